Source: an optimization exercise on an open RTL-to-GDS flow (aim: small area). Production flows keep margins and buffers that such runs may drop.
RTL that was checked went through simulation tests only; none was proved equivalent to the original.
The runs stand in the order in which they began. Some may have run side by side, so a run need not build on the results above it, and the first need not be the original design.
Some runs may be left out. An edit can pass the tests and still lose a function that they never use.
Function not checked in runs 11, 14, 16, 17, 19, 21, 22, 26 and 31: the RTL went through the layout flow alone.
Power and IR drop assume default switching activity. The flow treats the clock pin as an ideal source, which a real chip does not have.

--- flow/constraint.sdc ---
create_clock -name core_clock -period 7.0 [get_ports {clk}]
set_input_delay 1.4000 -clock core_clock [delete_from_list [all_inputs] [get_ports {clk}]]
set_output_delay 1.4000 -clock core_clock [all_outputs]
set_load 0.01 [all_outputs]
--- flow/config.mk ---
export PLATFORM = sky130hd
export DESIGN_NAME = core_top
export DESIGN_NICKNAME = core_top
export VERILOG_FILES = /design/flow/design.v
export SDC_FILE = /design/flow/constraint.sdc
export NUM_CORES = 8
export LEC_CHECK = 0
export CAP_MARGIN = 20
export CORE_MARGIN = 2
export CORE_UTILIZATION = 25
export SLEW_MARGIN = 20
--- flow/run.sh ---
#!/bin/bash
# synth_recipe.tcl (not shown) runs the flow's synth.tcl, then flattens the netlist and writes it again
# the make line also repeats each setting of config.mk as NAME=value (left out here)
make -C /OpenROAD-flow-scripts/flow DESIGN_CONFIG=/design/flow/config.mk WORK_HOME=/design/flow/orfs CLKGATE_MAP_FILE= SYNTH_SCRIPT=/design/flow/synth_recipe.tcl finish
--- flow/design.v ---
`timescale 1ns/1ps
`default_nettype none
module core_top (
    input  wire        clk,
    input  wire        rst,
    output wire        imem_req_valid,
    input  wire        imem_req_ready,
    output wire [63:0] imem_req_addr,
    input  wire        imem_rsp_valid,
    output wire        imem_rsp_ready,
    input  wire [63:0] imem_rsp_rdata,
    output wire        dmem_req_valid,
    input  wire        dmem_req_ready,
    output wire [63:0] dmem_req_addr,
    output wire        dmem_req_we,
    output wire [63:0] dmem_req_wdata,
    input  wire        dmem_rsp_valid,
    output wire        dmem_rsp_ready,
    input  wire [63:0] dmem_rsp_rdata,
    output wire        retire_valid,
    output wire [63:0] retire_pc,
    output wire [4:0]  retire_rd,
    output wire        retire_rd_we,
    output wire [63:0] retire_rd_data
);
    reg  [1:0]  ph;      
    reg         clr;     
    reg         act;     
    reg         ldw;     
    reg         ireq;    
    reg         dpend;   
    reg  [2:0]  dout;    
    reg  [63:2] pc;
    reg         carry;
    reg         eqacc;
    reg  [63:0] rr;      
    reg  [63:0] ww;      
    wire ph0 = (ph == 2'd0);
    wire ph3 = (ph == 2'd3);
    wire [31:0] inst   = pc[2] ? imem_rsp_rdata[63:32] : imem_rsp_rdata[31:0];
    wire [6:0]  opcode = inst[6:0];
    wire [2:0]  f3     = inst[14:12];
    wire [4:0]  rd     = inst[11:7];
    wire [4:0]  rs1    = inst[19:15];
    wire [4:0]  rs2    = inst[24:20];
    wire is_op   = (opcode == 7'b0110011) && (f3 == 3'b000 || f3 == 3'b100 || f3[2:1] == 2'b11);
    wire is_addi = (opcode == 7'b0010011) && (f3 == 3'b000);
    wire is_ld   = (opcode == 7'b0000011) && (f3 == 3'b011);
    wire is_sd   = (opcode == 7'b0100011) && (f3 == 3'b011);
    wire is_br   = (opcode == 7'b1100011) && (f3[2:1] == 2'b00);
    wire is_jal  = (opcode == 7'b1101111);
    wire known   = is_op | is_addi | is_ld | is_sd | is_br | is_jal;
    wire writes  = is_op | is_addi | is_ld | is_jal;
    wire is_sub  = is_op && (f3 == 3'b000) && inst[30];
    wire use_imm = is_addi | is_ld | is_sd;
    wire        run;
    wire        wen;
    wire [15:0] wd;
    wire [16*32-1:0] ring_out;
    assign ring_out[15:0] = 16'd0;
    genvar g;
    generate
        for (g = 1; g < 32; g = g + 1) begin : gr
            reg  [63:0] s;
            wire        we_g = clr | (wen && rd == g);
            always @(posedge clk) begin
                s <= {s[47:0], we_g ? wd : s[63:48]};
            end
            assign ring_out[16*g +: 16] = s[63:48];
        end
    endgenerate
    wire [15:0] a_rf = ring_out[16*rs1 +: 16];
    wire [15:0] b_rf = ring_out[16*rs2 +: 16];
    wire [11:0] imm12 = is_sd ? {inst[31:25], inst[11:7]} : inst[31:20];
    wire [15:0] immc  = ph0 ? {{4{imm12[11]}}, imm12} : {16{imm12[11]}};
    wire [63:0] pcx   = {pc, 2'b00};
    reg  [15:0] pcc;
    always @(*) begin
        case (ph)
            2'd0:    pcc = pcx[15:0];
            2'd1:    pcc = pcx[31:16];
            2'd2:    pcc = pcx[47:32];
            default: pcc = pcx[63:48];
        endcase
    end
    wire [15:0] op_a = is_jal ? pcc : a_rf;
    wire [15:0] op_b = is_jal ? {13'd0, ph0, 2'b00} : (use_imm ? immc : b_rf);
    wire        cin  = ph0 ? is_sub : carry;
    wire [16:0] sum  = {1'b0, op_a} + {1'b0, is_sub ? ~op_b : op_b} + {16'd0, cin};
    reg  [15:0] alu;
    always @(*) begin
        if (is_op && f3[2]) begin
            case (f3[1:0])
                2'b00:   alu = op_a ^ op_b;
                2'b10:   alu = op_a | op_b;
                default: alu = op_a & op_b;
            endcase
        end else begin
            alu = sum[15:0];
        end
    end
    reg [15:0] ldc;
    always @(*) begin
        case (ph)
            2'd0:    ldc = dmem_rsp_rdata[15:0];
            2'd1:    ldc = dmem_rsp_rdata[31:16];
            2'd2:    ldc = dmem_rsp_rdata[47:32];
            default: ldc = dmem_rsp_rdata[63:48];
        endcase
    end
    wire [15:0] res = ldw ? ldc : alu;
    assign wd  = clr ? 16'd0 : res;
    assign wen = run && (ldw || (writes && !is_ld));
    wire eq    = eqacc && (a_rf == b_rf);
    wire taken = is_br && (f3[0] ? !eq : eq);
    wire word_ok = ireq && imem_rsp_valid;
    wire ld_rsp  = ldw && !dpend && dout == 3'd1 && dmem_rsp_valid;
    wire start   = !clr && !dpend && (ldw ? ld_rsp : word_ok);
    assign run   = ph0 ? start : act;
    wire end_rnd  = run && ph3;
    wire mem_iss  = end_rnd && !ldw && (is_ld || is_sd);
    wire complete = (end_rnd && !(!ldw && is_ld) && !(!ldw && is_sd && !dmem_req_ready))
                  || (dpend && !ldw && dmem_req_ready);
    wire redirect = end_rnd && !ldw && (is_jal || taken);
    wire wordchg  = redirect || pc[2];
    wire [18:0] joff = is_jal ? {inst[31], inst[19:12], inst[20], inst[30:22]}
                              : {{9{inst[31]}}, inst[7], inst[30:25], inst[11:9]};
    wire [63:2] addend = !complete ? 62'd0 : redirect ? {{43{joff[18]}}, joff} : 62'd1;
    wire [63:2] npc    = pc + addend;
    assign imem_req_valid = !ireq || (complete && wordchg);
    assign imem_req_addr  = {npc[63:3], 3'b000};
    assign imem_rsp_ready = complete && wordchg;
    wire byp = end_rnd;
    assign dmem_req_valid = dpend || mem_iss;
    assign dmem_req_we    = is_sd;
    assign dmem_req_addr  = {byp ? res : rr[63:48], rr[47:0]};
    assign dmem_req_wdata = {byp ? b_rf : ww[63:48], ww[47:0]};
    assign dmem_rsp_ready = !(ldw && !dpend && dout == 3'd1) || (end_rnd && ldw);
    assign retire_valid   = complete && known;
    assign retire_pc      = pcx;
    assign retire_rd      = rd;
    assign retire_rd_we   = writes;
    assign retire_rd_data = dmem_req_addr;
    wire ifire  = imem_req_valid && imem_req_ready;
    wire irfire = imem_rsp_valid && imem_rsp_ready;
    wire dfire  = dmem_req_valid && dmem_req_ready;
    wire drfire = dmem_rsp_valid && dmem_rsp_ready;
    always @(posedge clk or posedge rst) begin
        if (rst) begin
            ph    <= 2'd0;
            clr   <= 1'b1;
            act   <= 1'b0;
            ldw   <= 1'b0;
            ireq  <= 1'b0;
            dpend <= 1'b0;
            dout  <= 3'd0;
            pc    <= 62'd0;
        end else begin
            ph    <= ph + 2'd1;
            if (ph3) clr <= 1'b0;
            act   <= run && !ph3;
            if (end_rnd) ldw <= !ldw && is_ld;
            if (ifire) ireq <= 1'b1;
            else if (irfire) ireq <= 1'b0;
            dpend <= dmem_req_valid && !dmem_req_ready;
            dout  <= dout + {2'd0, dfire} - {2'd0, drfire};
            pc    <= npc;
        end
    end
    always @(posedge clk) begin
        if (run) begin
            carry <= sum[16];
            eqacc <= (ph0 || eqacc) && (a_rf == b_rf);
            case (ph)
                2'd0:    begin rr[15:0]  <= res; ww[15:0]  <= b_rf; end
                2'd1:    begin rr[31:16] <= res; ww[31:16] <= b_rf; end
                2'd2:    begin rr[47:32] <= res; ww[47:32] <= b_rf; end
                default: begin rr[63:48] <= res; ww[63:48] <= b_rf; end
            endcase
        end
    end
endmodule
`default_nettype wire
==> impl_metrics.toml, run 1 <==
[grt]
antenna_found_initial = 25
overflow = 0
grt_max_degree = 102
grt_usage_pct = 21.4
grt_pass1_wl_um = 464000
grt_pass1_vias = 60700

[die]
die_h_um = 550
coreArea_um2 = 297000
die_area_um2 = 302000
die_w_um = 550
rows = 200
start_util_pct = 25.1
io_pins = 466

[clock_network]
insertion_delay_ns = 0.92
clkSinkCount = 2186
h-tree-depth = 4
cts_buffer_depth = 4
cts_root_buffer = "clkbuf_16"
cts_made_buffers = 221
clkSlewWorstSetupHoldPaths_ns = 0.07
cts_hold_buf = 0
cts_tree = "done"

[worst_setup_path]
arrival_ns = 8.57
required_ns = 5.60
cp_max_fo = 9
max_stage_delay_ns = 0.55
worstSetupEndpointType = "primary output"
r2r_cells = 43
crit_top_cell = "buf_12"
crit_type = "in2out"
startpoint_type = "primary input"
crit_slowest_cell = "mux4_2"

[layout]
fin_nets = 9183
drive_above_1_share_pct = 29.8
area.growth.synth_to_final_pct = 42.8
fin_util_pct = 35.8

[detailed_routing]
drt-initial-drc-count = 7318
via_per_inst = 4.89
vias = 63800
post_drt_wl_per_cell_um = 26.3
drt-pass1-iter-count = 10
wl_um = 343000
drc = 0
ant_nets = 0

[yosys]
synth-edff-count = 130
yosysTopAreaCell = "dfxtp_1"
yosys_warnings = 1
synth_ff_type = "dfxtp_1"
synthTopCellsByArea = "dfxtp_1 53%, edfxtp_1 5.2%, nand2_1 5.2%"
synth_area_um2 = 74500
syn_area_per_cell_um2 = 10.2
syn_inst = 7317
synth-async-reset-ratio_pct = 3.29
yosysSeqAreaShare_pct = 61.0
ys_types = 106
synth_common_cells = "1984 x dfxtp_1, 1034 x nand2_1, 738 x nor2_1, 543 x a21oi_1, 354 x o21ai_0"
synth.most_common_cell = "dfxtp_1"
synth.top_cell.area_share_pct = 53.3
ys_ff_latch = 2186

[sta]
holdWs_ns = 0.255
period_share_pct = 142
fin_tns_setup_ns = -356.42
rsz0062_at_grt = "yes"
setup_viol = 487
finalHoldViolCount = 0
tightest_slew_ns = 1.19
fin_crit_ns = 9.97
fin_skew_ns = 0.0912
max_freq_ghz = 0.100
setup_ws_ns = -2.97
slew_violations = 0
max_slew_margin_pct = 20.4

[placement]
port-buffer-count = 460
place_ws_ns = -4.10
hpwl_um = 247000
gp_congestion = 0.999

[power_and_ir_drop]
p_leak_nw = 43.4
power_density_nw_per_um2 = 493
vdd_drop_max_v = 0.000680
power_mw = 52.5

[outcome]
violations = "setup timing"
run_status = "finished with violations"

[min_path]
hp-class = "reg2reg"
hold-path-cell-count = 0

[job]
maxCapViolations = 0
==> power breakdown <==
part | leakage, nW | total [mW] | switching (mW) | internal [mW]
logic | 21.3 | 24.2 | 15.5 | 8.73
registers | 18.2 | 15.6 | 0.901 | 14.7
clock network | 3.84 | 12.6 | 5.20 | 7.41
==> repair_timing <==
item | in CTS | in global routing
resized for setup | 815 | 458
setup endpoints to repair | 350 | 452
pin swaps | 189 | 178
setup buffers | 137 | 78
gates cloned | 3 | 14
==> layout by cell type, fill, tap and decap left out, types with 60 or more instances in the layout <==
cell and n:
inv_1 83, o22ai_1 96, buf_6 167, dfxtp_1 1984, edfxtp_1 130, clkbuf_16 235
mux2i_1 60, nand2_1 958, clkdlybuf4s50_1 348, a21oi_1 439, a211oi_1 229, ha_1 98
buf_12 136, nand3_1 128, o21ai_0 303, dfrtp_1 69, nor2_1 705, a21oi_2 84
buf_4 1381, a21o_1 62, o211ai_1 125
==> sequential cells by signal, summed over array words and instances (netlist names) <==
signal,flops
act,1
carry,1
pc,62
dpend,1
ireq,1
gr.s,1984
clr,1
rr,64
ldw,1
eqacc,1
dout,3
ph,2
ww,64
==> stage by stage <==
stage / cells / cell area (um^2)
global route: 13100 / 106000
global placement: 12500 / 92900
CTS: 13000 / 104000
finish: 13100 / 106000
detailed placement: 12500 / 92900
floorplan: 7321 / 75000
==> metal layers <==
layer,global-route usage [%],share of wire [%],vias to the layer above
met3,4.45,8.2,729
met1,28.9,43,31500
met2,32.8,43,3188
met4,9.57,5.2,14
met5,0,0.029,-
li1,-,-,28400
==> cells by family after synthesis <==
logic type                 Yosys count  share of synthesized area [%]
DFF                               2186                           61.0
and+or+nand+nor                   2159                           12.0
AOI/OAI and AO/OA                 1807                           15.5
buffers and inverters              803                           5.76
muxes                              142                           2.57
adders and majority gates          119                           2.04
xor gates and xnor gates           100                           1.18
other                                1                        0.00503
==> area by class of cell <==
| cell class | instances | area (um^2) |
|---|---|---|
| diodes | 12 | 30.0 |
| clock buffers | 295 | 6340 |
| clock inverters | 109 | 1470 |
| fillers | 29400 | 190000 |
| inverters | 92 | 354 |
| multi-input cells | 4332 | 28500 |
| flip-flops and latches | 2186 | 45400 |
| well taps | 3939 | 4930 |
| repair buffers | 2097 | 19300 |
==> final timing paths <==
check                                   start                end  slack (ns)
hold reg to reg                  gr[23].s[27]       gr[23].s[43]        0.25
hold / removal                   gr[23].s[27]       gr[23].s[43]        0.25
min in group asynchronous                 rst             pc[42]        1.01
max in group asynchronous                 rst              pc[2]        5.35
setup reg to reg                        pc[2]             rr[31]       -0.84
setup / recovery           imem_rsp_rdata[21]  imem_req_addr[59]       -2.97
==> critical path: cells and delay by family <==
kind | cells | cell delay (ns)
fa+ha+maj | 1 | 0.28
simple gates | 11 | 2.37
mux | 3 | 0.99
buf+inv | 15 | 2.14
compound gates | 8 | 1.08
xor+xnor | 1 | 0.24
==> inputs of run 2 (changes only) <==
--- a/flow/design.v
+++ b/flow/design.v
@@ -28,8 +28,14 @@
     reg         act;     
     reg         ldw;     
-    reg         ireq;    
+    reg         irv;     
+    reg  [31:0] ir;
+    reg  [63:2] pc;      
+    reg         nf;      
+    reg         drop;    
+    reg         flip;    
+    reg         xd;      
+    reg         tk;      
     reg         dpend;   
     reg  [2:0]  dout;    
-    reg  [63:2] pc;
     reg         carry;
     reg         eqacc;
@@ -38,10 +44,9 @@
     wire ph0 = (ph == 2'd0);
     wire ph3 = (ph == 2'd3);
-    wire [31:0] inst   = pc[2] ? imem_rsp_rdata[63:32] : imem_rsp_rdata[31:0];
-    wire [6:0]  opcode = inst[6:0];
-    wire [2:0]  f3     = inst[14:12];
-    wire [4:0]  rd     = inst[11:7];
-    wire [4:0]  rs1    = inst[19:15];
-    wire [4:0]  rs2    = inst[24:20];
+    wire [6:0]  opcode = ir[6:0];
+    wire [2:0]  f3     = ir[14:12];
+    wire [4:0]  rd     = ir[11:7];
+    wire [4:0]  rs1    = ir[19:15];
+    wire [4:0]  rs2    = ir[24:20];
     wire is_op   = (opcode == 7'b0110011) && (f3 == 3'b000 || f3 == 3'b100 || f3[2:1] == 2'b11);
     wire is_addi = (opcode == 7'b0010011) && (f3 == 3'b000);
@@ -52,5 +57,5 @@
     wire known   = is_op | is_addi | is_ld | is_sd | is_br | is_jal;
     wire writes  = is_op | is_addi | is_ld | is_jal;
-    wire is_sub  = is_op && (f3 == 3'b000) && inst[30];
+    wire is_sub  = is_op && (f3 == 3'b000) && ir[30];
     wire use_imm = is_addi | is_ld | is_sd;
     wire        run;
@@ -72,5 +77,5 @@
     wire [15:0] a_rf = ring_out[16*rs1 +: 16];
     wire [15:0] b_rf = ring_out[16*rs2 +: 16];
-    wire [11:0] imm12 = is_sd ? {inst[31:25], inst[11:7]} : inst[31:20];
+    wire [11:0] imm12 = is_sd ? {ir[31:25], ir[11:7]} : ir[31:20];
     wire [15:0] immc  = ph0 ? {{4{imm12[11]}}, imm12} : {16{imm12[11]}};
     wire [63:0] pcx   = {pc, 2'b00};
@@ -113,22 +118,28 @@
     assign wen = run && (ldw || (writes && !is_ld));
     wire eq    = eqacc && (a_rf == b_rf);
-    wire taken = is_br && (f3[0] ? !eq : eq);
-    wire word_ok = ireq && imem_rsp_valid;
-    wire ld_rsp  = ldw && !dpend && dout == 3'd1 && dmem_rsp_valid;
-    wire start   = !clr && !dpend && (ldw ? ld_rsp : word_ok);
-    assign run   = ph0 ? start : act;
-    wire end_rnd  = run && ph3;
-    wire mem_iss  = end_rnd && !ldw && (is_ld || is_sd);
-    wire complete = (end_rnd && !(!ldw && is_ld) && !(!ldw && is_sd && !dmem_req_ready))
-                  || (dpend && !ldw && dmem_req_ready);
-    wire redirect = end_rnd && !ldw && (is_jal || taken);
-    wire wordchg  = redirect || pc[2];
-    wire [18:0] joff = is_jal ? {inst[31], inst[19:12], inst[20], inst[30:22]}
-                              : {{9{inst[31]}}, inst[7], inst[30:25], inst[11:9]};
-    wire [63:2] addend = !complete ? 62'd0 : redirect ? {{43{joff[18]}}, joff} : 62'd1;
+    wire taken = f3[0] ? !eq : eq;
+    wire ld_rsp = !dpend && dout == 3'd1 && dmem_rsp_valid;
+    wire start  = !clr && irv && !xd && !dpend && (ldw ? ld_rsp : known);
+    assign run  = ph0 ? start : act;
+    wire end_rnd = run && ph3;
+    wire end_fin = end_rnd && (ldw || !is_ld);    
+    wire mem_iss = end_rnd && !ldw && (is_ld || is_sd);
+    wire pred     = is_jal || (is_br && f3[0]);   
+    wire guess    = pred ^ flip;
+    wire tk_now   = end_fin ? taken : tk;
+    wire mis      = is_br && (tk_now != guess);
+    wire done     = irv && (end_fin || xd || !known);
+    wire store_ok = !is_sd || !dmem_req_valid || dmem_req_ready;
+    wire advance  = done && nf && !mis && store_ok;
+    wire fixup    = done && nf && mis;
+    wire [18:0] joff = is_jal ? {ir[31], ir[19:12], ir[20], ir[30:22]}
+                              : {{9{ir[31]}}, ir[7], ir[30:25], ir[11:9]};
+    wire [63:2] addend = !irv ? 62'd0 : guess ? {{43{joff[18]}}, joff} : 62'd1;
     wire [63:2] npc    = pc + addend;
-    assign imem_req_valid = !ireq || (complete && wordchg);
+    wire [63:2] pc_d   = advance ? npc : pc;
+    wire ld_ir = (!irv || advance) && nf && !drop && imem_rsp_valid;
+    assign imem_req_valid = !nf;
     assign imem_req_addr  = {npc[63:3], 3'b000};
-    assign imem_rsp_ready = complete && wordchg;
+    assign imem_rsp_ready = drop || ((!irv || advance) && nf);
     wire byp = end_rnd;
     assign dmem_req_valid = dpend || mem_iss;
@@ -137,11 +148,9 @@
     assign dmem_req_wdata = {byp ? b_rf : ww[63:48], ww[47:0]};
     assign dmem_rsp_ready = !(ldw && !dpend && dout == 3'd1) || (end_rnd && ldw);
-    assign retire_valid   = complete && known;
+    assign retire_valid   = advance && known;
     assign retire_pc      = pcx;
     assign retire_rd      = rd;
     assign retire_rd_we   = writes;
     assign retire_rd_data = dmem_req_addr;
-    wire ifire  = imem_req_valid && imem_req_ready;
-    wire irfire = imem_rsp_valid && imem_rsp_ready;
     wire dfire  = dmem_req_valid && dmem_req_ready;
     wire drfire = dmem_rsp_valid && dmem_rsp_ready;
@@ -152,8 +161,12 @@
             act   <= 1'b0;
             ldw   <= 1'b0;
-            ireq  <= 1'b0;
+            irv   <= 1'b0;
+            pc    <= 62'd0;
+            nf    <= 1'b0;
+            drop  <= 1'b0;
+            flip  <= 1'b0;
+            xd    <= 1'b0;
             dpend <= 1'b0;
             dout  <= 3'd0;
-            pc    <= 62'd0;
         end else begin
             ph    <= ph + 2'd1;
@@ -161,12 +174,22 @@
             act   <= run && !ph3;
             if (end_rnd) ldw <= !ldw && is_ld;
-            if (ifire) ireq <= 1'b1;
-            else if (irfire) ireq <= 1'b0;
+            pc    <= pc_d;
+            if (ld_ir) irv <= 1'b1;
+            else if (advance) irv <= 1'b0;
+            if (imem_req_ready) nf <= 1'b1;    
+            if (ld_ir || fixup) nf <= 1'b0;
+            if (fixup) drop <= 1'b1;
+            else if (imem_rsp_valid) drop <= 1'b0;
+            if (advance) flip <= 1'b0;
+            else if (fixup) flip <= 1'b1;
+            if (advance) xd <= 1'b0;
+            else if (end_fin || fixup) xd <= 1'b1;
             dpend <= dmem_req_valid && !dmem_req_ready;
             dout  <= dout + {2'd0, dfire} - {2'd0, drfire};
-            pc    <= npc;
         end
     end
     always @(posedge clk) begin
+        if (ld_ir) ir <= pc_d[2] ? imem_rsp_rdata[63:32] : imem_rsp_rdata[31:0];
+        if (end_fin) tk <= taken;
         if (run) begin
             carry <= sum[16];
==> run 2 against run 1 <==
Compared with the run above:
- still fails the layout checks on setup timing
- die area is 1.5% lower
- count of clock-buffer cells in the layout is 30 lower
- worst hold slack better by 0.027 ns
- sequential share of layout area is 6.6 points higher
- fmax is 33% higher
- non-clock buffer count is 968 lower
- global-route usage is 4.3 points lower
- synthesized cell count is 15% lower
- sequential power is 13% lower
==> impl_metrics.toml, run 2 <==
[grt]
antenna_found_initial = 12
grt_usage_pct = 17.1
overflow = 0
grt_max_degree = 167
grt_pass1_wl_um = 374000
grt_pass1_vias = 50400

[sta]
setup_viol = 39
fin_tns_setup_ns = -8.68
fin_skew_ns = 0.0821
max_slew_margin_pct = 28.2
setup_ws_ns = -0.492
finalHoldViolCount = 0
tightest_slew_ns = 1.07
period_share_pct = 107
fin_crit_ns = 7.49
rsz0062_at_grt = "yes"
max_freq_ghz = 0.133
slew_violations = 0

[power_and_ir_drop]
combPwrFrac_pct = 27.7
switchingPower_mw = 11.5
p_leak_nw = 36.5
swShare_pct = 33.1
internal-power_mw = 23.2
power_frac_clock_pct = 32.9
power_mw = 34.6
seqPwrFrac_pct = 39.4
vdd_drop_max_v = 0.000389
power_density_nw_per_um2 = 367

[yosys]
syn_area_per_cell_um2 = 11.8
synthTopCellsByArea = "dfxtp_1 54%, edfxtp_1 6.6%, mux4_2 6.0%"
synth_ff_type = "dfxtp_1"
ys_types = 92
ys_ff_latch = 2223
yosys_warnings = 1
syn_inst = 6228
synth-async-reset-ratio_pct = 3.42
synth-edff-count = 162
synth.most_common_cell = "dfxtp_1"
synth_area_um2 = 73400
synth_common_cells = "1985 x dfxtp_1, 854 x nand2_1, 494 x a21oi_1, 311 x clkbuf_1, 305 x nor2_1"
yosysTopAreaCell = "dfxtp_1"
yosysSeqAreaShare_pct = 63.4
synth.top_cell.area_share_pct = 54.1

[detailed_routing]
drt-initial-drc-count = 4626
post_drt_wl_per_cell_um = 24.0
ant_nets = 0
wl_um = 265000
drc = 0
drt-pass1-iter-count = 7
vias = 51300
via_per_inst = 4.63

[layout]
drive_above_1_share_pct = 22.8
fin_nets = 7241
final_cell_mix = "1985 x dfxtp_1, 850 x nand2_1, 586 x buf_4"
layout_commonest_cell = "dfxtp_1"
fin_util_pct = 32.4
largest_register = "gr.s"
finalNonFillerCells = 11100
largest_register_ffs = 1984
top_regs = "gr.s x1984, rr x64, ww x64"
area.growth.synth_to_final_pct = 28.6

[clock_network]
cts_tree = "done"
cts_buffer_depth = 3
cts_made_buffers = 195
clkSinkCount = 2223
cts_root_buffer = "clkbuf_16"
insertion_delay_ns = 0.87
clkSlewWorstSetupHoldPaths_ns = 0.07
h-tree-depth = 4

[die]
die_w_um = 546
rows = 198
die_h_um = 546
coreArea_um2 = 292000
start_util_pct = 25.2
die_area_um2 = 298000
io_pins = 466

[worst_setup_path]
cp_top_family = "compound AO/OA/AOI/OAI gates"
startpoint_type = "flop"
max_stage_delay_ns = 0.47
cp-endpoint = "retire_rd_data[62]"
timing.rr.end = "ir[21]"
crit_slowest_cell = "edfxtp_1"
worstSetupEndpointType = "primary output"
crit_type = "reg2out"
path_cells = "buf_6 -> buf_6 -> mux4_2 -> nand2_1 -> and3_4 -> o31ai_4 -> nor2_1 -> or3_4 -> xor2_2 -> fa_2 -> fa_2 -> nor2b_4 -> o21ai_2 -> a21boi_2 -> o21ai_2 -> a21boi_2 -> o21ai_2 -> a21oi_2 -> o2111ai_2 -> a2111oi_2 -> buf_4 -> nor3_4 -> mux2_4 -> buf_6"
r2r_slack_ns = 0.87
cp_num_cells = 24
required_ns = 5.60
r2r_cells = 19
arrival_ns = 6.09
rr_startpoint = "ir[15]"
cp_num_buf_inv = 4
cp_max_fo = 4
startpoint = "ir[20]"

[placement]
gp_congestion = 0.953
hpwl_um = 191000
port-buffer-count = 460
dp.cells = 10600
place_ws_ns = -1.29

[min_path]
hp-class = "reg2reg"

[outcome]
run_status = "finished with violations"
violations = "setup timing"

[job]
maxCapViolations = 0
==> run 2: power groups by stage <==
stage / logic (mW) / clock network [mW] / registers, mW
2_1_floorplan: 4.21 / 0 / 13.7
3_3_place_gp: 8.85 / 0 / 13.9
5_1_grt: 9.95 / 12.0 / 13.6
3_5_place_dp: 8.92 / 0 / 13.9
6_report: 9.60 / 11.4 / 13.6
4_1_cts: 9.32 / 11.5 / 13.6
==> run 2: layer usage <==
metal / vias to the layer above / global-route usage, % / wire, um
li1: 23000 / - / -
met1: 25600 / 22.0 / 111000
met2: 2194 / 27.5 / 121000
met3: 453 / 3.49 / 19600
met4: 2 / 8.32 / 13700
met5: - / 0 / 13
==> run 2: timing repair <==
item / in CTS / in global routing
endpoints found under the hold margin: 0 / 0
gates resized for setup: 478 / 225
hold buffers: 0 / 0
endpoints found under the setup margin: 89 / 78
setup buffers: 50 / 36
cloned: 3 / 0
pin swaps: 98 / 110
==> run 2: final cells by class <==
cell class / count / area (um^2)
diodes: 6 / 15.0
clock buffers: 265 / 5570
clock inverters: 100 / 1360
fillers: 28900 / 197000
inverters: 91 / 352
multi-input cells: 3348 / 25500
flip-flops and latches: 2223 / 46500
well taps: 3900 / 4880
repair buffers: 1129 / 10300
==> run 2: cell families after synthesis <==
logic type | Yosys count | share of synthesized area [%]
DFF | 2223 | 63.4
and+or+nand+nor | 1526 | 8.96
AOI/OAI and AO/OA | 1175 | 10.4
buffers and inverters | 662 | 4.69
muxes | 420 | 9.30
adders and majority gates | 119 | 2.07
xor gates and xnor gates | 102 | 1.22
other | 1 | 0.00511
==> run 2: how the worst min path moves through the flow <==
stage	from	endpoint	slack (ns)	cells past startpoint
after detailed placement	gr[19].s[7]	gr[19].s[23]	0.31	0
after floorplan	gr[10].s[0]	gr[10].s[16]	0.31	0
after global placement	gr[30].s[25]	gr[30].s[41]	0.31	0
after global routing	gr[25].s[13]	gr[25].s[29]	0.29	0
after CTS	gr[27].s[29]	gr[27].s[45]	0.27	0
final	gr[27].s[29]	gr[27].s[45]	0.28	0
==> run 2: stage by stage <==
step / area [um^2] / hold slack (ns)
floorplan: 73400 / 0.310
global placement: 84700 / 0.310
detailed placement: 84700 / 0.312
CTS: 93300 / 0.273
global route: 94400 / 0.293
finish: 94400 / 0.282
==> run 2: worst register-to-register path: cells and delay by family, from the launching register on <==
family,cells,cell delay (ns)
XOR/XNOR,1,0.14
multiplexers,3,1.52
AND/OR/NAND/NOR,5,1.17
AO/OA/AOI/OAI,2,0.89
buffers and inverters,8,1.69
flip-flops,1,0.41
==> inputs of run 3 (changes only) <==
--- a/flow/config.mk
+++ b/flow/config.mk
@@ -8,4 +8,5 @@
 export CAP_MARGIN = 20
 export CORE_MARGIN = 2
-export CORE_UTILIZATION = 25
+export CORE_UTILIZATION = 55
+export CTS_BUF_LIST = sky130_fd_sc_hd__clkbuf_4 sky130_fd_sc_hd__clkbuf_8
 export SLEW_MARGIN = 20
==> run 3 against run 2 <==
Compared with the run above:
- still fails the layout checks on setup timing
- largest cell class unchanged
- largest power group unchanged
- highest routed layer unchanged
- global-route usage rose by 17 points
- sequential cell count did not move
- critical path depth fell by 2
- sequential share of layout area rose by 2.0 points
- count of clock-buffer cells in the layout rose by 277
- clock power barely moved
==> impl_metrics.toml, run 3 <==
[yosys]
synth_ff_type = "dfxtp_1"
ys_types = 92
yosysTopAreaCell = "dfxtp_1"
syn_area_per_cell_um2 = 11.8
syn_inst = 6228
synthTopCellsByArea = "dfxtp_1 54%, edfxtp_1 6.6%, mux4_2 6.0%"
synth.most_common_cell = "dfxtp_1"
synth-edff-count = 162
synth_common_cells = "1985 x dfxtp_1, 854 x nand2_1, 494 x a21oi_1, 311 x clkbuf_1, 305 x nor2_1"
yosys_warnings = 1
synth.top_cell.area_share_pct = 54.1
yosysSeqAreaShare_pct = 63.4
synth-async-reset-ratio_pct = 3.42
synth_area_um2 = 73400
ys_ff_latch = 2223

[layout]
layout_commonest_cell = "dfxtp_1"
fin_nets = 7288
area.growth.synth_to_final_pct = 23.5
largest_register = "gr.s"
multi_input_area_um2 = 25000
final-seq-area_um2 = 46500
final_cell_mix = "1985 x dfxtp_1, 851 x nand2_1, 482 x buf_4"
fin_util_pct = 68.2
drive_above_1_share_pct = 23.7
top_regs = "gr.s x1984, rr x64, ww x64"
num-fill-cells = 10100
largest_register_ffs = 1984

[placement]
hpwl_um = 161000
gp_congestion = 0.965
port-buffer-count = 460
place_ws_ns = -0.734

[sta]
max_freq_ghz = 0.133
fin_tns_setup_ns = -8.68
slew_violations = 0
period_share_pct = 108
setup_ws_ns = -0.544
fin_crit_ns = 7.54
rsz0062_at_grt = "yes"
max_slew_margin_pct = 21.6
tightest_slew_ns = 1.18
setup_viol = 31
finalHoldViolCount = 0
fin_skew_ns = 0.0906

[power_and_ir_drop]
seqPwrFrac_pct = 40.2
vdd_drop_max_v = 0.000357
power_frac_clock_pct = 32.8
p_leak_nw = 36.3
swShare_pct = 32.1
combPwrFrac_pct = 27.0
power_density_nw_per_um2 = 373
internal-power_mw = 22.9
switchingPower_mw = 10.9

[worst_setup_path]
required_ns = 5.60
cp_max_fo = 6
startpoint_type = "flop"
crit_type = "reg2out"
arrival_ns = 6.14
worstSetupEndpointType = "primary output"

[outcome]
violations = "setup timing"
run_status = "finished with violations"

[grt]
grt_usage_pct = 34.0
met2_usage_pct = 52.6
grt_pass1_wl_um = 339000
grt_max_degree = 175
overflow = 0
busiest_layer = "met2"
grt_util_met3_pct = 7.40
grtUsageMet1_pct = 45.8
antenna_found_initial = 9
grt_pass1_vias = 50100

[detailed_routing]
drt-initial-drc-count = 4565
post_drt_wl_per_cell_um = 26.0
ant_nets = 0
wl_um = 235000
via_per_inst = 5.62
vias = 50800
drt-pass1-iter-count = 6
drc = 0

[die]
rows = 134
start_util_pct = 55.2
io_pins = 466
die_h_um = 369
die_area_um2 = 136000
die_w_um = 369
coreArea_um2 = 133000

[clock_network]
cts_root_buffer = "clkbuf_8"
clkSinkCount = 2223
cts_hold_buf = 0
cts_tree = "done"
insertion_delay_ns = 1.04
clkSlewWorstSetupHoldPaths_ns = 0.07
cts_made_buffers = 346
h-tree-depth = 5
cts_buffer_depth = 4

[job]
maxCapViolations = 0

[min_path]
hp-class = "reg2reg"
run 3: cell counts after synthesis:
Identical to the previous run, type by type.
run 3: stage by stage:
stage	hold slack, ns	instance area [um^2]	instances	power (mW)
after CTS	0.269	89700	8987	33.6
final	0.275	90600	9032	33.8
after global routing	0.270	90600	9030	34.9
after detailed placement	0.312	81100	8344	22.2
after floorplan	0.310	73400	6232	17.9
after global placement	0.309	81100	8344	22.2
run 3: power by group through the flow:
stage | combinational (mW) | sequential, mW | clock [mW]
final | 9.13 | 13.6 | 11.1
after detailed placement | 8.40 | 13.8 | 0
after global placement | 8.32 | 13.8 | 0
after global routing | 9.49 | 13.6 | 11.8
after floorplan | 4.21 | 13.7 | 0
after CTS | 8.80 | 13.6 | 11.2
run 3: metal layers:
layer | routed length (um) | up-vias
li1 | - | 23100
met1 | 99800 | 25000
met2 | 105000 | 2132
met3 | 18700 | 514
met4 | 11400 | 2
met5 | 13 | -
run 3: final timing paths:
path                             start           endpoint  cells past startpoint  slack (ns)
max in group asynchronous          rst                ldw                      3        5.08
setup reg to reg                ir[15]             ir[20]                     20        1.09
setup / recovery                ir[20]  dmem_req_addr[53]                     22       -0.54
min in group asynchronous          rst             pc[36]                      2        0.90
hold reg to reg            gr[7].s[23]        gr[7].s[39]                      0        0.27
hold / removal             gr[7].s[23]        gr[7].s[39]                      0        0.27
run 3: cell families (layout without fill, tap and decap cells):
kind of cell | count (synthesis) | after routing | share of synthesized area, %
multiplexers | 420 | 420 | 9.30
other | 1 | 8 | 0.00511
XOR/XNOR | 102 | 102 | 1.22
buffers and inverters | 662 | 1691 | 4.69
AO/OA/AOI/OAI | 1175 | 1175 | 10.4
adder cells (fa/ha/maj) | 119 | 119 | 2.07
flip-flops | 2223 | 2223 | 63.4
AND/OR/NAND/NOR | 1526 | 1526 | 8.96
run 3: cell type report:
cell class                 count  area share (%)
clock buffer                 542            7.39
antenna                        3         0.00828
multi-input combinational   3347            27.6
tap                         1768            2.44
sequential                  2223            51.3
clock inverter                32           0.410
timing repair buffer        1026            10.4
inverter                      91           0.384
run 3: repair_timing:
action / CTS / global route
pin swaps: 102 / 93
gates resized for setup: 457 / 148
endpoints found under the setup margin: 79 / 81
gates cloned: 3 / 0
setup buffers: 72 / 49
run 3: critical path, cell delays in order, from the launching register on:
cell and delay [ns]:
edfxtp_1 0.40, buf_12 0.16, buf_16 0.11, mux4_2 0.53, and2_4 0.19, o31ai_4 0.25
a32o_2 0.32, nor2_1 0.06, o32a_1 0.31, xor2_1 0.15, ha_1 0.31, buf_6 0.13
o21ai_4 0.05, a21boi_2 0.07, o21a_1 0.19, o21a_1 0.21, buf_4 0.14, buf_4 0.12
nor3_1 0.24, nor3_1 0.13, a21oi_4 0.24, mux2_2 0.25, clkdlybuf4s50_1 0.56
==> inputs of run 4 (changes only) <==
--- a/flow/design.v
+++ b/flow/design.v
@@ -1,2 +1,143 @@
+`timescale 1ns/1ps
+`default_nettype none
+module fetch_stage (
+    input  wire [63:2] pc,
+    input  wire        inc,
+    input  wire        jump,
+    input  wire [18:0] off,
+    output wire [63:2] npc
+);
+    localparam integer N = 19;
+    wire [N-1:0] a = pc[20:2];
+    wire [N-1:0] b = jump ? off : {{(N-1){1'b0}}, inc};
+    wire [N-1:0] p [0:5];
+    wire [N-1:0] g [0:5];
+    assign p[0] = a ^ b;
+    assign g[0] = a & b;
+    genvar l, i;
+    generate
+        for (l = 0; l < 5; l = l + 1) begin : lv
+            for (i = 0; i < N; i = i + 1) begin : bt
+                if (i >= (1 << l)) begin : c
+                    assign g[l+1][i] = g[l][i] | (p[l][i] & g[l][i - (1 << l)]);
+                    assign p[l+1][i] = p[l][i] & p[l][i - (1 << l)];
+                end else begin : n
+                    assign g[l+1][i] = g[l][i];
+                    assign p[l+1][i] = p[l][i];
+                end
+            end
+        end
+    endgenerate
+    wire [N-1:0] lo = p[0] ^ {g[5][N-2:0], 1'b0};
+    wire         c  = g[5][N-1];
+    wire         sgn = jump & off[18];
+    wire [42:0]  h   = pc[63:21];
+    wire [42:0]  t   = sgn ? ~h : h;
+    wire [42:0]  q [0:6];
+    assign q[0] = t;
+    generate
+        for (l = 0; l < 6; l = l + 1) begin : hv
+            for (i = 0; i < 43; i = i + 1) begin : bt
+                if (i >= (1 << l)) begin : c
+                    assign q[l+1][i] = q[l][i] & q[l][i - (1 << l)];
+                end else begin : n
+                    assign q[l+1][i] = q[l][i];
+                end
+            end
+        end
+    endgenerate
+    wire [42:0] fl = {q[6][41:0], 1'b1};
+    wire [42:0] hi = (sgn != c) ? h ^ fl : h;
+    assign npc = {hi, lo};
+endmodule
+`default_nettype wire
+`timescale 1ns/1ps
+`default_nettype none
+module reg_file (
+    input  wire        clk,
+    input  wire        clr,
+    input  wire        wen,
+    input  wire [4:0]  rd,
+    input  wire [15:0] wd,
+    input  wire [4:0]  rs1,
+    input  wire [4:0]  rs2,
+    output reg  [15:0] a,
+    output reg  [15:0] b
+);
+    wire [16*32-1:0] ring_out;
+    assign ring_out[15:0] = 16'd0;
+    genvar g;
+    generate
+        for (g = 1; g < 32; g = g + 1) begin : gr
+            reg  [63:0] s;
+            wire        we_g = clr | (wen && rd == g);
+            always @(posedge clk) begin
+                s <= {s[47:0], we_g ? wd : s[63:48]};
+            end
+            assign ring_out[16*g +: 16] = s[63:48];
+        end
+    endgenerate
+    integer k;
+    always @(*) begin
+        a = 16'd0;
+        b = 16'd0;
+        for (k = 1; k < 32; k = k + 1) begin
+            a = a | (ring_out[16*k +: 16] & {16{rs1 == k}});
+            b = b | (ring_out[16*k +: 16] & {16{rs2 == k}});
+        end
+    end
+endmodule
+`default_nettype wire
+`timescale 1ns/1ps
+`default_nettype none
+module execute_stage (
+    input  wire [15:0] a,
+    input  wire [15:0] b,
+    input  wire        sub,
+    input  wire        cin,
+    input  wire [1:0]  op,      
+    output reg  [15:0] y,
+    output wire        cout
+);
+    wire [15:0] bx = sub ? ~b : b;
+    wire [15:0] p0 = a ^ bx;
+    wire [15:0] g0 = (a & bx) | {15'd0, p0[0] & cin};
+    wire [15:0] p1 = {p0[15:1] & p0[14:0], p0[0]};
+    wire [15:0] g1 = {g0[15:1] | (p0[15:1] & g0[14:0]), g0[0]};
+    wire [15:0] p2 = {p1[15:2] & p1[13:0], p1[1:0]};
+    wire [15:0] g2 = {g1[15:2] | (p1[15:2] & g1[13:0]), g1[1:0]};
+    wire [15:0] p3 = {p2[15:4] & p2[11:0], p2[3:0]};
+    wire [15:0] g3 = {g2[15:4] | (p2[15:4] & g2[11:0]), g2[3:0]};
+    wire [15:0] g4 = {g3[15:8] | (p3[15:8] & g3[7:0]), g3[7:0]};
+    wire [15:0] s  = p0 ^ {g4[14:0], cin};
+    assign cout = g4[15];
+    always @(*) begin
+        case (op)
+            2'd0:    y = s;
+            2'd1:    y = a ^ b;
+            2'd2:    y = a | b;
+            default: y = a & b;
+        endcase
+    end
+endmodule
+`default_nettype wire
+`timescale 1ns/1ps
+`default_nettype none
+module writeback_stage (
+    input  wire [15:0] a,
+    input  wire        sgn,
+    input  wire        c,
+    output wire [15:0] y
+);
+    wire [15:0] t  = sgn ? ~a : a;        
+    wire [15:0] q0 = t;
+    wire [15:0] q1 = {q0[15:1] & q0[14:0], q0[0]};
+    wire [15:0] q2 = {q1[15:2] & q1[13:0], q1[1:0]};
+    wire [15:0] q3 = {q2[15:4] & q2[11:0], q2[3:0]};
+    wire [15:0] q4 = {q3[15:8] & q3[7:0], q3[7:0]};
+    wire [15:0] fl = {q4[14:0], 1'b1};    
+    assign y = (sgn != c) ? a ^ fl : a;
+endmodule
+`default_nettype wire
 `timescale 1ns/1ps
 `default_nettype none
@@ -33,5 +174,5 @@
     reg         nf;      
     reg         drop;    
-    reg         flip;    
+    reg         guess;   
     reg         xd;      
     reg         tk;      
@@ -62,19 +203,17 @@
     wire        wen;
     wire [15:0] wd;
-    wire [16*32-1:0] ring_out;
-    assign ring_out[15:0] = 16'd0;
-    genvar g;
-    generate
-        for (g = 1; g < 32; g = g + 1) begin : gr
-            reg  [63:0] s;
-            wire        we_g = clr | (wen && rd == g);
-            always @(posedge clk) begin
-                s <= {s[47:0], we_g ? wd : s[63:48]};
-            end
-            assign ring_out[16*g +: 16] = s[63:48];
-        end
-    endgenerate
-    wire [15:0] a_rf = ring_out[16*rs1 +: 16];
-    wire [15:0] b_rf = ring_out[16*rs2 +: 16];
+    wire [15:0] a_rf;
+    wire [15:0] b_rf;
+    reg_file u_rf (
+        .clk (clk),
+        .clr (clr),
+        .wen (wen),
+        .rd  (rd),
+        .wd  (wd),
+        .rs1 (rs1),
+        .rs2 (rs2),
+        .a   (a_rf),
+        .b   (b_rf)
+    );
     wire [11:0] imm12 = is_sd ? {ir[31:25], ir[11:7]} : ir[31:20];
     wire [15:0] immc  = ph0 ? {{4{imm12[11]}}, imm12} : {16{imm12[11]}};
@@ -89,20 +228,4 @@
         endcase
     end
-    wire [15:0] op_a = is_jal ? pcc : a_rf;
-    wire [15:0] op_b = is_jal ? {13'd0, ph0, 2'b00} : (use_imm ? immc : b_rf);
-    wire        cin  = ph0 ? is_sub : carry;
-    wire [16:0] sum  = {1'b0, op_a} + {1'b0, is_sub ? ~op_b : op_b} + {16'd0, cin};
-    reg  [15:0] alu;
-    always @(*) begin
-        if (is_op && f3[2]) begin
-            case (f3[1:0])
-                2'b00:   alu = op_a ^ op_b;
-                2'b10:   alu = op_a | op_b;
-                default: alu = op_a & op_b;
-            endcase
-        end else begin
-            alu = sum[15:0];
-        end
-    end
     reg [15:0] ldc;
     always @(*) begin
@@ -114,5 +237,20 @@
         endcase
     end
-    wire [15:0] res = ldw ? ldc : alu;
+    wire [15:0] op_a = ldw ? ldc : is_jal ? pcc : a_rf;
+    wire [15:0] op_b = (ldw || (is_jal && !ph0)) ? 16'd0 : is_jal ? 16'd4 : use_imm ? immc : b_rf;
+    wire        cin  = ph0 ? is_sub : carry;
+    wire [15:0] alu;
+    wire        cout;
+    wire [1:0]  aop = (is_op && f3[2] && !ldw) ? (f3[1] ? (f3[0] ? 2'd3 : 2'd2) : 2'd1) : 2'd0;
+    execute_stage u_alu (
+        .a    (op_a),
+        .b    (op_b),
+        .sub  (is_sub && !ldw),
+        .cin  (cin),
+        .op   (aop),
+        .y    (alu),
+        .cout (cout)
+    );
+    wire [15:0] res = alu;
     assign wd  = clr ? 16'd0 : res;
     assign wen = run && (ldw || (writes && !is_ld));
@@ -125,32 +263,45 @@
     wire end_fin = end_rnd && (ldw || !is_ld);    
     wire mem_iss = end_rnd && !ldw && (is_ld || is_sd);
-    wire pred     = is_jal || (is_br && f3[0]);   
-    wire guess    = pred ^ flip;
     wire tk_now   = end_fin ? taken : tk;
     wire mis      = is_br && (tk_now != guess);
     wire done     = irv && (end_fin || xd || !known);
     wire store_ok = !is_sd || !dmem_req_valid || dmem_req_ready;
-    wire advance  = done && nf && !mis && store_ok;
+    wire adv_any  = done && nf && store_ok;
+    wire advance  = adv_any && !mis;
     wire fixup    = done && nf && mis;
     wire [18:0] joff = is_jal ? {ir[31], ir[19:12], ir[20], ir[30:22]}
                               : {{9{ir[31]}}, ir[7], ir[30:25], ir[11:9]};
-    wire [63:2] addend = !irv ? 62'd0 : guess ? {{43{joff[18]}}, joff} : 62'd1;
-    wire [63:2] npc    = pc + addend;
+    wire [63:2] npc;
+    fetch_stage u_pcadd (
+        .pc   (pc),
+        .inc  (irv),
+        .jump (irv && guess),
+        .off  (joff),
+        .npc  (npc)
+    );
     wire [63:2] pc_d   = advance ? npc : pc;
     wire ld_ir = (!irv || advance) && nf && !drop && imem_rsp_valid;
+    wire [31:0] nxt = pc_d[2] ? imem_rsp_rdata[63:32] : imem_rsp_rdata[31:0];
     assign imem_req_valid = !nf;
     assign imem_req_addr  = {npc[63:3], 3'b000};
-    assign imem_rsp_ready = drop || ((!irv || advance) && nf);
+    assign imem_rsp_ready = drop || ((!irv || adv_any) && nf);
     wire byp = end_rnd;
     assign dmem_req_valid = dpend || mem_iss;
     assign dmem_req_we    = is_sd;
-    assign dmem_req_addr  = {byp ? res : rr[63:48], rr[47:0]};
+    wire [15:0] addr3;
+    writeback_stage u_addr3 (
+        .a   (a_rf),
+        .sgn (imm12[11]),
+        .c   (carry),
+        .y   (addr3)
+    );
+    assign dmem_req_addr  = {byp ? addr3 : rr[63:48], rr[47:0]};
     assign dmem_req_wdata = {byp ? b_rf : ww[63:48], ww[47:0]};
     assign dmem_rsp_ready = !(ldw && !dpend && dout == 3'd1) || (end_rnd && ldw);
-    assign retire_valid   = advance && known;
+    assign retire_valid   = end_fin;
     assign retire_pc      = pcx;
     assign retire_rd      = rd;
     assign retire_rd_we   = writes;
-    assign retire_rd_data = dmem_req_addr;
+    assign retire_rd_data = {res, rr[47:0]};
     wire dfire  = dmem_req_valid && dmem_req_ready;
     wire drfire = dmem_rsp_valid && dmem_rsp_ready;
@@ -165,5 +316,4 @@
             nf    <= 1'b0;
             drop  <= 1'b0;
-            flip  <= 1'b0;
             xd    <= 1'b0;
             dpend <= 1'b0;
@@ -179,8 +329,6 @@
             if (imem_req_ready) nf <= 1'b1;    
             if (ld_ir || fixup) nf <= 1'b0;
-            if (fixup) drop <= 1'b1;
+            if (fixup) drop <= !imem_rsp_valid;   
             else if (imem_rsp_valid) drop <= 1'b0;
-            if (advance) flip <= 1'b0;
-            else if (fixup) flip <= 1'b1;
             if (advance) xd <= 1'b0;
             else if (end_fin || fixup) xd <= 1'b1;
@@ -190,8 +338,14 @@
     end
     always @(posedge clk) begin
-        if (ld_ir) ir <= pc_d[2] ? imem_rsp_rdata[63:32] : imem_rsp_rdata[31:0];
+        if (ld_ir) begin
+            ir    <= nxt;
+            guess <= (nxt[6:0] == 7'b1101111) ||
+                     (nxt[6:0] == 7'b1100011 && nxt[14:12] == 3'b001);
+        end else if (fixup) begin
+            guess <= !guess;
+        end
         if (end_fin) tk <= taken;
         if (run) begin
-            carry <= sum[16];
+            carry <= cout;
             eqacc <= (ph0 || eqacc) && (a_rf == b_rf);
             case (ph)
--- a/flow/config.mk
+++ b/flow/config.mk
@@ -9,4 +9,7 @@
 export CORE_MARGIN = 2
 export CORE_UTILIZATION = 55
-export CTS_BUF_LIST = sky130_fd_sc_hd__clkbuf_4 sky130_fd_sc_hd__clkbuf_8
+export CTS_CLUSTER_DIAMETER = 120
+export CTS_CLUSTER_SIZE = 25
 export SLEW_MARGIN = 20
+export SYNTH_HIERARCHICAL = 1
+export SYNTH_MINIMUM_KEEP_SIZE = 0
==> run 4 against run 3 <==
Compared with the run above:
- the layout still fails its checks (setup timing)
- synthesized area fell by 3.9%
- via count fell by 6.2%
- clock skew decreased by 0.038 ns
- critical path depth down 2
- combinational power is 2% lower
- sequential cell count unchanged
- power shrank 8.7%
- non-clock buffer count fell by 68
- critical path type unchanged
- highest routed layer unchanged
==> impl_metrics.toml, run 4 <==
[die]
die_area_um2 = 131000
coreArea_um2 = 127000
io_pins = 466
die_w_um = 362
rows = 131
die_h_um = 362
start_util_pct = 55.4

[yosys]
synth-async-reset-ratio_pct = 3.37
ys_ff_latch = 2223
yosysTopAreaCell = "dfxtp_1"
synth.top_cell.area_share_pct = 56.4
synth_ff_type = "dfxtp_1"
yosys_warnings = 10
yosysSeqAreaShare_pct = 66.0
synth-edff-count = 163
synth_common_cells = "1985 x dfxtp_1, 553 x mux2_2, 273 x a22oi_1, 209 x clkbuf_1, 200 x and3_1"
syn_area_per_cell_um2 = 13.1
synth_area_um2 = 70500
synth.most_common_cell = "dfxtp_1"
synthTopCellsByArea = "dfxtp_1 56%, mux2_2 8.8%, edfxtp_1 6.9%"
ys_types = 128
syn_inst = 5384

[layout]
final_cell_mix = "1985 x dfxtp_1, 553 x mux2_2, 446 x clkdlybuf4s50_1"
fin_area_um2 = 83300
largest_register_ffs = 1984
top_regs = "u_rf.gr.s x1984, rr x64, ww x64"
drive_above_1_share_pct = 24.9
finalNonFillerCells = 7692
largest_register = "u_rf.gr.s"
num-fill-cells = 9537
area.growth.synth_to_final_pct = 18.2
fin_nets = 6209
layout_commonest_cell = "dfxtp_1"
fin_util_pct = 65.4

[clock_network]
cts_made_buffers = 100
cts_hold_buf = 0
clkSinkCount = 2223
cts_tree = "done"
clkSlewWorstSetupHoldPaths_ns = 0.11
h-tree-depth = 3
cts_root_buffer = "clkbuf_16"
insertion_delay_ns = 0.78
cts_buffer_depth = 3

[sta]
fin_tns_setup_ns = -0.117
period_share_pct = 101
fin_crit_ns = 7.07
max_slew_margin_pct = 8.03
holdWs_ns = 0.297
slew_violations = 0
setup_ws_ns = -0.0667
max_freq_ghz = 0.142
setup_viol = 4
rsz0062_at_grt = "yes"
fin_skew_ns = 0.0530
finalHoldViolCount = 0
tightest_slew_ns = 1.37

[grt]
grt_usage_pct = 38.8
grt_max_degree = 76
antenna_found_initial = 16
overflow = 0
grt_pass1_vias = 44700
grt_pass1_wl_um = 355000

[min_path]
holdPathEnd = "u_rf.gr[25].s[38]"
hold_start = "u_rf.gr[25].s[22]"
hold-path-cell-count = 0
hp-class = "reg2reg"

[worst_setup_path]
crit_top_cell = "buf_4"
crit_type = "reg2out"
required_ns = 5.60
worstSetupEndpointType = "primary output"
rr_startpoint = "ir[16]"
cp_num_buf_inv = 6
timing.rr.end = "ir[17]"
arrival_ns = 5.67
path_cells = "buf_4 -> buf_4 -> nand2_1 -> buf_4 -> nor2_1 -> buf_4 -> a22oi_1 -> nand4_1 -> or4_4 -> a211oi_1 -> a21oi_1 -> ha_2 -> a21oi_1 -> o21ai_0 -> a21oi_1 -> o41ai_2 -> xnor2_1 -> o21ai_2 -> buf_4 -> buf_6"
crit_slowest_cell = "nor2_1"
cp_top_family = "simple AND/OR/NAND/NOR gates"
max_stage_delay_ns = 1.02
r2r_cells = 19
cp_max_fo = 7
r2r_slack_ns = 0.98
startpoint_type = "flop"

[detailed_routing]
drc = 0
drt-pass1-iter-count = 14
ant_nets = 0
wl_um = 262000
drt-initial-drc-count = 6402
vias = 47600
via_per_inst = 6.19
post_drt_wl_per_cell_um = 34.1

[power_and_ir_drop]
power_density_nw_per_um2 = 370
p_leak_nw = 34.3
vdd_drop_max_v = 0.000295
power_mw = 30.8

[placement]
dp.cells = 7485
port-buffer-count = 460
place_ws_ns = -0.181
placed_area_um2 = 78700
hpwl_um = 189000
gp_congestion = 1.09

[job]
maxCapViolations = 0

[outcome]
run_status = "finished with violations"
violations = "setup timing"
run 4: worst max path at each step:
| stage | startpoint | endpoint | slack (ns) | cells after the start |
|---|---|---|---|---|
| 5_1_grt | ir[16] | retire_rd_data[63] | -0.15 | 21 |
| 3_5_place_dp | ir[16] | retire_rd_data[63] | -0.18 | 18 |
| 6_report | ir[16] | retire_rd_data[63] | -0.07 | 20 |
| 4_1_cts | ir[21] | retire_rd_data[63] | -0.15 | 20 |
| 3_3_place_gp | ir[16] | retire_rd_data[60] | -0.21 | 20 |
| 2_1_floorplan | dmem_rsp_valid | rr[32] | 0.59 | 4 |
run 4: Yosys stat by module (local to each module, per instance):
module / times used / flip-flops and latches / area (um^2) / cells inside
core_top: 1 / 239 / 12100 / 979
execute_stage: 1 / 0 / 1960 / 266
fetch_stage: 1 / 0 / 2910 / 387
reg_file: 1 / 1984 / 53000 / 3684
writeback_stage: 1 / 0 / 498 / 68
run 4: logic make-up (layout without fill, tap and decap cells):
group / Yosys count / count (layout) / share of synthesized area [%]
DFF: 2223 / 2223 / 66.0
muxes: 661 / 661 / 10.6
other: 1 / 12 / 0.00532
and+or+nand+nor: 990 / 990 / 8.11
adders and majority gates: 77 / 77 / 1.41
buffers and inverters: 518 / 1153 / 3.99
xor gates and xnor gates: 126 / 126 / 1.59
AOI/OAI and AO/OA: 788 / 788 / 8.37
run 4: layer usage:
metal	track usage [%]	part of all wire, %
met3	10.2	10
met1	49.8	40
met5	0	0.060
met4	20.6	6.6
met2	59.9	44
run 4: area by class of cell:
| class | count | area (um^2) | area share, % |
|---|---|---|---|
| tap | 1662 | 2080 | 2.50 |
| clock inverter | 10 | 215 | 0.258 |
| timing repair buffer | 958 | 8890 | 10.7 |
| sequential | 2223 | 46500 | 55.8 |
| antenna | 7 | 17.5 | 0.0210 |
| multi-input combinational | 2647 | 22800 | 27.4 |
| clock buffer | 117 | 2570 | 3.08 |
| inverter | 68 | 259 | 0.311 |
run 4: what timing repair did:
action	CTS	global route
hold endpoints to repair	0	0
setup buffers	26	45
pin swaps	21	70
endpoints found under the setup margin	54	59
gates resized for setup	136	189
cloned	0	3
run 4: power by group:
part,total [mW],internal (mW),switching [mW]
logic,8.99,3.56,5.43
registers,15.3,14.2,1.09
clock network,6.53,2.65,3.88
total,30.8,20.4,10.4
==> inputs of run 5 (changes only) <==
==> flow/flow/run.sh (new file) <==
#!/bin/bash
# The standard layout (standard.sh, ORFS from synthesis to the final
# layout) with one change: the buffers that buffer_ports puts on every input
# and output port are sky130_fd_sc_hd__buf_1 instead of the cell it picks by
# default.  The full make output goes to standard.log in this folder; ORFS's
# own per-step logs are under orfs/logs.
set -euo pipefail
bash standard.sh "BUFFER_PORTS_ARGS=-buffer_cell sky130_fd_sc_hd__buf_1" finish > standard.log 2>&1
==> flow/standard.sh (new file) <==
#!/bin/bash
# synth_recipe.tcl (not shown) runs the flow's synth.tcl, then flattens the netlist and writes it again
# the make line also repeats each setting of config.mk as NAME=value (left out here)
make -C /OpenROAD-flow-scripts/flow DESIGN_CONFIG=/design/flow/config.mk WORK_HOME=/design/flow/orfs CLKGATE_MAP_FILE= SYNTH_SCRIPT=/design/flow/synth_recipe.tcl "${@:-finish}"
removed: flow/run.sh
==> run 5 against run 4 <==
Compared with the run above:
- synthesized cell count is the same
- die area unchanged
- worst setup slack better by 0.023 ns
- global-route usage fell by 0.37 points
- core utilization decreased by 3.0 points
- register-to-register slack lost 0.10 ns
- count of clock-buffer cells in the layout is the same
- the layout still fails its checks (setup timing)
- clock power down 0.9%
- cell area decreased by 4.5%
==> impl_metrics.toml, run 5 <==
[worst_setup_path]
startpoint_type = "flop"
crit_type = "reg2out"
worstSetupEndpointType = "primary output"
cp_max_fo = 5
max_stage_delay_ns = 0.61
arrival_ns = 5.64
path_cells = "clkbuf_16 -> nand3b_1 -> buf_6 -> nor3_4 -> a2111oi_2 -> nand3_1 -> or4_4 -> a211oi_4 -> a21oi_2 -> inv_2 -> fa_2 -> inv_2 -> fa_2 -> a21o_1 -> a311o_2 -> o2111ai_4 -> buf_6 -> nand2_4 -> xnor2_2 -> o21ai_2 -> buf_2"
cp_top_family = "compound AO/OA/AOI/OAI gates"
crit_slowest_cell = "or4_4"
required_ns = 5.60
cp_num_buf_inv = 6

[detailed_routing]
ant_nets = 0
vias = 46800
drt-pass1-iter-count = 14
wl_met2_um = 112000
wl_um = 259000
wl_met1_um = 105000
drt-initial-drc-count = 5911
via_per_inst = 6.16
drc = 0
post_drt_wl_per_cell_um = 34.0
route.met3.wl_um = 24100
top_layer_used = "met5"

[placement]
port-buffer-count = 460
place_ws_ns = 0.164
hpwl_um = 186000
gp_congestion = 1.08
placed_area_um2 = 75000
dp.cells = 7378

[power_and_ir_drop]
vdd_drop_max_v = 0.000319
p_leak_nw = 32.5
power_density_nw_per_um2 = 376

[clock_network]
cts_buffer_depth = 3
clkSinkCount = 2223
cts_tree = "done"
clkSlewWorstSetupHoldPaths_ns = 0.10
h-tree-depth = 3
cts_root_buffer = "clkbuf_16"
cts_made_buffers = 99
cts_hold_buf = 0
insertion_delay_ns = 0.77

[die]
die_h_um = 362
die_w_um = 362
coreArea_um2 = 127000
start_util_pct = 55.4
io_pins = 466
rows = 131
die_area_um2 = 131000

[yosys]
synth-async-reset-ratio_pct = 3.37
synth-edff-count = 163
syn_inst = 5384
yosysTopAreaCell = "dfxtp_1"
synth.top_cell.area_share_pct = 56.4
synth_common_cells = "1985 x dfxtp_1, 553 x mux2_2, 273 x a22oi_1, 209 x clkbuf_1, 200 x and3_1"
yosys_warnings = 10
ys_types = 128
syn_area_per_cell_um2 = 13.1
synth_area_um2 = 70500
synthTopCellsByArea = "dfxtp_1 56%, mux2_2 8.8%, edfxtp_1 6.9%"
synth_ff_type = "dfxtp_1"
yosysSeqAreaShare_pct = 66.0
synth.most_common_cell = "dfxtp_1"
ys_ff_latch = 2223

[grt]
antenna_found_initial = 13
grt_max_degree = 76
overflow = 0
grt_pass1_wl_um = 350000
grt_usage_pct = 38.4
grt_pass1_vias = 44100

[sta]
period_share_pct = 101
slew_violations = 0
max_freq_ghz = 0.142
fin_skew_ns = 0.0434
max_slew_margin_pct = 20.9
holdWs_ns = 0.312
fin_tns_setup_ns = -0.122
fin_crit_ns = 7.04
finalHoldViolCount = 0
rsz0062_at_grt = "yes"
tightest_slew_ns = 1.19
setup_viol = 3
setup_ws_ns = -0.0438

[layout]
finalNonFillerCells = 7600
fin_area_um2 = 79600
area.growth.synth_to_final_pct = 12.9
num-fill-cells = 10100
top_regs = "u_rf.gr.s x1984, rr x64, ww x64"
final_cell_mix = "1985 x dfxtp_1, 553 x mux2_2, 452 x buf_1"
layout_commonest_cell = "dfxtp_1"
multi_input_area_um2 = 22700
final-seq-area_um2 = 46500
fin_nets = 6112
largest_register_ffs = 1984
drive_above_1_share_pct = 23.5
largest_register = "u_rf.gr.s"

[job]
maxCapViolations = 0

[outcome]
violations = "setup timing"
run_status = "finished with violations"

[min_path]
hp-class = "reg2reg"
==> run 5: cell count changes in the layout (fill, tap and decap cells not counted), sizes merged <==
cell           delta
buf             +356
bufbuf            +1
bufinv            +1
clkbuf            -2
clkdlybuf4s15     -1
clkdlybuf4s50   -446
clkinv            -1
diode             +6
dlygate4sd2       -1
dlymetal6s2s      -3
inv               -2
==> run 5: per-module statistics from Yosys, one instance, submodules excluded <==
module           copies in the design  cell area (um^2)  cells inside  flip-flops and latches
reg_file                            1             53000          3684                    1984
core_top                            1             12100           979                     239
writeback_stage                     1               498            68                       0
fetch_stage                         1              2910           387                       0
execute_stage                       1              1960           266                       0
==> run 5: cells by family (layout without fill, tap and decap cells) <==
kind of cell | count (synthesis) | in the layout | share of synthesized area (%)
AOI/OAI and AO/OA | 788 | 788 | 8.37
xor gates and xnor gates | 126 | 126 | 1.59
adders and majority gates | 77 | 77 | 1.41
buffers and inverters | 518 | 1055 | 3.99
DFF | 2223 | 2223 | 66.0
muxes | 661 | 661 | 10.6
other | 1 | 18 | 0.00532
and+or+nand+nor | 990 | 990 | 8.11
==> run 5: final cells by class <==
| type | count | share of cell area (%) |
|---|---|---|
| sequential | 2223 | 58.5 |
| multi-input combinational | 2647 | 28.5 |
| timing repair buffer | 862 | 6.61 |
| clock buffer | 117 | 3.22 |
| tap | 1662 | 2.61 |
| inverter | 68 | 0.325 |
| clock inverter | 8 | 0.215 |
| antenna | 13 | 0.0409 |
==> run 5: path summary, 6_finish.rpt <==
path                       slack, ns                  to  depth (start not counted)              from
max                            -0.04  retire_rd_data[56]                         21            ir[17]
min                             0.31    u_rf.gr[4].s[42]                          0  u_rf.gr[4].s[26]
max reg2reg                     0.88              ir[24]                         18            ir[20]
min reg2reg                     0.31    u_rf.gr[4].s[42]                          0  u_rf.gr[4].s[26]
max in group asynchronous       5.65             dout[2]                          3               rst
min in group asynchronous       0.79              pc[34]                          3               rst
==> run 5: stage by stage <==
| stage | util (%) | total power [mW] |
|---|---|---|
| after floorplan | - | 19.1 |
| after global placement | 58.8 | 22.8 |
| after detailed placement | 58.9 | 22.8 |
| after CTS | 61.7 | 29.4 |
| after global routing | 62.5 | 30.8 |
| final | 62.5 | 29.9 |
==> run 5: layer usage <==
metal	up-vias	track usage, %
met2	2690	57.9
met5	-	0
li1	20100	-
met4	10	22.6
met3	825	10.4
met1	23200	49.6
==> run 5: repair_timing <==
action	in CTS	in global routing
endpoints found under the setup margin	18	43
gates cloned	2	2
pin swaps	32	67
gates resized for setup	132	153
hold endpoints to repair	0	0
setup buffers	47	32
==> run 5: worst register-to-register path: cells and delay by family (launching register included) <==
family	cells	cell delay (ns)
xor gates and xnor gates	1	0.18
DFF	1	0.50
muxes	2	0.90
and+or+nand+nor	7	2.04
buffers and inverters	5	1.22
AOI/OAI and AO/OA	3	0.94
==> run 5: power breakdown <==
part | internal (mW) | leakage [nW] | switching, mW
Sequential | 14.2 | 18.5 | 1.08
Combinational | 2.80 | 12.6 | 5.35
Clock | 2.67 | 1.33 | 3.80
Total | 19.7 | 32.5 | 10.2
==> inputs of run 6 (changes only) <==
--- a/flow/design.v
+++ b/flow/design.v
@@ -2,17 +2,17 @@
 `default_nettype none
 module fetch_stage (
-    input  wire [63:2] pc,
+    input  wire [18:0] pc,
     input  wire        inc,
     input  wire        jump,
     input  wire [18:0] off,
-    output wire [63:2] npc
+    output wire [18:0] lo,
+    output wire        c
 );
     localparam integer N = 19;
-    wire [N-1:0] a = pc[20:2];
     wire [N-1:0] b = jump ? off : {{(N-1){1'b0}}, inc};
     wire [N-1:0] p [0:5];
     wire [N-1:0] g [0:5];
-    assign p[0] = a ^ b;
-    assign g[0] = a & b;
+    assign p[0] = pc ^ b;
+    assign g[0] = pc & b;
     genvar l, i;
     generate
@@ -29,25 +29,6 @@
         end
     endgenerate
-    wire [N-1:0] lo = p[0] ^ {g[5][N-2:0], 1'b0};
-    wire         c  = g[5][N-1];
-    wire         sgn = jump & off[18];
-    wire [42:0]  h   = pc[63:21];
-    wire [42:0]  t   = sgn ? ~h : h;
-    wire [42:0]  q [0:6];
-    assign q[0] = t;
-    generate
-        for (l = 0; l < 6; l = l + 1) begin : hv
-            for (i = 0; i < 43; i = i + 1) begin : bt
-                if (i >= (1 << l)) begin : c
-                    assign q[l+1][i] = q[l][i] & q[l][i - (1 << l)];
-                end else begin : n
-                    assign q[l+1][i] = q[l][i];
-                end
-            end
-        end
-    endgenerate
-    wire [42:0] fl = {q[6][41:0], 1'b1};
-    wire [42:0] hi = (sgn != c) ? h ^ fl : h;
-    assign npc = {hi, lo};
+    assign lo = p[0] ^ {g[5][N-2:0], 1'b0};
+    assign c  = g[5][N-1];
 endmodule
 `default_nettype wire
@@ -267,22 +248,39 @@
     wire done     = irv && (end_fin || xd || !known);
     wire store_ok = !is_sd || !dmem_req_valid || dmem_req_ready;
-    wire adv_any  = done && nf && store_ok;
+    wire fetched  = nf || skip;    
+    wire adv_any  = done && fetched && store_ok;
     wire advance  = adv_any && !mis;
-    wire fixup    = done && nf && mis;
+    wire fixup    = done && fetched && mis;
     wire [18:0] joff = is_jal ? {ir[31], ir[19:12], ir[20], ir[30:22]}
                               : {{9{ir[31]}}, ir[7], ir[30:25], ir[11:9]};
-    wire [63:2] npc;
+    wire [18:0] lo;
+    wire        lo_c;
+    wire        jump = irv && guess;
     fetch_stage u_pcadd (
-        .pc   (pc),
+        .pc   (pc[20:2]),
         .inc  (irv),
-        .jump (irv && guess),
+        .jump (jump),
         .off  (joff),
-        .npc  (npc)
+        .lo   (lo),
+        .c    (lo_c)
     );
-    wire [63:2] pc_d   = advance ? npc : pc;
+    wire        sgn  = jump && joff[18];
+    wire        hchg = lo_c != sgn;         
+    wire        skip = irv && hchg;
+    reg  [43:0] chain;
+    reg  [63:21] hi;
+    integer     h;
+    always @(*) begin
+        chain[0] = advance && hchg;
+        for (h = 0; h < 43; h = h + 1) begin
+            chain[h+1] = chain[h] && (pc[21+h] != sgn);
+            hi[21+h]   = pc[21+h] ^ chain[h];
+        end
+    end
+    wire [63:2] pc_d = {hi, advance ? lo : pc[20:2]};
     wire ld_ir = (!irv || advance) && nf && !drop && imem_rsp_valid;
     wire [31:0] nxt = pc_d[2] ? imem_rsp_rdata[63:32] : imem_rsp_rdata[31:0];
-    assign imem_req_valid = !nf;
-    assign imem_req_addr  = {npc[63:3], 3'b000};
+    assign imem_req_valid = !nf && !hchg;
+    assign imem_req_addr  = {pc[63:21], lo[18:1], 3'b000};
     assign imem_rsp_ready = drop || ((!irv || adv_any) && nf);
     wire byp = end_rnd;
@@ -327,7 +325,7 @@
             if (ld_ir) irv <= 1'b1;
             else if (advance) irv <= 1'b0;
-            if (imem_req_ready) nf <= 1'b1;    
+            if (imem_req_valid && imem_req_ready) nf <= 1'b1;
             if (ld_ir || fixup) nf <= 1'b0;
-            if (fixup) drop <= !imem_rsp_valid;   
+            if (fixup) drop <= nf && !imem_rsp_valid;   
             else if (imem_rsp_valid) drop <= 1'b0;
             if (advance) xd <= 1'b0;
==> flow/run.sh (new file) <==
#!/bin/bash
# synth_recipe.tcl (not shown) runs the flow's synth.tcl, then flattens the netlist and writes it again
# the make line also repeats each setting of config.mk as NAME=value (left out here)
make -C /OpenROAD-flow-scripts/flow DESIGN_CONFIG=/design/flow/config.mk WORK_HOME=/design/flow/orfs CLKGATE_MAP_FILE= SYNTH_SCRIPT=/design/flow/synth_recipe.tcl finish
--- a/flow/config.mk
+++ b/flow/config.mk
@@ -11,4 +11,5 @@
 export CTS_CLUSTER_DIAMETER = 120
 export CTS_CLUSTER_SIZE = 25
+export SETUP_SLACK_MARGIN = 0.25
 export SLEW_MARGIN = 20
 export SYNTH_HIERARCHICAL = 1
removed: flow/flow/run.sh
removed: flow/standard.sh
==> run 6 against run 5 <==
Compared with the run above:
- still fails the layout checks on setup timing
- final cell count increased by 0.38%
- fmax is 0.46% lower
- non-clock buffer count increased by 108
- die area decreased by 0.63%
- critical path type unchanged
- critical endpoint is now retire_rd_data[62]
==> impl_metrics.toml, run 6 <==
[outcome]
run_status = "finished with violations"
violations = "setup timing"

[worst_setup_path]
r2r_slack_ns = 0.79
cp_max_fo = 12
cp_num_buf_inv = 8
crit_type = "reg2out"
cp_top_family = "simple AND/OR/NAND/NOR gates"
max_stage_delay_ns = 0.57
path_cells = "buf_6 -> buf_4 -> nand3b_1 -> buf_4 -> nor2_2 -> buf_4 -> buf_12 -> a2111oi_4 -> nand4_1 -> or4_4 -> nor2_2 -> nor3_1 -> xor2_1 -> ha_1 -> buf_4 -> buf_4 -> o2111ai_4 -> o31a_1 -> or4b_4 -> o2111ai_4 -> buf_6"
worstSetupEndpointType = "primary output"
crit_top_cell = "buf_4"
required_ns = 5.60
crit_slowest_cell = "or4_4"
startpoint_type = "flop"
arrival_ns = 5.68

[detailed_routing]
via_per_inst = 6.17
wl_met1_um = 102000
post_drt_wl_per_cell_um = 34.2
drt-pass1-iter-count = 13
vias = 47100
wl_um = 261000
drc = 0
ant_nets = 0
wl_met2_um = 115000
route.met3.wl_um = 24500
top_layer_used = "met5"
drt-initial-drc-count = 5744

[power_and_ir_drop]
vdd_drop_max_v = 0.000281
swShare_pct = 33.4
power_mw = 30.6
switchingPower_mw = 10.2
p_leak_nw = 34.3
internal-power_mw = 20.4
power_frac_clock_pct = 21.2
seqPwrFrac_pct = 50.2
combPwrFrac_pct = 28.6
power_density_nw_per_um2 = 368

[yosys]
synth.most_common_cell = "dfxtp_1"
ys_types = 113
yosysTopAreaCell = "dfxtp_1"
synthTopCellsByArea = "dfxtp_1 57%, mux2_2 9.4%, edfxtp_1 7.0%"
yosys_warnings = 10
synth_ff_type = "dfxtp_1"
syn_inst = 5367
syn_area_per_cell_um2 = 13.1
synth-async-reset-ratio_pct = 3.37
synth_area_um2 = 70100
synth-edff-count = 163
ys_ff_latch = 2223
yosysSeqAreaShare_pct = 66.4
synth.top_cell.area_share_pct = 56.7
synth_common_cells = "1985 x dfxtp_1, 582 x mux2_2, 273 x a22oi_1, 215 x clkbuf_1, 207 x buf_4"

[clock_network]
cts_hold_buf = 0
clkSlewWorstSetupHoldPaths_ns = 0.11
cts_buffer_depth = 3
h-tree-depth = 3
insertion_delay_ns = 0.79
clkSinkCount = 2223
cts_made_buffers = 99
cts_tree = "done"
cts_root_buffer = "clkbuf_16"

[sta]
tightest_slew_ns = 1.22
rsz0062_at_grt = "yes"
fin_crit_ns = 7.08
max_freq_ghz = 0.141
setup_ws_ns = -0.0763
fin_skew_ns = 0.0666
period_share_pct = 101
max_slew_margin_pct = 18.5
finalHoldViolCount = 0
slew_violations = 0
fin_tns_setup_ns = -0.165
setup_viol = 4

[placement]
port-buffer-count = 460
hpwl_um = 185000
gp_congestion = 1.07

[die]
rows = 130
die_area_um2 = 130000
io_pins = 466
die_h_um = 361
coreArea_um2 = 126000
die_w_um = 361
start_util_pct = 55.6

[grt]
grt_usage_pct = 39.0
overflow = 0
grt_max_degree = 76
grt_pass1_wl_um = 353000
antenna_found_initial = 20
grt_pass1_vias = 44300

[layout]
area.growth.synth_to_final_pct = 18.7
largest_register = "u_rf.gr.s"
top_regs = "u_rf.gr.s x1984, rr x64, ww x64"
fin_nets = 6159
drive_above_1_share_pct = 26.0
largest_register_ffs = 1984
num-fill-cells = 9422
layout_commonest_cell = "dfxtp_1"
final_cell_mix = "1985 x dfxtp_1, 582 x mux2_2, 440 x clkdlybuf4s50_1"

[min_path]
hp-class = "reg2reg"

[job]
maxCapViolations = 0
## run 6: cell types whose count changed after synthesis, moves of 6 or more
cell	delta
xor2_1	+30
mux2_2	+29
clkbuf_1	+6
nor3_1	-8
nor4_1	+6
buf_4	+45
or3_1	+6
o211ai_1	+6
mux2_1	-76
xnor2_1	-19
## run 6: cell type report
| cell class | count | area (um^2) | share of cell area, % |
|---|---|---|---|
| Sequential cell | 2223 | 46500 | 55.9 |
| Multi-Input combinational cell | 2587 | 22300 | 26.8 |
| Timing Repair Buffer | 970 | 9250 | 11.1 |
| Clock buffer | 114 | 2530 | 3.05 |
| Tap cell | 1650 | 2060 | 2.48 |
| Inverter | 67 | 253 | 0.304 |
| Clock inverter | 9 | 204 | 0.245 |
| Antenna cell | 9 | 22.5 | 0.0271 |
## run 6: logic make-up (layout without fill, tap and decap cells)
kind of cell,count (synthesis),after routing,share of synthesized area [%]
compound gates,771,771,8.22
xor+xnor,136,136,1.70
fa+ha+maj,77,77,1.42
buf+inv,561,1160,4.43
flops,2223,2223,66.4
mux,617,617,9.92
other cells,1,14,0.00535
simple gates,981,981,7.92
## run 6: final timing paths
| check | start | endpoint | depth (start not counted) |
|---|---|---|---|
| worst max-delay path | ir[22] | retire_rd_data[62] | 21 |
| worst min-delay path | u_rf.gr[11].s[15] | u_rf.gr[11].s[31] | 0 |
| worst max register to register | ir[22] | ir[24] | 21 |
| worst min register to register | u_rf.gr[11].s[15] | u_rf.gr[11].s[31] | 0 |
| max in group asynchronous | rst | pc[47] | 3 |
| min in group asynchronous | rst | pc[43] | 3 |
## run 6: what timing repair did
action | 4_1_cts | 5_1_grt
setup buffers | 58 | 42
resized for setup | 264 | 167
endpoints found under the setup margin | 27 | 27
cloned | 3 | 1
pin swaps | 64 | 55
## run 6: power by group through the flow
| stage | registers [mW] | logic [mW] | clock network, mW |
|---|---|---|---|
| 2_1_floorplan | 15.1 | 3.97 | 0 |
| 3_3_place_gp | 15.5 | 7.84 | 0 |
| 3_5_place_dp | 15.6 | 7.89 | 0 |
| 4_1_cts | 15.3 | 8.26 | 6.51 |
| 5_1_grt | 15.4 | 9.07 | 6.95 |
| 6_report | 15.4 | 8.77 | 6.49 |
## run 6: modules after synthesis, one instance, submodules excluded
module           cells  times used
fetch_stage        175           1
core_top          1174           1
execute_stage      266           1
reg_file          3684           1
writeback_stage     68           1
## run 6: layer usage
| metal | up-vias | GRT usage, % |
|---|---|---|
| met5 | - | 0.555 |
| met4 | 20 | 22.8 |
| met3 | 930 | 10.5 |
| met2 | 2914 | 60.6 |
| met1 | 23100 | 48.9 |
| li1 | 20100 | - |
## run 6: stage by stage
step | area (um^2) | setup WS, ns | hold WS (ns) | utilization, % | std cells
floorplan | 70100 | 0.804 | 0.310 | - | 5371
global placement | 77900 | 0.0452 | 0.310 | 61.8 | 7392
detailed placement | 77900 | 0.0437 | 0.312 | 61.8 | 7392
CTS | 82000 | 0.0395 | 0.302 | 65.0 | 7576
global route | 83100 | -0.177 | 0.311 | 66.0 | 7621
finish | 83200 | -0.0763 | 0.307 | 66.0 | 7629
==> inputs of run 7 (changes only) <==
--- a/flow/design.v
+++ b/flow/design.v
@@ -157,4 +157,11 @@
     reg         guess;   
     reg         xd;      
+    reg         rt;      
+    reg         rval;    
+    reg  [4:0]  rrd;
+    reg         rwe;
+    reg  [20:2] opc;     
+    reg         nh;      
+    reg         ns;      
     reg         tk;      
     reg         dpend;   
@@ -250,5 +257,5 @@
     wire fetched  = nf || skip;    
     wire adv_any  = done && fetched && store_ok;
-    wire advance  = adv_any && !mis;
+    wire advance  = adv_any && !mis && !rt;
     wire fixup    = done && fetched && mis;
     wire [18:0] joff = is_jal ? {ir[31], ir[19:12], ir[20], ir[30:22]}
@@ -267,12 +274,12 @@
     wire        sgn  = jump && joff[18];
     wire        hchg = lo_c != sgn;         
-    wire        skip = irv && hchg;
+    wire        skip = irv && hchg && !rt;
     reg  [43:0] chain;
     reg  [63:21] hi;
     integer     h;
     always @(*) begin
-        chain[0] = advance && hchg;
+        chain[0] = rt && nh;
         for (h = 0; h < 43; h = h + 1) begin
-            chain[h+1] = chain[h] && (pc[21+h] != sgn);
+            chain[h+1] = chain[h] && (pc[21+h] != ns);
             hi[21+h]   = pc[21+h] ^ chain[h];
         end
@@ -281,5 +288,5 @@
     wire ld_ir = (!irv || advance) && nf && !drop && imem_rsp_valid;
     wire [31:0] nxt = pc_d[2] ? imem_rsp_rdata[63:32] : imem_rsp_rdata[31:0];
-    assign imem_req_valid = !nf && !hchg;
+    assign imem_req_valid = !nf && !hchg && !(rt && nh);
     assign imem_req_addr  = {pc[63:21], lo[18:1], 3'b000};
     assign imem_rsp_ready = drop || ((!irv || adv_any) && nf);
@@ -297,9 +304,9 @@
     assign dmem_req_wdata = {byp ? b_rf : ww[63:48], ww[47:0]};
     assign dmem_rsp_ready = !(ldw && !dpend && dout == 3'd1) || (end_rnd && ldw);
-    assign retire_valid   = end_fin;
-    assign retire_pc      = pcx;
-    assign retire_rd      = rd;
-    assign retire_rd_we   = writes;
-    assign retire_rd_data = {res, rr[47:0]};
+    assign retire_valid   = rt && rval;
+    assign retire_pc      = {pc[63:21], opc, 2'b00};
+    assign retire_rd      = rrd;
+    assign retire_rd_we   = rwe;
+    assign retire_rd_data = rr;
     wire dfire  = dmem_req_valid && dmem_req_ready;
     wire drfire = dmem_rsp_valid && dmem_rsp_ready;
@@ -315,4 +322,5 @@
             drop  <= 1'b0;
             xd    <= 1'b0;
+            rt    <= 1'b0;
             dpend <= 1'b0;
             dout  <= 3'd0;
@@ -329,4 +337,5 @@
             if (fixup) drop <= nf && !imem_rsp_valid;   
             else if (imem_rsp_valid) drop <= 1'b0;
+            rt    <= advance;
             if (advance) xd <= 1'b0;
             else if (end_fin || fixup) xd <= 1'b1;
@@ -344,4 +353,12 @@
         end
         if (end_fin) tk <= taken;
+        if (advance) begin
+            rval <= known;
+            rrd  <= rd;
+            rwe  <= writes;
+            opc  <= pc[20:2];
+            nh   <= hchg;
+            ns   <= sgn;
+        end
         if (run) begin
             carry <= cout;
==> flow/flow/run.sh (new file) <==
#!/bin/bash
# The standard layout (standard.sh, ORFS from synthesis to the final
# layout) with one change: the buffers that buffer_ports puts on every input
# and output port are sky130_fd_sc_hd__buf_1 instead of the cell it picks by
# default.  The full make output goes to standard.log in this folder; ORFS's
# own per-step logs are under orfs/logs.
set -euo pipefail
bash standard.sh "BUFFER_PORTS_ARGS=-buffer_cell sky130_fd_sc_hd__buf_1" finish > standard.log 2>&1
==> flow/standard.sh (new file) <==
#!/bin/bash
# synth_recipe.tcl (not shown) runs the flow's synth.tcl, then flattens the netlist and writes it again
# the make line also repeats each setting of config.mk as NAME=value (left out here)
make -C /OpenROAD-flow-scripts/flow DESIGN_CONFIG=/design/flow/config.mk WORK_HOME=/design/flow/orfs CLKGATE_MAP_FILE= SYNTH_SCRIPT=/design/flow/synth_recipe.tcl "${@:-finish}"
--- a/flow/config.mk
+++ b/flow/config.mk
@@ -11,5 +11,5 @@
 export CTS_CLUSTER_DIAMETER = 120
 export CTS_CLUSTER_SIZE = 25
-export SETUP_SLACK_MARGIN = 0.25
+export SETUP_SLACK_MARGIN = 0.2
 export SLEW_MARGIN = 20
 export SYNTH_HIERARCHICAL = 1
removed: flow/run.sh
==> run 7 against run 6 <==
Compared with the run above:
- now clean on timing, DRC and antenna
- core utilization fell by 5.7 points
- power fell by 6.8%
- sequential power about the same
- synthesized area increased by 0.76%
- first-iteration DRC count rose by 4.2%
- register-to-register slack worse by 0.42 ns
- fmax rose by 5.2%
- synthesized cell count is 0.52% lower
- critical endpoint is now dmem_req_addr[63]
==> impl_metrics.toml, run 7 <==
[outcome]
run_status = "complete, no violations"

[worst_setup_path]
worstSetupEndpointType = "primary output"
startpoint = "ir[17]"
timing.rr.end = "ir[24]"
crit_type = "reg2out"
r2r_slack_ns = 0.37
rr_startpoint = "ir[24]"
required_ns = 5.60
arrival_ns = 5.33
startpoint_type = "flop"
cp-endpoint = "dmem_req_addr[63]"
r2r_cells = 18
cp_max_fo = 24

[power_and_ir_drop]
power_density_nw_per_um2 = 371
swShare_pct = 32.8
p_leak_nw = 31.2
vdd_drop_max_v = 0.000266
seqPwrFrac_pct = 54.4
combPwrFrac_pct = 22.6
power_frac_clock_pct = 22.9
internal-power_mw = 19.2
switchingPower_mw = 9.35
power_mw = 28.6

[grt]
grt_pass1_wl_um = 339000
antenna_found_initial = 11
overflow = 0
grt_pass1_vias = 41900
grt_max_degree = 72
grt_usage_pct = 37.3

[yosys]
syn_inst = 5339
synthTopCellsByArea = "dfxtp_1 56%, mux2_2 9.4%, edfxtp_1 8.1%"
yosys_warnings = 10
syn_area_per_cell_um2 = 13.2
yosysTopAreaCell = "dfxtp_1"
yosysSeqAreaShare_pct = 67.1
ys_types = 110
synth_common_cells = "1985 x dfxtp_1, 592 x mux2_2, 272 x a22oi_1, 210 x clkbuf_1, 199 x and3_1"
synth.most_common_cell = "dfxtp_1"
synth_area_um2 = 70600
synth-edff-count = 191
synth_ff_type = "dfxtp_1"
ys_ff_latch = 2252
synth.top_cell.area_share_pct = 56.3
synth-async-reset-ratio_pct = 3.37

[sta]
max_freq_ghz = 0.149
rsz0062_at_grt = "no"
holdWs_ns = 0.300
fin_skew_ns = 0.0581
finalHoldViolCount = 0
period_share_pct = 96.1
setup_viol = 0
tightest_slew_ns = 1.15
slew_violations = 0
fin_tns_setup_ns = 0
fin_crit_ns = 6.73
max_slew_margin_pct = 23.1

[layout]
multi_input_area_um2 = 20900
final-seq-area_um2 = 47400
layout_commonest_cell = "dfxtp_1"
fin_nets = 5877
largest_register_ffs = 1984
num-fill-cells = 10300
fin_area_um2 = 76900
drive_above_1_share_pct = 19.5
largest_register = "u_rf.gr.s"
top_regs = "u_rf.gr.s x1984, rr x64, ww x64"
area.growth.synth_to_final_pct = 8.93
finalNonFillerCells = 7358
final_cell_mix = "1985 x dfxtp_1, 592 x mux2_2, 460 x buf_1"

[die]
die_w_um = 362
rows = 131
die_h_um = 362
io_pins = 466
start_util_pct = 55.4
coreArea_um2 = 128000
die_area_um2 = 131000

[clock_network]
cts_buffer_depth = 3
h-tree-depth = 3
cts_made_buffers = 100
insertion_delay_ns = 0.78
clkSlewWorstSetupHoldPaths_ns = 0.11
clkSinkCount = 2252
cts_root_buffer = "clkbuf_16"
cts_tree = "done"

[detailed_routing]
ant_nets = 0
via_per_inst = 6.16
vias = 45300
drt-pass1-iter-count = 13
wl_um = 251000
drt-initial-drc-count = 5986
post_drt_wl_per_cell_um = 34.1
drc = 0

[placement]
hpwl_um = 176000
gp_congestion = 1.05
port-buffer-count = 460
placed_area_um2 = 74000
dp.cells = 7216

[job]
maxCapViolations = 0

[min_path]
hold_start = "u_rf.gr[3].s[45]"
hp-class = "reg2reg"
-- run 7: cell types whose count changed in the layout (fill, tap and decap cells not counted), moves of 31 or more --
cell / delta
buf_12: -36
inv_1: +31
clkdlybuf4s50_1: -440
buf_1: +460
xnor2_1: +32
buf_6: -59
a2111oi_0: +36
buf_4: -180
-- run 7: worst min-delay path by stage --
stage / endpoint / slack [ns] / cells after the start
4_1_cts: u_rf.gr[3].s[61] / 0.30 / 0
2_1_floorplan: u_rf.gr[10].s[16] / 0.31 / 0
3_5_place_dp: u_rf.gr[21].s[63] / 0.31 / 0
5_1_grt: u_rf.gr[25].s[48] / 0.31 / 0
3_3_place_gp: u_rf.gr[9].s[19] / 0.31 / 0
6_report: u_rf.gr[3].s[61] / 0.30 / 0
-- run 7: final cells by class --
type                       instances  share of cell area, %
clock buffer                     120                   3.38
clock inverter                     7                  0.161
inverter                          96                  0.470
tap                             1662                   2.70
multi-input combinational       2526                   27.1
antenna                            5                 0.0163
timing repair buffer             690                   4.52
sequential                      2252                   61.6
-- run 7: per-stage QoR --
stage                     setup slack (ns)  utilization, %
final                                0.272            60.3
after global routing                 0.196            60.3
after global placement               0.370            58.0
after detailed placement             0.342            58.0
after CTS                            0.215            60.2
after floorplan                       1.03               -
-- run 7: power by group through the flow --
stage	Clock (mW)	Sequential [mW]	Combinational, mW
4_1_cts	6.64	15.5	6.24
3_5_place_dp	0	15.8	6.19
2_1_floorplan	0	15.3	3.84
3_3_place_gp	0	15.8	6.17
5_1_grt	7.08	15.6	6.76
6_report	6.54	15.5	6.46
-- run 7: per-layer routing --
| metal | global-route usage, % | share of wire, % | wire [um] |
|---|---|---|---|
| met5 | 0 | 0.026 | 65 |
| met4 | 22.2 | 7.1 | 17700 |
| met3 | 10.4 | 10 | 25500 |
| met2 | 56.4 | 43 | 108000 |
| met1 | 47.8 | 40 | 99800 |
-- run 7: repair_timing --
item / in CTS / in global routing
pin swaps: 0 / 2
setup buffers: 2 / 7
endpoints found under the setup margin: 12 / 146
resized for setup: 11 / 20
hold buffers: 0 / 0
endpoints found under the hold margin: 0 / 0
cloned: 0 / 1
-- run 7: per-module statistics from Yosys (local to each module, per instance) --
module | cells inside | copies in the design | flops+latches | area, um^2
core_top | 1146 | 1 | 268 | 13900
writeback_stage | 68 | 1 | 0 | 498
fetch_stage | 175 | 1 | 0 | 1210
execute_stage | 266 | 1 | 0 | 1960
reg_file | 3684 | 1 | 1984 | 53000
-- run 7: kinds of logic (layout without fill, tap and decap cells) --
logic type	after synthesis	after routing	synth area share (%)
flip-flops	2252	2252	67.1
AND/OR/NAND/NOR	940	941	7.42
AO/OA/AOI/OAI	736	736	7.71
multiplexers	627	627	10.2
buffers and inverters	566	913	4.38
XOR/XNOR	140	140	1.74
adder cells (fa/ha/maj)	77	77	1.41
other	1	10	0.00531
-- run 7: critical path, stage by stage, from the launching register on --
cell      delay [ns]
edfxtp_1        0.36
buf_4           0.35
nor3b_2         0.13
buf_4           0.23
and2_1          0.45
a22oi_1         0.28
nand4_1         0.16
or4_4           0.63
buf_4           0.20
or4b_4          0.50
o22ai_2         0.28
buf_4           0.25
nand4_1         0.15
xnor2_1         0.16
mux2_2          0.28
buf_1           0.14
==> inputs of run 8 (changes only) <==
==> flow/run.sh (new file) <==
#!/bin/bash
# synth_recipe.tcl (not shown) runs the flow's synth.tcl, then flattens the netlist and writes it again
# the make line also repeats each setting of config.mk as NAME=value (left out here)
make -C /OpenROAD-flow-scripts/flow DESIGN_CONFIG=/design/flow/config.mk WORK_HOME=/design/flow/orfs CLKGATE_MAP_FILE= SYNTH_SCRIPT=/design/flow/synth_recipe.tcl finish
removed: flow/flow/run.sh
removed: flow/standard.sh
==> run 8 against run 7 <==
Compared with the run above:
- still clean
- sequential share of layout area is 2.9 points lower
- fmax is 0.86% lower
- worst setup slack got worse by 0.058 ns
- combinational power increased by 12%
- register-to-register slack hardly changed
- clock skew decreased by 0.016 ns
- first-iteration DRC count fell by 0.57%
- global-route usage is 1.8 points higher
- wire length is 4.5% higher
- clock power up 2%
==> impl_metrics.toml, run 8 <==
[outcome]
run_status = "complete, no violations"

[power_and_ir_drop]
p_leak_nw = 32.8
internal-power_mw = 20.0
combPwrFrac_pct = 24.6
seqPwrFrac_pct = 52.8
swShare_pct = 32.4
power_density_nw_per_um2 = 366
switchingPower_mw = 9.57
vdd_drop_max_v = 0.000323
power_frac_clock_pct = 22.6

[yosys]
synthTopCellsByArea = "dfxtp_1 56%, mux2_2 9.4%, edfxtp_1 8.1%"
synth.top_cell.area_share_pct = 56.3
synth_common_cells = "1985 x dfxtp_1, 592 x mux2_2, 272 x a22oi_1, 210 x clkbuf_1, 199 x and3_1"
yosysTopAreaCell = "dfxtp_1"
synth_ff_type = "dfxtp_1"
synth_area_um2 = 70600
synth-edff-count = 191
ys_ff_latch = 2252
synth-async-reset-ratio_pct = 3.37
synth.most_common_cell = "dfxtp_1"
syn_inst = 5339
syn_area_per_cell_um2 = 13.2
yosys_warnings = 10
yosysSeqAreaShare_pct = 67.1
ys_types = 110

[detailed_routing]
drt-pass1-iter-count = 11
post_drt_wl_per_cell_um = 35.4
vias = 46000
ant_nets = 0
drc = 0
drt-initial-drc-count = 5952
via_per_inst = 6.19
wl_um = 262000

[grt]
grt_usage_pct = 39.1
met2_usage_pct = 59.6
grt_max_degree = 71
grt_util_met3_pct = 11.0
busiest_layer = "met2"
antenna_found_initial = 12
overflow = 0
grtUsageMet1_pct = 49.2
grt_pass1_vias = 43700
grt_pass1_wl_um = 355000

[layout]
final-seq-area_um2 = 47400
drive_above_1_share_pct = 21.0
fin_nets = 5934
fin_area_um2 = 80700
finalNonFillerCells = 7421
largest_register = "u_rf.gr.s"
multi_input_area_um2 = 21100
final_cell_mix = "1985 x dfxtp_1, 592 x mux2_2, 459 x clkdlybuf4s50_1"
area.growth.synth_to_final_pct = 14.3
num-fill-cells = 9797
largest_register_ffs = 1984
top_regs = "u_rf.gr.s x1984, rr x64, ww x64"
fin_util_pct = 63.3
layout_commonest_cell = "dfxtp_1"

[worst_setup_path]
cp_max_fo = 17
crit_type = "reg2out"
startpoint_type = "flop"
worstSetupEndpointType = "primary output"
arrival_ns = 5.39
rr_startpoint = "ir[23]"
r2r_slack_ns = 0.37
required_ns = 5.60
r2r_cells = 20
timing.rr.end = "u_rf.gr[29].s[9]"

[die]
io_pins = 466
rows = 131
die_h_um = 362
die_w_um = 362
coreArea_um2 = 128000
die_area_um2 = 131000
start_util_pct = 55.4

[sta]
slew_violations = 0
setup_viol = 0
rsz0062_at_grt = "yes"
max_freq_ghz = 0.147
max_slew_margin_pct = 22.1
fin_tns_setup_ns = 0
holdWs_ns = 0.310
fin_skew_ns = 0.0418
tightest_slew_ns = 1.17
period_share_pct = 96.9
finalHoldViolCount = 0
fin_crit_ns = 6.79

[clock_network]
cts_buffer_depth = 3
clkSlewWorstSetupHoldPaths_ns = 0.11
h-tree-depth = 3
clkSinkCount = 2252
cts_hold_buf = 0
cts_made_buffers = 101
cts_tree = "done"
insertion_delay_ns = 0.77
cts_root_buffer = "clkbuf_16"

[placement]
placed_area_um2 = 77200
gp_congestion = 1.03
hpwl_um = 189000
dp.cells = 7245
port-buffer-count = 460

[min_path]
hold_start = "u_rf.gr[19].s[2]"
hp-class = "reg2reg"
hold-path-cell-count = 0
holdPathEnd = "u_rf.gr[19].s[18]"

[job]
maxCapViolations = 0
## run 8: critical path, cell delays in order, from the launching register on
cell and delay [ns]:
edfxtp_1 0.43, buf_8 0.21, and2_4 0.27, and2_4 0.33, a2111oi_2 0.46, nand3_1 0.13
or4_4 0.68, or4b_4 0.59, o22ai_4 0.20, nand4_1 0.18, xnor2_2 0.35, mux2_2 0.22
clkdlybuf4s50_1 0.53
## run 8: how the worst max path moves through the flow
| stage | endpoint | start | slack, ns |
|---|---|---|---|
| after floorplan | guess | ir[5] | 1.03 |
| after global placement | u_rf.gr[28].s[6] | ir[18] | 0.09 |
| after detailed placement | u_rf.gr[5].s[6] | ir[18] | 0.13 |
| after CTS | dmem_req_addr[60] | ir[16] | 0.08 |
| after global routing | dmem_req_addr[60] | ir[19] | 0.08 |
| final | dmem_req_addr[60] | ir[16] | 0.21 |
## run 8: per-module statistics from Yosys, one instance, submodules excluded
module,cell area [um^2],cells
execute_stage,1960,266
writeback_stage,498,68
core_top,13900,1146
reg_file,53000,3684
fetch_stage,1210,175
## run 8: logic make-up after synthesis
group           synth area share [%]
other cells                  0.00531
buf+inv                         4.38
simple gates                    7.42
flops                           67.1
compound gates                  7.71
xor+xnor                        1.74
mux                             10.2
fa+ha+maj                       1.41
## run 8: what timing repair did
item                                    in CTS  in global routing
gates resized for setup                     49                 55
pin swaps                                    7                 15
endpoints found under the setup margin      47                 80
gates cloned                                 2                  1
setup buffers                               18                 16
## run 8: metal layers
layer | up-vias | wire length (um)
li1 | 19500 | -
met1 | 22700 | 103000
met2 | 2780 | 114000
met3 | 918 | 26200
met4 | 12 | 19800
met5 | - | 283
## run 8: layout make-up
type                       count  share of cell area, %
sequential                  2252                   58.7
multi-input combinational   2528                   26.1
timing repair buffer         744                   8.55
clock buffer                 124                   3.33
tap                         1662                   2.58
inverter                      96                  0.448
clock inverter                 9                  0.223
antenna                        6                 0.0186
## run 8: per-stage QoR
step           worst slack [ns]  power [mW]
6_report                  0.214        29.5
5_1_grt                  0.0815        30.4
4_1_cts                  0.0793        29.3
3_5_place_dp              0.134        22.7
3_3_place_gp             0.0862        22.6
2_1_floorplan              1.03        19.1
## run 8: power groups by stage
stage / clock, mW / sequential, mW / combinational, mW
after floorplan: 0 / 15.3 / 3.84
after global placement: 0 / 15.8 / 6.81
after detailed placement: 0 / 15.8 / 6.90
after CTS: 6.72 / 15.5 / 7.04
after global routing: 7.17 / 15.7 / 7.55
final: 6.69 / 15.6 / 7.26
==> inputs of run 9 (changes only) <==
==> flow/flow/run.sh (new file) <==
#!/bin/bash
# The standard layout (standard.sh, ORFS from synthesis to the final
# layout) with one change: the buffers that buffer_ports puts on every input
# and output port are sky130_fd_sc_hd__buf_1 instead of the cell it picks by
# default.  The full make output goes to standard.log in this folder; ORFS's
# own per-step logs are under orfs/logs.
set -euo pipefail
bash standard.sh "BUFFER_PORTS_ARGS=-buffer_cell sky130_fd_sc_hd__buf_1" finish > standard.log 2>&1
==> flow/standard.sh (new file) <==
#!/bin/bash
# synth_recipe.tcl (not shown) runs the flow's synth.tcl, then flattens the netlist and writes it again
# the make line also repeats each setting of config.mk as NAME=value (left out here)
make -C /OpenROAD-flow-scripts/flow DESIGN_CONFIG=/design/flow/config.mk WORK_HOME=/design/flow/orfs CLKGATE_MAP_FILE= SYNTH_SCRIPT=/design/flow/synth_recipe.tcl "${@:-finish}"
--- a/flow/config.mk
+++ b/flow/config.mk
@@ -8,8 +8,8 @@
 export CAP_MARGIN = 20
 export CORE_MARGIN = 2
-export CORE_UTILIZATION = 55
+export CORE_UTILIZATION = 60
 export CTS_CLUSTER_DIAMETER = 120
 export CTS_CLUSTER_SIZE = 25
-export SETUP_SLACK_MARGIN = 0.2
+export SETUP_SLACK_MARGIN = 0.1
 export SLEW_MARGIN = 20
 export SYNTH_HIERARCHICAL = 1
removed: flow/run.sh
==> run 9 against run 8 <==
Compared with the run above:
- still clean
- worst hold slack got worse by 0.020 ns
- critical path depth increased by 1
- global-route usage increased by 2.5 points
- wire length decreased by 2.7%
- first-iteration DRC count increased by 8.5%
- fmax decreased by 1.1%
- sequential power about the same
- via count increased by 0.51%
- largest cell class unchanged
- largest power group unchanged
==> impl_metrics.toml, run 9 <==
[outcome]
run_status = "complete, no violations"

[detailed_routing]
vias = 46200
drt-initial-drc-count = 6455
via_per_inst = 6.39
ant_nets = 0
drc = 0
drt-pass1-iter-count = 10
post_drt_wl_per_cell_um = 35.3
wl_um = 255000

[sta]
setup_viol = 0
fin_crit_ns = 6.86
setup_ws_ns = 0.139
finalHoldViolCount = 0
fin_tns_setup_ns = 0
rsz0062_at_grt = "no"
period_share_pct = 98.0
slew_violations = 0
max_freq_ghz = 0.146
max_slew_margin_pct = 19.2
tightest_slew_ns = 1.21
fin_skew_ns = 0.0581

[worst_setup_path]
startpoint_type = "flop"
r2r_slack_ns = 0.29
arrival_ns = 5.46
worstSetupEndpointType = "primary output"
required_ns = 5.60
crit_type = "reg2out"
cp_max_fo = 10

[layout]
drive_above_1_share_pct = 19.4
top_regs = "u_rf.gr.s x1984, rr x64, ww x64"
layout_commonest_cell = "dfxtp_1"
final_cell_mix = "1985 x dfxtp_1, 592 x mux2_2, 460 x buf_1"
largest_register_ffs = 1984
fin_nets = 5879
area.growth.synth_to_final_pct = 8.93
largest_register = "u_rf.gr.s"

[yosys]
synthTopCellsByArea = "dfxtp_1 56%, mux2_2 9.4%, edfxtp_1 8.1%"
syn_inst = 5339
synth.most_common_cell = "dfxtp_1"
syn_area_per_cell_um2 = 13.2
yosysSeqAreaShare_pct = 67.1
yosys_warnings = 10
synth-edff-count = 191
synth_common_cells = "1985 x dfxtp_1, 592 x mux2_2, 272 x a22oi_1, 210 x clkbuf_1, 199 x and3_1"
ys_types = 110
synth.top_cell.area_share_pct = 56.3
ys_ff_latch = 2252
yosysTopAreaCell = "dfxtp_1"
synth_ff_type = "dfxtp_1"
synth-async-reset-ratio_pct = 3.37
synth_area_um2 = 70600

[placement]
port-buffer-count = 460
hpwl_um = 183000
gp_congestion = 1.06
place_ws_ns = 0.293

[grt]
overflow = 0
grt_usage_pct = 41.5
grt_pass1_wl_um = 348000
grt_pass1_vias = 43600
grt_max_degree = 72
antenna_found_initial = 18

[die]
die_area_um2 = 120000
coreArea_um2 = 117000
start_util_pct = 60.6
die_w_um = 347
io_pins = 466
die_h_um = 347
rows = 125

[power_and_ir_drop]
vdd_drop_max_v = 0.000313
power_density_nw_per_um2 = 373
p_leak_nw = 31.3

[clock_network]
h-tree-depth = 3
insertion_delay_ns = 0.78
cts_hold_buf = 0
cts_buffer_depth = 3
clkSlewWorstSetupHoldPaths_ns = 0.09
clkSinkCount = 2252
cts_tree = "done"
cts_root_buffer = "clkbuf_16"
cts_made_buffers = 101

[job]
maxCapViolations = 0

[min_path]
hp-class = "reg2reg"
run 9: cell types whose count changed in the layout (fill, tap and decap cells not counted), sizes merged:
cell,previous run,this run
clkbuf,124,122
and2,56,54
inv,100,97
diode,6,12
nor2b,36,35
clkinv,5,8
buf,284,692
dlygate4sd2,1,0
clkdlybuf4s50,459,0
run 9: where the power goes:
part | switching (mW) | internal (mW) | total, mW
logic | 4.40 | 2.01 | 6.41
registers | 1.07 | 14.5 | 15.6
clock network | 3.91 | 2.73 | 6.64
total | 9.39 | 19.3 | 28.7
run 9: critical path, stage by stage (launching register included):
cell and delay (ns):
edfxtp_1 0.56, and3b_1 0.43, and2_1 0.66, a22oi_1 0.39, nand3_1 0.10, or4_1 0.68
buf_4 0.25, or4b_4 0.52, o22ai_4 0.15, buf_12 0.16, nand4_1 0.17, xnor2_1 0.21
mux2_2 0.28, buf_1 0.12
run 9: layer usage:
metal	part of all wire, %	vias up	wire, um	global-route usage (%)
met1	39	22800	99100	53.2
met3	10	918	25900	11.0
met5	0.052	-	132	0.360
met4	7.7	12	19800	26.4
met2	43	3056	111000	62.7
li1	-	19400	-	-
run 9: worst paths after layout:
kind,from,endpoint,cells past startpoint
max reg2reg,ir[22],u_rf.gr[15].s[4],22
min,u_rf.gr[26].s[35],u_rf.gr[26].s[51],0
min in group asynchronous,rst,pc[18],2
max in group asynchronous,rst,pc[3],3
min reg2reg,u_rf.gr[26].s[35],u_rf.gr[26].s[51],0
max,ir[17],dmem_req_addr[63],13
run 9: logic make-up (layout without fill, tap and decap cells):
group / Yosys count / after routing / synth area share [%]
AOI/OAI and AO/OA: 736 / 736 / 7.71
xor gates and xnor gates: 140 / 140 / 1.74
adders and majority gates: 77 / 77 / 1.41
buffers and inverters: 566 / 919 / 4.38
DFF: 2252 / 2252 / 67.1
muxes: 627 / 627 / 10.2
other: 1 / 17 / 0.00531
and+or+nand+nor: 940 / 940 / 7.42
run 9: area by class of cell:
class                           instances  area (um^2)
Antenna cell                           12         30.0
Clock buffer                          122         2650
Clock inverter                          9          223
Fill cell                            8515        39600
Inverter                               96          362
Multi-Input combinational cell       2525        20800
Sequential cell                      2252        47400
Tap cell                             1524         1910
Timing Repair Buffer                  692         3530
run 9: modules after synthesis (local to each module, per instance):
module	cells inside	cell area, um^2	flops+latches	times used
writeback_stage	68	498	0	1
core_top	1146	13900	268	1
fetch_stage	175	1210	0	1
reg_file	3684	53000	1984	1
execute_stage	266	1960	0	1
run 9: metrics by stage:
stage	cells	area (um^2)	total power, mW	hold WS, ns	util, %
after floorplan	5343	70600	19.1	0.310	-
after global placement	7078	73800	21.9	0.310	63.4
after detailed placement	7078	73800	22.0	0.312	63.4
after CTS	7216	76800	28.4	0.280	65.9
after global routing	7225	76900	29.5	0.288	66.0
final	7232	76900	28.7	0.289	66.0
run 9: timing repair:
item,CTS,global route
setup buffers,7,4
setup endpoints to repair,12,42
pin swaps,0,3
gates resized for setup,6,14
==> inputs of run 10 (changes only) <==
--- a/flow/config.mk
+++ b/flow/config.mk
@@ -8,5 +8,5 @@
 export CAP_MARGIN = 20
 export CORE_MARGIN = 2
-export CORE_UTILIZATION = 60
+export CORE_UTILIZATION = 55
 export CTS_CLUSTER_DIAMETER = 120
 export CTS_CLUSTER_SIZE = 25
==> run 10 against run 9 <==
Compared with the run above:
- synthesized cell count did not move
- count of clock-buffer cells in the layout down 2
- sequential share of layout area up 0.062 points
- sequential cell count unchanged
- critical path depth shrank 1
- die area grew 9.0%
- fmax is 0.93% lower
- clock skew fell by 0.00070 ns
- worst hold slack better by 0.0080 ns
- critical path type unchanged
- largest cell class unchanged
==> impl_metrics.toml, run 10 <==
[clock_network]
clkSlewWorstSetupHoldPaths_ns = 0.11
cts_buffer_depth = 3
h-tree-depth = 3
insertion_delay_ns = 0.78
cts_made_buffers = 100
clkSinkCount = 2252
cts_root_buffer = "clkbuf_16"
cts_tree = "done"

[layout]
fin_area_um2 = 76800
drive_above_1_share_pct = 19.2
multi_input_area_um2 = 20800
largest_register = "u_rf.gr.s"
final_cell_mix = "1985 x dfxtp_1, 592 x mux2_2, 460 x buf_1"
top_regs = "u_rf.gr.s x1984, rr x64, ww x64"
layout_commonest_cell = "dfxtp_1"
fin_nets = 5871
largest_register_ffs = 1984
final-seq-area_um2 = 47400
area.growth.synth_to_final_pct = 8.82
fin_util_pct = 60.2
num-fill-cells = 10300

[min_path]
hp-class = "reg2reg"

[grt]
grt_max_degree = 72
grt_usage_pct = 37.3
grt_pass1_wl_um = 339000
grt_pass1_vias = 41800
antenna_found_initial = 12
overflow = 0

[yosys]
synth_area_um2 = 70600
yosys_warnings = 10
synth.top_cell.area_share_pct = 56.3
synth-async-reset-ratio_pct = 3.37
synth-edff-count = 191
ys_types = 110
synth_ff_type = "dfxtp_1"
synth_common_cells = "1985 x dfxtp_1, 592 x mux2_2, 272 x a22oi_1, 210 x clkbuf_1, 199 x and3_1"
ys_ff_latch = 2252
syn_inst = 5339
syn_area_per_cell_um2 = 13.2
synthTopCellsByArea = "dfxtp_1 56%, mux2_2 9.4%, edfxtp_1 8.1%"
yosysTopAreaCell = "dfxtp_1"
yosysSeqAreaShare_pct = 67.1
synth.most_common_cell = "dfxtp_1"

[worst_setup_path]
arrival_ns = 5.53
cp_max_fo = 13
required_ns = 5.60
startpoint_type = "flop"
worstSetupEndpointType = "primary output"
crit_type = "reg2out"

[sta]
holdWs_ns = 0.297
slew_violations = 0
tightest_slew_ns = 1.14
fin_crit_ns = 6.93
max_freq_ghz = 0.144
fin_skew_ns = 0.0574
setup_viol = 0
period_share_pct = 98.9
fin_tns_setup_ns = 0
rsz0062_at_grt = "yes"
setup_ws_ns = 0.0743
max_slew_margin_pct = 24.2
finalHoldViolCount = 0

[power_and_ir_drop]
power_density_nw_per_um2 = 371
vdd_drop_max_v = 0.000266
p_leak_nw = 31.2

[job]
maxCapViolations = 0

[detailed_routing]
wl_um = 251000
via_per_inst = 6.15
ant_nets = 0
drc = 0
vias = 45300
drt-initial-drc-count = 5944
drt-pass1-iter-count = 10
post_drt_wl_per_cell_um = 34.1

[outcome]
run_status = "complete, no violations"

[placement]
place_ws_ns = 0.342
placed_area_um2 = 74000
port-buffer-count = 460
gp_congestion = 1.05
hpwl_um = 176000

[die]
start_util_pct = 55.4
die_h_um = 362
die_area_um2 = 131000
rows = 131
io_pins = 466
coreArea_um2 = 128000
die_w_um = 362
run 10: timing repair:
item                       in CTS  in global routing
gates cloned                    0                  0
setup buffers                   0                  4
resized for setup               7                 12
setup endpoints to repair      11                 44
hold buffers                    0                  0
pin swaps                       0                  1
run 10: kinds of logic (layout without fill, tap and decap cells):
| group | Yosys count | after routing | share of synthesized area (%) |
|---|---|---|---|
| compound gates | 736 | 736 | 7.71 |
| xor+xnor | 140 | 140 | 1.74 |
| fa+ha+maj | 77 | 77 | 1.41 |
| buf+inv | 566 | 908 | 4.38 |
| flops | 2252 | 2252 | 67.1 |
| mux | 627 | 627 | 10.2 |
| other cells | 1 | 12 | 0.00531 |
| simple gates | 940 | 940 | 7.42 |
run 10: metrics by stage:
| stage | std cells | total power, mW |
|---|---|---|
| 2_1_floorplan | 5343 | 19.1 |
| 5_1_grt | 7349 | 29.4 |
| 3_5_place_dp | 7216 | 22.0 |
| 4_1_cts | 7343 | 28.4 |
| 6_report | 7354 | 28.5 |
| 3_3_place_gp | 7216 | 21.9 |
run 10: cell type report:
class / instances / share of cell area [%]
timing repair buffer: 685 / 4.48
antenna: 7 / 0.0228
inverter: 96 / 0.471
clock inverter: 7 / 0.161
multi-input combinational: 2525 / 27.1
sequential: 2252 / 61.7
tap: 1662 / 2.71
clock buffer: 120 / 3.38
run 10: final timing paths:
check                                  from                 to  slack (ns)  depth (start not counted)
min reg2reg                u_rf.gr[3].s[45]   u_rf.gr[3].s[61]        0.30                          0
max in group asynchronous               rst             pc[60]        5.39                          3
min in group asynchronous               rst             pc[17]        0.46                          2
max reg2reg                          ir[24]  u_rf.gr[20].s[13]        0.31                         20
max                                  ir[18]  dmem_req_addr[63]        0.07                         12
min                        u_rf.gr[3].s[45]   u_rf.gr[3].s[61]        0.30                          0
run 10: modules after synthesis, one instance, submodules excluded:
module / cells inside / copies in the design / flip-flops and latches
reg_file: 3684 / 1 / 1984
core_top: 1146 / 1 / 268
execute_stage: 266 / 1 / 0
fetch_stage: 175 / 1 / 0
writeback_stage: 68 / 1 / 0
run 10: report_power, final:
group / switching [mW] / leakage (nW) / internal (mW)
logic: 4.44 / 11.1 / 1.98
registers: 1.01 / 18.8 / 14.5
clock network: 3.89 / 1.33 / 2.66
total: 9.33 / 31.2 / 19.2
run 10: worst max-delay path, cell delays in order, from the launching register on:
cell and delay, ns:
edfxtp_1 0.60, and3b_1 0.54, and2_1 0.38, buf_4 0.27
a22oi_1 0.38, nand4_1 0.14, or4_1 0.88, or4b_1 0.65
o22ai_1 0.15, nand4_1 0.17, xnor2_1 0.17, mux2_2 0.27
buf_1 0.14
run 10: per-layer routing:
layer  share of wire [%]  global-route usage [%]
met5              0.0052                       0
met4                 7.1                    21.8
met3                  10                    9.91
met2                  43                    56.7
met1                  40                    48.0
==> inputs of run 11 (changes only) <==
--- a/flow/design.v
+++ b/flow/design.v
@@ -72,37 +72,4 @@
 `timescale 1ns/1ps
 `default_nettype none
-module execute_stage (
-    input  wire [15:0] a,
-    input  wire [15:0] b,
-    input  wire        sub,
-    input  wire        cin,
-    input  wire [1:0]  op,      
-    output reg  [15:0] y,
-    output wire        cout
-);
-    wire [15:0] bx = sub ? ~b : b;
-    wire [15:0] p0 = a ^ bx;
-    wire [15:0] g0 = (a & bx) | {15'd0, p0[0] & cin};
-    wire [15:0] p1 = {p0[15:1] & p0[14:0], p0[0]};
-    wire [15:0] g1 = {g0[15:1] | (p0[15:1] & g0[14:0]), g0[0]};
-    wire [15:0] p2 = {p1[15:2] & p1[13:0], p1[1:0]};
-    wire [15:0] g2 = {g1[15:2] | (p1[15:2] & g1[13:0]), g1[1:0]};
-    wire [15:0] p3 = {p2[15:4] & p2[11:0], p2[3:0]};
-    wire [15:0] g3 = {g2[15:4] | (p2[15:4] & g2[11:0]), g2[3:0]};
-    wire [15:0] g4 = {g3[15:8] | (p3[15:8] & g3[7:0]), g3[7:0]};
-    wire [15:0] s  = p0 ^ {g4[14:0], cin};
-    assign cout = g4[15];
-    always @(*) begin
-        case (op)
-            2'd0:    y = s;
-            2'd1:    y = a ^ b;
-            2'd2:    y = a | b;
-            default: y = a & b;
-        endcase
-    end
-endmodule
-`default_nettype wire
-`timescale 1ns/1ps
-`default_nettype none
 module writeback_stage (
     input  wire [15:0] a,
@@ -230,18 +197,22 @@
     wire [15:0] alu;
     wire        cout;
-    wire [1:0]  aop = (is_op && f3[2] && !ldw) ? (f3[1] ? (f3[0] ? 2'd3 : 2'd2) : 2'd1) : 2'd0;
-    execute_stage u_alu (
-        .a    (op_a),
-        .b    (op_b),
-        .sub  (is_sub && !ldw),
-        .cin  (cin),
-        .op   (aop),
-        .y    (alu),
-        .cout (cout)
-    );
+    wire [1:0]  aop = (is_op && f3[2] && !ldw) ? (f3[1] ? (f3[0] ? 2'd3 : 2'd2) : 2'd1) :
+                      is_br ? 2'd1 : 2'd0;
+    wire [15:0] bx = (is_sub && !ldw) ? ~op_b : op_b;
+    wire [15:0] p0 = op_a ^ bx;
+    wire [15:0] g0 = op_a & bx;
+    reg  [16:0] cc;
+    integer     ci;
+    always @(*) begin
+        cc[0] = cin;
+        for (ci = 0; ci < 16; ci = ci + 1) cc[ci+1] = g0[ci] | (p0[ci] & cc[ci]);
+    end
+    assign cout = cc[16];
+    assign alu  = aop == 2'd0 ? p0 ^ cc[15:0] : aop == 2'd1 ? op_a ^ op_b : aop == 2'd2 ? op_a | op_b : op_a & op_b;
     wire [15:0] res = alu;
     assign wd  = clr ? 16'd0 : res;
     assign wen = run && (ldw || (writes && !is_ld));
-    wire eq    = eqacc && (a_rf == b_rf);
+    wire ceq   = (alu == 16'd0);            
+    wire eq    = eqacc && ceq;
     wire taken = f3[0] ? !eq : eq;
     wire ld_rsp = !dpend && dout == 3'd1 && dmem_rsp_valid;
@@ -363,5 +334,5 @@
         if (run) begin
             carry <= cout;
-            eqacc <= (ph0 || eqacc) && (a_rf == b_rf);
+            eqacc <= (ph0 || eqacc) && ceq;
             case (ph)
                 2'd0:    begin rr[15:0]  <= res; ww[15:0]  <= b_rf; end
--- a/flow/config.mk
+++ b/flow/config.mk
@@ -11,5 +11,5 @@
 export CTS_CLUSTER_DIAMETER = 120
 export CTS_CLUSTER_SIZE = 25
-export SETUP_SLACK_MARGIN = 0.1
+export SETUP_SLACK_MARGIN = 0.2
 export SLEW_MARGIN = 20
 export SYNTH_HIERARCHICAL = 1
==> run 11 against run 10 <==
Compared with the run above:
- now fails the layout checks on setup timing
- non-clock buffer count rose by 577
- sequential share of layout area fell by 4.1 points
- register-to-register slack got worse by 4.0 ns
- largest cell class unchanged
- largest power group unchanged
- highest routed layer unchanged
==> impl_metrics.toml, run 11 <==
[outcome]
run_status = "finished with violations"
violations = "setup timing"

[worst_setup_path]
startpoint_type = "flop"
worstSetupEndpointType = "flop"
timing.rr.end = "ir[22]"
cp_top_family = "adder cells"
r2r_slack_ns = -3.68
cp_max_fo = 8
crit_slowest_cell = "or4_4"
crit_top_cell = "fa_2"
cp_num_buf_inv = 4
arrival_ns = 11.18
required_ns = 7.50
crit_type = "reg2reg"
rr_startpoint = "ir[24]"
startpoint = "ir[24]"
max_stage_delay_ns = 0.62
r2r_cells = 37

[die]
die_h_um = 361
rows = 130
die_area_um2 = 130000
die_w_um = 361
start_util_pct = 55.6
io_pins = 466
coreArea_um2 = 126000

[grt]
grt_max_degree = 77
grt_pass1_wl_um = 363000
busiest_layer = "met2"
grt_usage_pct = 40.4
met2_usage_pct = 60.1
grt_util_met3_pct = 11.4
antenna_found_initial = 30
grtUsageMet1_pct = 53.7
overflow = 0
grt_pass1_vias = 45100

[yosys]
synth.top_cell.area_share_pct = 56.7
ys_types = 99
synth_ff_type = "dfxtp_1"
synthTopCellsByArea = "dfxtp_1 57%, mux2_2 9.1%, edfxtp_1 8.2%"
synth-edff-count = 191
synth_common_cells = "1985 x dfxtp_1, 565 x mux2_2, 268 x a22oi_1, 254 x nand2_1, 222 x clkbuf_1"
synth_area_um2 = 70100
synth.most_common_cell = "dfxtp_1"
ys_ff_latch = 2252
synth-async-reset-ratio_pct = 3.37
syn_area_per_cell_um2 = 13.1
yosysSeqAreaShare_pct = 67.6
yosys_warnings = 9
syn_inst = 5359
yosysTopAreaCell = "dfxtp_1"

[sta]
setup_viol = 393
tightest_slew_ns = 1.20
max_freq_ghz = 0.0936
setup_ws_ns = -3.68
rsz0062_at_grt = "yes"
slew_violations = 0
fin_skew_ns = 0.0949
period_share_pct = 153
finalHoldViolCount = 0
fin_crit_ns = 10.68
max_slew_margin_pct = 20.0

[placement]
gp_congestion = 1.07
hpwl_um = 192000
port-buffer-count = 460

[detailed_routing]
via_per_inst = 6.06
drt-pass1-iter-count = 10
ant_nets = 0
post_drt_wl_per_cell_um = 33.9
vias = 48200
drc = 0
wl_um = 270000
drt-initial-drc-count = 6402

[layout]
fin_util_pct = 65.3
area.growth.synth_to_final_pct = 17.5
top_regs = "u_rf.gr.s x1984, rr x64, ww x64"
largest_register = "u_rf.gr.s"
drive_above_1_share_pct = 26.9
num-fill-cells = 9397
final_cell_mix = "1985 x dfxtp_1, 719 x buf_4, 515 x mux2_2"
layout_commonest_cell = "dfxtp_1"
fin_nets = 6461
largest_register_ffs = 1984

[clock_network]
cts_buffer_depth = 3
cts_hold_buf = 0
h-tree-depth = 3
cts_root_buffer = "clkbuf_16"
insertion_delay_ns = 0.81
clkSlewWorstSetupHoldPaths_ns = 0.10
clkSinkCount = 2252
cts_tree = "done"
cts_made_buffers = 101

[power_and_ir_drop]
combPwrFrac_pct = 18.0
internal-power_mw = 17.8
power_frac_clock_pct = 27.0
p_leak_nw = 34.7
vdd_drop_max_v = 0.000282
power_mw = 24.6
seqPwrFrac_pct = 55.0
switchingPower_mw = 6.82
power_density_nw_per_um2 = 299
swShare_pct = 27.7

[job]
maxCapViolations = 0

[min_path]
hp-class = "reg2reg"
hold_start = "u_rf.gr[24].s[1]"
holdPathEnd = "u_rf.gr[24].s[17]"
hold-path-cell-count = 0
run 11: cell count changes in the layout (fill, tap and decap cells not counted), moves of 23 or more:
cell and change:
mux2_2 -77, inv_1 -39, xnor2_1 -23, mux2_4 +51
buf_4 +496, buf_12 +47, nand2_1 +101, nor2_1 +27
run 11: worst max-delay path by stage:
stage	endpoint	cells after the start	slack [ns]
final	ir[22]	37	-3.68
after CTS	ir[21]	37	-3.58
after global placement	ir[16]	37	-3.93
after floorplan	guess	37	-3.60
after detailed placement	ir[2]	37	-3.91
after global routing	ir[10]	37	-3.85
run 11: through the flow:
| step | setup TNS (ns) | area [um^2] | std cells | hold WS [ns] | setup slack, ns |
|---|---|---|---|---|---|
| after CTS | -732.22 | 81900 | 7917 | 0.291 | -3.58 |
| after detailed placement | -903.36 | 78000 | 7733 | 0.312 | -3.91 |
| after global routing | -830.91 | 82300 | 7938 | 0.305 | -3.85 |
| after global placement | -925.63 | 78000 | 7733 | 0.310 | -3.93 |
| final | -788.34 | 82300 | 7956 | 0.285 | -3.68 |
| after floorplan | -579.61 | 70700 | 5363 | 0.310 | -3.60 |
run 11: metal layers:
metal  part of all wire (%)  wire length (um)
met1                     40            109000
met2                     43            116000
met3                     10             28300
met4                    6.1             16300
met5                  0.087               235
run 11: area by class of cell:
| cell class | count | area, um^2 | share of cell area [%] |
|---|---|---|---|
| antenna | 27 | 67.6 | 0.0821 |
| clock buffer | 119 | 2590 | 3.15 |
| clock inverter | 12 | 244 | 0.296 |
| inverter | 61 | 234 | 0.284 |
| multi-input combinational | 2573 | 21000 | 25.6 |
| sequential | 2252 | 47400 | 57.5 |
| tap | 1650 | 2060 | 2.51 |
| timing repair buffer | 1262 | 8710 | 10.6 |
run 11: power by group through the flow:
stage / clock [mW] / sequential [mW] / combinational (mW)
after detailed placement: 0 / 13.8 / 3.95
after CTS: 6.68 / 13.5 / 4.19
after global placement: 0 / 13.8 / 3.90
final: 6.65 / 13.5 / 4.41
after floorplan: 0 / 13.8 / 2.21
after global routing: 7.13 / 13.5 / 4.54
run 11: what timing repair did:
action | CTS | global route
endpoints found under the setup margin | 436 | 441
pin swaps | 13 | 9
setup buffers | 38 | 8
resized for setup | 82 | 34
cloned | 15 | 4
run 11: kinds of logic after synthesis:
kind of cell	count (synthesis)	share of synthesized area, %
AOI/OAI and AO/OA	725	7.63
buffers and inverters	544	4.24
adders and majority gates	76	1.55
and+or+nand+nor	1068	8.21
xor gates and xnor gates	101	1.26
other	1	0.00535
muxes	592	9.47
DFF	2252	67.6
run 11: worst reg2reg max path: cells and delay by family, from the launching register on:
| kind | cells | cell delay, ns |
|---|---|---|
| DFF | 1 | 0.49 |
| buffers and inverters | 4 | 0.52 |
| muxes | 2 | 0.53 |
| xor gates and xnor gates | 1 | 0.15 |
| AOI/OAI and AO/OA | 6 | 1.54 |
| and+or+nand+nor | 8 | 1.71 |
| adders and majority gates | 16 | 5.52 |
run 11: Yosys stat by module, one instance, submodules excluded:
module / flip-flops and latches / cells / times used
reg_file: 1984 / 3684 / 1
core_top: 268 / 1432 / 1
fetch_stage: 0 / 175 / 1
writeback_stage: 0 / 68 / 1
==> inputs of run 12 (changes only) <==
==> flow/design.v: back to that of run 7 <==
==> flow/flow/run.sh (replaced) <==
#!/bin/bash
# The standard layout (standard.sh, ORFS from synthesis to the final
# layout) with two changes: the buffers that buffer_ports puts on every input
# and output port are sky130_fd_sc_hd__buf_1 instead of the cell it picks by
# default, and clock tree synthesis inserts no dummy loads.  The full make
# output goes to standard.log in this folder; ORFS's own per-step logs are
# under orfs/logs.
set -euo pipefail
bash standard.sh \
  "BUFFER_PORTS_ARGS=-buffer_cell sky130_fd_sc_hd__buf_1" \
  "CTS_ARGS=-sink_clustering_enable -repair_clock_nets -sink_clustering_size 25 -sink_clustering_max_diameter 120 -dont_use_dummy_load" \
  finish > standard.log 2>&1
==> run 12 against run 11 <==
Compared with the run above:
- the run now finishes clean
- clock power shrank 5.0%
- worst setup slack gained 3.9 ns
- worst hold slack got worse by 0.017 ns
- sequential power grew 15%
- cell area down 6.9%
- first-iteration DRC count shrank 10%
- clock skew grew 0.023 ns
- combinational power grew 46%
- register-to-register slack improved by 3.9 ns
- largest power group unchanged
==> impl_metrics.toml, run 12 <==
[grt]
grt_max_degree = 72
grt_usage_pct = 37.3
grt_pass1_wl_um = 339000
overflow = 0
grt_pass1_vias = 41800
antenna_found_initial = 16

[layout]
largest_register = "u_rf.gr.s"
drive_above_1_share_pct = 19.4
layout_commonest_cell = "dfxtp_1"
area.growth.synth_to_final_pct = 8.60
final_cell_mix = "1985 x dfxtp_1, 592 x mux2_2, 460 x buf_1"
largest_register_ffs = 1984
top_regs = "u_rf.gr.s x1984, rr x64, ww x64"
fin_nets = 5877

[yosys]
synth_area_um2 = 70600
yosysSeqAreaShare_pct = 67.1
yosys_warnings = 10
synth-async-reset-ratio_pct = 3.37
syn_area_per_cell_um2 = 13.2
synth.most_common_cell = "dfxtp_1"
ys_ff_latch = 2252
syn_inst = 5339
synth_common_cells = "1985 x dfxtp_1, 592 x mux2_2, 272 x a22oi_1, 210 x clkbuf_1, 199 x and3_1"
synthTopCellsByArea = "dfxtp_1 56%, mux2_2 9.4%, edfxtp_1 8.1%"
synth-edff-count = 191
synth.top_cell.area_share_pct = 56.3
ys_types = 110
yosysTopAreaCell = "dfxtp_1"
synth_ff_type = "dfxtp_1"

[clock_network]
cts_buffer_depth = 3
cts_root_buffer = "clkbuf_16"
cts_tree = "done"
cts_hold_buf = 0
clkSlewWorstSetupHoldPaths_ns = 0.10
h-tree-depth = 3
clkSinkCount = 2252
cts_made_buffers = 100
insertion_delay_ns = 0.77

[min_path]
hp-class = "reg2reg"

[sta]
fin_skew_ns = 0.117
fin_crit_ns = 6.80
setup_viol = 0
tightest_slew_ns = 1.14
max_freq_ghz = 0.147
setup_ws_ns = 0.198
max_slew_margin_pct = 24.2
fin_tns_setup_ns = 0
rsz0062_at_grt = "no"
period_share_pct = 97.2
finalHoldViolCount = 0
slew_violations = 0
holdWs_ns = 0.268

[worst_setup_path]
crit_top_cell = "buf_4"
arrival_ns = 5.40
startpoint_type = "flop"
path_cells = "buf_4 -> and3_2 -> and3_1 -> a2111oi_0 -> nand3_1 -> or4_4 -> buf_4 -> nand2b_1 -> o31ai_4 -> buf_4 -> nand4_1 -> xnor2_1 -> mux2_2 -> buf_1"
max_stage_delay_ns = 0.68
crit_type = "reg2out"
crit_slowest_cell = "or4_4"
required_ns = 5.60
worstSetupEndpointType = "primary output"
cp_max_fo = 17

[detailed_routing]
wl_um = 251000
vias = 45300
drt-pass1-iter-count = 12
drc = 0
via_per_inst = 6.18
post_drt_wl_per_cell_um = 34.2
ant_nets = 0
drt-initial-drc-count = 5746

[power_and_ir_drop]
p_leak_nw = 31.1
power_density_nw_per_um2 = 369
vdd_drop_max_v = 0.000266

[die]
rows = 131
die_h_um = 362
die_area_um2 = 131000
coreArea_um2 = 128000
die_w_um = 362
io_pins = 466
start_util_pct = 55.4

[placement]
port-buffer-count = 460
place_ws_ns = 0.342
hpwl_um = 176000
gp_congestion = 1.05

[outcome]
run_status = "complete, no violations"

[job]
maxCapViolations = 0
-- run 12: per-layer routing --
layer  vias up  share of wire, %  GRT usage (%)
met4         6               7.1           21.7
met2      2836                43           56.6
met1     22200                40           48.0
met3       868               9.8           10.1
li1      19400                 -              -
met5         -             0.034              0
-- run 12: Yosys stat by module (local to each module, per instance) --
| module | flip-flops and latches | times used | cells |
|---|---|---|---|
| execute_stage | 0 | 1 | 266 |
| reg_file | 1984 | 1 | 3684 |
| fetch_stage | 0 | 1 | 175 |
| writeback_stage | 0 | 1 | 68 |
| core_top | 268 | 1 | 1146 |
-- run 12: where the power goes --
part / internal (mW) / total (mW) / switching, mW
Sequential: 14.5 / 15.5 / 1.01
Combinational: 2.00 / 6.45 / 4.45
Clock: 2.55 / 6.32 / 3.77
-- run 12: kinds of logic after synthesis --
family,synth area share (%)
AO/OA/AOI/OAI,7.71
XOR/XNOR,1.74
adder cells (fa/ha/maj),1.41
buffers and inverters,4.38
flip-flops,67.1
multiplexers,10.2
other,0.00531
AND/OR/NAND/NOR,7.42
-- run 12: cell type report --
class	count	area (um^2)
Tap cell	1662	2080
Sequential cell	2252	47400
Fill cell	10300	50900
Clock buffer	100	2500
Antenna cell	5	12.5
Multi-Input combinational cell	2525	20800
Timing Repair Buffer	691	3490
Inverter	96	362
-- run 12: worst paths after layout --
| check | cells after the start | slack, ns | to | start |
|---|---|---|---|---|
| worst max-delay path | 14 | 0.20 | dmem_req_addr[63] | ir[18] |
| worst min-delay path | 0 | 0.27 | u_rf.gr[25].s[48] | u_rf.gr[25].s[32] |
| worst max register to register | 20 | 0.24 | ir[24] | ir[22] |
| worst min register to register | 0 | 0.27 | u_rf.gr[25].s[48] | u_rf.gr[25].s[32] |
| max in group asynchronous | 3 | 5.34 | pc[60] | rst |
| min in group asynchronous | 2 | 0.50 | pc[17] | rst |
-- run 12: metrics by stage --
| step | util [%] | cells | power (mW) | instance area, um^2 |
|---|---|---|---|---|
| 5_1_grt | 60.1 | 7328 | 29.2 | 76700 |
| 3_3_place_gp | 58.0 | 7216 | 21.9 | 74000 |
| 2_1_floorplan | - | 5343 | 19.1 | 70600 |
| 4_1_cts | 60.0 | 7318 | 28.2 | 76500 |
| 3_5_place_dp | 58.0 | 7216 | 22.0 | 74000 |
| 6_report | 60.1 | 7331 | 28.3 | 76700 |
-- run 12: repair_timing --
action	4_1_cts	5_1_grt
endpoints found under the setup margin	12	161
setup buffers	2	8
gates resized for setup	8	18
pin swaps	0	2
-- run 12: worst max-delay path: cells and delay by family, from the launching register on --
kind	cells	cell delay, ns
AOI/OAI and AO/OA	2	0.98
xor gates and xnor gates	1	0.16
buffers and inverters	4	0.78
DFF	1	0.50
muxes	1	0.28
and+or+nand+nor	6	1.96
==> inputs of run 13 (changes only) <==
--- a/flow/design.v
+++ b/flow/design.v
@@ -151,5 +151,6 @@
     reg         ldw;     
     reg         irv;     
-    reg  [31:0] ir;
+    reg  [31:7] ir;      
+    reg  [2:0]  cls;     
     reg  [63:2] pc;      
     reg         nf;      
@@ -173,16 +174,22 @@
     wire ph0 = (ph == 2'd0);
     wire ph3 = (ph == 2'd3);
-    wire [6:0]  opcode = ir[6:0];
     wire [2:0]  f3     = ir[14:12];
     wire [4:0]  rd     = ir[11:7];
     wire [4:0]  rs1    = ir[19:15];
     wire [4:0]  rs2    = ir[24:20];
-    wire is_op   = (opcode == 7'b0110011) && (f3 == 3'b000 || f3 == 3'b100 || f3[2:1] == 2'b11);
-    wire is_addi = (opcode == 7'b0010011) && (f3 == 3'b000);
-    wire is_ld   = (opcode == 7'b0000011) && (f3 == 3'b011);
-    wire is_sd   = (opcode == 7'b0100011) && (f3 == 3'b011);
-    wire is_br   = (opcode == 7'b1100011) && (f3[2:1] == 2'b00);
-    wire is_jal  = (opcode == 7'b1101111);
-    wire known   = is_op | is_addi | is_ld | is_sd | is_br | is_jal;
+    localparam [2:0] C_NONE = 3'd0;    
+    localparam [2:0] C_OP   = 3'd1;
+    localparam [2:0] C_ADDI = 3'd2;
+    localparam [2:0] C_LD   = 3'd3;
+    localparam [2:0] C_SD   = 3'd4;
+    localparam [2:0] C_BR   = 3'd5;
+    localparam [2:0] C_JAL  = 3'd6;
+    wire is_op   = (cls == C_OP);
+    wire is_addi = (cls == C_ADDI);
+    wire is_ld   = (cls == C_LD);
+    wire is_sd   = (cls == C_SD);
+    wire is_br   = (cls == C_BR);
+    wire is_jal  = (cls == C_JAL);
+    wire known   = (cls != C_NONE);
     wire writes  = is_op | is_addi | is_ld | is_jal;
     wire is_sub  = is_op && (f3 == 3'b000) && ir[30];
@@ -288,4 +295,12 @@
     wire ld_ir = (!irv || advance) && nf && !drop && imem_rsp_valid;
     wire [31:0] nxt = pc_d[2] ? imem_rsp_rdata[63:32] : imem_rsp_rdata[31:0];
+    wire [2:0]  nf3 = nxt[14:12];
+    wire [2:0]  nxt_cls =
+        (nxt[6:0] == 7'b0110011 && (nf3 == 3'b000 || nf3 == 3'b100 || nf3[2:1] == 2'b11)) ? C_OP :
+        (nxt[6:0] == 7'b0010011 && nf3 == 3'b000) ? C_ADDI :
+        (nxt[6:0] == 7'b0000011 && nf3 == 3'b011) ? C_LD :
+        (nxt[6:0] == 7'b0100011 && nf3 == 3'b011) ? C_SD :
+        (nxt[6:0] == 7'b1100011 && nf3[2:1] == 2'b00) ? C_BR :
+        (nxt[6:0] == 7'b1101111) ? C_JAL : C_NONE;
     assign imem_req_valid = !nf && !hchg && !(rt && nh);
     assign imem_req_addr  = {pc[63:21], lo[18:1], 3'b000};
@@ -346,22 +361,20 @@
     always @(posedge clk) begin
         if (ld_ir) begin
-            ir    <= nxt;
-            guess <= (nxt[6:0] == 7'b1101111) ||
-                     (nxt[6:0] == 7'b1100011 && nxt[14:12] == 3'b001);
+            ir    <= nxt[31:7];
+            cls   <= nxt_cls;
+            guess <= (nxt_cls == C_JAL) || (nxt_cls == C_BR && nxt[12]);
         end else if (fixup) begin
             guess <= !guess;
         end
         if (end_fin) tk <= taken;
-        if (advance) begin
-            rval <= known;
-            rrd  <= rd;
-            rwe  <= writes;
-            opc  <= pc[20:2];
-            nh   <= hchg;
-            ns   <= sgn;
-        end
+        rval <= known;
+        rrd  <= rd;
+        rwe  <= writes;
+        opc  <= pc[20:2];
+        nh   <= hchg;
+        ns   <= sgn;
+        carry <= cout;
+        eqacc <= (ph0 || eqacc) && (a_rf == b_rf);
         if (run) begin
-            carry <= cout;
-            eqacc <= (ph0 || eqacc) && (a_rf == b_rf);
             case (ph)
                 2'd0:    begin rr[15:0]  <= res; ww[15:0]  <= b_rf; end
==> run 13 against run 12 <==
Compared with the run above:
- combinational power decreased by 16%
- sequential share of layout area decreased by 0.66 points
- synthesized cell count increased by 4.3%
- critical path depth unchanged
- fmax increased by 0.30%
- power decreased by 4.1%
- largest power group unchanged
- critical path type unchanged
- cell area increased by 0.18%
- clock power about the same
==> impl_metrics.toml, run 13 <==
[power_and_ir_drop]
vdd_drop_max_v = 0.000239
switchingPower_mw = 8.42
swShare_pct = 31.0
power_density_nw_per_um2 = 353
internal-power_mw = 18.7
seqPwrFrac_pct = 56.9
p_leak_nw = 31.6
combPwrFrac_pct = 19.9
power_frac_clock_pct = 23.2

[yosys]
yosysTopAreaCell = "dfxtp_1"
synth_common_cells = "2015 x dfxtp_1, 517 x mux2_2, 432 x nand2_1, 286 x a22oi_1, 220 x clkbuf_1"
syn_area_per_cell_um2 = 12.6
ys_types = 112
synth-async-reset-ratio_pct = 3.38
synth_area_um2 = 70400
synth-edff-count = 157
synthTopCellsByArea = "dfxtp_1 57%, mux2_2 8.3%, edfxtp_1 6.7%"
synth.most_common_cell = "dfxtp_1"
yosys_warnings = 10
yosysSeqAreaShare_pct = 66.7
synth_ff_type = "dfxtp_1"
ys_ff_latch = 2248
syn_inst = 5566
synth.top_cell.area_share_pct = 57.3

[layout]
largest_register = "u_rf.gr.s"
num-fill-cells = 10200
final_cell_mix = "2014 x dfxtp_1, 517 x mux2_2, 460 x buf_1"
top_regs = "u_rf.gr.s x1984, rr x64, ww x64"
fin_nets = 6124
area.growth.synth_to_final_pct = 9.12
multi_input_area_um2 = 21100
final-seq-area_um2 = 47000
drive_above_1_share_pct = 17.6
finalNonFillerCells = 7584
fin_area_um2 = 76800
largest_register_ffs = 1984
layout_commonest_cell = "dfxtp_1"

[detailed_routing]
drc = 0
ant_nets = 0
vias = 46600
wl_um = 258000
drt-pass1-iter-count = 10
drt-initial-drc-count = 5838
post_drt_wl_per_cell_um = 34.0
via_per_inst = 6.15

[worst_setup_path]
startpoint = "ir[16]"
crit_slowest_cell = "or4_1"
r2r_slack_ns = 0.34
cp_max_fo = 14
startpoint_type = "flop"
worstSetupEndpointType = "primary output"
cp_num_buf_inv = 4
path_cells = "nor2b_2 -> buf_4 -> buf_4 -> and3_1 -> a2111oi_0 -> nand3_1 -> or4_1 -> o31ai_4 -> buf_12 -> nand3_1 -> xnor2_1 -> nand2_1 -> nand2_1 -> buf_1"
r2r_cells = 18
timing.rr.end = "u_rf.gr[25].s[7]"
max_stage_delay_ns = 0.91
required_ns = 5.60
crit_type = "reg2out"
rr_startpoint = "ir[22]"
cp_top_family = "simple AND/OR/NAND/NOR gates"
arrival_ns = 5.38

[sta]
slew_violations = 0
fin_tns_setup_ns = 0
tightest_slew_ns = 1.26
max_freq_ghz = 0.147
fin_skew_ns = 0.0964
setup_viol = 0
holdWs_ns = 0.255
period_share_pct = 96.9
finalHoldViolCount = 0
max_slew_margin_pct = 15.7
rsz0062_at_grt = "yes"
fin_crit_ns = 6.78

[clock_network]
cts_tree = "done"
clkSinkCount = 2248
cts_hold_buf = 0
cts_root_buffer = "clkbuf_16"
cts_made_buffers = 100
cts_buffer_depth = 3
clkSlewWorstSetupHoldPaths_ns = 0.09
h-tree-depth = 3
insertion_delay_ns = 0.78

[grt]
antenna_found_initial = 10
grt_pass1_vias = 43500
grt_pass1_wl_um = 349000
overflow = 0
grt_usage_pct = 38.4
grt_max_degree = 77

[placement]
port-buffer-count = 460
placed_area_um2 = 74000
hpwl_um = 183000
dp.cells = 7455
gp_congestion = 1.02

[die]
io_pins = 466
start_util_pct = 55.3
coreArea_um2 = 127000
die_w_um = 362
rows = 131
die_area_um2 = 131000
die_h_um = 362

[outcome]
run_status = "complete, no violations"

[min_path]
holdPathEnd = "u_rf.gr[30].s[55]"
hold-path-cell-count = 0
hold_start = "u_rf.gr[30].s[39]"
hp-class = "reg2reg"

[job]
maxCapViolations = 0
[run 13: cell count changes after synthesis, moves of 14 or more]
cell and change:
edfxtp_1 -34, a22oi_1 +14, nand2_1 +281, mux4_2 -14, mux2_2 -75, inv_1 -28
o21ai_0 +40, a21oi_1 -17, dfxtp_1 +30
[run 13: per-stage QoR]
| stage | setup WS [ns] | utilization [%] | power [mW] |
|---|---|---|---|
| after floorplan | 1.24 | - | 18.1 |
| after global placement | 0.400 | 58.1 | 20.8 |
| after detailed placement | 0.428 | 58.1 | 20.9 |
| after CTS | 0.177 | 60.1 | 27.0 |
| after global routing | 0.187 | 60.3 | 28.0 |
| final | 0.218 | 60.3 | 27.1 |
[run 13: cell families (layout without fill, tap and decap cells)]
logic type	Yosys count	in the layout	share of synthesized area (%)
adders and majority gates	77	77	1.41
AOI/OAI and AO/OA	789	789	8.26
other	1	16	0.00533
xor gates and xnor gates	138	138	1.72
and+or+nand+nor	1225	1226	9.02
buffers and inverters	555	895	4.34
DFF	2248	2248	66.7
muxes	533	533	8.53
[run 13: worst max-delay path by stage]
stage	endpoint	slack, ns	cells past startpoint
final	dmem_req_addr[57]	0.22	14
after global routing	dmem_req_addr[59]	0.19	16
after CTS	dmem_req_addr[57]	0.18	15
after detailed placement	u_rf.gr[15].s[10]	0.43	20
after global placement	u_rf.gr[4].s[9]	0.40	19
after floorplan	guess	1.24	20
[run 13: cell type report]
| class | instances | area share [%] |
|---|---|---|
| Antenna cell | 11 | 0.0358 |
| Sequential cell | 2248 | 61.1 |
| Multi-Input combinational cell | 2768 | 27.4 |
| Tap cell | 1662 | 2.71 |
| Inverter | 70 | 0.344 |
| Timing Repair Buffer | 725 | 5.09 |
| Clock buffer | 100 | 3.26 |
[run 13: metal layers]
layer	global-route usage, %	vias to the layer above	wire length [um]	part of all wire, %
li1	-	20000	-	-
met1	49.0	22900	103000	40
met2	59.2	2915	113000	44
met3	9.76	824	23300	9.0
met4	22.4	2	18300	7.1
met5	0	-	13	0.0050
[run 13: per-module statistics from Yosys (local to each module, per instance)]
module	times used	flops+latches	cell area [um^2]
writeback_stage	1	0	498
execute_stage	1	0	1960
reg_file	1	1984	53000
core_top	1	264	13700
fetch_stage	1	0	1210
[run 13: worst register-to-register path: cells and delay by family (launching register included)]
kind | cells | cell delay, ns
AO/OA/AOI/OAI | 4 | 0.60
adder cells (fa/ha/maj) | 1 | 0.33
multiplexers | 1 | 0.40
AND/OR/NAND/NOR | 9 | 4.12
XOR/XNOR | 1 | 0.21
buffers and inverters | 2 | 0.49
flip-flops | 1 | 0.43
[run 13: power groups by stage]
| stage | clock [mW] | sequential, mW | combinational [mW] |
|---|---|---|---|
| finish | 6.30 | 15.4 | 5.40 |
| global route | 6.79 | 15.5 | 5.66 |
| CTS | 6.36 | 15.4 | 5.23 |
| detailed placement | 0 | 15.7 | 5.19 |
| global placement | 0 | 15.7 | 5.16 |
| floorplan | 0 | 15.2 | 2.95 |
[run 13: repair_timing]
action | 4_1_cts | 5_1_grt
endpoints found under the setup margin | 11 | 126
gates resized for setup | 6 | 20
setup buffers | 3 | 14
gates cloned | 0 | 1
pin swaps | 1 | 3
==> inputs of run 14 (changes only) <==
--- a/flow/design.v
+++ b/flow/design.v
@@ -43,8 +43,35 @@
     input  wire [4:0]  rs1,
     input  wire [4:0]  rs2,
-    output reg  [15:0] a,
-    output reg  [15:0] b
+    output wire [15:0] a,
+    output wire [15:0] b
 );
     wire [16*32-1:0] ring_out;
+    rf_ring u_ring (
+        .clk      (clk),
+        .clr      (clr),
+        .wen      (wen),
+        .rd       (rd),
+        .wd       (wd),
+        .ring_out (ring_out)
+    );
+    rf_port_a u_ra (
+        .ring (ring_out),
+        .sel  (rs1),
+        .y    (a)
+    );
+    rf_port_b u_rb (
+        .ring (ring_out),
+        .sel  (rs2),
+        .y    (b)
+    );
+endmodule
+module rf_ring (
+    input  wire              clk,
+    input  wire              clr,
+    input  wire              wen,
+    input  wire [4:0]        rd,
+    input  wire [15:0]       wd,
+    output wire [16*32-1:0]  ring_out
+);
     assign ring_out[15:0] = 16'd0;
     genvar g;
@@ -59,11 +86,28 @@
         end
     endgenerate
+endmodule
+module rf_port_a (
+    input  wire [16*32-1:0] ring,
+    input  wire [4:0]       sel,
+    output reg  [15:0]      y
+);
+    integer k;
+    always @(*) begin
+        y = 16'd0;
+        for (k = 1; k < 32; k = k + 1) begin
+            y = y | (ring[16*k +: 16] & {16{sel == k}});
+        end
+    end
+endmodule
+module rf_port_b (
+    input  wire [16*32-1:0] ring,
+    input  wire [4:0]       sel,
+    output reg  [15:0]      y
+);
     integer k;
     always @(*) begin
-        a = 16'd0;
-        b = 16'd0;
+        y = 16'd0;
         for (k = 1; k < 32; k = k + 1) begin
-            a = a | (ring_out[16*k +: 16] & {16{rs1 == k}});
-            b = b | (ring_out[16*k +: 16] & {16{rs2 == k}});
+            y = y | (ring[16*k +: 16] & {16{sel == k}});
         end
     end
==> flow/flow/run.sh (replaced) <==
#!/bin/bash
# The standard layout (standard.sh, ORFS from synthesis to the final
# layout) with these changes:
#  - the buffers that buffer_ports puts on every input and output port are
#    sky130_fd_sc_hd__buf_1 instead of the cell it picks by default;
#  - clock tree synthesis inserts no dummy loads.
# The full make output goes to standard.log in this folder; ORFS's own
# per-step logs are under orfs/logs.
set -euo pipefail
here=$(pwd)
bash standard.sh \
  "SYNTH_SCRIPT=$here/flow/synth.tcl" \
  "BUFFER_PORTS_ARGS=-buffer_cell sky130_fd_sc_hd__buf_1" \
  "CTS_ARGS=-sink_clustering_enable -repair_clock_nets -sink_clustering_size 25 -sink_clustering_max_diameter 120 -dont_use_dummy_load" \
  finish > standard.log 2>&1
==> flow/flow/area.abc (new file) <==
strash
dch
map -a
topo
==> flow/flow/synth.tcl (new file) <==
proc synth {args} { yosys synth -nofsm -noshare {*}$args }
# Technology mapping: the register file's rings and its rs2 read port get an
# area-oriented ABC script; the other modules the standard one.
set ::area_abc [file join [file dirname [info script]] area.abc]
proc abc {args} {
  set a {}
  set skip 0
  foreach x $args {
    if {$skip} { lappend a $::area_abc; set skip 0; continue }
    if {$x eq "-script"} { lappend a $x; set skip 1; continue }
    lappend a $x
  }
  yosys abc {*}$a rf_ring rf_port_b
  yosys abc {*}$args core_top reg_file rf_port_a execute_stage fetch_stage writeback_stage
}
source $::env(SCRIPTS_DIR)/synth.tcl
# left out here: clear keep_hierarchy, flatten, clean up, hide names made inside functions, write 1_2_yosys.v
==> run 14 against run 13 <==
Compared with the run above:
- sequential share of layout area shrank 0.80 points
- largest cell class unchanged
- largest power group unchanged
- die area grew 3.0%
- critical path type is now reg2reg
- still clean
- synthesized area increased by 3.0%
- clock power about the same
- critical endpoint is now u_rf.u_ring.gr[16].s[10]
- wire length fell by 5.2%
- sequential power about the same
- via count increased by 4.1%
==> impl_metrics.toml, run 14 <==
[outcome]
run_status = "complete, no violations"

[detailed_routing]
drt-pass1-iter-count = 9
drc = 0
ant_nets = 0
wl_um = 244000
vias = 48500
drt-initial-drc-count = 5923
post_drt_wl_per_cell_um = 29.2
via_per_inst = 5.81

[sta]
period_share_pct = 97.4
fin_tns_setup_ns = 0
fin_crit_ns = 6.82
fin_skew_ns = 0.0905
rsz0062_at_grt = "yes"
setup_ws_ns = 0.181
max_slew_margin_pct = 17.7
slew_violations = 0
setup_viol = 0
finalHoldViolCount = 0
max_freq_ghz = 0.147
tightest_slew_ns = 1.24

[grt]
grt_max_degree = 77
busiest_layer = "met2"
met2_usage_pct = 51.4
grt_util_met3_pct = 7.47
grt_usage_pct = 34.9
grt_pass1_vias = 44000
antenna_found_initial = 12
overflow = 0
grtUsageMet1_pct = 49.5
grt_pass1_wl_um = 334000

[layout]
fin_nets = 6815
drive_above_1_share_pct = 12.4
final_cell_mix = "2014 x dfxtp_1, 984 x nand2_1, 458 x buf_1"
area.growth.synth_to_final_pct = 7.32
top_regs = "u_rf.u_ring.gr.s x1984, rr x64, ww x64"
largest_register = "u_rf.u_ring.gr.s"
num-fill-cells = 11000
largest_register_ffs = 1984
layout_commonest_cell = "dfxtp_1"
fin_util_pct = 59.3

[yosys]
syn_inst = 6525
synth_area_um2 = 72500
syn_area_per_cell_um2 = 11.1
yosys_warnings = 12

[die]
io_pins = 466
rows = 133
coreArea_um2 = 131000
die_h_um = 367
die_w_um = 367
die_area_um2 = 135000
start_util_pct = 55.3

[job]
maxCapViolations = 0

[worst_setup_path]
required_ns = 7.61
crit_slowest_cell = "edfxtp_1"
crit_top_cell = "a221oi_2"
arrival_ns = 7.43
r2r_slack_ns = 0.18
r2r_cells = 35
startpoint_type = "flop"
crit_type = "reg2reg"
max_stage_delay_ns = 0.52
cp_max_fo = 8
worstSetupEndpointType = "flop"

[min_path]
hp-class = "reg2reg"
hold-path-cell-count = 0

[clock_network]
cts_hold_buf = 0
clkSinkCount = 2248
cts_buffer_depth = 3
cts_made_buffers = 100
insertion_delay_ns = 0.76
h-tree-depth = 3
cts_root_buffer = "clkbuf_16"
clkSlewWorstSetupHoldPaths_ns = 0.10
cts_tree = "done"

[power_and_ir_drop]
vdd_drop_max_v = 0.000306
power_density_nw_per_um2 = 359
power_mw = 27.9
p_leak_nw = 30.1

[placement]
place_ws_ns = -0.354
port-buffer-count = 460
gp_congestion = 0.986
hpwl_um = 171000
run 14: power by group:
part / internal [mW] / total, mW / switching [mW]
Clock: 2.55 / 6.31 / 3.75
Combinational: 2.10 / 6.17 / 4.07
Sequential: 14.5 / 15.5 / 0.945
Total: 19.2 / 27.9 / 8.77
run 14: area by class of cell:
class / instances / area (um^2) / share of cell area, %
flip-flops and latches: 2248 / 47000 / 60.4
multi-input cells: 3230 / 20300 / 26.1
repair buffers: 803 / 4950 / 6.37
clock buffers: 100 / 2500 / 3.22
well taps: 1755 / 2200 / 2.82
inverters: 221 / 861 / 1.11
diodes: 4 / 10.0 / 0.0129
run 14: path summary, 6_finish.rpt:
| kind | start | to |
|---|---|---|
| setup / recovery | ir[21] | u_rf.u_ring.gr[16].s[10] |
| hold / removal | u_rf.u_ring.gr[4].s[33] | u_rf.u_ring.gr[4].s[49] |
| setup reg to reg | ir[21] | u_rf.u_ring.gr[16].s[10] |
| hold reg to reg | u_rf.u_ring.gr[4].s[33] | u_rf.u_ring.gr[4].s[49] |
| max in group asynchronous | rst | dout[1] |
| min in group asynchronous | rst | pc[57] |
run 14: critical path: cells and delay by family, from the launching register on:
family	cells	cell delay, ns
AOI/OAI and AO/OA	19	3.87
xor gates and xnor gates	2	0.32
adders and majority gates	1	0.37
buffers and inverters	7	1.01
DFF	1	0.52
and+or+nand+nor	6	0.60
run 14: layer usage:
layer  routed length (um)  vias to the layer above
met5                  301                        -
met4                11600                       16
met3                22900                      559
met2               104000                     2555
met1               106000                    23700
li1                     -                    21700
run 14: per-stage QoR:
step	cell area (um^2)	std cells	hold WS (ns)
2_1_floorplan	72500	6529	0.310
5_1_grt	77800	8358	0.273
6_report	77800	8361	0.279
3_3_place_gp	73400	8198	0.309
4_1_cts	76400	8325	0.250
3_5_place_dp	73400	8198	0.312
run 14: repair_timing:
action                                  in CTS  in global routing
setup buffers                               27                 20
cloned                                       0                 12
endpoints found under the setup margin     399                572
resized for setup                           73                397
pin swaps                                   21                 85
==> inputs of run 15 (changes only) <==
--- a/flow/design.v
+++ b/flow/design.v
@@ -43,35 +43,8 @@
     input  wire [4:0]  rs1,
     input  wire [4:0]  rs2,
-    output wire [15:0] a,
-    output wire [15:0] b
+    output reg  [15:0] a,
+    output reg  [15:0] b
 );
     wire [16*32-1:0] ring_out;
-    rf_ring u_ring (
-        .clk      (clk),
-        .clr      (clr),
-        .wen      (wen),
-        .rd       (rd),
-        .wd       (wd),
-        .ring_out (ring_out)
-    );
-    rf_port_a u_ra (
-        .ring (ring_out),
-        .sel  (rs1),
-        .y    (a)
-    );
-    rf_port_b u_rb (
-        .ring (ring_out),
-        .sel  (rs2),
-        .y    (b)
-    );
-endmodule
-module rf_ring (
-    input  wire              clk,
-    input  wire              clr,
-    input  wire              wen,
-    input  wire [4:0]        rd,
-    input  wire [15:0]       wd,
-    output wire [16*32-1:0]  ring_out
-);
     assign ring_out[15:0] = 16'd0;
     genvar g;
@@ -86,28 +59,11 @@
         end
     endgenerate
-endmodule
-module rf_port_a (
-    input  wire [16*32-1:0] ring,
-    input  wire [4:0]       sel,
-    output reg  [15:0]      y
-);
-    integer k;
-    always @(*) begin
-        y = 16'd0;
-        for (k = 1; k < 32; k = k + 1) begin
-            y = y | (ring[16*k +: 16] & {16{sel == k}});
-        end
-    end
-endmodule
-module rf_port_b (
-    input  wire [16*32-1:0] ring,
-    input  wire [4:0]       sel,
-    output reg  [15:0]      y
-);
     integer k;
     always @(*) begin
-        y = 16'd0;
+        a = 16'd0;
+        b = 16'd0;
         for (k = 1; k < 32; k = k + 1) begin
-            y = y | (ring[16*k +: 16] & {16{sel == k}});
+            a = a | (ring_out[16*k +: 16] & {16{rs1 == k}});
+            b = b | (ring_out[16*k +: 16] & {16{rs2 == k}});
         end
     end
==> flow/flow/run.sh (replaced) <==
#!/bin/bash
# The standard layout (standard.sh, ORFS from synthesis to the final
# layout) with two changes: the buffers that buffer_ports puts on every input
# and output port are sky130_fd_sc_hd__buf_1 instead of the cell it picks by
# default, and clock tree synthesis inserts no dummy loads.  The full make
# output goes to standard.log in this folder; ORFS's own per-step logs are
# under orfs/logs.
set -euo pipefail
bash standard.sh \
  "BUFFER_PORTS_ARGS=-buffer_cell sky130_fd_sc_hd__buf_1" \
  "CTS_ARGS=-sink_clustering_enable -repair_clock_nets -sink_clustering_size 25 -sink_clustering_max_diameter 120 -dont_use_dummy_load" \
  finish > standard.log 2>&1
--- a/flow/config.mk
+++ b/flow/config.mk
@@ -8,5 +8,5 @@
 export CAP_MARGIN = 20
 export CORE_MARGIN = 2
-export CORE_UTILIZATION = 55
+export CORE_UTILIZATION = 45
 export CTS_CLUSTER_DIAMETER = 120
 export CTS_CLUSTER_SIZE = 25
removed: flow/flow/area.abc
removed: flow/flow/synth.tcl
==> run 15 against run 14 <==
Compared with the run above:
- synthesized area fell by 2.9%
- critical path depth fell by 20
- clock skew rose by 0.018 ns
- sequential power barely moved
- clock power rose by 1%
- non-clock buffer count fell by 83
- cell area fell by 0.73%
- count of clock-buffer cells in the layout rose by 1
- power fell by 3.2%
- synthesized cell count fell by 15%
- first-iteration DRC count fell by 6.7%
- via count fell by 3.9%
- critical endpoint is now dmem_req_addr[62]
- largest cell class unchanged
==> impl_metrics.toml, run 15 <==
[outcome]
run_status = "complete, no violations"

[clock_network]
cts_made_buffers = 101
clkSinkCount = 2248
insertion_delay_ns = 0.81
cts_hold_buf = 0
cts_buffer_depth = 3
cts_root_buffer = "clkbuf_16"
h-tree-depth = 3
clkSlewWorstSetupHoldPaths_ns = 0.10
cts_tree = "done"

[worst_setup_path]
arrival_ns = 5.35
required_ns = 5.60
crit_type = "reg2out"
worstSetupEndpointType = "primary output"
startpoint_type = "flop"
cp_max_fo = 14

[detailed_routing]
drc = 0
vias = 46700
drt-initial-drc-count = 5526
wl_um = 268000
post_drt_wl_per_cell_um = 33.6
drt-pass1-iter-count = 8
via_per_inst = 5.85
ant_nets = 0

[die]
coreArea_um2 = 156000
start_util_pct = 45.2
io_pins = 466
die_w_um = 399
rows = 145
die_h_um = 399
die_area_um2 = 160000

[grt]
grt_pass1_wl_um = 357000
overflow = 0
antenna_found_initial = 15
grt_max_degree = 59
grt_pass1_vias = 43300
grt_usage_pct = 32.7

[yosys]
synth-edff-count = 157
synth.most_common_cell = "dfxtp_1"
ys_types = 112
yosysSeqAreaShare_pct = 66.7
synth.top_cell.area_share_pct = 57.3
yosysTopAreaCell = "dfxtp_1"
synth_common_cells = "2015 x dfxtp_1, 517 x mux2_2, 432 x nand2_1, 286 x a22oi_1, 220 x clkbuf_1"
syn_area_per_cell_um2 = 12.6
synth_ff_type = "dfxtp_1"
synth-async-reset-ratio_pct = 3.38
ys_ff_latch = 2248
synth_area_um2 = 70400
syn_inst = 5566
synthTopCellsByArea = "dfxtp_1 57%, mux2_2 8.3%, edfxtp_1 6.7%"
yosys_warnings = 10

[sta]
setup_ws_ns = 0.251
max_slew_margin_pct = 17.6
tightest_slew_ns = 1.23
slew_violations = 0
period_share_pct = 96.4
fin_skew_ns = 0.109
finalHoldViolCount = 0
max_freq_ghz = 0.148
fin_tns_setup_ns = 0
setup_viol = 0
rsz0062_at_grt = "no"
fin_crit_ns = 6.75

[layout]
layout_commonest_cell = "dfxtp_1"
fin_area_um2 = 77200
largest_register = "u_rf.gr.s"
drive_above_1_share_pct = 17.5
fin_util_pct = 49.6
finalNonFillerCells = 7973
top_regs = "u_rf.gr.s x1984, rr x64, ww x64"
final_cell_mix = "2014 x dfxtp_1, 517 x mux2_2, 460 x buf_1"
fin_nets = 6119
area.growth.synth_to_final_pct = 9.75
largest_register_ffs = 1984

[min_path]
hp-class = "reg2reg"

[placement]
gp_congestion = 1.05
placed_area_um2 = 74500
dp.cells = 7851
place_ws_ns = 0.403
port-buffer-count = 460
hpwl_um = 193000

[power_and_ir_drop]
combPwrFrac_pct = 19.4
power_density_nw_per_um2 = 350
internal-power_mw = 18.6
seqPwrFrac_pct = 57.0
power_frac_clock_pct = 23.6
swShare_pct = 31.2
p_leak_nw = 31.6
switchingPower_mw = 8.43
vdd_drop_max_v = 0.000230

[job]
maxCapViolations = 0
-- run 15: through the flow --
step                power [mW]  hold WS [ns]
global placement          20.7         0.310
floorplan                 18.1         0.310
finish                    27.0         0.263
global route              27.9         0.275
CTS                       27.0         0.255
detailed placement        20.7         0.312
-- run 15: final timing paths --
path | start | to | slack, ns | depth (start not counted)
setup / recovery | ir[19] | dmem_req_addr[62] | 0.25 | 15
hold / removal | u_rf.gr[4].s[27] | u_rf.gr[4].s[43] | 0.26 | 0
setup reg to reg | ir[20] | u_rf.gr[15].s[5] | 0.42 | 20
hold reg to reg | u_rf.gr[4].s[27] | u_rf.gr[4].s[43] | 0.26 | 0
max in group asynchronous | rst | pc[50] | 5.19 | 3
min in group asynchronous | rst | pc[16] | 0.58 | 2
-- run 15: timing repair --
item                                    4_1_cts  5_1_grt
pin swaps                                     0        1
endpoints found under the setup margin       12       11
resized for setup                            14        6
setup buffers                                 0       12
endpoints found under the hold margin         0        0
-- run 15: cell families after synthesis --
family                     after synthesis  share of synthesized area [%]
DFF                                   2248                           66.7
and+or+nand+nor                       1225                           9.02
AOI/OAI and AO/OA                      789                           8.26
buffers and inverters                  555                           4.34
muxes                                  533                           8.53
xor gates and xnor gates               138                           1.72
adders and majority gates               77                           1.41
other                                    1                        0.00533
-- run 15: power by group through the flow --
stage / clock network, mW / registers, mW / logic, mW
6_report: 6.38 / 15.4 / 5.24
5_1_grt: 6.90 / 15.5 / 5.49
4_1_cts: 6.47 / 15.4 / 5.09
3_5_place_dp: 0 / 15.7 / 5.06
3_3_place_gp: 0 / 15.7 / 5.02
2_1_floorplan: 0 / 15.2 / 2.95
-- run 15: routing by layer --
| metal | track usage, % | vias to the layer above | part of all wire (%) |
|---|---|---|---|
| li1 | - | 20000 | - |
| met1 | 40.9 | 23000 | 40 |
| met2 | 50.8 | 2790 | 44 |
| met3 | 7.85 | 859 | 8.8 |
| met4 | 20.6 | 12 | 7.6 |
| met5 | 0 | - | 0.083 |
-- run 15: worst max-delay path: stages (launching register included) --
cell and delay, ns:
edfxtp_1 0.52, buf_4 0.19, and3b_4 0.34, and3_1 0.28, a2111oi_1 0.65, nand3_1 0.14, or4_1 0.69, buf_4 0.25
or4b_4 0.52, o22ai_4 0.14, buf_12 0.16, nand4_1 0.11, xnor2_1 0.19, nand2_1 0.09, nand2_1 0.08, buf_1 0.15
-- run 15: per-module statistics from Yosys, one instance, submodules excluded --
module / cell area [um^2] / flip-flops and latches / cells
reg_file: 53000 / 1984 / 3684
core_top: 13700 / 264 / 1373
execute_stage: 1960 / 0 / 266
fetch_stage: 1210 / 0 / 175
writeback_stage: 498 / 0 / 68
-- run 15: area by class of cell --
| class | count | area, um^2 |
|---|---|---|
| sequential | 2248 | 47000 |
| clock buffer | 101 | 2530 |
| tap | 2058 | 2570 |
| fill | 13800 | 78600 |
| multi-input combinational | 2767 | 21000 |
| timing repair buffer | 720 | 3850 |
| antenna | 9 | 22.5 |
| inverter | 70 | 264 |
==> inputs of run 16 (changes only) <==
--- a/flow/design.v
+++ b/flow/design.v
@@ -43,8 +43,35 @@
     input  wire [4:0]  rs1,
     input  wire [4:0]  rs2,
-    output reg  [15:0] a,
-    output reg  [15:0] b
+    output wire [15:0] a,
+    output wire [15:0] b
 );
     wire [16*32-1:0] ring_out;
+    rf_ring u_ring (
+        .clk      (clk),
+        .clr      (clr),
+        .wen      (wen),
+        .rd       (rd),
+        .wd       (wd),
+        .ring_out (ring_out)
+    );
+    rf_port_a u_ra (
+        .ring (ring_out),
+        .sel  (rs1),
+        .y    (a)
+    );
+    rf_port_b u_rb (
+        .ring (ring_out),
+        .sel  (rs2),
+        .y    (b)
+    );
+endmodule
+module rf_ring (
+    input  wire              clk,
+    input  wire              clr,
+    input  wire              wen,
+    input  wire [4:0]        rd,
+    input  wire [15:0]       wd,
+    output wire [16*32-1:0]  ring_out
+);
     assign ring_out[15:0] = 16'd0;
     genvar g;
@@ -59,11 +86,28 @@
         end
     endgenerate
+endmodule
+module rf_port_a (
+    input  wire [16*32-1:0] ring,
+    input  wire [4:0]       sel,
+    output reg  [15:0]      y
+);
+    integer k;
+    always @(*) begin
+        y = 16'd0;
+        for (k = 1; k < 32; k = k + 1) begin
+            y = y | (ring[16*k +: 16] & {16{sel == k}});
+        end
+    end
+endmodule
+module rf_port_b (
+    input  wire [16*32-1:0] ring,
+    input  wire [4:0]       sel,
+    output reg  [15:0]      y
+);
     integer k;
     always @(*) begin
-        a = 16'd0;
-        b = 16'd0;
+        y = 16'd0;
         for (k = 1; k < 32; k = k + 1) begin
-            a = a | (ring_out[16*k +: 16] & {16{rs1 == k}});
-            b = b | (ring_out[16*k +: 16] & {16{rs2 == k}});
+            y = y | (ring[16*k +: 16] & {16{sel == k}});
         end
     end
==> flow/flow/run.sh (replaced) <==
#!/bin/bash
# The standard layout (standard.sh, ORFS from synthesis to the final
# layout) with these changes:
#  - the buffers that buffer_ports puts on every input and output port are
#    sky130_fd_sc_hd__buf_1 instead of the cell it picks by default;
#  - clock tree synthesis inserts no dummy loads.
# The full make output goes to standard.log in this folder; ORFS's own
# per-step logs are under orfs/logs.
set -euo pipefail
here=$(pwd)
bash standard.sh \
  "SYNTH_SCRIPT=$here/flow/synth.tcl" \
  "BUFFER_PORTS_ARGS=-buffer_cell sky130_fd_sc_hd__buf_1" \
  "CTS_ARGS=-sink_clustering_enable -repair_clock_nets -sink_clustering_size 25 -sink_clustering_max_diameter 120 -dont_use_dummy_load" \
  finish > standard.log 2>&1
==> flow/flow/area.abc (new file) <==
strash
dch
map -a
topo
==> flow/flow/synth.tcl (new file) <==
proc synth {args} { yosys synth -nofsm -noshare {*}$args }
# Technology mapping: the register file's rings and its rs2 read port get an
# area-oriented ABC script; the other modules the standard one.
set ::area_abc [file join [file dirname [info script]] area.abc]
proc abc {args} {
  set a {}
  set skip 0
  foreach x $args {
    if {$skip} { lappend a $::area_abc; set skip 0; continue }
    if {$x eq "-script"} { lappend a $x; set skip 1; continue }
    lappend a $x
  }
  yosys abc {*}$a rf_ring
  yosys abc {*}$args core_top reg_file rf_port_a rf_port_b execute_stage fetch_stage writeback_stage
}
source $::env(SCRIPTS_DIR)/synth.tcl
# left out here: clear keep_hierarchy, flatten, clean up, hide names made inside functions, write 1_2_yosys.v
--- a/flow/config.mk
+++ b/flow/config.mk
@@ -8,5 +8,5 @@
 export CAP_MARGIN = 20
 export CORE_MARGIN = 2
-export CORE_UTILIZATION = 45
+export CORE_UTILIZATION = 55
 export CTS_CLUSTER_DIAMETER = 120
 export CTS_CLUSTER_SIZE = 25
==> run 16 against run 15 <==
Compared with the run above:
- still clean
- power fell by 0.13%
- non-clock buffer count decreased by 49
- first-iteration DRC count fell by 2.8%
- die area fell by 15%
- critical path depth is 1 higher
- register-to-register slack worse by 0.04 ns
- combinational power grew 2%
- core utilization rose by 7.9 points
- clock skew down 0.030 ns
- global-route usage decreased by 1.3 points
- wire length down 18%
- worst hold slack improved by 0.031 ns
- critical endpoint is now dmem_req_addr[57]
==> impl_metrics.toml, run 16 <==
[clock_network]
clkSinkCount = 2248
cts_buffer_depth = 3
cts_hold_buf = 0
h-tree-depth = 3
clkSlewWorstSetupHoldPaths_ns = 0.10
insertion_delay_ns = 0.75
cts_made_buffers = 100
cts_root_buffer = "clkbuf_16"
cts_tree = "done"

[layout]
fin_nets = 6627
layout_commonest_cell = "dfxtp_1"
largest_register = "u_rf.u_ring.gr.s"
top_regs = "u_rf.u_ring.gr.s x1984, rr x64, ww x64"
num-fill-cells = 11200
final_cell_mix = "2014 x dfxtp_1, 912 x nand2_1, 557 x o21ai_0"
drive_above_1_share_pct = 7.39
area.growth.synth_to_final_pct = 3.34
fin_area_um2 = 75700
largest_register_ffs = 1984

[die]
coreArea_um2 = 132000
die_h_um = 369
start_util_pct = 55.6
die_area_um2 = 136000
io_pins = 466
die_w_um = 369
rows = 133

[yosys]
synth_area_um2 = 73200
syn_area_per_cell_um2 = 11.2
syn_inst = 6527
yosys_warnings = 12

[sta]
fin_crit_ns = 6.63
tightest_slew_ns = 1.15
setup_viol = 0
fin_tns_setup_ns = 0
period_share_pct = 94.7
finalHoldViolCount = 0
rsz0062_at_grt = "no"
max_slew_margin_pct = 23.2
fin_skew_ns = 0.0790
slew_violations = 0
max_freq_ghz = 0.151

[worst_setup_path]
crit_type = "reg2out"
crit_slowest_cell = "or4_4"
required_ns = 5.60
arrival_ns = 5.23
path_cells = "buf_12 -> buf_6 -> and3b_1 -> buf_4 -> and3_1 -> a2111oi_2 -> nand3_1 -> or4_4 -> or4b_4 -> o22ai_2 -> buf_4 -> nand3_1 -> xnor2_2 -> nand2_1 -> nand2_1 -> buf_1"
startpoint_type = "flop"
worstSetupEndpointType = "primary output"
r2r_slack_ns = 0.38
startpoint = "ir[17]"
max_stage_delay_ns = 0.72
cp_max_fo = 25
rr_startpoint = "ir[22]"

[power_and_ir_drop]
power_mw = 27.0
power_density_nw_per_um2 = 357
p_leak_nw = 29.8
vdd_drop_max_v = 0.000310

[detailed_routing]
ant_nets = 0
wl_um = 219000
post_drt_wl_per_cell_um = 26.7
drt-initial-drc-count = 5373
via_per_inst = 5.69
drt-pass1-iter-count = 6
vias = 46500
drc = 0

[placement]
port-buffer-count = 460
placed_area_um2 = 72800
hpwl_um = 158000
gp_congestion = 0.979

[grt]
grt_pass1_wl_um = 310000
grt_pass1_vias = 43200
grtUsageMet1_pct = 42.8
grt_max_degree = 77
grt_usage_pct = 31.4
overflow = 0
met2_usage_pct = 50.1
antenna_found_initial = 16
busiest_layer = "met2"
grt_util_met3_pct = 4.29

[min_path]
hp-class = "reg2reg"
hold_start = "u_rf.u_ring.gr[30].s[9]"

[outcome]
run_status = "complete, no violations"

[job]
maxCapViolations = 0
-- run 16: layout make-up --
class | count | area, um^2 | share of cell area (%)
repair buffers | 671 | 3540 | 4.68
flip-flops and latches | 2248 | 47000 | 62.0
clock buffers | 100 | 2500 | 3.31
multi-input cells | 3288 | 20000 | 26.5
inverters | 107 | 407 | 0.537
well taps | 1755 | 2200 | 2.90
diodes | 9 | 22.5 | 0.0298
-- run 16: metal layers --
metal	vias to the layer above	routed length [um]
li1	21500	-
met1	22700	94600
met2	1880	100000
met3	422	13800
met4	18	10200
met5	-	133
-- run 16: timing repair --
action	in CTS	in global routing
pin swaps	0	4
endpoints found under the setup margin	37	239
gates cloned	0	1
gates resized for setup	4	24
setup buffers	4	14
-- run 16: worst max-delay path: cells and delay by family, from the launching register on --
kind | cells | cell delay [ns]
AOI/OAI and AO/OA | 2 | 0.52
DFF | 1 | 0.39
buffers and inverters | 5 | 1.00
and+or+nand+nor | 8 | 2.34
xor gates and xnor gates | 1 | 0.22
-- run 16: final timing paths --
check,cells after the start,endpoint
max in group asynchronous,3,pc[16]
max,16,dmem_req_addr[57]
min in group asynchronous,3,pc[63]
max reg2reg,21,u_rf.u_ring.gr[25].s[15]
min,0,u_rf.u_ring.gr[30].s[25]
min reg2reg,0,u_rf.u_ring.gr[30].s[25]
-- run 16: through the flow --
step	cells	setup WS [ns]	hold WS (ns)	utilization (%)
2_1_floorplan	6531	1.24	0.310	-
3_3_place_gp	8048	0.140	0.310	55.2
3_5_place_dp	8049	0.0464	0.312	55.2
4_1_cts	8153	0.206	0.295	57.2
5_1_grt	8169	0.225	0.290	57.4
6_report	8178	0.374	0.294	57.4
-- run 16: report_power, final --
group / internal, mW / switching, mW
logic: 1.51 / 3.81
clock network: 2.56 / 3.77
registers: 14.5 / 0.838
total: 18.6 / 8.42
==> inputs of run 17 (changes only) <==
--- a/flow/flow/synth.tcl
+++ b/flow/flow/synth.tcl
@@ -11,6 +11,6 @@
     lappend a $x
   }
-  yosys abc {*}$a rf_ring
-  yosys abc {*}$args core_top reg_file rf_port_a rf_port_b execute_stage fetch_stage writeback_stage
+  yosys abc {*}$a rf_ring execute_stage
+  yosys abc {*}$args core_top reg_file rf_port_a rf_port_b fetch_stage writeback_stage
 }
 source $::env(SCRIPTS_DIR)/synth.tcl
==> run 17 against run 16 <==
Compared with the run above:
- still clean on timing, DRC and antenna
- non-clock buffer count grew 20
- first-iteration DRC count rose by 2.8%
- synthesized area fell by 0.37%
- sequential cell count did not move
- die area shrank 0.36%
- synthesized cell count fell by 0.18%
- combinational power rose by 0.8%
==> impl_metrics.toml, run 17 <==
[die]
coreArea_um2 = 132000
start_util_pct = 55.4
die_w_um = 368
io_pins = 466
die_area_um2 = 136000
die_h_um = 368
rows = 133

[sta]
setup_viol = 0
tightest_slew_ns = 1.11
fin_skew_ns = 0.0674
rsz0062_at_grt = "yes"
max_freq_ghz = 0.148
max_slew_margin_pct = 25.7
fin_crit_ns = 6.77
finalHoldViolCount = 0
holdWs_ns = 0.275
fin_tns_setup_ns = 0
slew_violations = 0
period_share_pct = 96.7

[placement]
gp_congestion = 1.03
port-buffer-count = 460
hpwl_um = 165000
dp.cells = 8074
placed_area_um2 = 72800

[detailed_routing]
drt-initial-drc-count = 5522
ant_nets = 0
drt-pass1-iter-count = 8
drc = 0
via_per_inst = 5.68
wl_um = 223000
vias = 46500
post_drt_wl_per_cell_um = 27.3

[worst_setup_path]
startpoint_type = "flop"
cp_max_fo = 21
arrival_ns = 5.37
max_stage_delay_ns = 0.74
worstSetupEndpointType = "primary output"
path_cells = "buf_6 -> or2b_1 -> nor2_1 -> buf_4 -> a22oi_1 -> nand4_1 -> or4_4 -> or4b_1 -> o21ai_0 -> nand4_1 -> xnor2_1 -> nand2_1 -> nand2_1 -> buf_1"
crit_type = "reg2out"
crit_slowest_cell = "or4_4"
required_ns = 5.60

[clock_network]
insertion_delay_ns = 0.75
cts_root_buffer = "clkbuf_16"
h-tree-depth = 3
cts_tree = "done"
clkSlewWorstSetupHoldPaths_ns = 0.09
clkSinkCount = 2248
cts_made_buffers = 100
cts_buffer_depth = 3

[grt]
grt_max_degree = 77
overflow = 0
grt_pass1_wl_um = 314000
antenna_found_initial = 14
grt_usage_pct = 32.0
grt_pass1_vias = 42900

[layout]
layout_commonest_cell = "dfxtp_1"
num-fill-cells = 11300
fin_nets = 6646
final_cell_mix = "2014 x dfxtp_1, 938 x nand2_1, 548 x o21ai_0"
area.growth.synth_to_final_pct = 3.64
drive_above_1_share_pct = 7.49
top_regs = "u_rf.u_ring.gr.s x1984, rr x64, ww x64"
finalNonFillerCells = 8192
largest_register = "u_rf.u_ring.gr.s"
fin_area_um2 = 75600
largest_register_ffs = 1984

[yosys]
yosys_warnings = 12
syn_area_per_cell_um2 = 11.2
syn_inst = 6515
synth_area_um2 = 73000

[power_and_ir_drop]
power_mw = 27.0
vdd_drop_max_v = 0.000274
power_density_nw_per_um2 = 357
p_leak_nw = 29.8

[min_path]
hp-class = "reg2reg"

[job]
maxCapViolations = 0

[outcome]
run_status = "complete, no violations"
run 17: cell type report:
class	instances	area (um^2)	area share, %
Sequential cell	2248	47000	62.1
Multi-Input combinational cell	3277	19800	26.2
Timing Repair Buffer	691	3700	4.90
Clock buffer	100	2500	3.31
Tap cell	1755	2200	2.90
Inverter	117	440	0.582
Antenna cell	4	10.0	0.0132
run 17: power breakdown:
group	total (mW)	leakage (nW)	internal, mW	switching (mW)
clock	6.28	1.23	2.55	3.73
combinational	5.36	9.80	1.51	3.85
sequential	15.4	18.8	14.5	0.881
total	27.0	29.8	18.6	8.46
run 17: worst max-delay path: cells and delay by family (launching register included):
family	cells	cell delay [ns]
simple gates	8	2.66
buf+inv	3	0.76
flops	1	0.51
xor+xnor	1	0.31
compound gates	2	0.41
run 17: per-stage QoR:
step           setup WS (ns)  utilization [%]
3_5_place_dp          -0.115             55.3
6_report               0.233             57.5
2_1_floorplan           1.24                -
5_1_grt                0.173             57.4
4_1_cts                0.209             57.3
3_3_place_gp          -0.286             55.3
run 17: layer usage:
layer	vias up	part of all wire, %	GRT usage, %
met1	22600	42	42.6
met4	8	5.0	14.2
met3	471	6.9	5.34
li1	21500	-	-
met5	-	0.025	0
met2	2011	46	51.4
run 17: timing repair:
item,in CTS,in global routing
pin swaps,3,5
hold buffers,0,0
setup buffers,4,7
endpoints found under the setup margin,106,118
gates resized for setup,11,14
run 17: worst paths after layout:
path	start	end	slack [ns]	cells past startpoint
setup / recovery	ir[16]	dmem_req_addr[60]	0.23	14
hold / removal	u_rf.u_ring.gr[16].s[26]	u_rf.u_ring.gr[16].s[42]	0.28	0
setup reg to reg	ir[22]	u_rf.u_ring.gr[27].s[9]	0.36	26
hold reg to reg	u_rf.u_ring.gr[16].s[26]	u_rf.u_ring.gr[16].s[42]	0.28	0
max in group asynchronous	rst	ldw	5.63	3
min in group asynchronous	rst	pc[30]	0.85	3
==> inputs of run 18 (changes only) <==
--- a/flow/design.v
+++ b/flow/design.v
@@ -302,12 +302,4 @@
     wire end_fin = end_rnd && (ldw || !is_ld);    
     wire mem_iss = end_rnd && !ldw && (is_ld || is_sd);
-    wire tk_now   = end_fin ? taken : tk;
-    wire mis      = is_br && (tk_now != guess);
-    wire done     = irv && (end_fin || xd || !known);
-    wire store_ok = !is_sd || !dmem_req_valid || dmem_req_ready;
-    wire fetched  = nf || skip;    
-    wire adv_any  = done && fetched && store_ok;
-    wire advance  = adv_any && !mis && !rt;
-    wire fixup    = done && fetched && mis;
     wire [18:0] joff = is_jal ? {ir[31], ir[19:12], ir[20], ir[30:22]}
                               : {{9{ir[31]}}, ir[7], ir[30:25], ir[11:9]};
@@ -326,4 +318,12 @@
     wire        hchg = lo_c != sgn;         
     wire        skip = irv && hchg && !rt;
+    wire tk_now   = end_fin ? taken : tk;
+    wire mis      = is_br && (tk_now != guess);
+    wire done     = irv && (end_fin || xd || !known);
+    wire store_ok = !is_sd || !dmem_req_valid || dmem_req_ready;
+    wire fetched  = nf || skip;    
+    wire adv_any  = done && fetched && store_ok;
+    wire advance  = adv_any && !mis && !rt;
+    wire fixup    = done && fetched && mis;
     reg  [43:0] chain;
     reg  [63:21] hi;
==> flow/flow/synth.tcl (replaced) <==
proc synth {args} { yosys synth -nofsm -noshare {*}$args }
set ::area_abc [file join [file dirname [info script]] area.abc]
proc abc {args} {
  set a {}
  set skip 0
  foreach x $args {
    if {$skip} { lappend a $::area_abc; set skip 0; continue }
    if {$x eq "-script"} { lappend a $x; set skip 1; continue }
    lappend a $x
  }
  yosys abc {*}$a rf_ring
  yosys abc {*}$args core_top reg_file rf_port_a rf_port_b execute_stage fetch_stage writeback_stage
}
source $::env(SCRIPTS_DIR)/synth.tcl
# left out here: clear keep_hierarchy, flatten, clean up, hide names made inside functions, write 1_2_yosys.v
==> run 18 against run 17 <==
Compared with the run above:
- power hardly changed
- wire length is 2.1% lower
- combinational power is 0.7% lower
- sequential cell count stayed put
- critical path depth is 2 higher
==> impl_metrics.toml, run 18 <==
[outcome]
run_status = "complete, no violations"

[worst_setup_path]
timing.rr.end = "u_rf.u_ring.gr[25].s[15]"
cp_max_fo = 25
rr_startpoint = "ir[22]"
worstSetupEndpointType = "primary output"
startpoint_type = "flop"
crit_type = "reg2out"
arrival_ns = 5.23
r2r_slack_ns = 0.38
required_ns = 5.60
r2r_cells = 21

[detailed_routing]
drc = 0
vias = 46500
drt-pass1-iter-count = 6
drt-initial-drc-count = 5373
ant_nets = 0
post_drt_wl_per_cell_um = 26.7
wl_um = 219000
via_per_inst = 5.69

[power_and_ir_drop]
p_leak_nw = 29.8
vdd_drop_max_v = 0.000310
power_mw = 27.0
power_frac_clock_pct = 23.4
switchingPower_mw = 8.42
combPwrFrac_pct = 19.7
swShare_pct = 31.2
power_density_nw_per_um2 = 357
seqPwrFrac_pct = 56.8
internal-power_mw = 18.6

[yosys]
yosys_warnings = 12
syn_area_per_cell_um2 = 11.2
syn_inst = 6527
synth_area_um2 = 73200

[grt]
grt_usage_pct = 31.4
grt_pass1_wl_um = 310000
grt_pass1_vias = 43200
grt_max_degree = 77
antenna_found_initial = 16
overflow = 0

[die]
start_util_pct = 55.6
die_area_um2 = 136000
coreArea_um2 = 132000
die_w_um = 369
rows = 133
io_pins = 466
die_h_um = 369

[layout]
fin_nets = 6627
drive_above_1_share_pct = 7.39
largest_register = "u_rf.u_ring.gr.s"
multi_input_area_um2 = 20000
final_cell_mix = "2014 x dfxtp_1, 912 x nand2_1, 557 x o21ai_0"
largest_register_ffs = 1984
layout_commonest_cell = "dfxtp_1"
fin_util_pct = 57.4
top_regs = "u_rf.u_ring.gr.s x1984, rr x64, ww x64"
area.growth.synth_to_final_pct = 3.34
num-fill-cells = 11200
final-seq-area_um2 = 47000

[placement]
port-buffer-count = 460
hpwl_um = 158000
gp_congestion = 0.979
place_ws_ns = 0.0464

[min_path]
hold_start = "u_rf.u_ring.gr[30].s[9]"
hold-path-cell-count = 0
holdPathEnd = "u_rf.u_ring.gr[30].s[25]"
hp-class = "reg2reg"

[sta]
fin_tns_setup_ns = 0
setup_ws_ns = 0.374
slew_violations = 0
fin_crit_ns = 6.63
setup_viol = 0
max_slew_margin_pct = 23.2
period_share_pct = 94.7
finalHoldViolCount = 0
tightest_slew_ns = 1.15
fin_skew_ns = 0.0790
max_freq_ghz = 0.151
rsz0062_at_grt = "no"

[clock_network]
clkSinkCount = 2248
insertion_delay_ns = 0.75
cts_buffer_depth = 3
cts_hold_buf = 0
cts_root_buffer = "clkbuf_16"
cts_tree = "done"
clkSlewWorstSetupHoldPaths_ns = 0.10
cts_made_buffers = 100
h-tree-depth = 3

[job]
maxCapViolations = 0
-- run 18: cell type report --
type	count	share of cell area [%]
multi-input cells	3288	26.5
clock buffers	100	3.31
flip-flops and latches	2248	62.0
well taps	1755	2.90
repair buffers	671	4.68
diodes	9	0.0298
inverters	107	0.537
-- run 18: layer usage --
| metal | track usage, % | vias to the layer above | part of all wire, % |
|---|---|---|---|
| li1 | - | 21500 | - |
| met1 | 42.8 | 22700 | 43 |
| met2 | 50.1 | 1880 | 46 |
| met3 | 4.29 | 422 | 6.3 |
| met4 | 13.5 | 18 | 4.7 |
| met5 | 0 | - | 0.061 |
-- run 18: how the worst max path moves through the flow --
stage	endpoint	slack, ns	from
after floorplan	guess	1.24	cls[1]
after global placement	ir[24]	0.14	ir[21]
after detailed placement	u_rf.u_ring.gr[25].s[15]	0.05	ir[21]
after CTS	dmem_req_addr[63]	0.21	ir[18]
after global routing	u_rf.u_ring.gr[25].s[15]	0.22	ir[22]
final	dmem_req_addr[57]	0.37	ir[17]
-- run 18: repair_timing --
action | 4_1_cts | 5_1_grt
pin swaps | 0 | 4
gates cloned | 0 | 1
setup endpoints to repair | 37 | 239
setup buffers | 4 | 14
gates resized for setup | 4 | 24
-- run 18: worst max-delay path: stages, from the launching register on --
cell and delay, ns:
edfxtp_1 0.39, buf_12 0.14, buf_6 0.22, and3b_1 0.22, buf_4 0.24, and3_1 0.22
a2111oi_2 0.32, nand3_1 0.27, or4_4 0.72, or4b_4 0.57, o22ai_2 0.20, buf_4 0.22
nand3_1 0.13, xnor2_2 0.22, nand2_1 0.08, nand2_1 0.13, buf_1 0.18
-- run 18: metrics by stage --
stage	hold slack [ns]	area [um^2]	cells
after global placement	0.310	72800	8048
after global routing	0.290	75700	8169
after CTS	0.295	75400	8153
final	0.294	75700	8178
after detailed placement	0.312	72800	8049
after floorplan	0.310	73300	6531
-- run 18: power by group through the flow --
stage / registers (mW) / clock network [mW] / logic, mW
after detailed placement: 15.6 / 0 / 5.17
after global routing: 15.5 / 6.88 / 5.67
after floorplan: 15.2 / 0 / 3.32
after CTS: 15.3 / 6.44 / 5.22
after global placement: 15.6 / 0 / 5.15
final: 15.3 / 6.33 / 5.32
==> inputs of run 19 (changes only) <==
--- a/flow/design.v
+++ b/flow/design.v
@@ -35,4 +35,23 @@
 `timescale 1ns/1ps
 `default_nettype none
+module pc_upper (
+    input  wire        go,
+    input  wire        dn,
+    input  wire [42:0] h,
+    output reg  [42:0] y
+);
+    reg [43:0] chain;
+    integer    i;
+    always @(*) begin
+        chain[0] = go;
+        for (i = 0; i < 43; i = i + 1) begin
+            chain[i+1] = chain[i] && (h[i] != dn);
+            y[i]       = h[i] ^ chain[i];
+        end
+    end
+endmodule
+`default_nettype wire
+`timescale 1ns/1ps
+`default_nettype none
 module reg_file (
     input  wire        clk,
@@ -211,4 +230,5 @@
     reg         tk;      
     reg         dpend;   
+    reg         dwe;     
     reg  [2:0]  dout;    
     reg         carry;
@@ -297,9 +317,10 @@
     wire taken = f3[0] ? !eq : eq;
     wire ld_rsp = !dpend && dout == 3'd1 && dmem_rsp_valid;
-    wire start  = !clr && irv && !xd && !dpend && (ldw ? ld_rsp : known);
+    wire start  = !clr && irv && !xd && (!dpend || dmem_req_ready) && (ldw ? ld_rsp : known);
     assign run  = ph0 ? start : act;
     wire end_rnd = run && ph3;
     wire end_fin = end_rnd && (ldw || !is_ld);    
-    wire mem_iss = end_rnd && !ldw && (is_ld || is_sd);
+    wire ld_iss  = end_rnd && !ldw && is_ld;
+    wire st_iss  = end_rnd && is_sd;
     wire [18:0] joff = is_jal ? {ir[31], ir[19:12], ir[20], ir[30:22]}
                               : {{9{ir[31]}}, ir[7], ir[30:25], ir[11:9]};
@@ -321,19 +342,15 @@
     wire mis      = is_br && (tk_now != guess);
     wire done     = irv && (end_fin || xd || !known);
-    wire store_ok = !is_sd || !dmem_req_valid || dmem_req_ready;
     wire fetched  = nf || skip;    
-    wire adv_any  = done && fetched && store_ok;
+    wire adv_any  = done && fetched;
     wire advance  = adv_any && !mis && !rt;
     wire fixup    = done && fetched && mis;
-    reg  [43:0] chain;
-    reg  [63:21] hi;
-    integer     h;
-    always @(*) begin
-        chain[0] = rt && nh;
-        for (h = 0; h < 43; h = h + 1) begin
-            chain[h+1] = chain[h] && (pc[21+h] != ns);
-            hi[21+h]   = pc[21+h] ^ chain[h];
-        end
-    end
+    wire [63:21] hi;
+    pc_upper u_pchi (
+        .go (rt && nh),
+        .dn (ns),
+        .h  (pc[63:21]),
+        .y  (hi)
+    );
     wire [63:2] pc_d = {hi, advance ? lo : pc[20:2]};
     wire ld_ir = (!irv || advance) && nf && !drop && imem_rsp_valid;
@@ -350,7 +367,6 @@
     assign imem_req_addr  = {pc[63:21], lo[18:1], 3'b000};
     assign imem_rsp_ready = drop || ((!irv || adv_any) && nf);
-    wire byp = end_rnd;
-    assign dmem_req_valid = dpend || mem_iss;
-    assign dmem_req_we    = is_sd;
+    assign dmem_req_valid = dpend || ld_iss;
+    assign dmem_req_we    = dpend && dwe;
     wire [15:0] addr3;
     writeback_stage u_addr3 (
@@ -360,6 +376,6 @@
         .y   (addr3)
     );
-    assign dmem_req_addr  = {byp ? addr3 : rr[63:48], rr[47:0]};
-    assign dmem_req_wdata = {byp ? b_rf : ww[63:48], ww[47:0]};
+    assign dmem_req_addr  = {ld_iss ? addr3 : rr[63:48], rr[47:0]};
+    assign dmem_req_wdata = ww;
     assign dmem_rsp_ready = !(ldw && !dpend && dout == 3'd1) || (end_rnd && ldw);
     assign retire_valid   = rt && rval;
@@ -383,4 +399,5 @@
             rt    <= 1'b0;
             dpend <= 1'b0;
+            dwe   <= 1'b0;
             dout  <= 3'd0;
         end else begin
@@ -399,5 +416,6 @@
             if (advance) xd <= 1'b0;
             else if (end_fin || fixup) xd <= 1'b1;
-            dpend <= dmem_req_valid && !dmem_req_ready;
+            dpend <= (dmem_req_valid && !dmem_req_ready) || st_iss;
+            dwe   <= (dwe && dpend && !dmem_req_ready) || st_iss;
             dout  <= dout + {2'd0, dfire} - {2'd0, drfire};
         end
--- a/flow/flow/synth.tcl
+++ b/flow/flow/synth.tcl
@@ -9,5 +9,5 @@
     lappend a $x
   }
-  yosys abc {*}$a rf_ring
+  yosys abc {*}$a rf_ring pc_upper
   yosys abc {*}$args core_top reg_file rf_port_a rf_port_b execute_stage fetch_stage writeback_stage
 }
==> run 19 against run 18 <==
Compared with the run above:
- sequential share of layout area increased by 0.21 points
- clock power about the same
- still clean
- global-route usage decreased by 0.11 points
==> impl_metrics.toml, run 19 <==
[power_and_ir_drop]
p_leak_nw = 29.5
vdd_drop_max_v = 0.000258
power_density_nw_per_um2 = 375

[placement]
placed_area_um2 = 72600
hpwl_um = 157000
gp_congestion = 1.00
port-buffer-count = 460

[clock_network]
h-tree-depth = 3
cts_tree = "done"
insertion_delay_ns = 0.75
cts_buffer_depth = 3
clkSlewWorstSetupHoldPaths_ns = 0.09
cts_made_buffers = 100
cts_hold_buf = 0
cts_root_buffer = "clkbuf_16"
clkSinkCount = 2249

[min_path]
hold_start = "u_rf.u_ring.gr[2].s[4]"
holdPathEnd = "u_rf.u_ring.gr[2].s[20]"
hold-path-cell-count = 0
hp-class = "reg2reg"

[detailed_routing]
via_per_inst = 5.67
ant_nets = 0
wl_met1_um = 93500
vias = 45600
wl_um = 217000
drt-initial-drc-count = 5009
post_drt_wl_per_cell_um = 26.9
top_layer_used = "met5"
drc = 0
route.met3.wl_um = 15100
drt-pass1-iter-count = 6
wl_met2_um = 97500

[sta]
period_share_pct = 94.8
tightest_slew_ns = 1.15
fin_crit_ns = 6.64
max_freq_ghz = 0.151
setup_viol = 0
finalHoldViolCount = 0
slew_violations = 0
fin_tns_setup_ns = 0
fin_skew_ns = 0.0735
max_slew_margin_pct = 23.4
rsz0062_at_grt = "no"

[grt]
grt_pass1_vias = 42300
overflow = 0
grt_usage_pct = 31.3
grt_pass1_wl_um = 307000
grt_max_degree = 78
antenna_found_initial = 14

[layout]
area.growth.synth_to_final_pct = 3.81
top_regs = "u_rf.u_ring.gr.s x1984, rr x64, ww x64"
final_cell_mix = "2015 x dfxtp_1, 721 x nand2_1, 573 x o21ai_0"
fin_util_pct = 57.5
fin_nets = 6502
final-seq-area_um2 = 47000
layout_commonest_cell = "dfxtp_1"
multi_input_area_um2 = 19800
fin_area_um2 = 75500
drive_above_1_share_pct = 8.14
num-fill-cells = 11200
largest_register = "u_rf.u_ring.gr.s"
largest_register_ffs = 1984

[worst_setup_path]
arrival_ns = 5.24
crit_type = "reg2out"
r2r_slack_ns = 0.47
required_ns = 5.60
worstSetupEndpointType = "primary output"
startpoint_type = "flop"
timing.rr.end = "u_rf.u_ring.gr[21].s[11]"
r2r_cells = 21
rr_startpoint = "ir[24]"
cp_max_fo = 10

[yosys]
syn_area_per_cell_um2 = 11.5
syn_inst = 6341
yosys_warnings = 13
synth_area_um2 = 72700

[die]
die_w_um = 368
die_area_um2 = 135000
rows = 133
coreArea_um2 = 131000
io_pins = 466
die_h_um = 368
start_util_pct = 55.4

[outcome]
run_status = "complete, no violations"

[job]
maxCapViolations = 0
run 19: area by class of cell:
type | instances | area share [%]
Antenna cell | 8 | 0.0265
Tap cell | 1755 | 2.91
Sequential cell | 2249 | 62.3
Clock buffer | 100 | 3.32
Multi-Input combinational cell | 3138 | 26.2
Timing Repair Buffer | 665 | 4.60
Inverter | 137 | 0.683
run 19: worst max path at each step:
stage / start / end
final: ir[16] / dmem_req_addr[52]
after global routing: ir[16] / dmem_req_addr[60]
after CTS: ir[16] / dmem_req_addr[63]
after detailed placement: ir[18] / u_rf.u_ring.gr[2].s[10]
after global placement: ir[19] / u_rf.u_ring.gr[21].s[14]
after floorplan: ir[24] / u_rf.u_ring.gr[16].s[14]
run 19: repair_timing:
action / in CTS / in global routing
pin swaps: 2 / 1
setup buffers: 11 / 10
resized for setup: 13 / 17
endpoints found under the setup margin: 19 / 252
run 19: metal layers:
metal	GRT usage, %	vias up
met5	0	-
met4	14.2	8
met3	5.04	415
met2	49.1	1881
met1	42.5	22200
li1	-	21100
run 19: where the power goes:
group / switching, mW / internal (mW)
Combinational: 4.78 / 2.04
Sequential: 0.812 / 14.4
Clock: 3.74 / 2.56
Total: 9.33 / 19.0
run 19: worst max-delay path, cell delays in order, from the launching register on:
cell and delay [ns]:
edfxtp_1 0.61, buf_4 0.22, or2_2 0.19, nor2_1 0.11, buf_4 0.20, a2111oi_0 0.44
nand3_1 0.27, or4_1 0.74, buf_4 0.24, or4b_4 0.52, o22ai_4 0.14, buf_12 0.15
xor2_1 0.30, nand2_1 0.09, nand2_1 0.12, buf_1 0.16
run 19: metrics by stage:
step	setup WS, ns	hold slack (ns)	instances	power (mW)
detailed placement	0.185	0.312	7922	22.1
global route	0.217	0.282	8044	29.4
CTS	0.204	0.281	8033	28.3
floorplan	1.62	0.310	6345	19.1
global placement	0.285	0.310	7921	22.1
finish	0.362	0.279	8052	28.3
==> inputs of run 20 (changes only) <==
--- a/flow/design.v
+++ b/flow/design.v
@@ -230,5 +230,4 @@
     reg         tk;      
     reg         dpend;   
-    reg         dwe;     
     reg  [2:0]  dout;    
     reg         carry;
@@ -317,10 +316,9 @@
     wire taken = f3[0] ? !eq : eq;
     wire ld_rsp = !dpend && dout == 3'd1 && dmem_rsp_valid;
-    wire start  = !clr && irv && !xd && (!dpend || dmem_req_ready) && (ldw ? ld_rsp : known);
+    wire start  = !clr && irv && !xd && !dpend && (ldw ? ld_rsp : known);
     assign run  = ph0 ? start : act;
     wire end_rnd = run && ph3;
     wire end_fin = end_rnd && (ldw || !is_ld);    
-    wire ld_iss  = end_rnd && !ldw && is_ld;
-    wire st_iss  = end_rnd && is_sd;
+    wire mem_iss = end_rnd && !ldw && (is_ld || is_sd);
     wire [18:0] joff = is_jal ? {ir[31], ir[19:12], ir[20], ir[30:22]}
                               : {{9{ir[31]}}, ir[7], ir[30:25], ir[11:9]};
@@ -342,6 +340,7 @@
     wire mis      = is_br && (tk_now != guess);
     wire done     = irv && (end_fin || xd || !known);
+    wire store_ok = !is_sd || !dmem_req_valid || dmem_req_ready;
     wire fetched  = nf || skip;    
-    wire adv_any  = done && fetched;
+    wire adv_any  = done && fetched && store_ok;
     wire advance  = adv_any && !mis && !rt;
     wire fixup    = done && fetched && mis;
@@ -367,6 +366,7 @@
     assign imem_req_addr  = {pc[63:21], lo[18:1], 3'b000};
     assign imem_rsp_ready = drop || ((!irv || adv_any) && nf);
-    assign dmem_req_valid = dpend || ld_iss;
-    assign dmem_req_we    = dpend && dwe;
+    wire byp = end_rnd;
+    assign dmem_req_valid = dpend || mem_iss;
+    assign dmem_req_we    = is_sd;
     wire [15:0] addr3;
     writeback_stage u_addr3 (
@@ -376,6 +376,6 @@
         .y   (addr3)
     );
-    assign dmem_req_addr  = {ld_iss ? addr3 : rr[63:48], rr[47:0]};
-    assign dmem_req_wdata = ww;
+    assign dmem_req_addr  = {byp ? addr3 : rr[63:48], rr[47:0]};
+    assign dmem_req_wdata = {byp ? b_rf : ww[63:48], ww[47:0]};
     assign dmem_rsp_ready = !(ldw && !dpend && dout == 3'd1) || (end_rnd && ldw);
     assign retire_valid   = rt && rval;
@@ -399,5 +399,4 @@
             rt    <= 1'b0;
             dpend <= 1'b0;
-            dwe   <= 1'b0;
             dout  <= 3'd0;
         end else begin
@@ -416,6 +415,5 @@
             if (advance) xd <= 1'b0;
             else if (end_fin || fixup) xd <= 1'b1;
-            dpend <= (dmem_req_valid && !dmem_req_ready) || st_iss;
-            dwe   <= (dwe && dpend && !dmem_req_ready) || st_iss;
+            dpend <= dmem_req_valid && !dmem_req_ready;
             dout  <= dout + {2'd0, dfire} - {2'd0, drfire};
         end
==> run 20 against run 19 <==
Compared with the run above:
- still clean on timing, DRC and antenna
- core utilization fell by 0.27 points
- first-iteration DRC count grew 0.98%
- critical path depth down 2
- sequential share of layout area up 0.098 points
- global-route usage decreased by 0.15 points
- synthesized area is 0.33% higher
- sequential cell count decreased by 1
- register-to-register slack got worse by 0.13 ns
- final cell count about the same
- fmax is 0.94% lower
- count of clock-buffer cells in the layout down 1
- critical path type unchanged
- largest power group unchanged
==> impl_metrics.toml, run 20 <==
[outcome]
run_status = "complete, no violations"

[detailed_routing]
drt-pass1-iter-count = 7
drt-initial-drc-count = 5058
vias = 45800
wl_um = 216000
ant_nets = 0
post_drt_wl_per_cell_um = 26.9
via_per_inst = 5.69
drc = 0

[worst_setup_path]
startpoint = "ir[17]"
max_stage_delay_ns = 0.82
path_cells = "buf_12 -> nand4b_1 -> o22ai_1 -> nor2_1 -> nand4_1 -> or4_1 -> or2_2 -> o22ai_4 -> buf_4 -> nand4_1 -> xnor2_1 -> mux2_2 -> buf_1"
required_ns = 5.60
crit_top_cell = "nand4_1"
rr_startpoint = "ir[22]"
crit_slowest_cell = "or4_1"
startpoint_type = "flop"
cp_max_fo = 47
arrival_ns = 5.30
worstSetupEndpointType = "primary output"
crit_type = "reg2out"

[die]
start_util_pct = 55.4
die_area_um2 = 136000
io_pins = 466
die_h_um = 368
coreArea_um2 = 132000
die_w_um = 368
rows = 133

[sta]
slew_violations = 0
fin_tns_setup_ns = 0
fin_skew_ns = 0.0554
setup_viol = 0
tightest_slew_ns = 1.22
max_slew_margin_pct = 18.3
max_freq_ghz = 0.149
fin_crit_ns = 6.70
finalHoldViolCount = 0
period_share_pct = 95.7
setup_ws_ns = 0.299
rsz0062_at_grt = "no"

[clock_network]
clkSinkCount = 2248
h-tree-depth = 3
cts_tree = "done"
cts_buffer_depth = 3
cts_made_buffers = 99
clkSlewWorstSetupHoldPaths_ns = 0.09
cts_hold_buf = 0
insertion_delay_ns = 0.75
cts_root_buffer = "clkbuf_16"

[grt]
grt_pass1_vias = 42400
grtUsageMet1_pct = 42.4
grt_pass1_wl_um = 306000
grt_util_met3_pct = 4.50
met2_usage_pct = 49.3
antenna_found_initial = 9
grt_usage_pct = 31.1
overflow = 0
grt_max_degree = 77
busiest_layer = "met2"

[min_path]
hold_start = "u_rf.u_ring.gr[7].s[47]"
hp-class = "reg2reg"

[yosys]
synth_area_um2 = 72900
syn_area_per_cell_um2 = 11.4
syn_inst = 6400
yosys_warnings = 13

[placement]
place_ws_ns = 0.0415
hpwl_um = 156000
gp_congestion = 0.996
port-buffer-count = 460

[layout]
largest_register = "u_rf.u_ring.gr.s"
area.growth.synth_to_final_pct = 3.25
final_cell_mix = "2015 x dfxtp_1, 755 x nand2_1, 577 x o21ai_0"
drive_above_1_share_pct = 8.25
top_regs = "u_rf.u_ring.gr.s x1984, rr x64, ww x64"
num-fill-cells = 11200
layout_commonest_cell = "dfxtp_1"
fin_nets = 6505
largest_register_ffs = 1984

[power_and_ir_drop]
power_density_nw_per_um2 = 388
p_leak_nw = 29.6
vdd_drop_max_v = 0.000361

[job]
maxCapViolations = 0
-- run 20: metrics by stage --
| step | utilization (%) | area (um^2) | power, mW | hold WS [ns] | std cells |
|---|---|---|---|---|---|
| 2_1_floorplan | - | 73000 | 20.1 | 0.310 | 6404 |
| 5_1_grt | 57.2 | 75300 | 30.4 | 0.304 | 8047 |
| 3_3_place_gp | 55.0 | 72400 | 23.0 | 0.310 | 7927 |
| 6_report | 57.2 | 75300 | 29.3 | 0.292 | 8051 |
| 3_5_place_dp | 55.1 | 72500 | 23.1 | 0.312 | 7929 |
| 4_1_cts | 57.0 | 75000 | 29.2 | 0.298 | 8033 |
-- run 20: path summary, 6_finish.rpt --
| path | end | slack (ns) | cells after the start |
|---|---|---|---|
| setup / recovery | dmem_req_addr[62] | 0.30 | 13 |
| hold / removal | u_rf.u_ring.gr[7].s[63] | 0.29 | 0 |
| setup reg to reg | guess | 0.34 | 17 |
| hold reg to reg | u_rf.u_ring.gr[7].s[63] | 0.29 | 0 |
| max in group asynchronous | pc[17] | 5.58 | 3 |
| min in group asynchronous | pc[45] | 0.83 | 3 |
-- run 20: worst max-delay path, delay by kind of cell (launching register included) --
family	cells	cell delay, ns
muxes	1	0.30
DFF	1	0.54
xor gates and xnor gates	1	0.16
AOI/OAI and AO/OA	2	0.45
buffers and inverters	3	0.58
and+or+nand+nor	6	2.49
-- run 20: layout make-up --
cell class | count | area (um^2) | share of cell area [%]
Antenna cell | 4 | 10.0 | 0.0133
Clock buffer | 99 | 2480 | 3.29
Inverter | 137 | 517 | 0.686
Multi-Input combinational cell | 3152 | 19800 | 26.2
Sequential cell | 2248 | 47000 | 62.4
Tap cell | 1755 | 2200 | 2.92
Timing Repair Buffer | 656 | 3390 | 4.50
-- run 20: routing by layer --
metal | part of all wire, % | routed length (um)
met2 | 45 | 98100
met3 | 6.5 | 14100
met1 | 43 | 93800
met4 | 4.8 | 10400
met5 | 0.033 | 71
-- run 20: repair_timing --
| item | 4_1_cts | 5_1_grt |
|---|---|---|
| pin swaps | 2 | 3 |
| setup buffers | 5 | 10 |
| resized for setup | 17 | 26 |
| setup endpoints to repair | 200 | 358 |
| cloned | 0 | 1 |
| hold endpoints to repair | 0 | 0 |
-- run 20: where the power goes --
part	switching (mW)	internal, mW
Clock	3.74	2.53
Sequential	1.04	14.9
Combinational	5.05	1.95
==> inputs of run 21 (changes only) <==
--- a/flow/design.v
+++ b/flow/design.v
@@ -100,5 +100,5 @@
             wire        we_g = clr | (wen && rd == g);
             always @(posedge clk) begin
-                s <= {s[47:0], we_g ? wd : s[63:48]};
+                s <= {s[47:16], we_g ? wd : s[15:0], s[63:48]};
             end
             assign ring_out[16*g +: 16] = s[63:48];
@@ -232,4 +232,7 @@
     reg  [2:0]  dout;    
     reg         carry;
+    reg  [15:0] wdr;     
+    reg         wen_d;   
+    reg         clr_d;
     reg         eqacc;
     reg  [63:0] rr;      
@@ -265,8 +268,8 @@
     reg_file u_rf (
         .clk (clk),
-        .clr (clr),
-        .wen (wen),
-        .rd  (rd),
-        .wd  (wd),
+        .clr (clr_d),
+        .wen (wen_d),
+        .rd  (rrd),
+        .wd  (wdr),
         .rs1 (rs1),
         .rs2 (rs2),
@@ -398,4 +401,6 @@
             xd    <= 1'b0;
             rt    <= 1'b0;
+            wen_d <= 1'b0;
+            clr_d <= 1'b0;
             dpend <= 1'b0;
             dout  <= 3'd0;
@@ -413,4 +418,6 @@
             else if (imem_rsp_valid) drop <= 1'b0;
             rt    <= advance;
+            wen_d <= wen;
+            clr_d <= clr;
             if (advance) xd <= 1'b0;
             else if (end_fin || fixup) xd <= 1'b1;
@@ -435,4 +442,5 @@
         ns   <= sgn;
         carry <= cout;
+        wdr   <= wd;
         eqacc <= (ph0 || eqacc) && (a_rf == b_rf);
         if (run) begin
==> run 21 against run 20 <==
Compared with the run above:
- still clean on timing, DRC and antenna
- combinational power is 19% lower
- die area is 0.76% higher
- clock skew is 0.038 ns higher
==> impl_metrics.toml, run 21 <==
[grt]
antenna_found_initial = 19
grt_usage_pct = 31.0
grt_max_degree = 79
overflow = 0
grt_pass1_vias = 42400
grt_pass1_wl_um = 307000

[power_and_ir_drop]
vdd_drop_max_v = 0.000278
p_leak_nw = 29.8
power_density_nw_per_um2 = 365

[sta]
finalHoldViolCount = 0
fin_tns_setup_ns = 0
fin_crit_ns = 6.67
max_freq_ghz = 0.150
setup_ws_ns = 0.332
max_slew_margin_pct = 22.0
tightest_slew_ns = 1.17
rsz0062_at_grt = "yes"
fin_skew_ns = 0.0935
period_share_pct = 95.3
slew_violations = 0
setup_viol = 0

[die]
die_area_um2 = 137000
coreArea_um2 = 133000
die_w_um = 370
start_util_pct = 55.2
rows = 134
io_pins = 466
die_h_um = 370

[detailed_routing]
post_drt_wl_per_cell_um = 26.7
drt-pass1-iter-count = 9
wl_um = 217000
vias = 46200
drt-initial-drc-count = 5039
drc = 0
via_per_inst = 5.70
ant_nets = 0

[worst_setup_path]
r2r_slack_ns = 0.37
rr_startpoint = "ir[17]"
timing.rr.end = "ir[22]"
arrival_ns = 5.27
cp_max_fo = 28
startpoint = "ir[17]"
startpoint_type = "flop"
r2r_cells = 15
crit_type = "reg2out"
required_ns = 5.60
worstSetupEndpointType = "primary output"
cp-endpoint = "dmem_req_addr[63]"

[yosys]
syn_area_per_cell_um2 = 11.4
synth_area_um2 = 73500
yosys_warnings = 13
syn_inst = 6443

[job]
maxCapViolations = 0

[placement]
port-buffer-count = 460
gp_congestion = 0.972
hpwl_um = 155000
place_ws_ns = 0.235

[layout]
largest_register_ffs = 1984
drive_above_1_share_pct = 8.01
layout_commonest_cell = "dfxtp_1"
largest_register = "u_rf.u_ring.gr.s"
top_regs = "u_rf.u_ring.gr.s x1984, rr x64, ww x64"
num-fill-cells = 11300
final_cell_mix = "2031 x dfxtp_1, 765 x nand2_1, 573 x o21ai_0"
area.growth.synth_to_final_pct = 2.94
fin_nets = 6543

[clock_network]
clkSlewWorstSetupHoldPaths_ns = 0.10
cts_buffer_depth = 3
cts_tree = "done"
insertion_delay_ns = 0.79
cts_made_buffers = 100
h-tree-depth = 3
clkSinkCount = 2266
cts_root_buffer = "clkbuf_16"
cts_hold_buf = 0

[outcome]
run_status = "complete, no violations"

[min_path]
hp-class = "reg2reg"
run 21: area by class of cell:
cell class / instances / area [um^2] / share of cell area, %
antenna: 7 / 17.5 / 0.0232
clock buffer: 100 / 2500 / 3.31
inverter: 139 / 524 / 0.693
multi-input combinational: 3172 / 19800 / 26.2
sequential: 2266 / 47300 / 62.5
tap: 1768 / 2210 / 2.92
timing repair buffer: 653 / 3260 / 4.31
run 21: worst min path at each step:
stage                                     endpoint  cells after the start                      from  slack (ns)
after floorplan           u_rf.u_ring.gr[10].s[32]                      0  u_rf.u_ring.gr[10].s[16]        0.31
after global placement    u_rf.u_ring.gr[11].s[54]                      0  u_rf.u_ring.gr[11].s[38]        0.31
after detailed placement  u_rf.u_ring.gr[10].s[40]                      0  u_rf.u_ring.gr[10].s[24]        0.31
after CTS                 u_rf.u_ring.gr[12].s[51]                      0  u_rf.u_ring.gr[12].s[35]        0.25
after global routing      u_rf.u_ring.gr[12].s[51]                      0  u_rf.u_ring.gr[12].s[35]        0.26
final                     u_rf.u_ring.gr[16].s[48]                      0  u_rf.u_ring.gr[16].s[32]        0.25
run 21: layer usage:
layer / routed length (um) / GRT usage [%] / vias to the layer above
met5: 13 / 0 / -
met4: 9220 / 12.6 / 2
met3: 14800 / 4.28 / 387
met2: 97600 / 48.7 / 1923
met1: 95200 / 43.3 / 22700
li1: - / - / 21200
run 21: worst max-delay path, stage by stage, from the launching register on:
cell	delay, ns
edfxtp_1	0.62
buf_6	0.32
buf_6	0.32
mux2i_1	0.22
o22ai_1	0.09
nor2_1	0.23
nand4_1	0.50
or4_4	0.71
or4b_1	0.58
o22ai_1	0.20
nand4_1	0.14
xnor2_1	0.22
nand2_1	0.08
nand2_1	0.09
buf_1	0.15
run 21: report_power, final:
part	internal (mW)	switching, mW	total, mW
logic	1.72	3.98	5.70
registers	14.7	0.930	15.6
clock network	2.55	3.81	6.36
total	18.9	8.72	27.6
run 21: through the flow:
stage               total power [mW]  utilization, %  hold WS, ns  cells  instance area [um^2]
CTS                             27.7            56.7        0.251   8089                 75500
global route                    28.7            56.8        0.258   8100                 75700
detailed placement              21.4            54.7        0.312   7971                 72800
finish                          27.6            56.8        0.247   8105                 75700
floorplan                       19.2               -        0.310   6447                 73500
global placement                21.3            54.6        0.310   7969                 72700
run 21: what timing repair did:
action / CTS / global route
setup endpoints to repair: 16 / 36
pin swaps: 0 / 2
gates resized for setup: 12 / 19
setup buffers: 18 / 6
cloned: 0 / 0
==> inputs of run 22 (changes only) <==
--- a/flow/flow/synth.tcl
+++ b/flow/flow/synth.tcl
@@ -9,6 +9,6 @@
     lappend a $x
   }
-  yosys abc {*}$a rf_ring pc_upper
-  yosys abc {*}$args core_top reg_file rf_port_a rf_port_b execute_stage fetch_stage writeback_stage
+  yosys abc {*}$a rf_ring pc_upper rf_port_b execute_stage
+  yosys abc {*}$args core_top reg_file rf_port_a fetch_stage writeback_stage
 }
 source $::env(SCRIPTS_DIR)/synth.tcl
==> run 22 against run 21 <==
Compared with the run above:
- die area fell by 1.3%
- via count increased by 1.4%
- power is 0.50% higher
- combinational power rose by 1%
- cell area rose by 1.1%
- largest power group unchanged
- highest routed layer unchanged
==> impl_metrics.toml, run 22 <==
[worst_setup_path]
cp_top_family = "simple AND/OR/NAND/NOR gates"
max_stage_delay_ns = 0.76
arrival_ns = 5.21
worstSetupEndpointType = "primary output"
required_ns = 5.60
crit_slowest_cell = "nor2_4"
startpoint_type = "flop"
cp_num_buf_inv = 5
path_cells = "buf_12 -> buf_4 -> buf_4 -> or3b_2 -> nor2_4 -> a22oi_1 -> nand4_1 -> or4_1 -> buf_4 -> nand2_1 -> o22ai_4 -> nand4_1 -> xnor2_1 -> nand2_1 -> nand2_1 -> buf_1"
cp_max_fo = 16
crit_type = "reg2out"

[clock_network]
insertion_delay_ns = 0.76
cts_root_buffer = "clkbuf_16"
clkSlewWorstSetupHoldPaths_ns = 0.10
clkSinkCount = 2266
cts_buffer_depth = 3
cts_made_buffers = 100
h-tree-depth = 3
cts_tree = "done"

[layout]
multi_input_area_um2 = 19400
num-fill-cells = 11100
fin_nets = 6684
drive_above_1_share_pct = 10.3
area.growth.synth_to_final_pct = 5.56
final-seq-area_um2 = 47300
final_cell_mix = "2031 x dfxtp_1, 863 x nand2_1, 558 x o21ai_0"
largest_register_ffs = 1984
top_regs = "u_rf.u_ring.gr.s x1984, rr x64, ww x64"
largest_register = "u_rf.u_ring.gr.s"
layout_commonest_cell = "dfxtp_1"

[outcome]
run_status = "complete, no violations"

[detailed_routing]
post_drt_wl_per_cell_um = 27.9
drc = 0
via_per_inst = 5.69
ant_nets = 0
drt-pass1-iter-count = 10
wl_um = 229000
vias = 46900
drt-initial-drc-count = 5201

[grt]
grt_usage_pct = 33.0
grt_max_degree = 59
overflow = 0
grt_pass1_wl_um = 318000
antenna_found_initial = 12
grt_pass1_vias = 42600

[die]
rows = 133
die_area_um2 = 135000
coreArea_um2 = 131000
io_pins = 466
die_h_um = 367
die_w_um = 367
start_util_pct = 55.3

[yosys]
syn_area_per_cell_um2 = 11.3
yosys_warnings = 13
syn_inst = 6429
synth_area_um2 = 72500

[sta]
setup_viol = 0
fin_tns_setup_ns = 0
period_share_pct = 94.5
max_slew_margin_pct = 18.6
max_freq_ghz = 0.151
finalHoldViolCount = 0
fin_crit_ns = 6.61
slew_violations = 0
tightest_slew_ns = 1.22
fin_skew_ns = 0.0911
rsz0062_at_grt = "yes"

[power_and_ir_drop]
p_leak_nw = 29.5
vdd_drop_max_v = 0.000303
power_mw = 27.8
power_density_nw_per_um2 = 363

[placement]
hpwl_um = 162000
gp_congestion = 0.973
port-buffer-count = 460

[min_path]
hp-class = "reg2reg"

[job]
maxCapViolations = 0
-- run 22: per-stage QoR --
step                      instance area (um^2)  instances  setup slack [ns]  hold slack (ns)  util, %
after floorplan                          72500       6433             0.260            0.310        -
after global placement                   72900       8077             0.188            0.309     55.6
after detailed placement                 73000       8079            0.0857            0.312     55.6
after CTS                                75700       8197             0.203            0.276     57.7
after global routing                     76500       8230            0.0725            0.278     58.4
final                                    76500       8232             0.386            0.292     58.4
-- run 22: area by class of cell --
class	instances	share of cell area, %
Timing Repair Buffer	737	5.33
Antenna cell	6	0.0196
Inverter	263	1.29
Tap cell	1755	2.87
Clock buffer	100	3.27
Sequential cell	2266	61.8
Multi-Input combinational cell	3105	25.4
-- run 22: path summary, 6_finish.rpt --
kind / end / slack (ns) / start / cells past startpoint
max reg2reg: ir[19] / 0.46 / ir[20] / 32
min reg2reg: u_rf.u_ring.gr[11].s[47] / 0.29 / u_rf.u_ring.gr[11].s[31] / 0
max in group asynchronous: clr_d / 5.19 / rst / 3
max: dmem_req_addr[62] / 0.39 / ir[19] / 16
min in group asynchronous: pc[44] / 0.78 / rst / 2
min: u_rf.u_ring.gr[11].s[47] / 0.29 / u_rf.u_ring.gr[11].s[31] / 0
-- run 22: where the power goes --
group / switching (mW) / internal (mW)
combinational: 3.81 / 1.95
sequential: 1.02 / 14.6
clock: 3.81 / 2.56
total: 8.65 / 19.1
-- run 22: routing by layer --
metal  track usage (%)  part of all wire (%)  up-vias
met3              5.86                   7.8      603
met4              15.4                   5.4        6
li1                  -                     -    21400
met5                 0                 0.036        -
met2              53.0                    46     2199
met1              43.4                    41    22700
-- run 22: repair_timing --
| action | in CTS | in global routing |
|---|---|---|
| setup buffers | 17 | 22 |
| pin swaps | 9 | 43 |
| hold buffers | 0 | 0 |
| endpoints found under the setup margin | 65 | 146 |
| gates resized for setup | 12 | 108 |
| gates cloned | 1 | 5 |
==> inputs of run 23 (changes only) <==
--- a/flow/design.v
+++ b/flow/design.v
@@ -100,5 +100,5 @@
             wire        we_g = clr | (wen && rd == g);
             always @(posedge clk) begin
-                s <= {s[47:16], we_g ? wd : s[15:0], s[63:48]};
+                s <= {s[47:0], we_g ? wd : s[63:48]};
             end
             assign ring_out[16*g +: 16] = s[63:48];
@@ -232,7 +232,4 @@
     reg  [2:0]  dout;    
     reg         carry;
-    reg  [15:0] wdr;     
-    reg         wen_d;   
-    reg         clr_d;
     reg         eqacc;
     reg  [63:0] rr;      
@@ -268,8 +265,8 @@
     reg_file u_rf (
         .clk (clk),
-        .clr (clr_d),
-        .wen (wen_d),
-        .rd  (rrd),
-        .wd  (wdr),
+        .clr (clr),
+        .wen (wen),
+        .rd  (rd),
+        .wd  (wd),
         .rs1 (rs1),
         .rs2 (rs2),
@@ -401,6 +398,4 @@
             xd    <= 1'b0;
             rt    <= 1'b0;
-            wen_d <= 1'b0;
-            clr_d <= 1'b0;
             dpend <= 1'b0;
             dout  <= 3'd0;
@@ -418,6 +413,4 @@
             else if (imem_rsp_valid) drop <= 1'b0;
             rt    <= advance;
-            wen_d <= wen;
-            clr_d <= clr;
             if (advance) xd <= 1'b0;
             else if (end_fin || fixup) xd <= 1'b1;
@@ -442,5 +435,4 @@
         ns   <= sgn;
         carry <= cout;
-        wdr   <= wd;
         eqacc <= (ph0 || eqacc) && (a_rf == b_rf);
         if (run) begin
==> flow/flow/speed.abc (new file) <==
&get -n
&st
&dch
&nf
&st
&syn2
&if -g -K 6
&synch2
&nf
&st
&syn2
&if -g -K 6
&synch2
&nf
&st
&syn2
&if -g -K 6
&synch2
&nf
&st
&syn2
&if -g -K 6
&synch2
&nf
&st
&syn2
&if -g -K 6
&synch2
&nf
&put
==> flow/flow/synth.tcl (replaced) <==
proc synth {args} { yosys synth -nofsm -noshare {*}$args }
set ::area_abc [file join [file dirname [info script]] area.abc]
set ::speed_abc [file join [file dirname [info script]] speed.abc]
proc with_script {script arglist} {
  set a {}
  set skip 0
  foreach x $arglist {
    if {$skip} { lappend a $script; set skip 0; continue }
    if {$x eq "-script"} { lappend a $x; set skip 1; continue }
    lappend a $x
  }
  return $a
}
proc abc {args} {
  yosys abc {*}[with_script $::area_abc $args] rf_ring pc_upper
  yosys abc {*}[with_script $::speed_abc $args] core_top reg_file rf_port_a rf_port_b execute_stage fetch_stage writeback_stage
}
source $::env(SCRIPTS_DIR)/synth.tcl
# left out here: clear keep_hierarchy, flatten, clean up, hide names made inside functions, write 1_2_yosys.v
==> run 23 against run 22 <==
Compared with the run above:
- core utilization decreased by 0.27 points
- count of clock-buffer cells in the layout unchanged
- final cell count decreased by 2.3%
- first-iteration DRC count decreased by 0.46%
- sequential power about the same
- die area decreased by 1.3%
- critical path depth decreased by 4
- register-to-register slack improved by 0.02 ns
- combinational power increased by 28%
- sequential share of layout area increased by 0.67 points
- global-route usage decreased by 1.1 points
- synthesized cell count decreased by 3.3%
==> impl_metrics.toml, run 23 <==
[outcome]
run_status = "complete, no violations"

[worst_setup_path]
required_ns = 5.60
cp_top_family = "simple AND/OR/NAND/NOR gates"
startpoint_type = "flop"
worstSetupEndpointType = "primary output"
cp_num_buf_inv = 3
crit_type = "reg2out"
path_cells = "buf_4 -> buf_4 -> mux2_1 -> a22oi_1 -> nand4_1 -> or4_4 -> or4b_1 -> o22ai_1 -> nand3_1 -> xnor2_1 -> mux2_1 -> buf_1"
max_stage_delay_ns = 0.79
cp_max_fo = 11
crit_slowest_cell = "or4_4"
arrival_ns = 5.33

[sta]
fin_tns_setup_ns = 0
slew_violations = 0
max_freq_ghz = 0.149
fin_skew_ns = 0.0938
rsz0062_at_grt = "no"
finalHoldViolCount = 0
max_slew_margin_pct = 21.3
fin_crit_ns = 6.73
tightest_slew_ns = 1.18
holdWs_ns = 0.264
setup_ws_ns = 0.268
period_share_pct = 96.2
setup_viol = 0

[yosys]
yosys_warnings = 13
synth_area_um2 = 71500
syn_inst = 6217
syn_area_per_cell_um2 = 11.5

[die]
die_area_um2 = 133000
start_util_pct = 55.3
rows = 132
io_pins = 466
coreArea_um2 = 129000
die_h_um = 365
die_w_um = 365

[detailed_routing]
drt-initial-drc-count = 5177
via_per_inst = 5.66
ant_nets = 0
post_drt_wl_per_cell_um = 27.0
route.met3.wl_um = 16000
wl_um = 217000
drt-pass1-iter-count = 11
drc = 0
wl_met2_um = 96100
top_layer_used = "met5"
vias = 45500
wl_met1_um = 92800

[layout]
drive_above_1_share_pct = 6.68
final_cell_mix = "2015 x dfxtp_1, 756 x nand2_1, 584 x o21ai_0"
layout_commonest_cell = "dfxtp_1"
area.growth.synth_to_final_pct = 5.00
fin_util_pct = 58.1
largest_register_ffs = 1984
largest_register = "u_rf.u_ring.gr.s"
top_regs = "u_rf.u_ring.gr.s x1984, rr x64, ww x64"
num-fill-cells = 10900
fin_nets = 6504

[power_and_ir_drop]
p_leak_nw = 29.3
vdd_drop_max_v = 0.000254
power_density_nw_per_um2 = 394

[clock_network]
h-tree-depth = 3
cts_root_buffer = "clkbuf_16"
cts_made_buffers = 100
clkSlewWorstSetupHoldPaths_ns = 0.10
cts_tree = "done"
cts_buffer_depth = 3
insertion_delay_ns = 0.75
clkSinkCount = 2248

[placement]
gp_congestion = 0.964
place_ws_ns = 0.424
port-buffer-count = 460
hpwl_um = 158000

[grt]
grt_max_degree = 77
grt_pass1_vias = 41800
antenna_found_initial = 17
grt_pass1_wl_um = 303000
grt_usage_pct = 31.9
overflow = 0

[job]
maxCapViolations = 0

[min_path]
hp-class = "reg2reg"
==> run 23: timing repair <==
item,4_1_cts,5_1_grt
setup buffers,4,9
hold buffers,0,0
endpoints found under the setup margin,14,35
pin swaps,0,3
gates resized for setup,6,17
==> run 23: report_power, final <==
group,leakage [nW],internal (mW),switching [mW]
logic,9.29,2.06,5.31
registers,18.8,14.9,0.990
clock network,1.23,2.56,3.75
total,29.3,19.6,10.1
==> run 23: cell type report <==
class                      count  area, um^2  share of cell area (%)
antenna                       13        32.5                  0.0433
clock buffer                 100        2500                    3.33
inverter                     137         520                   0.693
multi-input combinational   3152       19600                    26.0
sequential                  2248       47000                    62.5
tap                         1742        2180                    2.90
timing repair buffer         654        3370                    4.49
==> run 23: worst reg2reg max path: stages, from the launching register on <==
cell,delay (ns)
edfxtp_1,0.38
buf_4,0.20
nor2b_2,0.25
buf_4,0.27
and3_1,0.36
buf_4,0.27
a22oi_1,0.26
nand4_1,0.14
or4_1,0.75
nor2_1,0.18
nor3_1,0.06
buf_4,0.19
xor2_1,0.14
ha_1,0.41
a21oi_1,0.41
nor2_1,0.10
a211oi_1,0.39
a31oi_1,0.16
xnor2_1,0.15
o21ai_0,0.39
nor2b_1,0.21
clkinv_1,0.23
buf_12,0.24
o21ai_0,0.28
==> run 23: metrics by stage <==
step,instance area [um^2],power [mW],cells
detailed placement,72400,23.4,7920
finish,75100,29.6,8046
CTS,74900,29.6,8024
global placement,72400,23.3,7920
floorplan,71800,19.8,6221
global route,75100,30.8,8040
==> run 23: path summary, 6_finish.rpt <==
check	to	cells after the start	slack, ns	start
max in group asynchronous	ph[1]	3	5.57	rst
worst min-delay path	u_rf.u_ring.gr[15].s[59]	0	0.26	u_rf.u_ring.gr[15].s[43]
min in group asynchronous	pc[63]	3	0.81	rst
worst max register to register	u_rf.u_ring.gr[28].s[12]	23	0.48	ir[21]
worst max-delay path	dmem_req_addr[59]	12	0.27	ir[18]
worst min register to register	u_rf.u_ring.gr[15].s[59]	0	0.26	u_rf.u_ring.gr[15].s[43]
==> run 23: metal layers <==
| metal | track usage, % | up-vias |
|---|---|---|
| met5 | 0 | - |
| li1 | - | 21100 |
| met4 | 17.3 | 16 |
| met2 | 49.0 | 1986 |
| met3 | 5.60 | 460 |
| met1 | 43.0 | 22000 |
==> inputs of run 24 (changes only) <==
--- a/flow/config.mk
+++ b/flow/config.mk
@@ -11,5 +11,5 @@
 export CTS_CLUSTER_DIAMETER = 120
 export CTS_CLUSTER_SIZE = 25
-export SETUP_SLACK_MARGIN = 0.2
+export SETUP_SLACK_MARGIN = 0.1
 export SLEW_MARGIN = 20
 export SYNTH_HIERARCHICAL = 1
==> run 24 against run 23 <==
Compared with the run above:
- cell area is 0.11% lower
- core utilization down 0.063 points
- die area unchanged
- fmax down 0.57%
- count of clock-buffer cells in the layout unchanged
- sequential share of layout area up 0.068 points
- largest power group unchanged
- synthesized cell count is the same
- largest cell class unchanged
- highest routed layer unchanged
==> impl_metrics.toml, run 24 <==
[outcome]
run_status = "complete, no violations"

[sta]
rsz0062_at_grt = "yes"
tightest_slew_ns = 1.20
slew_violations = 0
max_slew_margin_pct = 19.4
max_freq_ghz = 0.148
finalHoldViolCount = 0
setup_viol = 0
setup_ws_ns = 0.229
fin_crit_ns = 6.77
period_share_pct = 96.7
fin_skew_ns = 0.0923
holdWs_ns = 0.264

[clock_network]
cts_buffer_depth = 3
clkSinkCount = 2248
cts_root_buffer = "clkbuf_16"
h-tree-depth = 3
clkSlewWorstSetupHoldPaths_ns = 0.10
cts_hold_buf = 0
cts_made_buffers = 100
cts_tree = "done"
insertion_delay_ns = 0.75

[min_path]
hold-path-cell-count = 0
hold_start = "u_rf.u_ring.gr[15].s[43]"
holdPathEnd = "u_rf.u_ring.gr[15].s[59]"
hp-class = "reg2reg"

[worst_setup_path]
r2r_slack_ns = 0.31
worstSetupEndpointType = "primary output"
max_stage_delay_ns = 0.76
arrival_ns = 5.37
cp_max_fo = 11
r2r_cells = 22
cp_top_family = "simple AND/OR/NAND/NOR gates"
crit_type = "reg2out"
cp_num_buf_inv = 2
crit_slowest_cell = "or4_4"
rr_startpoint = "ir[22]"
path_cells = "buf_4 -> nand4b_1 -> o22ai_1 -> nor2_1 -> nand4_1 -> or4_4 -> or4b_1 -> o22ai_1 -> nand4_1 -> xnor2_1 -> mux2_1 -> buf_1"
startpoint_type = "flop"
required_ns = 5.60
timing.rr.end = "u_rf.u_ring.gr[26].s[15]"

[grt]
busiest_layer = "met2"
met2_usage_pct = 49.0
overflow = 0
grt_max_degree = 77
grtUsageMet1_pct = 43.0
antenna_found_initial = 17
grt_util_met3_pct = 5.60
grt_pass1_wl_um = 303000
grt_usage_pct = 31.9
grt_pass1_vias = 41800

[placement]
place_ws_ns = 0.424
port-buffer-count = 460
gp_congestion = 0.964
hpwl_um = 158000

[layout]
top_regs = "u_rf.u_ring.gr.s x1984, rr x64, ww x64"
largest_register_ffs = 1984
drive_above_1_share_pct = 6.44
fin_nets = 6498
area.growth.synth_to_final_pct = 4.89
largest_register = "u_rf.u_ring.gr.s"
final_cell_mix = "2015 x dfxtp_1, 756 x nand2_1, 584 x o21ai_0"
layout_commonest_cell = "dfxtp_1"

[detailed_routing]
vias = 45600
drt-initial-drc-count = 4813
post_drt_wl_per_cell_um = 27.0
drc = 0
ant_nets = 0
drt-pass1-iter-count = 10
via_per_inst = 5.67
wl_um = 217000

[job]
maxCapViolations = 0

[die]
rows = 132
die_area_um2 = 133000
coreArea_um2 = 129000
die_h_um = 365
die_w_um = 365
start_util_pct = 55.3
io_pins = 466

[power_and_ir_drop]
vdd_drop_max_v = 0.000251
seqPwrFrac_pct = 53.9
internal-power_mw = 19.5
switchingPower_mw = 10.0
combPwrFrac_pct = 24.8
swShare_pct = 33.9
power_frac_clock_pct = 21.3
power_density_nw_per_um2 = 394
p_leak_nw = 29.3

[yosys]
syn_area_per_cell_um2 = 11.5
yosys_warnings = 13
synth_area_um2 = 71500
syn_inst = 6217
run 24: cell types whose count changed in the layout (fill, tap and decap cells not counted), sizes merged:
cell	before	now
buf	654	648
run 24: layer usage:
metal  share of wire, %  up-vias
li1                   -    21100
met1                 42    22000
met2                 44     2011
met3                7.6      446
met4                5.7       12
met5              0.037        -
run 24: metrics by stage:
| stage | cell area, um^2 | utilization, % | TNS [ns] | instances | total power, mW |
|---|---|---|---|---|---|
| floorplan | 71800 | - | -0.0540 | 6221 | 19.8 |
| global placement | 72400 | 56.0 | 0 | 7920 | 23.3 |
| detailed placement | 72400 | 56.0 | 0 | 7920 | 23.4 |
| CTS | 74900 | 58.0 | 0 | 8024 | 29.6 |
| global route | 75000 | 58.0 | 0 | 8034 | 30.7 |
| finish | 75000 | 58.0 | 0 | 8040 | 29.6 |
run 24: power groups by stage:
stage | Combinational, mW | Sequential [mW] | Clock (mW)
detailed placement | 7.21 | 16.2 | 0
global placement | 7.17 | 16.2 | 0
finish | 7.34 | 15.9 | 6.30
global route | 7.78 | 16.1 | 6.87
CTS | 7.26 | 15.9 | 6.43
floorplan | 3.94 | 15.9 | 0
run 24: final cells by class:
type	count	area, um^2
diodes	13	32.5
clock buffers	100	2500
fillers	10800	54300
inverters	137	520
multi-input cells	3152	19500
flip-flops and latches	2248	47000
well taps	1742	2180
repair buffers	648	3310
run 24: what timing repair did:
item / CTS / global route
resized for setup: 4 / 7
endpoints found under the setup margin: 11 / 4
hold endpoints to repair: 0 / 0
setup buffers: 4 / 3
run 24: worst max path at each step:
stage / from / to / slack [ns] / cells past startpoint
global route: cls[1] / imem_rsp_ready / 0.09 / 18
CTS: cls[1] / imem_rsp_ready / 0.1 / 18
floorplan: ir[22] / guess / -0.05 / 15
detailed placement: ir[17] / guess / 0.42 / 16
global placement: ir[17] / u_rf.u_ring.gr[17].s[15] / 0.36 / 21
finish: ir[18] / dmem_req_addr[63] / 0.23 / 12
==> inputs of run 25 (changes only) <==
--- a/flow/config.mk
+++ b/flow/config.mk
@@ -8,8 +8,8 @@
 export CAP_MARGIN = 20
 export CORE_MARGIN = 2
-export CORE_UTILIZATION = 55
+export CORE_UTILIZATION = 62
 export CTS_CLUSTER_DIAMETER = 120
 export CTS_CLUSTER_SIZE = 25
-export SETUP_SLACK_MARGIN = 0.1
+export SETUP_SLACK_MARGIN = 0.2
 export SLEW_MARGIN = 20
 export SYNTH_HIERARCHICAL = 1
==> run 25 against run 24 <==
Compared with the run above:
- cell area shrank 0.29%
- global-route usage grew 2.8 points
- sequential cell count is the same
- sequential share of layout area grew 0.18 points
- worst hold slack is essentially flat
- critical path type unchanged
- largest cell class unchanged
- largest power group unchanged
- highest routed layer unchanged
==> impl_metrics.toml, run 25 <==
[min_path]
hp-class = "reg2reg"

[sta]
max_freq_ghz = 0.147
fin_skew_ns = 0.0766
rsz0062_at_grt = "no"
setup_viol = 0
slew_violations = 0
holdWs_ns = 0.264
setup_ws_ns = 0.198
max_slew_margin_pct = 22.0
fin_crit_ns = 6.80
tightest_slew_ns = 1.17
period_share_pct = 97.2
finalHoldViolCount = 0

[worst_setup_path]
r2r_slack_ns = 0.42
path_cells = "buf_4 -> mux2_1 -> a22oi_1 -> nand4_1 -> or4_4 -> or4b_1 -> o22ai_1 -> nand4_1 -> xnor2_1 -> mux2_1 -> buf_1"
worstSetupEndpointType = "primary output"
startpoint_type = "flop"
arrival_ns = 5.40
cp_max_fo = 12
required_ns = 5.60
max_stage_delay_ns = 0.78
crit_slowest_cell = "or4_4"
crit_type = "reg2out"

[grt]
busiest_layer = "met2"
grtUsageMet1_pct = 47.8
grt_util_met3_pct = 5.34
grt_usage_pct = 34.7
grt_max_degree = 77
grt_pass1_wl_um = 297000
antenna_found_initial = 17
overflow = 0
grt_pass1_vias = 42700
met2_usage_pct = 52.7

[power_and_ir_drop]
p_leak_nw = 29.3
power_density_nw_per_um2 = 390
power_mw = 29.2
vdd_drop_max_v = 0.000542

[yosys]
synth_area_um2 = 71500
syn_inst = 6217
syn_area_per_cell_um2 = 11.5
yosys_warnings = 13

[clock_network]
insertion_delay_ns = 0.73
cts_buffer_depth = 3
clkSinkCount = 2248
cts_made_buffers = 100
h-tree-depth = 3
cts_root_buffer = "clkbuf_16"
clkSlewWorstSetupHoldPaths_ns = 0.10
cts_tree = "done"

[die]
die_area_um2 = 118000
die_h_um = 344
start_util_pct = 62.6
die_w_um = 344
rows = 124
io_pins = 466
coreArea_um2 = 114000

[layout]
layout_commonest_cell = "dfxtp_1"
multi_input_area_um2 = 19700
fin_nets = 6504
finalNonFillerCells = 7812
largest_register_ffs = 1984
drive_above_1_share_pct = 6.93
final_cell_mix = "2015 x dfxtp_1, 756 x nand2_1, 580 x o21ai_0"
largest_register = "u_rf.u_ring.gr.s"
final-seq-area_um2 = 47000
num-fill-cells = 9026
top_regs = "u_rf.u_ring.gr.s x1984, rr x64, ww x64"
fin_util_pct = 65.4
area.growth.synth_to_final_pct = 4.58

[detailed_routing]
post_drt_wl_per_cell_um = 27.0
ant_nets = 0
vias = 46300
via_per_inst = 5.93
drt-initial-drc-count = 5366
drt-pass1-iter-count = 8
wl_um = 211000
drc = 0

[outcome]
run_status = "complete, no violations"

[job]
maxCapViolations = 0

[placement]
port-buffer-count = 460
place_ws_ns = -0.118
gp_congestion = 0.986
hpwl_um = 152000
dp.cells = 7680
run 25: stage by stage:
| stage | setup TNS [ns] | area [um^2] |
|---|---|---|
| after detailed placement | -2.97 | 71900 |
| after CTS | 0 | 74500 |
| final | 0 | 74800 |
| after global placement | -9.71 | 71900 |
| after floorplan | -0.0540 | 71800 |
| after global routing | 0 | 74800 |
run 25: worst paths after layout:
path,startpoint,endpoint,depth (start not counted)
worst max register to register,ir[21],guess,16
worst min register to register,u_rf.u_ring.gr[7].s[43],u_rf.u_ring.gr[7].s[59],0
max in group asynchronous,rst,pc[17],3
worst max-delay path,ir[18],dmem_req_addr[63],11
min in group asynchronous,rst,pc[43],3
worst min-delay path,u_rf.u_ring.gr[7].s[43],u_rf.u_ring.gr[7].s[59],0
run 25: worst max-delay path: cells and delay by family (launching register included):
family	cells	cell delay [ns]
muxes	2	0.74
DFF	1	0.60
and+or+nand+nor	4	2.05
xor gates and xnor gates	1	0.15
AOI/OAI and AO/OA	2	0.64
buffers and inverters	2	0.51
run 25: power by group:
group | switching, mW | total, mW | internal, mW
sequential | 0.984 | 15.9 | 14.9
clock | 3.70 | 6.26 | 2.55
combinational | 5.09 | 7.01 | 1.92
run 25: timing repair:
| action | CTS | global route |
|---|---|---|
| setup buffers | 6 | 17 |
| pin swaps | 0 | 3 |
| hold buffers | 0 | 0 |
| setup endpoints to repair | 216 | 266 |
| resized for setup | 9 | 48 |
run 25: layout make-up:
| type | instances | share of cell area, % |
|---|---|---|
| diodes | 9 | 0.0301 |
| clock buffers | 100 | 3.34 |
| inverters | 137 | 0.696 |
| multi-input cells | 3152 | 26.3 |
| flip-flops and latches | 2248 | 62.8 |
| well taps | 1512 | 2.53 |
| repair buffers | 654 | 4.36 |
run 25: per-layer routing:
layer | vias to the layer above | routed length (um) | share of wire (%)
met2 | 2320 | 92300 | 44
met5 | - | 55 | 0.026
met3 | 487 | 17400 | 8.3
met4 | 8 | 12600 | 6.0
met1 | 22400 | 88300 | 42
li1 | 21100 | - | -
==> inputs of run 26 (changes only) <==
--- a/flow/design.v
+++ b/flow/design.v
@@ -221,11 +221,4 @@
     reg         guess;   
     reg         xd;      
-    reg         rt;      
-    reg         rval;    
-    reg  [4:0]  rrd;
-    reg         rwe;
-    reg  [20:2] opc;     
-    reg         nh;      
-    reg         ns;      
     reg         tk;      
     reg         dpend;   
@@ -336,5 +329,5 @@
     wire        sgn  = jump && joff[18];
     wire        hchg = lo_c != sgn;         
-    wire        skip = irv && hchg && !rt;
+    wire        skip = irv && hchg;
     wire tk_now   = end_fin ? taken : tk;
     wire mis      = is_br && (tk_now != guess);
@@ -343,10 +336,10 @@
     wire fetched  = nf || skip;    
     wire adv_any  = done && fetched && store_ok;
-    wire advance  = adv_any && !mis && !rt;
+    wire advance  = adv_any && !mis;
     wire fixup    = done && fetched && mis;
     wire [63:21] hi;
     pc_upper u_pchi (
-        .go (rt && nh),
-        .dn (ns),
+        .go (advance && hchg),
+        .dn (sgn),
         .h  (pc[63:21]),
         .y  (hi)
@@ -363,5 +356,5 @@
         (nxt[6:0] == 7'b1100011 && nf3[2:1] == 2'b00) ? C_BR :
         (nxt[6:0] == 7'b1101111) ? C_JAL : C_NONE;
-    assign imem_req_valid = !nf && !hchg && !(rt && nh);
+    assign imem_req_valid = !nf && !hchg;
     assign imem_req_addr  = {pc[63:21], lo[18:1], 3'b000};
     assign imem_rsp_ready = drop || ((!irv || adv_any) && nf);
@@ -379,9 +372,9 @@
     assign dmem_req_wdata = {byp ? b_rf : ww[63:48], ww[47:0]};
     assign dmem_rsp_ready = !(ldw && !dpend && dout == 3'd1) || (end_rnd && ldw);
-    assign retire_valid   = rt && rval;
-    assign retire_pc      = {pc[63:21], opc, 2'b00};
-    assign retire_rd      = rrd;
-    assign retire_rd_we   = rwe;
-    assign retire_rd_data = rr;
+    assign retire_valid   = end_fin;
+    assign retire_pc      = pcx;
+    assign retire_rd      = rd;
+    assign retire_rd_we   = writes;
+    assign retire_rd_data = {res, rr[47:0]};
     wire dfire  = dmem_req_valid && dmem_req_ready;
     wire drfire = dmem_rsp_valid && dmem_rsp_ready;
@@ -397,5 +390,4 @@
             drop  <= 1'b0;
             xd    <= 1'b0;
-            rt    <= 1'b0;
             dpend <= 1'b0;
             dout  <= 3'd0;
@@ -412,5 +404,4 @@
             if (fixup) drop <= nf && !imem_rsp_valid;   
             else if (imem_rsp_valid) drop <= 1'b0;
-            rt    <= advance;
             if (advance) xd <= 1'b0;
             else if (end_fin || fixup) xd <= 1'b1;
@@ -428,10 +419,4 @@
         end
         if (end_fin) tk <= taken;
-        rval <= known;
-        rrd  <= rd;
-        rwe  <= writes;
-        opc  <= pc[20:2];
-        nh   <= hchg;
-        ns   <= sgn;
         carry <= cout;
         eqacc <= (ph0 || eqacc) && (a_rf == b_rf);
--- a/flow/config.mk
+++ b/flow/config.mk
@@ -8,5 +8,5 @@
 export CAP_MARGIN = 20
 export CORE_MARGIN = 2
-export CORE_UTILIZATION = 62
+export CORE_UTILIZATION = 55
 export CTS_CLUSTER_DIAMETER = 120
 export CTS_CLUSTER_SIZE = 25
==> run 26 against run 25 <==
Compared with the run above:
- the layout now fails its checks (setup timing)
- fmax decreased by 7.2%
- synthesized area decreased by 0.59%
- worst hold slack improved by 0.012 ns
- sequential cell count decreased by 29
- die area increased by 12%
- critical path depth increased by 9
- core utilization decreased by 2.3 points
- sequential share of layout area decreased by 5.4 points
- largest cell class unchanged
- highest routed layer is now met4
==> impl_metrics.toml, run 26 <==
[die]
rows = 131
coreArea_um2 = 128000
die_h_um = 364
start_util_pct = 55.6
die_area_um2 = 132000
die_w_um = 364
io_pins = 466

[grt]
grt_pass1_wl_um = 319000
overflow = 0
antenna_found_initial = 12
grt_max_degree = 76
grt_usage_pct = 33.7
grt_pass1_vias = 44200

[detailed_routing]
wl_um = 231000
post_drt_wl_per_cell_um = 27.3
drt-initial-drc-count = 5626
via_per_inst = 5.72
drc = 0
vias = 48300
ant_nets = 0
drt-pass1-iter-count = 7

[worst_setup_path]
worstSetupEndpointType = "primary output"
startpoint_type = "flop"
arrival_ns = 5.93
cp_max_fo = 24
required_ns = 5.60
crit_type = "reg2out"

[clock_network]
cts_hold_buf = 0
clkSinkCount = 2219
insertion_delay_ns = 0.76
h-tree-depth = 3
cts_made_buffers = 100
clkSlewWorstSetupHoldPaths_ns = 0.10
cts_buffer_depth = 3
cts_root_buffer = "clkbuf_16"
cts_tree = "done"

[power_and_ir_drop]
swShare_pct = 35.8
switchingPower_mw = 11.6
power_mw = 32.4
power_density_nw_per_um2 = 401
combPwrFrac_pct = 32.2
vdd_drop_max_v = 0.000423
p_leak_nw = 32.1
power_frac_clock_pct = 19.3
internal-power_mw = 20.8
seqPwrFrac_pct = 48.5

[layout]
final_cell_mix = "1987 x dfxtp_1, 661 x nand2_1, 571 x o21ai_0"
area.growth.synth_to_final_pct = 13.7
largest_register_ffs = 1984
fin_nets = 6927
layout_commonest_cell = "dfxtp_1"
num-fill-cells = 10300
largest_register = "u_rf.u_ring.gr.s"
top_regs = "u_rf.u_ring.gr.s x1984, rr x64, ww x64"
drive_above_1_share_pct = 16.8

[sta]
holdWs_ns = 0.276
max_slew_margin_pct = 26.5
slew_violations = 0
max_freq_ghz = 0.136
setup_viol = 18
tightest_slew_ns = 1.10
rsz0062_at_grt = "yes"
fin_skew_ns = 0.0928
period_share_pct = 105
finalHoldViolCount = 0
setup_ws_ns = -0.329
fin_crit_ns = 7.33

[yosys]
synth_area_um2 = 71100
yosys_warnings = 13
syn_area_per_cell_um2 = 11.5
syn_inst = 6164

[outcome]
violations = "setup timing"
run_status = "finished with violations"

[job]
maxCapViolations = 0

[placement]
place_ws_ns = -0.879
port-buffer-count = 460
hpwl_um = 168000
gp_congestion = 1.01

[min_path]
hp-class = "reg2reg"
==> run 26: changes by cell type in the layout (fill, tap and decap cells not counted), moves of 16 or more <==
cell and change:
a2111oi_0 -30, nand3_2 +19, buf_12 +41, a21oi_2 +16
buf_4 +348, mux2_1 +21, dfxtp_1 -28, buf_6 +85
nand2_1 -95, a2111oi_4 +30, nand3_1 -27
==> run 26: worst max-delay path, stage by stage (launching register included) <==
cell and delay [ns]:
edfxtp_1 0.51, and2_4 0.26, buf_6 0.19, and3_1 0.22, a2111oi_4 0.35, nand3_2 0.15
or4_4 0.62, buf_12 0.18, a21oi_4 0.11, nor2_2 0.06, xnor2_2 0.17, fa_2 0.38
inv_4 0.07, fa_2 0.20, a21o_1 0.15, a311o_1 0.22, o2111ai_2 0.15, o31a_1 0.31
or4b_4 0.57, o2111ai_4 0.16, buf_6 0.16
==> run 26: final timing paths <==
check	from	to	slack, ns	depth (start not counted)
setup / recovery	ir[21]	retire_rd_data[62]	-0.33	20
hold / removal	u_rf.u_ring.gr[2].s[43]	u_rf.u_ring.gr[2].s[59]	0.28	0
setup reg to reg	ir[18]	pc[63]	-0.15	45
hold reg to reg	u_rf.u_ring.gr[2].s[43]	u_rf.u_ring.gr[2].s[59]	0.28	0
max in group asynchronous	rst	pc[18]	5.58	3
min in group asynchronous	rst	pc[56]	0.87	3
==> run 26: repair_timing <==
action | in CTS | in global routing
gates resized for setup | 208 | 242
setup buffers | 103 | 48
cloned | 3 | 5
pin swaps | 59 | 63
endpoints found under the hold margin | 0 | 0
setup endpoints to repair | 42 | 37
==> run 26: metal layers <==
| metal | GRT usage [%] | wire [um] | vias up |
|---|---|---|---|
| met4 | 15.6 | 12100 | 0 |
| met3 | 4.73 | 16700 | 501 |
| met1 | 46.5 | 99000 | 23700 |
| met2 | 52.5 | 103000 | 2230 |
| li1 | - | - | 21900 |
| met5 | 0 | 0 | - |
==> run 26: metrics by stage <==
stage | utilization, % | setup TNS (ns) | cells | cell area, um^2
6_report | 63.2 | -2.28 | 8451 | 80900
2_1_floorplan | - | -5.68 | 6168 | 71600
5_1_grt | 63.1 | -6.74 | 8443 | 80800
4_1_cts | 61.8 | -1.08 | 8390 | 79100
3_3_place_gp | 58.5 | -8.43 | 8184 | 74900
3_5_place_dp | 58.5 | -8.13 | 8184 | 74900
==> run 26: area by class of cell <==
cell class	count	area (um^2)	share of cell area, %
well taps	1729	2160	2.68
clock buffers	100	2500	3.10
diodes	8	20.0	0.0248
repair buffers	1138	7910	9.78
flip-flops and latches	2219	46400	57.4
inverters	135	532	0.658
multi-input cells	3122	21400	26.4
==> run 26: power by group through the flow <==
stage          registers [mW]  clock network (mW)  logic (mW)
2_1_floorplan            15.6                   0        4.57
6_report                 15.7                6.25        10.4
4_1_cts                  15.7                6.35        10.0
3_3_place_gp             15.9                   0        9.44
3_5_place_dp             16.0                   0        9.49
5_1_grt                  15.9                6.78        10.9
==> inputs of run 27 (changes only) <==
==> flow/design.v: back to that of run 20 <==
--- a/flow/flow/synth.tcl
+++ b/flow/flow/synth.tcl
@@ -13,6 +13,6 @@
 }
 proc abc {args} {
-  yosys abc {*}[with_script $::area_abc $args] rf_ring pc_upper
-  yosys abc {*}[with_script $::speed_abc $args] core_top reg_file rf_port_a rf_port_b execute_stage fetch_stage writeback_stage
+  yosys abc {*}[with_script $::area_abc $args] rf_ring pc_upper fetch_stage
+  yosys abc {*}[with_script $::speed_abc $args] core_top reg_file rf_port_a rf_port_b execute_stage writeback_stage
 }
 source $::env(SCRIPTS_DIR)/synth.tcl
==> run 27 against run 26 <==
Compared with the run above:
- the run now finishes clean
- worst hold slack improved by 0.0014 ns
- synthesized cell count up 0.94%
- worst setup slack gained 0.55 ns
- core utilization shrank 5.1 points
- critical endpoint is now dmem_req_addr[58]
- largest cell class unchanged
- highest routed layer is now met5
==> impl_metrics.toml, run 27 <==
[power_and_ir_drop]
power_density_nw_per_um2 = 393
combPwrFrac_pct = 24.5
p_leak_nw = 29.3
swShare_pct = 34.2
internal-power_mw = 19.4
vdd_drop_max_v = 0.000305
switchingPower_mw = 10.1
power_frac_clock_pct = 21.4
seqPwrFrac_pct = 54.2

[worst_setup_path]
startpoint_type = "flop"
crit_type = "reg2out"
arrival_ns = 5.38
required_ns = 5.60
cp_max_fo = 25
worstSetupEndpointType = "primary output"

[job]
maxCapViolations = 0

[sta]
finalHoldViolCount = 0
tightest_slew_ns = 1.17
setup_viol = 0
fin_skew_ns = 0.0655
fin_crit_ns = 6.78
period_share_pct = 96.8
slew_violations = 0
rsz0062_at_grt = "no"
fin_tns_setup_ns = 0
max_slew_margin_pct = 21.7
max_freq_ghz = 0.148

[placement]
placed_area_um2 = 72300
hpwl_um = 160000
gp_congestion = 0.973
port-buffer-count = 460
dp.cells = 7940

[clock_network]
cts_hold_buf = 0
clkSinkCount = 2248
clkSlewWorstSetupHoldPaths_ns = 0.10
cts_tree = "done"
insertion_delay_ns = 0.77
cts_buffer_depth = 3
cts_root_buffer = "clkbuf_16"
h-tree-depth = 3
cts_made_buffers = 99

[min_path]
hp-class = "reg2reg"

[detailed_routing]
top_layer_used = "met5"
drc = 0
vias = 46400
drt-initial-drc-count = 5534
ant_nets = 0
wl_met2_um = 98300
wl_um = 225000
via_per_inst = 5.76
wl_met1_um = 95100
route.met3.wl_um = 18100
drt-pass1-iter-count = 8
post_drt_wl_per_cell_um = 27.9

[layout]
layout_commonest_cell = "dfxtp_1"
area.growth.synth_to_final_pct = 5.07
fin_nets = 6525
finalNonFillerCells = 8061
largest_register_ffs = 1984
final_cell_mix = "2015 x dfxtp_1, 753 x nand2_1, 582 x o21ai_0"
num-fill-cells = 11000
top_regs = "u_rf.u_ring.gr.s x1984, rr x64, ww x64"
fin_area_um2 = 75100
final-seq-area_um2 = 47000
multi_input_area_um2 = 19400
largest_register = "u_rf.u_ring.gr.s"
drive_above_1_share_pct = 7.07

[outcome]
run_status = "complete, no violations"

[yosys]
syn_area_per_cell_um2 = 11.5
syn_inst = 6222
synth_area_um2 = 71400
yosys_warnings = 13

[die]
rows = 132
die_w_um = 364
io_pins = 466
die_area_um2 = 133000
start_util_pct = 55.3
die_h_um = 364
coreArea_um2 = 129000

[grt]
antenna_found_initial = 12
grt_pass1_wl_um = 313000
grt_pass1_vias = 42000
overflow = 0
grt_usage_pct = 33.0
grt_max_degree = 73
[run 27: metrics by stage]
stage	hold slack (ns)	setup slack (ns)	util, %	power (mW)
2_1_floorplan	0.310	-0.0540	-	19.8
3_3_place_gp	0.309	0.258	56.0	23.1
3_5_place_dp	0.312	0.0744	56.0	23.3
4_1_cts	0.273	0.217	57.9	29.4
5_1_grt	0.269	0.124	58.1	30.6
6_report	0.277	0.224	58.1	29.5
[run 27: power groups by stage]
stage / sequential, mW / combinational, mW / clock, mW
6_report: 16.0 / 7.22 / 6.30
2_1_floorplan: 15.9 / 3.97 / 0
3_3_place_gp: 16.2 / 6.95 / 0
3_5_place_dp: 16.2 / 7.01 / 0
5_1_grt: 16.1 / 7.64 / 6.83
4_1_cts: 16.0 / 7.05 / 6.41
[run 27: metal layers]
layer,global-route usage (%),vias to the layer above
li1,-,21100
met4,17.0,4
met1,44.5,22500
met3,6.51,524
met2,50.4,2264
met5,0,-
[run 27: path summary, 6_finish.rpt]
check                           slack (ns)  depth (start not counted)               startpoint                       end
worst max-delay path                  0.22                         15                   ir[15]         dmem_req_addr[58]
min in group asynchronous             0.55                          2                      rst                    pc[62]
worst min-delay path                  0.28                          0  u_rf.u_ring.gr[22].s[2]  u_rf.u_ring.gr[22].s[18]
worst max register to register        0.39                         22                   ir[16]  u_rf.u_ring.gr[28].s[14]
max in group asynchronous             5.20                          3                      rst                      drop
worst min register to register        0.28                          0  u_rf.u_ring.gr[22].s[2]  u_rf.u_ring.gr[22].s[18]
[run 27: final cells by class]
type,instances,area share (%)
Multi-Input combinational cell,3129,25.8
Antenna cell,7,0.0233
Tap cell,1742,2.90
Timing Repair Buffer,671,4.56
Clock buffer,99,3.30
Inverter,165,0.834
Sequential cell,2248,62.6
[run 27: critical path: stages, from the launching register on]
cell	delay, ns
edfxtp_1	0.42
buf_12	0.20
nor2b_1	0.20
buf_4	0.27
and3_1	0.23
a2111oi_2	0.43
buf_4	0.22
nand3_1	0.17
or4_4	0.58
or4b_1	0.59
o22ai_1	0.16
buf_4	0.24
nand3_1	0.11
xnor2_1	0.25
mux2_1	0.18
buf_1	0.35
[run 27: timing repair]
item,4_1_cts,5_1_grt
endpoints found under the setup margin,37,327
gates cloned,0,0
resized for setup,8,41
pin swaps,4,6
setup buffers,5,9
==> inputs of run 28 (changes only) <==
--- a/flow/flow/run.sh
+++ b/flow/flow/run.sh
@@ -12,4 +12,4 @@
   "SYNTH_SCRIPT=$here/flow/synth.tcl" \
   "BUFFER_PORTS_ARGS=-buffer_cell sky130_fd_sc_hd__buf_1" \
-  "CTS_ARGS=-sink_clustering_enable -repair_clock_nets -sink_clustering_size 25 -sink_clustering_max_diameter 120 -dont_use_dummy_load" \
+  "CTS_ARGS=-sink_clustering_enable -repair_clock_nets -sink_clustering_size 30 -sink_clustering_max_diameter 100 -dont_use_dummy_load" \
   finish > standard.log 2>&1
--- a/flow/flow/synth.tcl
+++ b/flow/flow/synth.tcl
@@ -13,6 +13,6 @@
 }
 proc abc {args} {
-  yosys abc {*}[with_script $::area_abc $args] rf_ring pc_upper fetch_stage
-  yosys abc {*}[with_script $::speed_abc $args] core_top reg_file rf_port_a rf_port_b execute_stage writeback_stage
+  yosys abc {*}[with_script $::area_abc $args] rf_ring pc_upper
+  yosys abc {*}[with_script $::speed_abc $args] core_top reg_file rf_port_a rf_port_b execute_stage fetch_stage writeback_stage
 }
 source $::env(SCRIPTS_DIR)/synth.tcl
==> run 28 against run 27 <==
Compared with the run above:
- via count down 2.3%
- register-to-register slack better by 0.08 ns
- non-clock buffer count decreased by 17
- final cell count down 0.37%
==> impl_metrics.toml, run 28 <==
[power_and_ir_drop]
power_frac_clock_pct = 20.2
swShare_pct = 34.2
p_leak_nw = 29.1
internal-power_mw = 19.2
switchingPower_mw = 9.98
power_density_nw_per_um2 = 390
vdd_drop_max_v = 0.000278
seqPwrFrac_pct = 54.6
combPwrFrac_pct = 25.2

[die]
start_util_pct = 55.3
die_area_um2 = 133000
die_h_um = 365
coreArea_um2 = 129000
io_pins = 466
die_w_um = 365
rows = 132

[sta]
period_share_pct = 96.9
setup_viol = 0
fin_skew_ns = 0.0842
max_slew_margin_pct = 23.0
slew_violations = 0
fin_crit_ns = 6.78
tightest_slew_ns = 1.13
max_freq_ghz = 0.147
finalHoldViolCount = 0
rsz0062_at_grt = "no"
setup_ws_ns = 0.220
holdWs_ns = 0.288

[worst_setup_path]
startpoint = "ir[18]"
r2r_cells = 22
rr_startpoint = "ir[23]"
arrival_ns = 5.38
startpoint_type = "flop"
cp_max_fo = 11
required_ns = 5.60
crit_type = "reg2out"
worstSetupEndpointType = "primary output"

[yosys]
yosys_warnings = 13
syn_area_per_cell_um2 = 11.5
synth_area_um2 = 71500
syn_inst = 6217

[layout]
num-fill-cells = 10900
largest_register_ffs = 1984
fin_nets = 6489
final_cell_mix = "2015 x dfxtp_1, 756 x nand2_1, 584 x o21ai_0"
fin_area_um2 = 74700
drive_above_1_share_pct = 6.44
fin_util_pct = 57.8
largest_register = "u_rf.u_ring.gr.s"
top_regs = "u_rf.u_ring.gr.s x1984, rr x64, ww x64"
area.growth.synth_to_final_pct = 4.48
finalNonFillerCells = 8031
layout_commonest_cell = "dfxtp_1"

[detailed_routing]
via_per_inst = 5.65
drt-pass1-iter-count = 8
drt-initial-drc-count = 5018
ant_nets = 0
vias = 45400
drc = 0
post_drt_wl_per_cell_um = 27.0
wl_um = 217000

[placement]
placed_area_um2 = 72400
gp_congestion = 0.964
place_ws_ns = 0.424
hpwl_um = 158000
dp.cells = 7920
port-buffer-count = 460

[clock_network]
clkSlewWorstSetupHoldPaths_ns = 0.11
cts_buffer_depth = 3
cts_root_buffer = "clkbuf_16"
clkSinkCount = 2248
cts_tree = "done"
cts_made_buffers = 85
insertion_delay_ns = 0.75
h-tree-depth = 3

[grt]
grt_pass1_wl_um = 302000
grt_max_degree = 77
overflow = 0
grt_pass1_vias = 41700
antenna_found_initial = 19
grt_usage_pct = 31.7

[outcome]
run_status = "complete, no violations"

[job]
maxCapViolations = 0

[min_path]
hold_start = "u_rf.u_ring.gr[12].s[29]"
hold-path-cell-count = 0
hp-class = "reg2reg"
-- run 28: cell types whose count changed in the layout (fill, tap and decap cells not counted), sizes merged, moves of 4 or more --
| cell | change |
|---|---|
| clkinv | -28 |
| nor2 | -18 |
| and2 | +17 |
| buf | -17 |
| clkbuf | -14 |
| a211oi | +6 |
| diode | +6 |
| o211ai | +4 |
| o21a | +4 |
| xor2 | -4 |
-- run 28: path summary, 6_finish.rpt --
path / end / slack [ns]
worst max-delay path: dmem_req_addr[59] / 0.22
min in group asynchronous: pc[62] / 0.85
worst min-delay path: u_rf.u_ring.gr[12].s[45] / 0.29
max in group asynchronous: ph[1] / 5.56
worst max register to register: u_rf.u_ring.gr[20].s[15] / 0.47
worst min register to register: u_rf.u_ring.gr[12].s[45] / 0.29
-- run 28: metal layers --
layer	global-route usage, %	part of all wire, %	vias to the layer above
li1	-	-	21100
met1	42.5	42	21800
met2	48.9	44	2015
met3	5.89	7.9	443
met4	17.3	5.7	12
met5	0	0.038	-
-- run 28: power by group through the flow --
stage	combinational [mW]	sequential, mW	clock, mW
2_1_floorplan	3.94	15.9	0
3_3_place_gp	7.17	16.2	0
3_5_place_dp	7.21	16.2	0
4_1_cts	7.26	15.9	6.00
5_1_grt	7.79	16.1	6.41
6_report	7.36	15.9	5.89
-- run 28: per-stage QoR --
step | power [mW] | TNS (ns)
floorplan | 19.8 | -0.0540
global placement | 23.3 | 0
detailed placement | 23.4 | 0
CTS | 29.2 | 0
global route | 30.3 | 0
finish | 29.2 | 0
-- run 28: layout make-up --
type	count	area (um^2)	area share, %
Antenna cell	13	32.5	0.0435
Clock buffer	85	2130	2.85
Inverter	137	520	0.696
Multi-Input combinational cell	3152	19600	26.2
Sequential cell	2248	47000	62.8
Tap cell	1742	2180	2.92
Timing Repair Buffer	654	3370	4.51
-- run 28: critical path: stages, from the launching register on --
cell      delay (ns)
edfxtp_1        0.60
buf_4           0.18
buf_4           0.22
mux2_1          0.36
a22oi_1         0.28
nand4_1         0.62
or4_4           0.80
or4b_1          0.51
o22ai_1         0.26
nand3_1         0.16
xnor2_1         0.16
mux2_1          0.36
buf_1           0.15
-- run 28: timing repair --
action	4_1_cts	5_1_grt
gates resized for setup	6	18
pin swaps	0	4
setup endpoints to repair	14	41
hold buffers	0	0
hold endpoints to repair	0	0
setup buffers	4	9
==> inputs of run 29 (changes only) <==
--- a/flow/flow/run.sh
+++ b/flow/flow/run.sh
@@ -12,4 +12,4 @@
   "SYNTH_SCRIPT=$here/flow/synth.tcl" \
   "BUFFER_PORTS_ARGS=-buffer_cell sky130_fd_sc_hd__buf_1" \
-  "CTS_ARGS=-sink_clustering_enable -repair_clock_nets -sink_clustering_size 30 -sink_clustering_max_diameter 100 -dont_use_dummy_load" \
+  "CTS_ARGS=-sink_clustering_enable -repair_clock_nets -sink_clustering_size 30 -sink_clustering_max_diameter 80 -dont_use_dummy_load" \
   finish > standard.log 2>&1
==> run 29 against run 28 <==
Compared with the run above:
- largest cell class unchanged
- synthesized cell count unchanged
- non-clock buffer count unchanged
- first-iteration DRC count down 1.4%
- fmax up 0.39%
- clock power up 5.3%
- highest routed layer unchanged
- critical path depth unchanged
==> impl_metrics.toml, run 29 <==
[yosys]
syn_area_per_cell_um2 = 11.5
yosys_warnings = 13
synth_area_um2 = 71500
syn_inst = 6217

[worst_setup_path]
r2r_cells = 17
crit_type = "reg2out"
cp-endpoint = "dmem_req_addr[63]"
required_ns = 5.60
cp_max_fo = 11
arrival_ns = 5.35
startpoint_type = "flop"
startpoint = "ir[18]"
worstSetupEndpointType = "primary output"
timing.rr.end = "ir[23]"
r2r_slack_ns = 0.41
rr_startpoint = "ir[22]"

[power_and_ir_drop]
power_density_nw_per_um2 = 393
vdd_drop_max_v = 0.000248
power_mw = 29.5
p_leak_nw = 29.3

[clock_network]
insertion_delay_ns = 0.75
cts_root_buffer = "clkbuf_16"
cts_made_buffers = 96
cts_buffer_depth = 3
cts_tree = "done"
clkSlewWorstSetupHoldPaths_ns = 0.11
clkSinkCount = 2248
h-tree-depth = 3
cts_hold_buf = 0

[layout]
layout_commonest_cell = "dfxtp_1"
final_cell_mix = "2015 x dfxtp_1, 756 x nand2_1, 584 x o21ai_0"
finalNonFillerCells = 8043
area.growth.synth_to_final_pct = 4.84
drive_above_1_share_pct = 6.57
fin_nets = 6500
largest_register = "u_rf.u_ring.gr.s"
top_regs = "u_rf.u_ring.gr.s x1984, rr x64, ww x64"
largest_register_ffs = 1984

[sta]
finalHoldViolCount = 0
fin_crit_ns = 6.75
setup_ws_ns = 0.247
fin_skew_ns = 0.0739
fin_tns_setup_ns = 0
rsz0062_at_grt = "yes"
max_freq_ghz = 0.148
holdWs_ns = 0.274
max_slew_margin_pct = 24.3
setup_viol = 0
tightest_slew_ns = 1.13
period_share_pct = 96.5
slew_violations = 0

[detailed_routing]
drt-pass1-iter-count = 8
drt-initial-drc-count = 4947
post_drt_wl_per_cell_um = 27.0
wl_um = 217000
ant_nets = 0
via_per_inst = 5.68
vias = 45700
drc = 0

[placement]
hpwl_um = 158000
place_ws_ns = 0.424
port-buffer-count = 460
gp_congestion = 0.964
dp.cells = 7920

[die]
die_area_um2 = 133000
die_h_um = 365
rows = 132
start_util_pct = 55.3
io_pins = 466
coreArea_um2 = 129000
die_w_um = 365

[grt]
overflow = 0
grt_max_degree = 77
antenna_found_initial = 14
grt_pass1_wl_um = 303000
grt_pass1_vias = 41600
grt_usage_pct = 31.9

[outcome]
run_status = "complete, no violations"

[min_path]
hold_start = "u_rf.u_ring.gr[8].s[25]"
hp-class = "reg2reg"

[job]
maxCapViolations = 0
==> run 29: worst min-delay path by stage <==
stage                                     endpoint  cells after the start
after floorplan           u_rf.u_ring.gr[10].s[16]                      0
after global placement    u_rf.u_ring.gr[20].s[38]                      0
after detailed placement  u_rf.u_ring.gr[13].s[29]                      0
after CTS                  u_rf.u_ring.gr[8].s[41]                      0
after global routing       u_rf.u_ring.gr[8].s[41]                      0
final                      u_rf.u_ring.gr[8].s[41]                      0
==> run 29: final cells by class <==
class / instances / area (um^2)
antenna: 14 / 35.0
inverter: 137 / 520
fill: 10900 / 54300
tap: 1742 / 2180
sequential: 2248 / 47000
clock buffer: 96 / 2400
timing repair buffer: 654 / 3360
multi-input combinational: 3152 / 19600
==> run 29: report_power, final <==
part | internal (mW) | switching (mW)
clock network | 2.46 | 3.74
logic | 2.06 | 5.32
registers | 14.9 | 0.988
total | 19.5 | 10.1
==> run 29: critical path, cell delays in order (launching register included) <==
cell      delay (ns)
edfxtp_1        0.58
buf_4           0.18
buf_4           0.22
mux2_1          0.36
a22oi_1         0.28
nand4_1         0.60
or4_4           0.79
or4b_1          0.50
o22ai_1         0.27
nand4_1         0.17
xnor2_1         0.18
mux2_1          0.35
buf_1           0.15
==> run 29: metal layers <==
metal	track usage [%]	share of wire [%]
met1	42.8	42
met3	5.73	7.6
met4	17.1	5.6
met2	49.0	44
met5	0	0.021
==> run 29: what timing repair did <==
action | in CTS | in global routing
pin swaps | 0 | 5
setup buffers | 4 | 9
setup endpoints to repair | 13 | 83
gates resized for setup | 6 | 15
==> run 29: metrics by stage <==
stage | utilization, % | instance area (um^2)
after floorplan | - | 71800
after global placement | 56.0 | 72400
after detailed placement | 56.0 | 72400
after CTS | 57.9 | 74800
after global routing | 58.0 | 75000
final | 58.0 | 75000
==> inputs of run 30 (changes only) <==
--- a/flow/flow/run.sh
+++ b/flow/flow/run.sh
@@ -12,4 +12,4 @@
   "SYNTH_SCRIPT=$here/flow/synth.tcl" \
   "BUFFER_PORTS_ARGS=-buffer_cell sky130_fd_sc_hd__buf_1" \
-  "CTS_ARGS=-sink_clustering_enable -repair_clock_nets -sink_clustering_size 30 -sink_clustering_max_diameter 80 -dont_use_dummy_load" \
+  "CTS_ARGS=-sink_clustering_enable -repair_clock_nets -sink_clustering_size 30 -sink_clustering_max_diameter 100 -dont_use_dummy_load" \
   finish > standard.log 2>&1
--- a/flow/config.mk
+++ b/flow/config.mk
@@ -9,6 +9,6 @@
 export CORE_MARGIN = 2
 export CORE_UTILIZATION = 55
-export CTS_CLUSTER_DIAMETER = 120
-export CTS_CLUSTER_SIZE = 25
+export CTS_CLUSTER_DIAMETER = 100
+export CTS_CLUSTER_SIZE = 30
 export SETUP_SLACK_MARGIN = 0.2
 export SLEW_MARGIN = 20
==> run 30 against run 29 <==
Compared with the run above:
- still clean
- worst setup slack got worse by 0.027 ns
- count of clock-buffer cells in the layout decreased by 11
- sequential share of layout area up 0.22 points
- cell area fell by 0.35%
- sequential power hardly changed
- worst hold slack improved by 0.014 ns
- register-to-register slack improved by 0.06 ns
==> impl_metrics.toml, run 30 <==
[power_and_ir_drop]
power_density_nw_per_um2 = 390
vdd_drop_max_v = 0.000278
p_leak_nw = 29.1

[sta]
slew_violations = 0
max_slew_margin_pct = 23.0
holdWs_ns = 0.288
tightest_slew_ns = 1.13
setup_viol = 0
rsz0062_at_grt = "no"
fin_tns_setup_ns = 0
max_freq_ghz = 0.147
finalHoldViolCount = 0
fin_crit_ns = 6.78
fin_skew_ns = 0.0842
period_share_pct = 96.9

[clock_network]
cts_buffer_depth = 3
cts_hold_buf = 0
h-tree-depth = 3
cts_made_buffers = 85
cts_tree = "done"
clkSinkCount = 2248
clkSlewWorstSetupHoldPaths_ns = 0.11
cts_root_buffer = "clkbuf_16"
insertion_delay_ns = 0.75

[detailed_routing]
post_drt_wl_per_cell_um = 27.0
top_layer_used = "met5"
via_per_inst = 5.65
wl_um = 217000
vias = 45400
wl_met1_um = 91500
wl_met2_um = 95500
drc = 0
route.met3.wl_um = 17200
drt-pass1-iter-count = 8
ant_nets = 0
drt-initial-drc-count = 5018

[worst_setup_path]
worstSetupEndpointType = "primary output"
cp_num_buf_inv = 3
cp_top_family = "simple AND/OR/NAND/NOR gates"
crit_type = "reg2out"
required_ns = 5.60
rr_startpoint = "ir[23]"
cp_max_fo = 11
arrival_ns = 5.38
startpoint = "ir[18]"
max_stage_delay_ns = 0.80
crit_slowest_cell = "or4_4"
startpoint_type = "flop"
path_cells = "buf_4 -> buf_4 -> mux2_1 -> a22oi_1 -> nand4_1 -> or4_4 -> or4b_1 -> o22ai_1 -> nand3_1 -> xnor2_1 -> mux2_1 -> buf_1"

[grt]
grt_usage_pct = 31.7
overflow = 0
antenna_found_initial = 19
grt_pass1_wl_um = 302000
grt_pass1_vias = 41700
grt_max_degree = 77

[layout]
drive_above_1_share_pct = 6.44
layout_commonest_cell = "dfxtp_1"
finalNonFillerCells = 8031
largest_register_ffs = 1984
area.growth.synth_to_final_pct = 4.48
largest_register = "u_rf.u_ring.gr.s"
fin_nets = 6489
top_regs = "u_rf.u_ring.gr.s x1984, rr x64, ww x64"
final_cell_mix = "2015 x dfxtp_1, 756 x nand2_1, 584 x o21ai_0"

[placement]
hpwl_um = 158000
dp.cells = 7920
gp_congestion = 0.964
port-buffer-count = 460

[die]
die_area_um2 = 133000
die_w_um = 365
start_util_pct = 55.3
io_pins = 466
rows = 132
die_h_um = 365
coreArea_um2 = 129000

[yosys]
synth_area_um2 = 71500
syn_inst = 6217
syn_area_per_cell_um2 = 11.5
yosys_warnings = 13

[min_path]
hp-class = "reg2reg"
hold_start = "u_rf.u_ring.gr[12].s[29]"

[outcome]
run_status = "complete, no violations"

[job]
maxCapViolations = 0
## run 30: cell types whose count changed in the layout (fill, tap and decap cells not counted)
cell	previous run	this run
nor2b_1	28	27
and3b_1	4	3
o311ai_1	0	1
o311ai_0	1	0
clkbuf_16	96	85
buf_6	2	1
and3b_2	0	1
nor2b_4	2	3
diode_2	14	13
buf_12	13	14
## run 30: final timing paths
path | slack [ns] | to | cells after the start
max reg2reg | 0.47 | u_rf.u_ring.gr[20].s[15] | 22
min | 0.29 | u_rf.u_ring.gr[12].s[45] | 0
max | 0.22 | dmem_req_addr[59] | 12
min in group asynchronous | 0.85 | pc[62] | 3
min reg2reg | 0.29 | u_rf.u_ring.gr[12].s[45] | 0
max in group asynchronous | 5.56 | ph[1] | 3
## run 30: metrics by stage
stage	area, um^2	total power, mW	worst slack [ns]	util (%)
detailed placement	72400	23.4	0.424	56.0
floorplan	71800	19.8	-0.0540	-
global placement	72400	23.3	0.365	56.0
global route	74700	30.3	0.200	57.8
CTS	74600	29.2	0.196	57.7
finish	74700	29.2	0.220	57.8
## run 30: routing by layer
layer,track usage (%),vias up
li1,-,21100
met1,42.5,21800
met2,48.9,2015
met3,5.89,443
met4,17.3,12
met5,0,-
## run 30: timing repair
item / in CTS / in global routing
pin swaps: 0 / 4
setup buffers: 4 / 9
resized for setup: 6 / 18
endpoints found under the setup margin: 14 / 41
## run 30: final cells by class
class                   count  area, um^2
diodes                     13        32.5
clock buffers              85        2130
fillers                 10900       54600
inverters                 137         520
multi-input cells        3152       19600
flip-flops and latches   2248       47000
well taps                1742        2180
repair buffers            654        3370
## run 30: worst register-to-register path, delay by kind of cell (launching register included)
family / cells / cell delay [ns]
simple gates: 6 / 1.18
buf+inv: 5 / 0.96
flops: 1 / 0.55
xor+xnor: 2 / 0.25
fa+ha+maj: 1 / 0.39
compound gates: 8 / 3.10
## run 30: where the power goes
group | leakage (nW) | internal, mW | switching (mW) | total (mW)
sequential | 18.8 | 14.9 | 0.992 | 15.9
combinational | 9.30 | 2.06 | 5.30 | 7.36
clock | 1.05 | 2.20 | 3.69 | 5.89
==> inputs of run 31 (changes only) <==
--- a/flow/design.v
+++ b/flow/design.v
@@ -74,13 +74,10 @@
         .ring_out (ring_out)
     );
-    rf_port_a u_ra (
+    rf_read u_read (
         .ring (ring_out),
-        .sel  (rs1),
-        .y    (a)
-    );
-    rf_port_b u_rb (
-        .ring (ring_out),
-        .sel  (rs2),
-        .y    (b)
+        .rs1  (rs1),
+        .rs2  (rs2),
+        .a    (a),
+        .b    (b)
     );
 endmodule
@@ -106,27 +103,18 @@
     endgenerate
 endmodule
-module rf_port_a (
-    input  wire [16*32-1:0] ring,
-    input  wire [4:0]       sel,
-    output reg  [15:0]      y
-);
-    integer k;
-    always @(*) begin
-        y = 16'd0;
-        for (k = 1; k < 32; k = k + 1) begin
-            y = y | (ring[16*k +: 16] & {16{sel == k}});
-        end
-    end
-endmodule
-module rf_port_b (
+module rf_read (
     input  wire [16*32-1:0] ring,
-    input  wire [4:0]       sel,
-    output reg  [15:0]      y
+    input  wire [4:0]       rs1,
+    input  wire [4:0]       rs2,
+    output reg  [15:0]      a,
+    output reg  [15:0]      b
 );
     integer k;
     always @(*) begin
-        y = 16'd0;
+        a = 16'd0;
+        b = 16'd0;
         for (k = 1; k < 32; k = k + 1) begin
-            y = y | (ring[16*k +: 16] & {16{sel == k}});
+            a = a | (ring[16*k +: 16] & {16{rs1 == k}});
+            b = b | (ring[16*k +: 16] & {16{rs2 == k}});
         end
     end
--- a/flow/flow/synth.tcl
+++ b/flow/flow/synth.tcl
@@ -14,5 +14,5 @@
 proc abc {args} {
   yosys abc {*}[with_script $::area_abc $args] rf_ring pc_upper
-  yosys abc {*}[with_script $::speed_abc $args] core_top reg_file rf_port_a rf_port_b execute_stage fetch_stage writeback_stage
+  yosys abc {*}[with_script $::speed_abc $args] core_top reg_file rf_read execute_stage fetch_stage writeback_stage
 }
 source $::env(SCRIPTS_DIR)/synth.tcl
==> run 31 against run 30 <==
Compared with the run above:
- first-iteration DRC count grew 34%
- via count grew 8.9%
- die area increased by 0.55%
- combinational power increased by 1%
- core utilization rose by 0.60 points
- clock power increased by 1%
- critical path type unchanged
- highest routed layer unchanged
==> impl_metrics.toml, run 31 <==
[outcome]
run_status = "complete, no violations"

[layout]
multi_input_area_um2 = 20100
layout_commonest_cell = "dfxtp_1"
fin_area_um2 = 75700
final_cell_mix = "2015 x dfxtp_1, 761 x nand2_1, 598 x o21ai_0"
fin_nets = 6617
top_regs = "u_rf.u_ring.gr.s x1984, rr x64, ww x64"
largest_register = "u_rf.u_ring.gr.s"
area.growth.synth_to_final_pct = 5.25
drive_above_1_share_pct = 7.18
final-seq-area_um2 = 47000
num-fill-cells = 11000
largest_register_ffs = 1984

[yosys]
synth_area_um2 = 71900
syn_inst = 6276
yosys_warnings = 12
syn_area_per_cell_um2 = 11.5

[worst_setup_path]
startpoint_type = "flop"
r2r_slack_ns = 0.33
r2r_cells = 22
rr_startpoint = "ir[15]"
worstSetupEndpointType = "primary output"
crit_type = "reg2out"
timing.rr.end = "u_rf.u_ring.gr[28].s[15]"
cp_max_fo = 10
required_ns = 5.60
arrival_ns = 5.42

[power_and_ir_drop]
combPwrFrac_pct = 25.1
switchingPower_mw = 10.4
power_frac_clock_pct = 20.1
p_leak_nw = 28.7
vdd_drop_max_v = 0.000263
seqPwrFrac_pct = 54.8
power_density_nw_per_um2 = 391
internal-power_mw = 19.2
swShare_pct = 35.1

[sta]
finalHoldViolCount = 0
tightest_slew_ns = 1.25
max_slew_margin_pct = 16.5
slew_violations = 0
setup_viol = 0
max_freq_ghz = 0.147
fin_skew_ns = 0.108
fin_tns_setup_ns = 0
period_share_pct = 97.4
fin_crit_ns = 6.82
rsz0062_at_grt = "no"

[detailed_routing]
post_drt_wl_per_cell_um = 32.4
drt-initial-drc-count = 6727
ant_nets = 0
drt-pass1-iter-count = 6
drc = 0
vias = 49400
wl_um = 264000
via_per_inst = 6.06

[die]
rows = 132
die_area_um2 = 134000
io_pins = 466
die_w_um = 366
start_util_pct = 55.5
coreArea_um2 = 130000
die_h_um = 366

[grt]
grt_pass1_vias = 45100
grt_usage_pct = 38.5
antenna_found_initial = 16
grt_max_degree = 77
overflow = 0
grt_pass1_wl_um = 356000

[clock_network]
h-tree-depth = 3
clkSinkCount = 2248
cts_made_buffers = 88
insertion_delay_ns = 0.77
cts_buffer_depth = 3
cts_root_buffer = "clkbuf_16"
clkSlewWorstSetupHoldPaths_ns = 0.11
cts_hold_buf = 0
cts_tree = "done"

[min_path]
holdPathEnd = "u_rf.u_ring.gr[30].s[25]"
hold-path-cell-count = 0
hp-class = "reg2reg"
hold_start = "u_rf.u_ring.gr[30].s[9]"

[placement]
port-buffer-count = 460
gp_congestion = 1.04
hpwl_um = 187000
placed_area_um2 = 73200

[job]
maxCapViolations = 0
-- run 31: changes by cell type in the layout (fill, tap and decap cells not counted), sizes merged, moves of 20 or more --
cell,delta
a2111oi,-29
buf,+65
and3,-99
nand3,+32
a32o,+21
nand4,+20
o22ai,-32
nor3,+23
mux2i,-22
a22o,+51
-- run 31: final cells by class --
cell class | instances | share of cell area [%]
sequential | 2248 | 62.0
inverter | 130 | 0.653
clock buffer | 88 | 2.91
timing repair buffer | 719 | 5.00
antenna | 4 | 0.0132
multi-input combinational | 3219 | 26.5
tap | 1742 | 2.88
-- run 31: power by group through the flow --
stage	logic (mW)	registers, mW	clock network, mW
after floorplan	4.02	15.9	0
after CTS	7.16	16.2	6.01
final	7.43	16.2	5.95
after global routing	7.78	16.3	6.45
after detailed placement	7.06	16.5	0
after global placement	7.01	16.5	0
-- run 31: through the flow --
step                      setup slack [ns]  std cells  utilization, %  power (mW)  hold WS [ns]
after detailed placement           -0.0996       8038            56.5        23.6         0.312
after global placement              -0.147       8037            56.5        23.5         0.309
final                                0.179       8150            58.4        29.6         0.263
after floorplan                     -0.289       6280               -        19.9         0.310
after global routing                 0.201       8148            58.4        30.6         0.256
after CTS                            0.230       8140            58.3        29.4         0.260
-- run 31: timing repair --
item,CTS,global route
setup buffers,13,6
gates cloned,1,0
pin swaps,4,2
setup endpoints to repair,182,141
resized for setup,19,20
-- run 31: how the worst max path moves through the flow --
stage                                           to  cells past startpoint   start
after CTS                           imem_rsp_ready                     18  cls[1]
after global routing      u_rf.u_ring.gr[12].s[14]                     26  ir[15]
after detailed placement            imem_rsp_ready                     19  cls[1]
after floorplan                              guess                     15  ir[16]
after global placement              imem_rsp_ready                     19  cls[1]
final                            dmem_req_addr[62]                     16  ir[19]
-- run 31: per-layer routing --
layer / up-vias / wire length, um / global-route usage [%]
met4: 12 / 19600 / 24.2
met2: 2983 / 112000 / 57.0
met3: 868 / 25600 / 9.41
li1: 21500 / - / -
met5: - / 145 / 0.399
met1: 24000 / 107000 / 50.7
-- run 31: critical path, cell delays in order, from the launching register on --
cell	delay, ns
edfxtp_1	0.38
buf_4	0.20
buf_4	0.21
nor3b_2	0.16
buf_4	0.21
and2_0	0.37
buf_4	0.30
a32o_1	0.24
nor4_1	0.53
o2111ai_1	0.19
buf_4	0.24
or4b_1	0.54
o21ai_0	0.21
nand4_1	0.18
xnor2_1	0.18
mux2_1	0.38
buf_1	0.16

## re-timing with driven ports
The results above use ideal ports. As a check the final layouts listed here were re-extracted and re-timed, cells and wires unchanged.
Step 1, drivers: a clkbuf_16 drives clk and a buf_2 each remaining input, both assumed.
Step 2 moves the port delays by t, midway between the first and last clock arrival at a register: inputs arrive t later, outputs are due t later. That takes back most of the time a late clock gives input paths.
a / b / c = ideal ports / drivers / drivers and shift; a / b = the first two.
run | t (ns) | setup slack, ns | slew at the worst register clock pin (ns)
run 1 | 0.972 | -2.968 / -3.043 / -3.008 | 0.07 / 0.07
run 2 | 0.924 | -0.492 / -0.586 / 0.338 | 0.07 / 0.07
run 3 | 1.062 | -0.544 / -0.617 / 0.445 | 0.07 / 0.07
run 4 | 0.835 | -0.067 / -0.143 / 0.624 | 0.11 / 0.11
run 5 | 0.828 | -0.044 / -0.122 / 0.705 | 0.11 / 0.11
run 6 | 0.841 | -0.076 / -0.158 / 0.682 | 0.11 / 0.11
run 7 | 0.828 | 0.272 / 0.196 / 0.367 | 0.12 / 0.12
run 8 | 0.834 | 0.214 / 0.133 / 0.368 | 0.11 / 0.11
run 9 | 0.821 | 0.139 / 0.065 / 0.287 | 0.11 / 0.11
run 10 | 0.828 | 0.074 / -0.002 / 0.315 | 0.12 / 0.12
run 11 | 0.854 | -3.682 / -3.682 / -3.682 | 0.11 / 0.11
run 12 | 0.791 | 0.198 / 0.121 / 0.240 | 0.11 / 0.11
run 13 | 0.804 | 0.218 / 0.143 / 0.341 | 0.11 / 0.11
run 14 | 0.784 | 0.181 / 0.169 / 0.181 | 0.11 / 0.11
run 15 | 0.842 | 0.251 / 0.169 / 0.420 | 0.11 / 0.11
run 16 | 0.795 | 0.374 / 0.291 / 0.385 | 0.11 / 0.11
run 17 | 0.801 | 0.233 / 0.148 / 0.358 | 0.11 / 0.11
run 18 | 0.795 | 0.374 / 0.291 / 0.385 | 0.11 / 0.11
run 19 | 0.796 | 0.362 / 0.284 / 0.471 | 0.11 / 0.11
run 20 | 0.809 | 0.299 / 0.217 / 0.340 | 0.11 / 0.11
run 21 | 0.823 | 0.332 / 0.255 / 0.374 | 0.11 / 0.11
run 22 | 0.786 | 0.386 / 0.313 / 0.458 | 0.11 / 0.11
run 23 | 0.773 | 0.268 / 0.193 / 0.475 | 0.11 / 0.11
run 24 | 0.775 | 0.229 / 0.154 / 0.308 | 0.11 / 0.11
run 25 | 0.768 | 0.198 / 0.122 / 0.420 | 0.11 / 0.11
run 26 | 0.792 | -0.329 / -0.412 / -0.149 | 0.11 / 0.11
run 27 | 0.811 | 0.224 / 0.147 / 0.391 | 0.12 / 0.12
run 28 | 0.790 | 0.220 / 0.141 / 0.475 | 0.12 / 0.12
run 29 | 0.789 | 0.247 / 0.168 / 0.409 | 0.11 / 0.11
run 30 | 0.790 | 0.220 / 0.141 / 0.475 | 0.12 / 0.12
run 31 | 0.793 | 0.179 / 0.102 / 0.330 | 0.12 / 0.12
The setup slack of run 1, which loses most, moves by -0.075 ns with the drivers and by -0.040 ns with both steps.
